Context: an optimization exercise on an open-source flow, tuned for small area, a short achievable clock period and few clock cycles. The choices shown serve that exercise and are no tape-out recipe.
At most, simulation tests tie the RTL to the original design; equivalence was not proved.
Runs are listed by start time; runs that overlapped did not see each other's results, and the first one shown may already differ from the original design.
Some runs may be left out. An edit can pass the tests and still lose a function that they never use.
No functional check of the RTL was part of runs 2, 5 to 7, 11, 12, 14 and 15.
Power is estimated from default activity; no workload was simulated.

<file path="design/flow/run.sh">
#!/bin/bash
# synth_recipe.tcl (not shown) runs the flow's synth.tcl, then flattens the netlist and writes it again
# the make line also repeats each setting of config.mk as NAME=value (left out here)
make -C /OpenROAD-flow-scripts/flow DESIGN_CONFIG=/design/flow/config.mk WORK_HOME=/design/flow/orfs CLKGATE_MAP_FILE= SYNTH_SCRIPT=/design/flow/synth_recipe.tcl finish
</file>
<file path="design/flow/config.mk">
export PLATFORM = sky130hd
export DESIGN_NAME = two_source_feather_blend
export DESIGN_NICKNAME = two_source_feather_blend
export VERILOG_FILES = /design/flow/design.v
export SDC_FILE = /design/flow/constraint.sdc
export NUM_CORES = 4
export LEC_CHECK = 0
export CAP_MARGIN = 20
export CORE_MARGIN = 2
export CORE_UTILIZATION = 40
export SLEW_MARGIN = 20
</file>
<file path="design/flow/constraint.sdc">
create_clock -name core_clock -period 7.5 [get_ports {clk}]
set_input_delay 1.5000 -clock core_clock [delete_from_list [all_inputs] [get_ports {clk}]]
set_output_delay 1.5000 -clock core_clock [all_outputs]
set_load 0.01 [all_outputs]
</file>
<file path="design/flow/design.v">
package tsfb_pkg;
  localparam logic [2:0] REG_SRC0_WIDTH  = 3'd0;
  localparam logic [2:0] REG_SRC0_HEIGHT = 3'd1;
  localparam logic [2:0] REG_SRC1_WIDTH  = 3'd2;
  localparam logic [2:0] REG_SRC1_HEIGHT = 3'd3;
  localparam logic [2:0] REG_ALPHA_MODE  = 3'd4;
  localparam int REG_IDX_W  = 3;
  localparam int REG_DATA_W = 13;
  localparam int COORD_W    = 14;
  localparam int CHAN_W     = 8;
  localparam int QUOT_W     = 8;
  localparam int IN_DATA_W  = 120;
  localparam int OUT_DATA_W = 32;
  localparam logic [CHAN_W-1:0] ALPHA_FULL = 8'd255;
  typedef struct packed {
    logic [CHAN_W-1:0]         alpha;
    logic [CHAN_W-1:0]         red;
    logic [CHAN_W-1:0]         green;
    logic [CHAN_W-1:0]         blue;
    logic signed [COORD_W-1:0] y;
    logic signed [COORD_W-1:0] x;
  } sample_t;
  typedef struct packed {
    logic [CHAN_W-1:0] red;
    logic [CHAN_W-1:0] green;
    logic [CHAN_W-1:0] blue;
  } rgb_t;
endpackage
module tsfb_divider #(
  parameter int NUM_W = 41,
  parameter int DEN_W = 32
) (
  input  logic                           clk,
  input  logic                           en,
  input  logic [NUM_W-1:0]               num,
  input  logic [DEN_W-1:0]               den,
  output logic [tsfb_pkg::QUOT_W-1:0]    quot
);
  localparam int CMP_W = NUM_W + tsfb_pkg::QUOT_W;
  logic [NUM_W-1:0]  rem [0:tsfb_pkg::QUOT_W];
  logic [DEN_W-1:0]  dv  [0:tsfb_pkg::QUOT_W];
  logic [tsfb_pkg::QUOT_W-1:0] qp  [0:tsfb_pkg::QUOT_W];
  assign rem[0] = num;
  assign dv[0]  = den;
  assign qp[0]  = '0;
  for (genvar k = 0; k < tsfb_pkg::QUOT_W; k++) begin : g_stage
    localparam int SH = tsfb_pkg::QUOT_W - 1 - k;
    logic [CMP_W-1:0] dsh;
    logic [CMP_W-1:0] rext;
    logic             take;
    assign dsh  = CMP_W'(dv[k]) << SH;
    assign rext = CMP_W'(rem[k]);
    assign take = rext >= dsh;
    always_ff @(posedge clk) begin
      if (en) begin
        rem[k+1] <= take ? NUM_W'(rext - dsh) : rem[k];
        dv[k+1]  <= dv[k];
        qp[k+1]  <= qp[k] | (take ? (8'd1 << SH) : '0);
      end
    end
  end
  assign quot = qp[tsfb_pkg::QUOT_W];
endmodule
module two_source_feather_blend #(
  parameter int MAX_DIM = 4096
) (
  input  logic                              clk,
  input  logic                              rst,
  input  logic                              cfg_wen,
  input  logic [tsfb_pkg::REG_IDX_W-1:0]    cfg_index,
  input  logic [tsfb_pkg::REG_DATA_W-1:0]   cfg_data,
  input  logic                              s_tvalid,
  output logic                              s_tready,
  input  logic [tsfb_pkg::IN_DATA_W-1:0]    s_tdata,
  output logic                              m_tvalid,
  input  logic                              m_tready,
  output logic [tsfb_pkg::OUT_DATA_W-1:0]   m_tdata
);
  localparam int DIM_W  = ($clog2(MAX_DIM + 1) > tsfb_pkg::REG_DATA_W + 1) ?
                          $clog2(MAX_DIM + 1) : tsfb_pkg::REG_DATA_W + 1;
  localparam int WGT_W  = 2 * DIM_W;
  localparam int TOT_W  = WGT_W + 1;
  localparam int SUM_W  = WGT_W + tsfb_pkg::CHAN_W + 1;
  localparam int NUM_W  = SUM_W + 2;
  localparam int DEN_W  = TOT_W + 1;
  localparam int QUOT_W = tsfb_pkg::QUOT_W;
  localparam logic [DIM_W-1:0] DIM_MAX = DIM_W'(MAX_DIM);
  logic [tsfb_pkg::REG_DATA_W-1:0] src0_width, src0_height, src1_width, src1_height;
  logic                  alpha_mode;
  always_ff @(posedge clk) begin
    if (rst) begin
      src0_width  <= 13'd1024;
      src0_height <= 13'd1024;
      src1_width  <= 13'd1024;
      src1_height <= 13'd1024;
      alpha_mode  <= 1'b0;
    end else if (cfg_wen) begin
      unique case (cfg_index)
        tsfb_pkg::REG_SRC0_WIDTH:  src0_width  <= cfg_data;
        tsfb_pkg::REG_SRC0_HEIGHT: src0_height <= cfg_data;
        tsfb_pkg::REG_SRC1_WIDTH:  src1_width  <= cfg_data;
        tsfb_pkg::REG_SRC1_HEIGHT: src1_height <= cfg_data;
        tsfb_pkg::REG_ALPHA_MODE:  alpha_mode  <= cfg_data[0];
        default: ;
      endcase
    end
  end
  logic en;
  assign en       = !m_tvalid || m_tready;
  assign s_tready = en;
  tsfb_pkg::sample_t smp0, smp1;
  assign smp0 = s_tdata[59:0];
  assign smp1 = s_tdata[119:60];
  logic [DIM_W-1:0] d0w, d0h, d1w, d1h;
  assign d0w = (DIM_W'(src0_width)  > DIM_MAX) ? DIM_MAX : DIM_W'(src0_width);
  assign d0h = (DIM_W'(src0_height) > DIM_MAX) ? DIM_MAX : DIM_W'(src0_height);
  assign d1w = (DIM_W'(src1_width)  > DIM_MAX) ? DIM_MAX : DIM_W'(src1_width);
  assign d1h = (DIM_W'(src1_height) > DIM_MAX) ? DIM_MAX : DIM_W'(src1_height);
  function automatic logic axis_in(input logic signed [tsfb_pkg::COORD_W-1:0] c,
                                   input logic [DIM_W-1:0] d);
    axis_in = !c[tsfb_pkg::COORD_W-1] && (DIM_W'(c[tsfb_pkg::COORD_W-2:0]) < d);
  endfunction
  function automatic logic [DIM_W-1:0] axis_fac(input logic signed [tsfb_pkg::COORD_W-1:0] c,
                                                input logic [DIM_W-1:0] d);
    logic [DIM_W-1:0] cp, lo, hi;
    cp = DIM_W'(c[tsfb_pkg::COORD_W-2:0]);
    lo = cp + DIM_W'(1);
    hi = d - cp;
    axis_fac = (lo < hi) ? lo : hi;
  endfunction
  logic             v1, in0_1, in1_1, am_1, a0_1, a1_1;
  logic [DIM_W-1:0] f0x, f0y, f1x, f1y;
  tsfb_pkg::rgb_t             c0_1, c1_1;
  always_ff @(posedge clk) begin
    if (rst) v1 <= 1'b0;
    else if (en) v1 <= s_tvalid;
  end
  always_ff @(posedge clk) begin
    if (en) begin
      in0_1 <= axis_in(smp0.x, d0w) && axis_in(smp0.y, d0h);
      in1_1 <= axis_in(smp1.x, d1w) && axis_in(smp1.y, d1h);
      f0x   <= axis_fac(smp0.x, d0w);
      f0y   <= axis_fac(smp0.y, d0h);
      f1x   <= axis_fac(smp1.x, d1w);
      f1y   <= axis_fac(smp1.y, d1h);
      am_1  <= alpha_mode;
      a0_1  <= smp0.alpha[tsfb_pkg::CHAN_W-1];
      a1_1  <= smp1.alpha[tsfb_pkg::CHAN_W-1];
      c0_1  <= {smp0.red, smp0.green, smp0.blue};
      c1_1  <= {smp1.red, smp1.green, smp1.blue};
    end
  end
  logic             v2;
  logic [WGT_W-1:0] w0_2, w1_2;
  tsfb_pkg::rgb_t             c0_2, c1_2;
  always_ff @(posedge clk) begin
    if (rst) v2 <= 1'b0;
    else if (en) v2 <= v1;
  end
  always_ff @(posedge clk) begin
    if (en) begin
      w0_2 <= !in0_1 ? '0 : (am_1 ? WGT_W'(a0_1) : f0x * f0y);
      w1_2 <= !in1_1 ? '0 : (am_1 ? WGT_W'(a1_1) : f1x * f1y);
      c0_2 <= c0_1;
      c1_2 <= c1_1;
    end
  end
  logic             v3;
  logic [SUM_W-1:0] sb_3, sg_3, sr_3;
  logic [TOT_W-1:0] tot_3;
  always_ff @(posedge clk) begin
    if (rst) v3 <= 1'b0;
    else if (en) v3 <= v2;
  end
  always_ff @(posedge clk) begin
    if (en) begin
      sb_3  <= SUM_W'(w0_2) * c0_2.blue  + SUM_W'(w1_2) * c1_2.blue;
      sg_3  <= SUM_W'(w0_2) * c0_2.green + SUM_W'(w1_2) * c1_2.green;
      sr_3  <= SUM_W'(w0_2) * c0_2.red   + SUM_W'(w1_2) * c1_2.red;
      tot_3 <= TOT_W'(w0_2) + TOT_W'(w1_2);
    end
  end
  logic             v4, any_4;
  logic [NUM_W-1:0] nb_4, ng_4, nr_4;
  logic [DEN_W-1:0] den_4;
  always_ff @(posedge clk) begin
    if (rst) v4 <= 1'b0;
    else if (en) v4 <= v3;
  end
  always_ff @(posedge clk) begin
    if (en) begin
      nb_4  <= {sb_3, 1'b0} + NUM_W'(tot_3);
      ng_4  <= {sg_3, 1'b0} + NUM_W'(tot_3);
      nr_4  <= {sr_3, 1'b0} + NUM_W'(tot_3);
      den_4 <= {tot_3, 1'b0};
      any_4 <= tot_3 != '0;
    end
  end
  logic [QUOT_W-1:0] qb, qg, qr;
  logic              vd  [0:QUOT_W-1];
  logic              anyd[0:QUOT_W-1];
  tsfb_divider #(.NUM_W(NUM_W), .DEN_W(DEN_W)) u_div_b (
    .clk(clk), .en(en), .num(nb_4), .den(den_4), .quot(qb));
  tsfb_divider #(.NUM_W(NUM_W), .DEN_W(DEN_W)) u_div_g (
    .clk(clk), .en(en), .num(ng_4), .den(den_4), .quot(qg));
  tsfb_divider #(.NUM_W(NUM_W), .DEN_W(DEN_W)) u_div_r (
    .clk(clk), .en(en), .num(nr_4), .den(den_4), .quot(qr));
  for (genvar k = 0; k < QUOT_W; k++) begin : g_track
    always_ff @(posedge clk) begin
      if (rst) vd[k] <= 1'b0;
      else if (en) vd[k] <= (k == 0) ? v4 : vd[(k == 0) ? 0 : k-1];
    end
    always_ff @(posedge clk) begin
      if (en) anyd[k] <= (k == 0) ? any_4 : anyd[(k == 0) ? 0 : k-1];
    end
  end
  always_ff @(posedge clk) begin
    if (rst) m_tvalid <= 1'b0;
    else if (en) m_tvalid <= vd[QUOT_W-1];
  end
  always_ff @(posedge clk) begin
    if (en) begin
      m_tdata <= anyd[QUOT_W-1] ? {tsfb_pkg::ALPHA_FULL, qr, qg, qb} : '0;
    end
  end
endmodule
</file>
==> results of run 1 <==
## worst paths after layout
check,startpoint,end,slack (ns),depth (start not counted)
worst max-delay path,c0_2[10],sg_3[34],0.24,26
worst min-delay path,u_div_r.qp[2][7],u_div_r.qp[3][7],0.38,0
worst max register to register,c0_2[10],sg_3[34],0.24,26
worst min register to register,u_div_r.qp[2][7],u_div_r.qp[3][7],0.38,0
## cells by family (layout without fill, tap and decap cells)
kind of cell | Yosys count | in the layout
compound gates | 3188 | 3188
xor+xnor | 941 | 941
fa+ha+maj | 2798 | 2798
buf+inv | 2722 | 3007
flops | 1705 | 1705
mux | 130 | 130
other cells | 0 | 11
simple gates | 4631 | 4631
## area by class of cell
type                            instances  area, µm²  share of cell area, %
Antenna cell                           11       27.5                 0.0158
Clock inverter                        148       1440                  0.824
Sequential cell                      1705      50500                   29.0
Timing Repair Buffer                  466       4470                   2.57
Clock buffer                          225       5260                   3.02
Multi-Input combinational cell      11688      97800                   56.1
Tap cell                             5242       6560                   3.76
Inverter                             2168       8150                   4.67
## synthesized netlist by cell type, types with 22 or more instances
cell type / instances / area (µm²)
nor4_1: 77 / 482
dfxtp_1: 66 / 1320
nor2b_1: 217 / 1360
a21boi_0: 40 / 300
or4_1: 27 / 203
o21a_1: 111 / 833
nor3_1: 149 / 746
a211oi_1: 53 / 398
and3_1: 100 / 626
a21oi_1: 1049 / 5250
or3_1: 47 / 294
a31oi_1: 73 / 457
fa_1: 1442 / 28900
o21ai_0: 734 / 3670
mux2i_1: 30 / 300
clkbuf_1: 495 / 1860
xor2_1: 392 / 3430
buf_2: 28 / 140
o21ai_1: 29 / 145
nand2_1: 2000 / 7510
o21bai_1: 113 / 848
xnor2_1: 549 / 4810
nand2b_1: 173 / 1080
nand4_1: 143 / 895
nand3_1: 206 / 1030
or2_2: 25 / 156
o31ai_1: 72 / 541
a31o_2: 55 / 482
and2_1: 705 / 4410
a21o_1: 538 / 4040
edfxtp_1: 1639 / 49200
nor2_1: 660 / 2480
mux2_2: 99 / 1110
inv_1: 2166 / 8130
a211o_1: 22 / 193
ha_1: 1356 / 17000
o211ai_1: 46 / 345
## critical path: cells and delay by family, from the launching register on
family	cells	cell delay, ns
AOI/OAI and AO/OA	11	2.11
xor gates and xnor gates	1	0.08
adders and majority gates	7	3.32
buffers and inverters	6	0.79
DFF	1	0.60
and+or+nand+nor	1	0.10
## routing by layer
| metal | vias to the layer above | GRT usage [%] | routed length (µm) |
|---|---|---|---|
| li1 | 54754 | - | - |
| met1 | 55748 | 26.6 | 182000 |
| met2 | 2658 | 38.7 | 216000 |
| met3 | 845 | 1.82 | 16300 |
| met4 | 2 | 13.8 | 32400 |
| met5 | - | 0 | 11 |
## registers in the layout, indices dropped and copies added (netlist names), 38 cells and up
| register | flops |
|---|---|
| nb_4 | 39 |
| ng_4 | 38 |
| nr_4 | 38 |
| u_div_b.dv | 140 |
| u_div_b.rem | 270 |
| u_div_g.dv | 56 |
| u_div_g.rem | 266 |
| u_div_r.rem | 269 |
## report_power, final
| part | switching [mW] | internal [mW] | total [mW] | leakage (nW) |
|---|---|---|---|---|
| combinational | 22.3 | 15.5 | 37.8 | 55.3 |
| sequential | 1.79 | 14.6 | 16.4 | 19.1 |
| clock | 4.22 | 5.72 | 9.94 | 3.23 |
| total | 28.3 | 35.8 | 64.1 | 77.7 |
## what timing repair did
item | 4_1_cts | 5_1_grt
resized for setup | 1 | 9
setup endpoints to repair | 5 | 13
setup buffers | 0 | 10
pin swaps | 0 | 1
==> key figures, run 1 <==
Clock network
  – Root buffer cell: clkbuf_16
  – Hold-fix buffers, CTS: 0
  – CTS H-Tree Depth: 4
  – Clock latency on the worst-skew pair: 0.93 ns
  – Clk slew on worst S/H paths: 0.06 ns
  – CTS tree: built
  – Clk sink count: 1705
  – Clock Path Buffers: 4
  – Total CTS buffers: 203

Power
  – Total power: 64.1 mW
  – Cell Pwr Density: 368 nW/µm²
  – Static leakage: 77.7 nW
  – Worst vdd ir: 0.604 mV

Global routing
  – Number of global-route vias before repair: 117381
  – Grt ovf: 0
  – Initial antenna violation count: 18
  – First-pass GRT wire length: 685 mm
  – Largest net degree at the start of global routing: 182
  – Gr usage total: 22.2%

STA
  – Fin. max-slew vios: 0
  – Setup TNS: 0 ns
  – Final period utilization: 96.9%
  – Max Clk Rate: 0.138 GHz
  – Setup WS post-layout: 0.236 ns
  – Relative slew margins: 17.6%
  – Fin. Hold Viols: 0
  – Worst slew pin tran: 1.23 ns
  – Hold WS: 0.381 ns
  – Final setup viols: 0
  – Setup Skew: 0.0586 ns
  – Tmin final: 7.26 ns

Run status
  – Status: no timing/DRC/antenna violations

Yosys
  – Synth cell types: 108
  – XOR/XNOR Fraction of Synth Area: 5.20%
  – Post-synthesis mux area share: 0.900%
  – Syn Inst Count: 16115
  – Synth async-reset ratio: 0%
  – Syn Nets: 19054
  – Simple-gate share of the synthesized area: 14.0%
  – Netlist Area Pre-Place: 158000 µm²
  – Main combinational cell family by area after synthesis: adder cells
  – Sequential-to-total area share from yosys stat: 31.9%
  – Synth Warn #: 7
  – Synth Area per Inst: 9.83 µm²
  – Dominant synthesized flop cell: edfxtp_1
  – Number of flops mapped to enable cells by yosys: 1639
  – Area fraction in compound gates after synthesis: 12.6%
  – Post-synthesis adder-cell area fraction: 28.9%
  – #FFs+latches synth: 1705

Layout
  – Commonest cells after routing, fill and taps aside: inv_1 (2165), nand2_1 (1999), edfxtp_1 (1639), fa_1 (1442), ha_1 (1356)
  – Util after Layout: 44.1%
  – Design Area, Final: 174000 µm²
  – Post-route non-filler standard cell count: 21653
  – Final net count: 19171
  – Share of cells above drive strength 1: 5.44%
  – Fill count: 37787
  – Leading cell type in the layout, fill and taps excluded: inv_1
  – Area growth syn-to-layout: 9.96%

Detailed routing
  – Vias after detailed routing: 114007
  – Vias/cell: 5.27
  – Avg WL per Cell: 20.6 µm
  – Drt pass-1 iters: 5
  – Iteration-0 DRC Markers: 6815
  – Post-Route WL: 447 mm
  – DRC: 0
  – Antenna-violating nets left: 0

Worst setup path
  – Crit-path max FO: 8
  – Req. time, crit path: 8.14 ns
  – Most used cell, CP: fa_1
  – Crit path DAT: 7.90 ns
  – CP Launch Type: flip-flop
  – Critical path class: reg2reg
  – Critical path endpoint category: flip-flop
  – CP max stage delay: 0.60 ns
  – Slowest cell on crit path: edfxtp_1

Die
  – I/O pin total: 175
  – Row count: 231
  – Die height: 633 µm
  – Die X: 633 µm
  – Placeable Area: 395000 µm²
  – Full die area: 401000 µm²
  – Initial Util: 40.1%

Place
  – Final GP Congestion: 0.945
  – Area of placed instances: 167000 µm²
  – Pre-CTS WS: -0.0632 ns
  – Placed Cells: 21259
  – # port buffers: 160
  – Half-perimeter wire length after placement: 364 mm

Flow run
  – Max-Cap Viols: 0

Min path
  – Worst min-delay path class: reg2reg
Testbench counts, summed over its fixed seeds: cycles 15,024.
==> run 2, diff against run 1 <==
==> design/flow/design.v (replaced) <==
package tsfb_pkg;
  localparam logic [2:0] REG_SRC0_WIDTH  = 3'd0;
  localparam logic [2:0] REG_SRC0_HEIGHT = 3'd1;
  localparam logic [2:0] REG_SRC1_WIDTH  = 3'd2;
  localparam logic [2:0] REG_SRC1_HEIGHT = 3'd3;
  localparam logic [2:0] REG_ALPHA_MODE  = 3'd4;
  localparam int REG_IDX_W  = 3;
  localparam int REG_DATA_W = 13;
  localparam int COORD_W    = 14;
  localparam int CHAN_W     = 8;
  localparam int QUOT_W     = 8;
  localparam int IN_DATA_W  = 120;
  localparam int OUT_DATA_W = 32;
  localparam logic [CHAN_W-1:0] ALPHA_FULL = 8'd255;
  typedef struct packed {
    logic [CHAN_W-1:0]         alpha;
    logic [CHAN_W-1:0]         red;
    logic [CHAN_W-1:0]         green;
    logic [CHAN_W-1:0]         blue;
    logic signed [COORD_W-1:0] y;
    logic signed [COORD_W-1:0] x;
  } sample_t;
  typedef struct packed {
    logic [CHAN_W-1:0] red;
    logic [CHAN_W-1:0] green;
    logic [CHAN_W-1:0] blue;
  } rgb_t;
endpackage
module tsfb_divider #(
  parameter int SH = 0
) (
  input  logic [31:0] r_in,
  input  logic [23:0] d,
  output logic [31:0] r_out,
  output logic        q
);
  logic [24:0] diff;
  assign diff = {1'b0, r_in[SH+23:SH]} - {1'b0, d};
  assign q    = !diff[24];
  if (SH > 0) begin : g_lo
    assign r_out = q ? {r_in[31:SH+24], diff[23:0], r_in[SH-1:0]} : r_in;
  end else begin : g_nolo
    assign r_out = q ? {r_in[31:24], diff[23:0]} : r_in;
  end
endmodule
module tsfb_pipe #(
  parameter int W   = 1,
  parameter bit CUT = 1'b1
) (
  input  logic         clk,
  input  logic         rst,
  input  logic         en,
  input  logic         vi,
  input  logic [W-1:0] di,
  output logic         vo,
  output logic [W-1:0] dq
);
  if (CUT) begin : g_reg
    always_ff @(posedge clk) begin
      if (rst) vo <= 1'b0;
      else if (en) vo <= vi;
    end
    always_ff @(posedge clk) begin
      if (en) dq <= di;
    end
  end else begin : g_wire
    assign vo = vi;
    assign dq = di;
  end
endmodule
module two_source_feather_blend #(
  parameter int MAX_DIM = 4096,
  parameter bit      CUT_A = 1'b1,
  parameter bit      CUT_B = 1'b1,
  parameter bit      CUT_C = 1'b1,
  parameter bit [7:0] CUT_D = 8'b0101_0101,
  parameter bit      CUT_O = 1'b0
) (
  input  logic                              clk,
  input  logic                              rst,
  input  logic                              cfg_wen,
  input  logic [tsfb_pkg::REG_IDX_W-1:0]    cfg_index,
  input  logic [tsfb_pkg::REG_DATA_W-1:0]   cfg_data,
  input  logic                              s_tvalid,
  output logic                              s_tready,
  input  logic [tsfb_pkg::IN_DATA_W-1:0]    s_tdata,
  output logic                              m_tvalid,
  input  logic                              m_tready,
  output logic [tsfb_pkg::OUT_DATA_W-1:0]   m_tdata
);
  logic [12:0] dim [0:3];
  logic        alpha_mode;
  logic [12:0] cfg_clamped;
  assign cfg_clamped = (cfg_data > 13'(MAX_DIM)) ? 13'(MAX_DIM) : cfg_data;
  always_ff @(posedge clk) begin
    if (rst) begin
      dim[0] <= 13'd1024;
      dim[1] <= 13'd1024;
      dim[2] <= 13'd1024;
      dim[3] <= 13'd1024;
      alpha_mode <= 1'b0;
    end else if (cfg_wen) begin
      case (cfg_index)
        3'd0: dim[0] <= cfg_clamped;
        3'd1: dim[1] <= cfg_clamped;
        3'd2: dim[2] <= cfg_clamped;
        3'd3: dim[3] <= cfg_clamped;
        3'd4: alpha_mode <= cfg_data[0];
        default: ;
      endcase
    end
  end
  logic en;
  assign en       = !m_tvalid || m_tready;
  assign s_tready = en;
  logic [55:0] crd;
  assign crd = {s_tdata[87:60], s_tdata[27:0]};
  logic [3:0]  ax_in;
  logic [47:0] fac;
  for (genvar i = 0; i < 4; i++) begin : g_axis
    logic [13:0] c;
    logic [12:0] hi;
    assign c = crd[14*i +: 14];
    assign ax_in[i] = !c[13] && (c[12:0] < dim[i]);
    assign hi       = dim[i] - c[12:0];
    assign fac[12*i +: 12] = (c[12:0] < {1'b0, dim[i][12:1]}) ? 12'(c[11:0] + 12'd1) : hi[11:0];
  end
  logic [1:0]  nz0;
  logic [47:0] m0;
  assign nz0[0] = ax_in[0] && ax_in[1] && (!alpha_mode || s_tdata[59]);
  assign nz0[1] = ax_in[2] && ax_in[3] && (!alpha_mode || s_tdata[119]);
  assign m0 = alpha_mode ? {4{12'd1}} : fac;
  localparam int WA = 2 + 48 + 48;
  logic          v1;
  logic [WA-1:0] pa;
  tsfb_pipe #(.W(WA), .CUT(CUT_A)) u_cut_a (
    .clk(clk), .rst(rst), .en(en), .vi(s_tvalid),
    .di({nz0, m0, s_tdata[111:88], s_tdata[51:28]}), .vo(v1), .dq(pa));
  logic [1:0]  nz1;
  logic [47:0] m1;
  logic [47:0] col1;
  assign {nz1, m1, col1} = pa;
  logic [22:0] wt1_0;
  logic [22:0] wt1_1;
  assign wt1_0 = nz1[0] ? 23'(m1[11:0] * m1[23:12]) : 23'd0;
  assign wt1_1 = nz1[1] ? 23'(m1[35:24] * m1[47:36]) : 23'd0;
  localparam int WB = 1 + 46 + 48;
  logic          v2;
  logic [WB-1:0] pb;
  tsfb_pipe #(.W(WB), .CUT(CUT_B)) u_cut_b (
    .clk(clk), .rst(rst), .en(en), .vi(v1),
    .di({|nz1, wt1_1, wt1_0, col1}), .vo(v2), .dq(pb));
  logic        any2;
  logic [22:0] wt2_0;
  logic [22:0] wt2_1;
  logic [47:0] col2;
  assign {any2, wt2_1, wt2_0, col2} = pb;
  logic [23:0] tot2;
  logic [95:0] num2;
  logic [23:0] lo2;
  assign tot2 = {1'b0, wt2_0} + {1'b0, wt2_1};
  for (genvar c = 0; c < 3; c++) begin : g_chan
    logic [7:0]  a;
    logic [7:0]  b;
    logic [7:0]  d;
    logic        ge;
    logic [22:0] wh;
    assign a  = col2[8*c +: 8];
    assign b  = col2[24 + 8*c +: 8];
    assign ge = b >= a;
    assign lo2[8*c +: 8] = ge ? a : b;
    assign d  = ge ? b - a : a - b;
    assign wh = ge ? wt2_1 : wt2_0;
    assign num2[32*c +: 32] = 32'(wh * d) + 32'(tot2[23:1]);
  end
  localparam int WC = 1 + 24 + 96 + 24;
  logic          v3;
  logic [WC-1:0] pc;
  tsfb_pipe #(.W(WC), .CUT(CUT_C)) u_cut_c (
    .clk(clk), .rst(rst), .en(en), .vi(v2),
    .di({any2, tot2, num2, lo2}), .vo(v3), .dq(pc));
  localparam int WD = 1 + 24 + 96 + 24 + 24;
  logic [8:0]        vd;
  logic [9*WD-1:0]   bd;
  assign vd[0] = v3;
  assign bd[WD-1:0] = {pc[WC-1:24], 24'd0, pc[23:0]};
  for (genvar j = 0; j < 8; j++) begin : g_div
    localparam int K = 7 - j;
    logic        any_j;
    logic [23:0] den_j;
    logic [95:0] rem_j;
    logic [95:0] rem_n;
    logic [23:0] q_j;
    logic [23:0] q_n;
    logic [23:0] lo_j;
    assign {any_j, den_j, rem_j, q_j, lo_j} = bd[WD*j +: WD];
    for (genvar c = 0; c < 3; c++) begin : g_c
      logic qb;
      tsfb_divider #(.SH(K)) u_step (
        .r_in(rem_j[32*c +: 32]), .d(den_j), .r_out(rem_n[32*c +: 32]), .q(qb));
      if (K == 7) begin : g_top
        assign q_n[8*c +: 8] = {qb, q_j[8*c +: 7]};
      end else if (K == 0) begin : g_bot
        assign q_n[8*c +: 8] = {q_j[8*c+1 +: 7], qb};
      end else begin : g_mid
        assign q_n[8*c +: 8] = {q_j[8*c+K+1 +: 7-K], qb, q_j[8*c +: K]};
      end
    end
    tsfb_pipe #(.W(WD), .CUT(CUT_D[K])) u_cut_d (
      .clk(clk), .rst(rst), .en(en), .vi(vd[j]),
      .di({any_j, den_j, rem_n, q_n, lo_j}), .vo(vd[j+1]), .dq(bd[WD*(j+1) +: WD]));
  end
  logic        any8;
  logic [23:0] q8;
  logic [23:0] lo8;
  assign any8 = bd[9*WD-1];
  assign q8   = bd[8*WD+24 +: 24];
  assign lo8  = bd[8*WD +: 24];
  logic [31:0] res;
  assign res = any8 ? {8'hff, 8'(lo8[23:16] + q8[23:16]), 8'(lo8[15:8] + q8[15:8]),
                       8'(lo8[7:0] + q8[7:0])} : 32'd0;
  tsfb_pipe #(.W(32), .CUT(CUT_O)) u_cut_o (
    .clk(clk), .rst(rst), .en(en), .vi(vd[8]),
    .di(res), .vo(m_tvalid), .dq(m_tdata));
endmodule
==> run 2 against run 1 <==
Now fails the layout checks on setup timing; worst hold slack improved by 0.032 ns; global-route usage rose by 1.2 points; final area fell by 35%; non-clock buffer count rose by 556; die area fell by 38%; clock skew rose by 0.038 ns; register-to-register slack got worse by 0.38 ns; maximum frequency fell by 5.0%.
==> key figures, run 2 <==
Run status
  – Status: failed layout checks
  – Layout Check Fail Reasons: setup timing

Global routing
  – Number of global-route vias before repair: 80929 (-31%)
  – First-pass GRT wire length: 457 mm (-33%)
  – Largest net degree at the start of global routing: 163 (-10%)
  – Initial antenna violation count: 17 (-1)
  – Gr usage total: 23.4% (+1.2 points)
  – Grt ovf: 0 (unchanged)

STA
  – Fin. max-slew vios: 0 (unchanged)
  – Max Clk Rate: 0.131 GHz (-5.0%)
  – Unrepaired setup endpoints after global routing: yes
  – Relative slew margins: 20.5% (+2.9 points)
  – Hold WS: 0.412 ns (+0.0319 ns)
  – Final period utilization: 102% (+5.1 points)
  – Worst slew pin tran: 1.18 ns (-0.0480 ns)
  – Setup WS post-layout: -0.147 ns (-0.383 ns)
  – Tmin final: 7.65 ns (+0.383 ns)
  – Setup Skew: 0.0963 ns (+0.0378 ns)
  – Fin. Hold Viols: 0 (unchanged)
  – Final setup viols: 7 (+7)

Worst setup path
  – Crit-path max FO: 8 (unchanged)
  – Critical path endpoint category: flip-flop
  – Crit path DAT: 8.19 ns (+0.29 ns)
  – Req. time, crit path: 8.05 ns (-0.09 ns)
  – CP max stage delay: 0.59 ns (about the same)
  – Cell family with most CP delay: adder cells
  – Slowest cell on crit path: fa_1
  – CP Launch Type: flip-flop
  – CP bufs+invs: 7 (+1)
  – Critical path class: reg2reg

Layout
  – Commonest cells after routing, fill and taps aside: inv_1 (1157), ha_1 (1042), edfxtp_1 (810), buf_4 (751), fa_1 (658)
  – Most flops, register: g_div.u_cut_d.dq
  – Final net count: 12654 (-34%)
  – Max reg flops: 475 (+76%)
  – Top Registers: g_div.u_cut_d.dq (475), u_cut_c.dq (142), u_cut_a.dq (98)
  – Sequential cell area: 25500 µm² (-49%)
  – Area growth syn-to-layout: 17.0%
  – Fill count: 22483 (-41%)
  – Share of cells above drive strength 1: 17.0% (+12 points)
  – Area of the multi-input gates: 67400 µm² (-31%)
  – Leading cell type in the layout, fill and taps excluded: inv_1

Detailed routing
  – Vias/cell: 5.59 (+6.1%)
  – Vias after detailed routing: 78461 (-31%)
  – DRC: 0 (unchanged)
  – Iteration-0 DRC Markers: 4883 (-28%)
  – Drt pass-1 iters: 5 (unchanged)
  – Antenna-violating nets left: 0 (unchanged)
  – Post-Route WL: 299 mm (-33%)
  – Avg WL per Cell: 21.3 µm (+3.2%)

Die
  – Die height: 497 µm (-21%)
  – I/O pin total: 175 (unchanged)
  – Full die area: 247000 µm² (-38%)
  – Die X: 497 µm (-21%)
  – Initial Util: 40.1% (about the same)
  – Placeable Area: 243000 µm² (-39%)
  – Row count: 181 (-22%)

Yosys
  – Syn Inst Count: 10077 (-37%)
  – Dominant synthesized flop cell: edfxtp_1
  – Share of the synthesized area in the top cell type: 25.0% (-6.1 points)
  – Synth async-reset ratio: 0% (unchanged)
  – Area contributors post-synth: edfxtp_1 (25%), fa_1 (14%), ha_1 (14%), inv_1 (4.6%), xnor2_1 (3.8%)
  – Synth Warn #: 6 (-1)
  – #FFs+latches synth: 870 (-49%)
  – Number of flops mapped to enable cells by yosys: 810 (-51%)
  – Syn Nets: 11975 (-37%)
  – Netlist Area Pre-Place: 97400 µm² (-39%)
  – Post-synth top area cell: edfxtp_1
  – Sequential-to-total area share from yosys stat: 26.2% (-5.7 points)
  – Count leader, synth: inv_1
  – Synth Area per Inst: 9.66 µm² (-1.7%)
  – Synth cell types: 98 (-9.3%)
  – List of most frequent post-synthesis cells: inv_1 (1181), ha_1 (1077), edfxtp_1 (810)

Clock network
  – CTS tree: built
  – CTS H-Tree Depth: 3 (-1)
  – Clk slew on worst S/H paths: 0.06 ns (about the same)
  – Clock Path Buffers: 3 (-1)
  – Clock latency on the worst-skew pair: 0.80 ns (-0.13 ns)
  – Root buffer cell: clkbuf_16
  – Clk sink count: 870 (-49%)
  – Total CTS buffers: 102 (-50%)
  – Hold-fix buffers, CTS: 0 (unchanged)

Place
  – Final GP Congestion: 0.962 (+1.8%)
  – # port buffers: 160 (unchanged)
  – Pre-CTS WS: -0.634 ns (-0.571 ns)
  – Half-perimeter wire length after placement: 238 mm (-35%)

Min path
  – Worst min-delay path class: reg2reg

Flow run
  – Max-Cap Viols: 0 (unchanged)
-- run 2: timing repair --
action | in CTS | in global routing
endpoints found under the setup margin | 37 | 51
setup buffers | 32 | 53
gates resized for setup | 152 | 321
cloned | 2 | 2
pin swaps | 94 | 189
-- run 2: worst paths after layout --
kind                       startpoint                        to  slack, ns  cells after the start
max                    u_cut_b.dq[24]            u_cut_c.dq[54]      -0.15                     34
min          g_div[1].u_cut_d.dq[168]  g_div[3].u_cut_d.dq[168]       0.41                      0
max reg2reg            u_cut_b.dq[24]            u_cut_c.dq[54]      -0.15                     34
min reg2reg  g_div[1].u_cut_d.dq[168]  g_div[3].u_cut_d.dq[168]       0.41                      0
-- run 2: stage by stage --
step	setup TNS [ns]	instance area (µm²)	util, %	std cells
final	-0.497	114000	46.9	14047
after global routing	-4.95	114000	46.9	14045
after CTS	-0.0321	112000	46.2	13994
after detailed placement	-10.29	108000	44.3	13773
after global placement	-8.73	108000	44.3	13773
after floorplan	0	97400	-	10077
-- run 2: cells by family after synthesis --
group,count (synthesis),share of synthesized area (%)
mux,443,5.10
simple gates,2146,10.6
flops,870,26.2
fa+ha+maj,1757,27.8
buf+inv,1633,6.43
xor+xnor,629,5.66
compound gates,2599,18.2
-- run 2: metal layers --
| metal | up-vias | track usage (%) | wire length [µm] |
|---|---|---|---|
| li1 | 36942 | - | - |
| met1 | 38727 | 27.9 | 121000 |
| met2 | 2108 | 42.2 | 150000 |
| met3 | 674 | 2.62 | 13100 |
| met4 | 10 | 10.5 | 14700 |
| met5 | - | 0 | 64 |
-- run 2: final cells by class --
cell class              instances  share of cell area, %
clock buffers                 120                   2.31
clock inverters                69                  0.781
inverters                    1186                   3.91
flip-flops and latches        870                   22.4
repair buffers               1022                   7.87
multi-input cells            7574                   59.2
diodes                          4                0.00879
well taps                    3202                   3.52
-- run 2: worst reg2reg max path: cells and delay by family (launching register included) --
| kind | cells | cell delay [ns] |
|---|---|---|
| buf+inv | 7 | 0.73 |
| xor+xnor | 1 | 0.13 |
| simple gates | 3 | 0.56 |
| compound gates | 16 | 2.76 |
| fa+ha+maj | 7 | 2.79 |
| flops | 1 | 0.40 |
Power of run 2 is left out: the tool's default activity adds up to more than one toggle a clock period on the data nets, which glitch-free logic cannot reach.
==> run 3, diff against run 2 <==
--- a/design/flow/design.v
+++ b/design/flow/design.v
@@ -73,7 +73,7 @@
   parameter bit      CUT_A = 1'b1,
   parameter bit      CUT_B = 1'b1,
+  parameter bit      CUT_P = 1'b1,
   parameter bit      CUT_C = 1'b1,
-  parameter bit [7:0] CUT_D = 8'b0101_0101,
-  parameter bit      CUT_O = 1'b0
+  parameter bit [7:0] CUT_D = 8'b1111_1111
 ) (
   input  logic                              clk,
@@ -112,5 +112,6 @@
   end
   logic en;
-  assign en       = !m_tvalid || m_tready;
+  logic sv;
+  assign en       = !sv;
   assign s_tready = en;
   logic [55:0] crd;
@@ -131,46 +132,65 @@
   assign nz0[1] = ax_in[2] && ax_in[3] && (!alpha_mode || s_tdata[119]);
   assign m0 = alpha_mode ? {4{12'd1}} : fac;
-  localparam int WA = 2 + 48 + 48;
+  logic [50:0] ch0;
+  for (genvar c = 0; c < 3; c++) begin : g_ch0
+    logic [7:0] a;
+    logic [7:0] b;
+    logic       ge;
+    assign a  = s_tdata[28 + 8*c +: 8];
+    assign b  = s_tdata[88 + 8*c +: 8];
+    assign ge = b >= a;
+    assign ch0[17*c +: 17] = {ge, ge ? a : b, ge ? 8'(b - a) : 8'(a - b)};
+  end
+  localparam int WA = 2 + 48 + 51;
   logic          v1;
   logic [WA-1:0] pa;
   tsfb_pipe #(.W(WA), .CUT(CUT_A)) u_cut_a (
     .clk(clk), .rst(rst), .en(en), .vi(s_tvalid),
-    .di({nz0, m0, s_tdata[111:88], s_tdata[51:28]}), .vo(v1), .dq(pa));
+    .di({nz0, m0, ch0}), .vo(v1), .dq(pa));
   logic [1:0]  nz1;
   logic [47:0] m1;
-  logic [47:0] col1;
-  assign {nz1, m1, col1} = pa;
+  logic [50:0] ch1;
+  assign {nz1, m1, ch1} = pa;
   logic [22:0] wt1_0;
   logic [22:0] wt1_1;
   assign wt1_0 = nz1[0] ? 23'(m1[11:0] * m1[23:12]) : 23'd0;
   assign wt1_1 = nz1[1] ? 23'(m1[35:24] * m1[47:36]) : 23'd0;
-  localparam int WB = 1 + 46 + 48;
+  localparam int WB = 1 + 46 + 51;
   logic          v2;
   logic [WB-1:0] pb;
   tsfb_pipe #(.W(WB), .CUT(CUT_B)) u_cut_b (
     .clk(clk), .rst(rst), .en(en), .vi(v1),
-    .di({|nz1, wt1_1, wt1_0, col1}), .vo(v2), .dq(pb));
+    .di({|nz1, wt1_1, wt1_0, ch1}), .vo(v2), .dq(pb));
   logic        any2;
   logic [22:0] wt2_0;
   logic [22:0] wt2_1;
-  logic [47:0] col2;
-  assign {any2, wt2_1, wt2_0, col2} = pb;
+  logic [50:0] ch2;
+  assign {any2, wt2_1, wt2_0, ch2} = pb;
   logic [23:0] tot2;
-  logic [95:0] num2;
+  logic [92:0] prd2;
   logic [23:0] lo2;
   assign tot2 = {1'b0, wt2_0} + {1'b0, wt2_1};
   for (genvar c = 0; c < 3; c++) begin : g_chan
-    logic [7:0]  a;
-    logic [7:0]  b;
+    logic        ge;
     logic [7:0]  d;
-    logic        ge;
     logic [22:0] wh;
-    assign a  = col2[8*c +: 8];
-    assign b  = col2[24 + 8*c +: 8];
-    assign ge = b >= a;
-    assign lo2[8*c +: 8] = ge ? a : b;
-    assign d  = ge ? b - a : a - b;
+    assign {ge, lo2[8*c +: 8], d} = ch2[17*c +: 17];
     assign wh = ge ? wt2_1 : wt2_0;
-    assign num2[32*c +: 32] = 32'(wh * d) + 32'(tot2[23:1]);
+    assign prd2[31*c +: 31] = wh * d;
+  end
+  localparam int WP = 1 + 24 + 93 + 24;
+  logic          v2p;
+  logic [WP-1:0] pp;
+  tsfb_pipe #(.W(WP), .CUT(CUT_P)) u_cut_p (
+    .clk(clk), .rst(rst), .en(en), .vi(v2),
+    .di({any2, tot2, prd2, lo2}), .vo(v2p), .dq(pp));
+  logic        any2p;
+  logic [23:0] tot2p;
+  logic [92:0] prd2p;
+  logic [23:0] lo2p;
+  logic [95:0] num2;
+  assign {any2p, tot2p, prd2p, lo2p} = pp;
+  for (genvar c = 0; c < 3; c++) begin : g_num
+    assign num2[32*c +: 32] = {1'b0, prd2p[31*c +: 31]} + {9'd0, tot2p[23:1]};
   end
   localparam int WC = 1 + 24 + 96 + 24;
@@ -178,6 +198,6 @@
   logic [WC-1:0] pc;
   tsfb_pipe #(.W(WC), .CUT(CUT_C)) u_cut_c (
-    .clk(clk), .rst(rst), .en(en), .vi(v2),
-    .di({any2, tot2, num2, lo2}), .vo(v3), .dq(pc));
+    .clk(clk), .rst(rst), .en(en), .vi(v2p),
+    .di({any2p, tot2p, num2, lo2p}), .vo(v3), .dq(pc));
   localparam int WD = 1 + 24 + 96 + 24 + 24;
   logic [8:0]        vd;
@@ -185,4 +205,6 @@
   assign vd[0] = v3;
   assign bd[WD-1:0] = {pc[WC-1:24], 24'd0, pc[23:0]};
+  logic        last_v;
+  logic [48:0] last_d;
   for (genvar j = 0; j < 8; j++) begin : g_div
     localparam int K = 7 - j;
@@ -207,19 +229,41 @@
       end
     end
-    tsfb_pipe #(.W(WD), .CUT(CUT_D[K])) u_cut_d (
-      .clk(clk), .rst(rst), .en(en), .vi(vd[j]),
-      .di({any_j, den_j, rem_n, q_n, lo_j}), .vo(vd[j+1]), .dq(bd[WD*(j+1) +: WD]));
+    if (j < 7) begin : g_pipe
+      tsfb_pipe #(.W(WD), .CUT(CUT_D[K])) u_cut_d (
+        .clk(clk), .rst(rst), .en(en), .vi(vd[j]),
+        .di({any_j, den_j, rem_n, q_n, lo_j}), .vo(vd[j+1]), .dq(bd[WD*(j+1) +: WD]));
+    end else begin : g_last
+      assign last_v = vd[j];
+      assign last_d = {any_j, q_n, lo_j};
+    end
+  end
+  logic        ov;
+  logic [48:0] od;
+  logic [48:0] sd;
+  always_ff @(posedge clk) begin
+    if (rst) begin
+      ov <= 1'b0;
+      sv <= 1'b0;
+    end else if (en) begin
+      if (!ov || m_tready) ov <= last_v;
+      else                 sv <= last_v;
+    end else if (m_tready) begin
+      ov <= 1'b1;
+      sv <= 1'b0;
+    end
+  end
+  always_ff @(posedge clk) begin
+    if (en && (!ov || m_tready)) od <= last_d;
+    else if (!en && m_tready)    od <= sd;
+  end
+  always_ff @(posedge clk) begin
+    if (en && ov && !m_tready) sd <= last_d;
   end
   logic        any8;
   logic [23:0] q8;
   logic [23:0] lo8;
-  assign any8 = bd[9*WD-1];
-  assign q8   = bd[8*WD+24 +: 24];
-  assign lo8  = bd[8*WD +: 24];
-  logic [31:0] res;
-  assign res = any8 ? {8'hff, 8'(lo8[23:16] + q8[23:16]), 8'(lo8[15:8] + q8[15:8]),
-                       8'(lo8[7:0] + q8[7:0])} : 32'd0;
-  tsfb_pipe #(.W(32), .CUT(CUT_O)) u_cut_o (
-    .clk(clk), .rst(rst), .en(en), .vi(vd[8]),
-    .di(res), .vo(m_tvalid), .dq(m_tdata));
+  assign {any8, q8, lo8} = od;
+  assign m_tvalid = ov;
+  assign m_tdata  = any8 ? {8'hff, 8'(lo8[23:16] + q8[23:16]), 8'(lo8[15:8] + q8[15:8]),
+                            8'(lo8[7:0] + q8[7:0])} : 32'd0;
 endmodule
--- a/design/flow/config.mk
+++ b/design/flow/config.mk
@@ -9,3 +9,4 @@
 export CORE_MARGIN = 2
 export CORE_UTILIZATION = 40
+export SETUP_SLACK_MARGIN = 3.8
 export SLEW_MARGIN = 20
==> run 3 against run 2 <==
The run now finishes clean; highest routed layer unchanged; global-route usage down 2.3 points; area after synthesis up 23%; first-iteration DRC count is 4.2% lower; die area grew 23%.
==> key figures, run 3 <==
Yosys
  – Simple-gate share of the synthesized area: 11.8% (+1.2 points)
  – XOR/XNOR Fraction of Synth Area: 5.03% (-0.63 points)
  – Main combinational cell family by area after synthesis: adder cells
  – Number of flops mapped to enable cells by yosys: 1575 (+94%)
  – Dominant synthesized flop cell: edfxtp_1
  – Post-synthesis mux area share: 3.43% (-1.7 points)
  – Area contributors post-synth: edfxtp_1 (39%), ha_1 (12%), fa_1 (10%), inv_1 (3.7%), xnor2_1 (3.1%)
  – Share of the synthesized area in the top cell type: 39.5% (+15 points)
  – Syn Nets: 12950 (+8.1%)
  – Post-synthesis adder-cell area fraction: 22.2% (-5.6 points)
  – Post-synth top area cell: edfxtp_1
  – Area fraction in compound gates after synthesis: 12.2% (-5.9 points)
  – #FFs+latches synth: 1641 (+89%)
  – Syn Inst Count: 11049 (+9.6%)
  – List of most frequent post-synthesis cells: edfxtp_1 (1575), inv_1 (1175), ha_1 (1146)
  – Synth Warn #: 7 (+1)
  – Netlist Area Pre-Place: 120000 µm² (+23%)
  – Synth async-reset ratio: 0% (unchanged)
  – Count leader, synth: edfxtp_1
  – Synth Area per Inst: 10.8 µm² (+12%)
  – Sequential-to-total area share from yosys stat: 40.6% (+14 points)
  – Synth cell types: 94 (-4.1%)

Detailed routing
  – Routed metal-1 wire length: 132 mm (+8.9%)
  – Antenna-violating nets left: 0 (unchanged)
  – Post-Route WL: 330 mm (+10%)
  – DRC: 0 (unchanged)
  – Iteration-0 DRC Markers: 4678 (-4.2%)
  – Metal2 WL: 168 mm (+12%)
  – Vias after detailed routing: 84556 (+7.8%)
  – Vias/cell: 5.29 (-5.3%)
  – DR top layer: met5
  – Drt pass-1 iters: 6 (+1)
  – Met3 WL: 11.5 mm (-12%)
  – Avg WL per Cell: 20.6 µm (-3.1%)

Die
  – Die height: 551 µm (+11%)
  – I/O pin total: 175 (unchanged)
  – Initial Util: 40.3% (+0.16 points)
  – Row count: 200 (+10%)
  – Placeable Area: 297000 µm² (+22%)
  – Die X: 551 µm (+11%)
  – Full die area: 304000 µm² (+23%)

Layout
  – Leading cell type in the layout, fill and taps excluded: edfxtp_1
  – Top Registers: g_div.g_pipe.u_cut_d.dq (994), u_cut_c.dq (142), u_cut_p.dq (142)
  – Area growth syn-to-layout: 20.7%
  – Most flops, register: g_div.g_pipe.u_cut_d.dq
  – Share of cells above drive strength 1: 18.3% (+1.3 points)
  – Final net count: 13815 (+9.2%)
  – Commonest cells after routing, fill and taps aside: edfxtp_1 (1575), inv_1 (1104), ha_1 (1039), nand2_1 (831), a21oi_1 (617)
  – Max reg flops: 994 (+110%)
  – Fill count: 26247 (+17%)

STA
  – Final setup viols: 0 (-7)
  – Fin. Hold Viols: 0 (unchanged)
  – Setup Skew: 0.0930 ns (-0.00331 ns)
  – Unrepaired setup endpoints after global routing: yes
  – Tmin final: 5.63 ns (-2.01 ns)
  – Max Clk Rate: 0.177 GHz (+36%)
  – Fin. max-slew vios: 0 (unchanged)
  – Worst slew pin tran: 1.20 ns (+0.0225 ns)
  – Setup WS post-layout: 1.87 ns (+2.01 ns)
  – Setup TNS: 0 ns (+0.497 ns)
  – Relative slew margins: 19.3% (-1.2 points)
  – Final period utilization: 75.1% (-27 points)

Place
  – Pre-CTS WS: 0.619 ns (+1.25 ns)
  – # port buffers: 160 (unchanged)
  – Final GP Congestion: 0.890 (-7.5%)
  – Half-perimeter wire length after placement: 239 mm (+0.52%)

Global routing
  – Initial antenna violation count: 5 (-12)
  – Largest net degree at the start of global routing: 169 (+3.7%)
  – Grt ovf: 0 (unchanged)
  – Number of global-route vias before repair: 88027 (+8.8%)
  – First-pass GRT wire length: 500 mm (+9.5%)
  – Gr usage total: 21.1% (-2.3 points)

Clock network
  – CTS tree: built
  – Root buffer cell: clkbuf_16
  – Clk slew on worst S/H paths: 0.06 ns (about the same)
  – CTS H-Tree Depth: 4 (+1)
  – Clock Path Buffers: 4 (+1)
  – Total CTS buffers: 188 (+84%)
  – Clock latency on the worst-skew pair: 0.88 ns (+0.08 ns)
  – Clk sink count: 1641 (+89%)

Flow run
  – Max-Cap Viols: 0 (unchanged)

Worst setup path
  – Reg2Reg Launch Point: u_cut_b.dq[33]
  – Critical path endpoint category: flip-flop
  – Req. time, crit path: 8.06 ns (about the same)
  – CP Launch Type: flip-flop
  – Crit path DAT: 6.20 ns (-1.99 ns)
  – Critical path class: reg2reg
  – Crit-path max FO: 5 (-3)
  – Flop2flop setup slack: 1.87 ns (+2.01 ns)
  – Crit path from: u_cut_b.dq[33]

Run status
  – Status: no timing/DRC/antenna violations

Min path
  – Worst hold start: u_cut_p.dq[18]
  – Worst min-delay path class: reg2reg
run 3: cell count changes after synthesis, moves of 94 or more:
cell / previous run / this run
a22oi_1: 134 / 4
o21ai_0: 360 / 480
edfxtp_1: 810 / 1575
nor2b_1: 132 / 490
a221oi_1: 151 / 10
and2_1: 179 / 273
clkbuf_1: 367 / 214
nand2_1: 591 / 855
or2_2: 152 / 35
a22o_1: 239 / 22
run 3: cell type report:
class                      count  area [µm²]  area share [%]
antenna                        4        10.0         0.00692
clock buffer                 221        4920            3.40
clock inverter               104         985           0.681
inverter                    1176        4430            3.06
multi-input combinational   7969       71100            49.2
sequential                  1641       48600            33.6
tap                         3939        4930            3.41
timing repair buffer         938        9570            6.62
run 3: per-stage QoR:
stage | instances | cell area (µm²) | utilization (%) | hold slack, ns
6_report | 15992 | 145000 | 48.6 | 0.332
5_1_grt | 15990 | 145000 | 48.6 | 0.343
4_1_cts | 15776 | 141000 | 47.4 | 0.323
3_5_place_dp | 14973 | 126000 | 42.4 | 0.405
3_3_place_gp | 14973 | 126000 | 42.4 | 0.400
2_1_floorplan | 11049 | 120000 | - | 0.400
run 3: kinds of logic after synthesis:
| group | after synthesis |
|---|---|
| xor gates and xnor gates | 687 |
| adders and majority gates | 1760 |
| AOI/OAI and AO/OA | 2295 |
| muxes | 380 |
| buffers and inverters | 1450 |
| DFF | 1641 |
| and+or+nand+nor | 2836 |
run 3: final timing paths:
check	endpoint	cells after the start
worst max-delay path	u_cut_p.dq[84]	21
worst min register to register	u_cut_c.dq[18]	0
worst max register to register	u_cut_p.dq[84]	21
worst min-delay path	u_cut_c.dq[18]	0
run 3: what timing repair did:
action | CTS | global route
hold buffers | 0 | 0
gates cloned | 26 | 8
resized for setup | 1111 | 503
setup buffers | 452 | 204
pin swaps | 375 | 379
setup endpoints to repair | 758 | 816
run 3: worst max-delay path, stage by stage, from the launching register on:
cell and delay [ns]:
edfxtp_1 0.44, buf_12 0.17, buf_12 0.13, mux2i_4 0.35, nand2b_4 0.21, fa_1 0.45
fa_1 0.49, inv_1 0.05, fa_1 0.47, inv_1 0.05, fa_1 0.49, inv_2 0.05
ha_4 0.15, or3_4 0.38, o211ai_1 0.17, buf_4 0.17, a31oi_4 0.10, and3_4 0.19
o21a_4 0.22, a21oi_4 0.21, o211ai_1 0.13, a211o_1 0.28
run 3: per-layer routing:
metal  vias up  GRT usage [%]
met4         2           10.6
met3       714           2.51
li1      40539              -
met5         -              0
met2      1793           38.2
met1     41508           24.6
Testbench counts for the RTL of run 3, summed over its fixed seeds: cycles 14,976.
Power of run 3 is not shown: the default activity estimate is doubtful for this run.
==> run 4, diff against run 3 <==
--- a/design/flow/config.mk
+++ b/design/flow/config.mk
@@ -9,4 +9,4 @@
 export CORE_MARGIN = 2
 export CORE_UTILIZATION = 40
-export SETUP_SLACK_MARGIN = 3.8
+export SETUP_SLACK_MARGIN = 3.0
 export SLEW_MARGIN = 20
==> run 4 against run 3 <==
Still clean; register-to-register slack about the same; via count decreased by 2.3%; count of clock-buffer cells in the layout unchanged; critical path depth unchanged; cell count fell by 1.7%; setup slack lost 0.0027 ns; flip-flop and latch count unchanged; clock skew barely moved; maximum frequency about the same; global-route usage decreased by 0.92 points; critical endpoint unchanged.
==> key figures, run 4 <==
Global routing
  – Grt ovf: 0 (unchanged)
  – Gr usage total: 20.2% (-0.92 points)
  – First-pass GRT wire length: 483 mm (-3.5%)
  – Largest net degree at the start of global routing: 169 (unchanged)
  – Number of global-route vias before repair: 86273 (-2.0%)
  – Initial antenna violation count: 9 (+4)

Place
  – Area of placed instances: 126000 µm² (unchanged)
  – Final GP Congestion: 0.890 (unchanged)
  – Half-perimeter wire length after placement: 239 mm (unchanged)
  – # port buffers: 160 (unchanged)
  – Pre-CTS WS: 0.619 ns (unchanged)

Clock network
  – CTS tree: built
  – Total CTS buffers: 188 (unchanged)
  – Hold-fix buffers, CTS: 0 (unchanged)
  – Root buffer cell: clkbuf_16
  – Clk slew on worst S/H paths: 0.06 ns (about the same)
  – Clock Path Buffers: 4 (unchanged)
  – Clock latency on the worst-skew pair: 0.88 ns (about the same)
  – CTS H-Tree Depth: 4 (unchanged)
  – Clk sink count: 1641 (unchanged)

STA
  – Final setup viols: 0 (unchanged)
  – Fin. Hold Viols: 0 (unchanged)
  – Max Clk Rate: 0.177 GHz (about the same)
  – Setup TNS: 0 ns (unchanged)
  – Worst slew pin tran: 1.16 ns (-0.0402 ns)
  – Relative slew margins: 20.7% (+1.4 points)
  – Setup WS post-layout: 1.86 ns (-0.00274 ns)
  – Final period utilization: 75.2% (about the same)
  – Unrepaired setup endpoints after global routing: yes
  – Setup Skew: 0.0931 ns (+0.000135 ns)
  – Tmin final: 5.64 ns (+0.00274 ns)
  – Fin. max-slew vios: 0 (unchanged)

Layout
  – Area of the multi-input gates: 68800 µm² (-3.2%)
  – Max reg flops: 994 (unchanged)
  – Top Registers: g_div.g_pipe.u_cut_d.dq (994), u_cut_c.dq (142), u_cut_p.dq (142)
  – Fill count: 26760 (+2.0%)
  – Commonest cells after routing, fill and taps aside: edfxtp_1 (1575), inv_1 (1139), ha_1 (1083), nand2_1 (835), a21oi_1 (639)
  – Sequential cell area: 48600 µm² (unchanged)
  – Leading cell type in the layout, fill and taps excluded: edfxtp_1
  – Area growth syn-to-layout: 16.1%
  – Most flops, register: g_div.g_pipe.u_cut_d.dq
  – Share of cells above drive strength 1: 13.6% (-4.7 points)
  – Design Area, Final: 139000 µm² (-3.8%)
  – Final net count: 13545 (-2.0%)

Min path
  – Worst min-delay path class: reg2reg
  – Hold Path Depth: 0 (unchanged)

Detailed routing
  – Drt pass-1 iters: 8 (+2)
  – DR top layer: met4
  – Metal2 WL: 158 mm (-5.7%)
  – Routed metal-1 wire length: 130 mm (-1.6%)
  – Antenna-violating nets left: 0 (unchanged)
  – Vias after detailed routing: 82639 (-2.3%)
  – Post-Route WL: 313 mm (-5.1%)
  – Vias/cell: 5.26 (-0.61%)
  – Avg WL per Cell: 19.9 µm (-3.4%)
  – DRC: 0 (unchanged)
  – Met3 WL: 10.8 mm (-6.5%)
  – Iteration-0 DRC Markers: 4468 (-4.5%)

Yosys
  – Syn Inst Count: 11049 (unchanged)
  – Synth cell types: 94 (unchanged)
  – List of most frequent post-synthesis cells: edfxtp_1 (1575), inv_1 (1175), ha_1 (1146)
  – Main combinational cell family by area after synthesis: adder cells
  – #FFs+latches synth: 1641 (unchanged)
  – Synth Area per Inst: 10.8 µm² (unchanged)
  – Area fraction in compound gates after synthesis: 12.2% (unchanged)
  – Sequential-to-total area share from yosys stat: 40.6% (unchanged)
  – Dominant synthesized flop cell: edfxtp_1
  – Count leader, synth: edfxtp_1
  – Post-synth top area cell: edfxtp_1
  – Simple-gate share of the synthesized area: 11.8% (unchanged)
  – Post-synthesis mux area share: 3.43% (unchanged)
  – Syn Nets: 12950 (unchanged)
  – Area contributors post-synth: edfxtp_1 (39%), ha_1 (12%), fa_1 (10%), inv_1 (3.7%), xnor2_1 (3.1%)
  – Synth async-reset ratio: 0% (unchanged)
  – Netlist Area Pre-Place: 120000 µm² (unchanged)
  – Number of flops mapped to enable cells by yosys: 1575 (unchanged)
  – XOR/XNOR Fraction of Synth Area: 5.03% (unchanged)
  – Post-synthesis adder-cell area fraction: 22.2% (unchanged)
  – Synth Warn #: 7 (unchanged)
  – Share of the synthesized area in the top cell type: 39.5% (unchanged)

Die
  – Placeable Area: 297000 µm² (unchanged)
  – Die height: 551 µm (unchanged)
  – Die X: 551 µm (unchanged)
  – Row count: 200 (unchanged)
  – I/O pin total: 175 (unchanged)
  – Initial Util: 40.3% (unchanged)
  – Full die area: 304000 µm² (unchanged)

Flow run
  – Max-Cap Viols: 0 (unchanged)

Worst setup path
  – Slowest cell on crit path: fa_1
  – Crit path DAT: 6.20 ns (about the same)
  – Critical path class: reg2reg
  – Req. time, crit path: 8.06 ns (about the same)
  – Critical path endpoint category: flip-flop
  – Worst-path cell chain: buf_12 -> buf_12 -> mux2i_4 -> nand2b_4 -> fa_1 -> fa_1 -> inv_1 -> fa_1 -> inv_1 -> fa_1 -> inv_2 -> ha_4 -> or3_4 -> o211ai_1 -> buf_4 -> a31oi_4 -> and3_4 -> o21a_4 -> a21oi_4 -> o211ai_1 -> a211o_1
  – FF-to-FF path depth: 21 (unchanged)
  – CP Launch Type: flip-flop
  – CP max stage delay: 0.49 ns (about the same)
  – Crit-path max FO: 5 (unchanged)
  – Most used cell, CP: fa_1

Run status
  – Status: no timing/DRC/antenna violations
run 4: what timing repair did:
item,CTS,global route
endpoints found under the setup margin,142,193
pin swaps,253,226
gates cloned,3,2
setup buffers,296,119
gates resized for setup,590,246
run 4: critical path, delay by kind of cell, from the launching register on:
kind | cells | cell delay, ns
adders and majority gates | 5 | 2.05
and+or+nand+nor | 3 | 0.81
DFF | 1 | 0.44
muxes | 1 | 0.35
AOI/OAI and AO/OA | 6 | 1.11
buffers and inverters | 6 | 0.62
run 4: stage by stage:
step	utilization (%)	hold slack, ns	instances
after floorplan	-	0.400	11049
after global placement	42.4	0.400	14973
after global routing	46.8	0.343	15721
final	46.8	0.334	15725
after detailed placement	42.4	0.405	14973
after CTS	46.1	0.323	15597
run 4: final cells by class:
type / count / area share [%]
Tap cell: 3939 / 3.54
Inverter: 1176 / 3.18
Sequential cell: 1641 / 35.0
Multi-Input combinational cell: 7961 / 49.5
Antenna cell: 7 / 0.0126
Clock inverter: 104 / 0.708
Timing Repair Buffer: 676 / 4.55
Clock buffer: 221 / 3.54
run 4: logic make-up (layout without fill, tap and decap cells):
logic type	Yosys count	count (layout)
and+or+nand+nor	2836	2838
AOI/OAI and AO/OA	2295	2296
adders and majority gates	1760	1760
DFF	1641	1641
buffers and inverters	1450	2177
xor gates and xnor gates	687	687
muxes	380	380
other	0	7
run 4: final timing paths:
kind	to	slack, ns	from
max	u_cut_p.dq[84]	1.86	u_cut_b.dq[33]
min	u_cut_c.dq[18]	0.33	u_cut_p.dq[18]
min reg2reg	u_cut_c.dq[18]	0.33	u_cut_p.dq[18]
max reg2reg	u_cut_p.dq[84]	1.86	u_cut_b.dq[33]
run 4: metal layers:
metal  track usage (%)  vias up
met1              24.3    40382
met5                 0        -
met4              8.30        0
met2              36.5     1657
met3              2.39      608
li1                  -    39992
Power of run 4 is not shown: the default activity estimate is doubtful for this run.
==> run 5, diff against run 4 <==
--- a/design/flow/design.v
+++ b/design/flow/design.v
@@ -69,4 +69,1096 @@
   end
 endmodule
+module tsfb_mul_12x12 (
+  input  logic [11:0] a,
+  input  logic [11:0] b,
+  output logic [23:0] ps,
+  output logic [23:0] pc
+);
+  logic s0;
+  logic c0;
+  logic s1;
+  logic c1;
+  logic s2;
+  logic c2;
+  logic s3;
+  logic c3;
+  logic s4;
+  logic c4;
+  logic s5;
+  logic c5;
+  logic s6;
+  logic c6;
+  logic s7;
+  logic c7;
+  logic s8;
+  logic c8;
+  logic s9;
+  logic c9;
+  logic s10;
+  logic c10;
+  logic s11;
+  logic c11;
+  logic s12;
+  logic c12;
+  logic s13;
+  logic c13;
+  logic s14;
+  logic c14;
+  logic s15;
+  logic c15;
+  logic s16;
+  logic c16;
+  logic s17;
+  logic c17;
+  logic s18;
+  logic c18;
+  logic s19;
+  logic c19;
+  logic s20;
+  logic c20;
+  logic s21;
+  logic c21;
+  logic s22;
+  logic c22;
+  logic s23;
+  logic c23;
+  logic s24;
+  logic c24;
+  logic s25;
+  logic c25;
+  logic s26;
+  logic c26;
+  logic s27;
+  logic c27;
+  logic s28;
+  logic c28;
+  logic s29;
+  logic c29;
+  logic s30;
+  logic c30;
+  logic s31;
+  logic c31;
+  logic s32;
+  logic c32;
+  logic s33;
+  logic c33;
+  logic s34;
+  logic c34;
+  logic s35;
+  logic c35;
+  logic s36;
+  logic c36;
+  logic s37;
+  logic c37;
+  logic s38;
+  logic c38;
+  logic s39;
+  logic c39;
+  logic s40;
+  logic c40;
+  logic s41;
+  logic c41;
+  logic s42;
+  logic c42;
+  logic s43;
+  logic c43;
+  logic s44;
+  logic c44;
+  logic s45;
+  logic c45;
+  logic s46;
+  logic c46;
+  logic s47;
+  logic c47;
+  logic s48;
+  logic c48;
+  logic s49;
+  logic c49;
+  logic s50;
+  logic c50;
+  logic s51;
+  logic c51;
+  logic s52;
+  logic c52;
+  logic s53;
+  logic c53;
+  logic s54;
+  logic c54;
+  logic s55;
+  logic c55;
+  logic s56;
+  logic c56;
+  logic s57;
+  logic c57;
+  logic s58;
+  logic c58;
+  logic s59;
+  logic c59;
+  logic s60;
+  logic c60;
+  logic s61;
+  logic c61;
+  logic s62;
+  logic c62;
+  logic s63;
+  logic c63;
+  logic s64;
+  logic c64;
+  logic s65;
+  logic c65;
+  logic s66;
+  logic c66;
+  logic s67;
+  logic c67;
+  logic s68;
+  logic c68;
+  logic s69;
+  logic c69;
+  logic s70;
+  logic c70;
+  logic s71;
+  logic c71;
+  logic s72;
+  logic c72;
+  logic s73;
+  logic c73;
+  logic s74;
+  logic c74;
+  logic s75;
+  logic c75;
+  logic s76;
+  logic c76;
+  logic s77;
+  logic c77;
+  logic s78;
+  logic c78;
+  logic s79;
+  logic c79;
+  logic s80;
+  logic c80;
+  logic s81;
+  logic c81;
+  logic s82;
+  logic c82;
+  logic s83;
+  logic c83;
+  logic s84;
+  logic c84;
+  logic s85;
+  logic c85;
+  logic s86;
+  logic c86;
+  logic s87;
+  logic c87;
+  logic s88;
+  logic c88;
+  logic s89;
+  logic c89;
+  logic s90;
+  logic c90;
+  logic s91;
+  logic c91;
+  logic s92;
+  logic c92;
+  logic s93;
+  logic c93;
+  logic s94;
+  logic c94;
+  logic s95;
+  logic c95;
+  logic s96;
+  logic c96;
+  logic s97;
+  logic c97;
+  logic s98;
+  logic c98;
+  logic s99;
+  logic c99;
+  logic s100;
+  logic c100;
+  logic s101;
+  logic c101;
+  logic s102;
+  logic c102;
+  logic s103;
+  logic c103;
+  logic s104;
+  logic c104;
+  logic s105;
+  logic c105;
+  logic s106;
+  logic c106;
+  logic s107;
+  logic c107;
+  logic s108;
+  logic c108;
+  logic s109;
+  logic c109;
+  assign s0 = (a[0] & b[9]) ^ (a[1] & b[8]);
+  assign c0 = (a[0] & b[9]) & (a[1] & b[8]);
+  assign s1 = (a[0] & b[10]) ^ (a[1] & b[9]) ^ (a[2] & b[8]);
+  assign c1 = ((a[0] & b[10]) & (a[1] & b[9])) | ((a[0] & b[10]) & (a[2] & b[8])) | ((a[1] & b[9]) & (a[2] & b[8]));
+  assign s2 = (a[3] & b[7]) ^ (a[4] & b[6]);
+  assign c2 = (a[3] & b[7]) & (a[4] & b[6]);
+  assign s3 = (a[0] & b[11]) ^ (a[1] & b[10]) ^ (a[2] & b[9]);
+  assign c3 = ((a[0] & b[11]) & (a[1] & b[10])) | ((a[0] & b[11]) & (a[2] & b[9])) | ((a[1] & b[10]) & (a[2] & b[9]));
+  assign s4 = (a[3] & b[8]) ^ (a[4] & b[7]) ^ (a[5] & b[6]);
+  assign c4 = ((a[3] & b[8]) & (a[4] & b[7])) | ((a[3] & b[8]) & (a[5] & b[6])) | ((a[4] & b[7]) & (a[5] & b[6]));
+  assign s5 = (a[6] & b[5]) ^ (a[7] & b[4]);
+  assign c5 = (a[6] & b[5]) & (a[7] & b[4]);
+  assign s6 = (a[1] & b[11]) ^ (a[2] & b[10]) ^ (a[3] & b[9]);
+  assign c6 = ((a[1] & b[11]) & (a[2] & b[10])) | ((a[1] & b[11]) & (a[3] & b[9])) | ((a[2] & b[10]) & (a[3] & b[9]));
+  assign s7 = (a[4] & b[8]) ^ (a[5] & b[7]) ^ (a[6] & b[6]);
+  assign c7 = ((a[4] & b[8]) & (a[5] & b[7])) | ((a[4] & b[8]) & (a[6] & b[6])) | ((a[5] & b[7]) & (a[6] & b[6]));
+  assign s8 = (a[7] & b[5]) ^ (a[8] & b[4]);
+  assign c8 = (a[7] & b[5]) & (a[8] & b[4]);
+  assign s9 = (a[2] & b[11]) ^ (a[3] & b[10]) ^ (a[4] & b[9]);
+  assign c9 = ((a[2] & b[11]) & (a[3] & b[10])) | ((a[2] & b[11]) & (a[4] & b[9])) | ((a[3] & b[10]) & (a[4] & b[9]));
+  assign s10 = (a[5] & b[8]) ^ (a[6] & b[7]) ^ (a[7] & b[6]);
+  assign c10 = ((a[5] & b[8]) & (a[6] & b[7])) | ((a[5] & b[8]) & (a[7] & b[6])) | ((a[6] & b[7]) & (a[7] & b[6]));
+  assign s11 = (a[3] & b[11]) ^ (a[4] & b[10]) ^ (a[5] & b[9]);
+  assign c11 = ((a[3] & b[11]) & (a[4] & b[10])) | ((a[3] & b[11]) & (a[5] & b[9])) | ((a[4] & b[10]) & (a[5] & b[9]));
+  assign s12 = (a[0] & b[6]) ^ (a[1] & b[5]);
+  assign c12 = (a[0] & b[6]) & (a[1] & b[5]);
+  assign s13 = (a[0] & b[7]) ^ (a[1] & b[6]) ^ (a[2] & b[5]);
+  assign c13 = ((a[0] & b[7]) & (a[1] & b[6])) | ((a[0] & b[7]) & (a[2] & b[5])) | ((a[1] & b[6]) & (a[2] & b[5]));
+  assign s14 = (a[3] & b[4]) ^ (a[4] & b[3]);
+  assign c14 = (a[3] & b[4]) & (a[4] & b[3]);
+  assign s15 = (a[0] & b[8]) ^ (a[1] & b[7]) ^ (a[2] & b[6]);
+  assign c15 = ((a[0] & b[8]) & (a[1] & b[7])) | ((a[0] & b[8]) & (a[2] & b[6])) | ((a[1] & b[7]) & (a[2] & b[6]));
+  assign s16 = (a[3] & b[5]) ^ (a[4] & b[4]) ^ (a[5] & b[3]);
+  assign c16 = ((a[3] & b[5]) & (a[4] & b[4])) | ((a[3] & b[5]) & (a[5] & b[3])) | ((a[4] & b[4]) & (a[5] & b[3]));
+  assign s17 = (a[6] & b[2]) ^ (a[7] & b[1]);
+  assign c17 = (a[6] & b[2]) & (a[7] & b[1]);
+  assign s18 = (a[2] & b[7]) ^ (a[3] & b[6]) ^ (a[4] & b[5]);
+  assign c18 = ((a[2] & b[7]) & (a[3] & b[6])) | ((a[2] & b[7]) & (a[4] & b[5])) | ((a[3] & b[6]) & (a[4] & b[5]));
+  assign s19 = (a[5] & b[4]) ^ (a[6] & b[3]) ^ (a[7] & b[2]);
+  assign c19 = ((a[5] & b[4]) & (a[6] & b[3])) | ((a[5] & b[4]) & (a[7] & b[2])) | ((a[6] & b[3]) & (a[7] & b[2]));
+  assign s20 = (a[8] & b[1]) ^ (a[9] & b[0]) ^ (s0);
+  assign c20 = ((a[8] & b[1]) & (a[9] & b[0])) | ((a[8] & b[1]) & (s0)) | ((a[9] & b[0]) & (s0));
+  assign s21 = (a[5] & b[5]) ^ (a[6] & b[4]) ^ (a[7] & b[3]);
+  assign c21 = ((a[5] & b[5]) & (a[6] & b[4])) | ((a[5] & b[5]) & (a[7] & b[3])) | ((a[6] & b[4]) & (a[7] & b[3]));
+  assign s22 = (a[8] & b[2]) ^ (a[9] & b[1]) ^ (a[10] & b[0]);
+  assign c22 = ((a[8] & b[2]) & (a[9] & b[1])) | ((a[8] & b[2]) & (a[10] & b[0])) | ((a[9] & b[1]) & (a[10] & b[0]));
+  assign s23 = (c0) ^ (s1) ^ (s2);
+  assign c23 = ((c0) & (s1)) | ((c0) & (s2)) | ((s1) & (s2));
+  assign s24 = (a[8] & b[3]) ^ (a[9] & b[2]) ^ (a[10] & b[1]);
+  assign c24 = ((a[8] & b[3]) & (a[9] & b[2])) | ((a[8] & b[3]) & (a[10] & b[1])) | ((a[9] & b[2]) & (a[10] & b[1]));
+  assign s25 = (a[11] & b[0]) ^ (c1) ^ (c2);
+  assign c25 = ((a[11] & b[0]) & (c1)) | ((a[11] & b[0]) & (c2)) | ((c1) & (c2));
+  assign s26 = (s3) ^ (s4) ^ (s5);
+  assign c26 = ((s3) & (s4)) | ((s3) & (s5)) | ((s4) & (s5));
+  assign s27 = (a[9] & b[3]) ^ (a[10] & b[2]) ^ (a[11] & b[1]);
+  assign c27 = ((a[9] & b[3]) & (a[10] & b[2])) | ((a[9] & b[3]) & (a[11] & b[1])) | ((a[10] & b[2]) & (a[11] & b[1]));
+  assign s28 = (c3) ^ (c4) ^ (c5);
+  assign c28 = ((c3) & (c4)) | ((c3) & (c5)) | ((c4) & (c5));
+  assign s29 = (s6) ^ (s7) ^ (s8);
+  assign c29 = ((s6) & (s7)) | ((s6) & (s8)) | ((s7) & (s8));
+  assign s30 = (a[8] & b[5]) ^ (a[9] & b[4]) ^ (a[10] & b[3]);
+  assign c30 = ((a[8] & b[5]) & (a[9] & b[4])) | ((a[8] & b[5]) & (a[10] & b[3])) | ((a[9] & b[4]) & (a[10] & b[3]));
+  assign s31 = (a[11] & b[2]) ^ (c6) ^ (c7);
+  assign c31 = ((a[11] & b[2]) & (c6)) | ((a[11] & b[2]) & (c7)) | ((c6) & (c7));
+  assign s32 = (c8) ^ (s9) ^ (s10);
+  assign c32 = ((c8) & (s9)) | ((c8) & (s10)) | ((s9) & (s10));
+  assign s33 = (a[6] & b[8]) ^ (a[7] & b[7]) ^ (a[8] & b[6]);
+  assign c33 = ((a[6] & b[8]) & (a[7] & b[7])) | ((a[6] & b[8]) & (a[8] & b[6])) | ((a[7] & b[7]) & (a[8] & b[6]));
+  assign s34 = (a[9] & b[5]) ^ (a[10] & b[4]) ^ (a[11] & b[3]);
+  assign c34 = ((a[9] & b[5]) & (a[10] & b[4])) | ((a[9] & b[5]) & (a[11] & b[3])) | ((a[10] & b[4]) & (a[11] & b[3]));
+  assign s35 = (c9) ^ (c10) ^ (s11);
+  assign c35 = ((c9) & (c10)) | ((c9) & (s11)) | ((c10) & (s11));
+  assign s36 = (a[4] & b[11]) ^ (a[5] & b[10]) ^ (a[6] & b[9]);
+  assign c36 = ((a[4] & b[11]) & (a[5] & b[10])) | ((a[4] & b[11]) & (a[6] & b[9])) | ((a[5] & b[10]) & (a[6] & b[9]));
+  assign s37 = (a[7] & b[8]) ^ (a[8] & b[7]) ^ (a[9] & b[6]);
+  assign c37 = ((a[7] & b[8]) & (a[8] & b[7])) | ((a[7] & b[8]) & (a[9] & b[6])) | ((a[8] & b[7]) & (a[9] & b[6]));
+  assign s38 = (a[10] & b[5]) ^ (a[11] & b[4]) ^ (c11);
+  assign c38 = ((a[10] & b[5]) & (a[11] & b[4])) | ((a[10] & b[5]) & (c11)) | ((a[11] & b[4]) & (c11));
+  assign s39 = (a[5] & b[11]) ^ (a[6] & b[10]) ^ (a[7] & b[9]);
+  assign c39 = ((a[5] & b[11]) & (a[6] & b[10])) | ((a[5] & b[11]) & (a[7] & b[9])) | ((a[6] & b[10]) & (a[7] & b[9]));
+  assign s40 = (a[8] & b[8]) ^ (a[9] & b[7]) ^ (a[10] & b[6]);
+  assign c40 = ((a[8] & b[8]) & (a[9] & b[7])) | ((a[8] & b[8]) & (a[10] & b[6])) | ((a[9] & b[7]) & (a[10] & b[6]));
+  assign s41 = (a[6] & b[11]) ^ (a[7] & b[10]) ^ (a[8] & b[9]);
+  assign c41 = ((a[6] & b[11]) & (a[7] & b[10])) | ((a[6] & b[11]) & (a[8] & b[9])) | ((a[7] & b[10]) & (a[8] & b[9]));
+  assign s42 = (a[0] & b[4]) ^ (a[1] & b[3]);
+  assign c42 = (a[0] & b[4]) & (a[1] & b[3]);
+  assign s43 = (a[0] & b[5]) ^ (a[1] & b[4]) ^ (a[2] & b[3]);
+  assign c43 = ((a[0] & b[5]) & (a[1] & b[4])) | ((a[0] & b[5]) & (a[2] & b[3])) | ((a[1] & b[4]) & (a[2] & b[3]));
+  assign s44 = (a[3] & b[2]) ^ (a[4] & b[1]);
+  assign c44 = (a[3] & b[2]) & (a[4] & b[1]);
+  assign s45 = (a[2] & b[4]) ^ (a[3] & b[3]) ^ (a[4] & b[2]);
+  assign c45 = ((a[2] & b[4]) & (a[3] & b[3])) | ((a[2] & b[4]) & (a[4] & b[2])) | ((a[3] & b[3]) & (a[4] & b[2]));
+  assign s46 = (a[5] & b[1]) ^ (a[6] & b[0]) ^ (s12);
+  assign c46 = ((a[5] & b[1]) & (a[6] & b[0])) | ((a[5] & b[1]) & (s12)) | ((a[6] & b[0]) & (s12));
+  assign s47 = (a[5] & b[2]) ^ (a[6] & b[1]) ^ (a[7] & b[0]);
+  assign c47 = ((a[5] & b[2]) & (a[6] & b[1])) | ((a[5] & b[2]) & (a[7] & b[0])) | ((a[6] & b[1]) & (a[7] & b[0]));
+  assign s48 = (c12) ^ (s13) ^ (s14);
+  assign c48 = ((c12) & (s13)) | ((c12) & (s14)) | ((s13) & (s14));
+  assign s49 = (a[8] & b[0]) ^ (c13) ^ (c14);
+  assign c49 = ((a[8] & b[0]) & (c13)) | ((a[8] & b[0]) & (c14)) | ((c13) & (c14));
+  assign s50 = (s15) ^ (s16) ^ (s17);
+  assign c50 = ((s15) & (s16)) | ((s15) & (s17)) | ((s16) & (s17));
+  assign s51 = (c15) ^ (c16) ^ (c17);
+  assign c51 = ((c15) & (c16)) | ((c15) & (c17)) | ((c16) & (c17));
+  assign s52 = (s18) ^ (s19) ^ (s20);
+  assign c52 = ((s18) & (s19)) | ((s18) & (s20)) | ((s19) & (s20));
+  assign s53 = (c18) ^ (c19) ^ (c20);
+  assign c53 = ((c18) & (c19)) | ((c18) & (c20)) | ((c19) & (c20));
+  assign s54 = (s21) ^ (s22) ^ (s23);
+  assign c54 = ((s21) & (s22)) | ((s21) & (s23)) | ((s22) & (s23));
+  assign s55 = (c21) ^ (c22) ^ (c23);
+  assign c55 = ((c21) & (c22)) | ((c21) & (c23)) | ((c22) & (c23));
+  assign s56 = (s24) ^ (s25) ^ (s26);
+  assign c56 = ((s24) & (s25)) | ((s24) & (s26)) | ((s25) & (s26));
+  assign s57 = (c24) ^ (c25) ^ (c26);
+  assign c57 = ((c24) & (c25)) | ((c24) & (c26)) | ((c25) & (c26));
+  assign s58 = (s27) ^ (s28) ^ (s29);
+  assign c58 = ((s27) & (s28)) | ((s27) & (s29)) | ((s28) & (s29));
+  assign s59 = (c27) ^ (c28) ^ (c29);
+  assign c59 = ((c27) & (c28)) | ((c27) & (c29)) | ((c28) & (c29));
+  assign s60 = (s30) ^ (s31) ^ (s32);
+  assign c60 = ((s30) & (s31)) | ((s30) & (s32)) | ((s31) & (s32));
+  assign s61 = (c30) ^ (c31) ^ (c32);
+  assign c61 = ((c30) & (c31)) | ((c30) & (c32)) | ((c31) & (c32));
+  assign s62 = (s33) ^ (s34) ^ (s35);
+  assign c62 = ((s33) & (s34)) | ((s33) & (s35)) | ((s34) & (s35));
+  assign s63 = (c33) ^ (c34) ^ (c35);
+  assign c63 = ((c33) & (c34)) | ((c33) & (c35)) | ((c34) & (c35));
+  assign s64 = (s36) ^ (s37) ^ (s38);
+  assign c64 = ((s36) & (s37)) | ((s36) & (s38)) | ((s37) & (s38));
+  assign s65 = (a[11] & b[5]) ^ (c36) ^ (c37);
+  assign c65 = ((a[11] & b[5]) & (c36)) | ((a[11] & b[5]) & (c37)) | ((c36) & (c37));
+  assign s66 = (c38) ^ (s39) ^ (s40);
+  assign c66 = ((c38) & (s39)) | ((c38) & (s40)) | ((s39) & (s40));
+  assign s67 = (a[9] & b[8]) ^ (a[10] & b[7]) ^ (a[11] & b[6]);
+  assign c67 = ((a[9] & b[8]) & (a[10] & b[7])) | ((a[9] & b[8]) & (a[11] & b[6])) | ((a[10] & b[7]) & (a[11] & b[6]));
+  assign s68 = (c39) ^ (c40) ^ (s41);
+  assign c68 = ((c39) & (c40)) | ((c39) & (s41)) | ((c40) & (s41));
+  assign s69 = (a[7] & b[11]) ^ (a[8] & b[10]) ^ (a[9] & b[9]);
+  assign c69 = ((a[7] & b[11]) & (a[8] & b[10])) | ((a[7] & b[11]) & (a[9] & b[9])) | ((a[8] & b[10]) & (a[9] & b[9]));
+  assign s70 = (a[10] & b[8]) ^ (a[11] & b[7]) ^ (c41);
+  assign c70 = ((a[10] & b[8]) & (a[11] & b[7])) | ((a[10] & b[8]) & (c41)) | ((a[11] & b[7]) & (c41));
+  assign s71 = (a[8] & b[11]) ^ (a[9] & b[10]) ^ (a[10] & b[9]);
+  assign c71 = ((a[8] & b[11]) & (a[9] & b[10])) | ((a[8] & b[11]) & (a[10] & b[9])) | ((a[9] & b[10]) & (a[10] & b[9]));
+  assign s72 = (a[0] & b[3]) ^ (a[1] & b[2]);
+  assign c72 = (a[0] & b[3]) & (a[1] & b[2]);
+  assign s73 = (a[2] & b[2]) ^ (a[3] & b[1]) ^ (a[4] & b[0]);
+  assign c73 = ((a[2] & b[2]) & (a[3] & b[1])) | ((a[2] & b[2]) & (a[4] & b[0])) | ((a[3] & b[1]) & (a[4] & b[0]));
+  assign s74 = (a[5] & b[0]) ^ (c42) ^ (s43);
+  assign c74 = ((a[5] & b[0]) & (c42)) | ((a[5] & b[0]) & (s43)) | ((c42) & (s43));
+  assign s75 = (c43) ^ (c44) ^ (s45);
+  assign c75 = ((c43) & (c44)) | ((c43) & (s45)) | ((c44) & (s45));
+  assign s76 = (c45) ^ (c46) ^ (s47);
+  assign c76 = ((c45) & (c46)) | ((c45) & (s47)) | ((c46) & (s47));
+  assign s77 = (c47) ^ (c48) ^ (s49);
+  assign c77 = ((c47) & (c48)) | ((c47) & (s49)) | ((c48) & (s49));
+  assign s78 = (c49) ^ (c50) ^ (s51);
+  assign c78 = ((c49) & (c50)) | ((c49) & (s51)) | ((c50) & (s51));
+  assign s79 = (c51) ^ (c52) ^ (s53);
+  assign c79 = ((c51) & (c52)) | ((c51) & (s53)) | ((c52) & (s53));
+  assign s80 = (c53) ^ (c54) ^ (s55);
+  assign c80 = ((c53) & (c54)) | ((c53) & (s55)) | ((c54) & (s55));
+  assign s81 = (c55) ^ (c56) ^ (s57);
+  assign c81 = ((c55) & (c56)) | ((c55) & (s57)) | ((c56) & (s57));
+  assign s82 = (c57) ^ (c58) ^ (s59);
+  assign c82 = ((c57) & (c58)) | ((c57) & (s59)) | ((c58) & (s59));
+  assign s83 = (c59) ^ (c60) ^ (s61);
+  assign c83 = ((c59) & (c60)) | ((c59) & (s61)) | ((c60) & (s61));
+  assign s84 = (c61) ^ (c62) ^ (s63);
+  assign c84 = ((c61) & (c62)) | ((c61) & (s63)) | ((c62) & (s63));
+  assign s85 = (c63) ^ (c64) ^ (s65);
+  assign c85 = ((c63) & (c64)) | ((c63) & (s65)) | ((c64) & (s65));
+  assign s86 = (c65) ^ (c66) ^ (s67);
+  assign c86 = ((c65) & (c66)) | ((c65) & (s67)) | ((c66) & (s67));
+  assign s87 = (c67) ^ (c68) ^ (s69);
+  assign c87 = ((c67) & (c68)) | ((c67) & (s69)) | ((c68) & (s69));
+  assign s88 = (a[11] & b[8]) ^ (c69) ^ (c70);
+  assign c88 = ((a[11] & b[8]) & (c69)) | ((a[11] & b[8]) & (c70)) | ((c69) & (c70));
+  assign s89 = (a[9] & b[11]) ^ (a[10] & b[10]) ^ (a[11] & b[9]);
+  assign c89 = ((a[9] & b[11]) & (a[10] & b[10])) | ((a[9] & b[11]) & (a[11] & b[9])) | ((a[10] & b[10]) & (a[11] & b[9]));
+  assign s90 = (a[0] & b[2]) ^ (a[1] & b[1]);
+  assign c90 = (a[0] & b[2]) & (a[1] & b[1]);
+  assign s91 = (a[2] & b[1]) ^ (a[3] & b[0]) ^ (s72);
+  assign c91 = ((a[2] & b[1]) & (a[3] & b[0])) | ((a[2] & b[1]) & (s72)) | ((a[3] & b[0]) & (s72));
+  assign s92 = (s42) ^ (c72) ^ (s73);
+  assign c92 = ((s42) & (c72)) | ((s42) & (s73)) | ((c72) & (s73));
+  assign s93 = (s44) ^ (c73) ^ (s74);
+  assign c93 = ((s44) & (c73)) | ((s44) & (s74)) | ((c73) & (s74));
+  assign s94 = (s46) ^ (c74) ^ (s75);
+  assign c94 = ((s46) & (c74)) | ((s46) & (s75)) | ((c74) & (s75));
+  assign s95 = (s48) ^ (c75) ^ (s76);
+  assign c95 = ((s48) & (c75)) | ((s48) & (s76)) | ((c75) & (s76));
+  assign s96 = (s50) ^ (c76) ^ (s77);
+  assign c96 = ((s50) & (c76)) | ((s50) & (s77)) | ((c76) & (s77));
+  assign s97 = (s52) ^ (c77) ^ (s78);
+  assign c97 = ((s52) & (c77)) | ((s52) & (s78)) | ((c77) & (s78));
+  assign s98 = (s54) ^ (c78) ^ (s79);
+  assign c98 = ((s54) & (c78)) | ((s54) & (s79)) | ((c78) & (s79));
+  assign s99 = (s56) ^ (c79) ^ (s80);
+  assign c99 = ((s56) & (c79)) | ((s56) & (s80)) | ((c79) & (s80));
+  assign s100 = (s58) ^ (c80) ^ (s81);
+  assign c100 = ((s58) & (c80)) | ((s58) & (s81)) | ((c80) & (s81));
+  assign s101 = (s60) ^ (c81) ^ (s82);
+  assign c101 = ((s60) & (c81)) | ((s60) & (s82)) | ((c81) & (s82));
+  assign s102 = (s62) ^ (c82) ^ (s83);
+  assign c102 = ((s62) & (c82)) | ((s62) & (s83)) | ((c82) & (s83));
+  assign s103 = (s64) ^ (c83) ^ (s84);
+  assign c103 = ((s64) & (c83)) | ((s64) & (s84)) | ((c83) & (s84));
+  assign s104 = (s66) ^ (c84) ^ (s85);
+  assign c104 = ((s66) & (c84)) | ((s66) & (s85)) | ((c84) & (s85));
+  assign s105 = (s68) ^ (c85) ^ (s86);
+  assign c105 = ((s68) & (c85)) | ((s68) & (s86)) | ((c85) & (s86));
+  assign s106 = (s70) ^ (c86) ^ (s87);
+  assign c106 = ((s70) & (c86)) | ((s70) & (s87)) | ((c86) & (s87));
+  assign s107 = (s71) ^ (c87) ^ (s88);
+  assign c107 = ((s71) & (c87)) | ((s71) & (s88)) | ((c87) & (s88));
+  assign s108 = (c71) ^ (c88) ^ (s89);
+  assign c108 = ((c71) & (c88)) | ((c71) & (s89)) | ((c88) & (s89));
+  assign s109 = (a[10] & b[11]) ^ (a[11] & b[10]) ^ (c89);
+  assign c109 = ((a[10] & b[11]) & (a[11] & b[10])) | ((a[10] & b[11]) & (c89)) | ((a[11] & b[10]) & (c89));
+  assign ps[0] = a[0] & b[0];
+  assign pc[0] = 1'b0;
+  assign ps[1] = a[0] & b[1];
+  assign pc[1] = a[1] & b[0];
+  assign ps[2] = a[2] & b[0];
+  assign pc[2] = s90;
+  assign ps[3] = c90;
+  assign pc[3] = s91;
+  assign ps[4] = c91;
+  assign pc[4] = s92;
+  assign ps[5] = c92;
+  assign pc[5] = s93;
+  assign ps[6] = c93;
+  assign pc[6] = s94;
+  assign ps[7] = c94;
+  assign pc[7] = s95;
+  assign ps[8] = c95;
+  assign pc[8] = s96;
+  assign ps[9] = c96;
+  assign pc[9] = s97;
+  assign ps[10] = c97;
+  assign pc[10] = s98;
+  assign ps[11] = c98;
+  assign pc[11] = s99;
+  assign ps[12] = c99;
+  assign pc[12] = s100;
+  assign ps[13] = c100;
+  assign pc[13] = s101;
+  assign ps[14] = c101;
+  assign pc[14] = s102;
+  assign ps[15] = c102;
+  assign pc[15] = s103;
+  assign ps[16] = c103;
+  assign pc[16] = s104;
+  assign ps[17] = c104;
+  assign pc[17] = s105;
+  assign ps[18] = c105;
+  assign pc[18] = s106;
+  assign ps[19] = c106;
+  assign pc[19] = s107;
+  assign ps[20] = c107;
+  assign pc[20] = s108;
+  assign ps[21] = c108;
+  assign pc[21] = s109;
+  assign ps[22] = a[11] & b[11];
+  assign pc[22] = c109;
+  assign ps[23] = 1'b0;
+  assign pc[23] = 1'b0;
+endmodule
+module tsfb_mul_23x8 (
+  input  logic [22:0] a,
+  input  logic [7:0] b,
+  output logic [30:0] ps,
+  output logic [30:0] pc
+);
+  logic s0;
+  logic c0;
+  logic s1;
+  logic c1;
+  logic s2;
+  logic c2;
+  logic s3;
+  logic c3;
+  logic s4;
+  logic c4;
+  logic s5;
+  logic c5;
+  logic s6;
+  logic c6;
+  logic s7;
+  logic c7;
+  logic s8;
+  logic c8;
+  logic s9;
+  logic c9;
+  logic s10;
+  logic c10;
+  logic s11;
+  logic c11;
+  logic s12;
+  logic c12;
+  logic s13;
+  logic c13;
+  logic s14;
+  logic c14;
+  logic s15;
+  logic c15;
+  logic s16;
+  logic c16;
+  logic s17;
+  logic c17;
+  logic s18;
+  logic c18;
+  logic s19;
+  logic c19;
+  logic s20;
+  logic c20;
+  logic s21;
+  logic c21;
+  logic s22;
+  logic c22;
+  logic s23;
+  logic c23;
+  logic s24;
+  logic c24;
+  logic s25;
+  logic c25;
+  logic s26;
+  logic c26;
+  logic s27;
+  logic c27;
+  logic s28;
+  logic c28;
+  logic s29;
+  logic c29;
+  logic s30;
+  logic c30;
+  logic s31;
+  logic c31;
+  logic s32;
+  logic c32;
+  logic s33;
+  logic c33;
+  logic s34;
+  logic c34;
+  logic s35;
+  logic c35;
+  logic s36;
+  logic c36;
+  logic s37;
+  logic c37;
+  logic s38;
+  logic c38;
+  logic s39;
+  logic c39;
+  logic s40;
+  logic c40;
+  logic s41;
+  logic c41;
+  logic s42;
+  logic c42;
+  logic s43;
+  logic c43;
+  logic s44;
+  logic c44;
+  logic s45;
+  logic c45;
+  logic s46;
+  logic c46;
+  logic s47;
+  logic c47;
+  logic s48;
+  logic c48;
+  logic s49;
+  logic c49;
+  logic s50;
+  logic c50;
+  logic s51;
+  logic c51;
+  logic s52;
+  logic c52;
+  logic s53;
+  logic c53;
+  logic s54;
+  logic c54;
+  logic s55;
+  logic c55;
+  logic s56;
+  logic c56;
+  logic s57;
+  logic c57;
+  logic s58;
+  logic c58;
+  logic s59;
+  logic c59;
+  logic s60;
+  logic c60;
+  logic s61;
+  logic c61;
+  logic s62;
+  logic c62;
+  logic s63;
+  logic c63;
+  logic s64;
+  logic c64;
+  logic s65;
+  logic c65;
+  logic s66;
+  logic c66;
+  logic s67;
+  logic c67;
+  logic s68;
+  logic c68;
+  logic s69;
+  logic c69;
+  logic s70;
+  logic c70;
+  logic s71;
+  logic c71;
+  logic s72;
+  logic c72;
+  logic s73;
+  logic c73;
+  logic s74;
+  logic c74;
+  logic s75;
+  logic c75;
+  logic s76;
+  logic c76;
+  logic s77;
+  logic c77;
+  logic s78;
+  logic c78;
+  logic s79;
+  logic c79;
+  logic s80;
+  logic c80;
+  logic s81;
+  logic c81;
+  logic s82;
+  logic c82;
+  logic s83;
+  logic c83;
+  logic s84;
+  logic c84;
+  logic s85;
+  logic c85;
+  logic s86;
+  logic c86;
+  logic s87;
+  logic c87;
+  logic s88;
+  logic c88;
+  logic s89;
+  logic c89;
+  logic s90;
+  logic c90;
+  logic s91;
+  logic c91;
+  logic s92;
+  logic c92;
+  logic s93;
+  logic c93;
+  logic s94;
+  logic c94;
+  logic s95;
+  logic c95;
+  logic s96;
+  logic c96;
+  logic s97;
+  logic c97;
+  logic s98;
+  logic c98;
+  logic s99;
+  logic c99;
+  logic s100;
+  logic c100;
+  logic s101;
+  logic c101;
+  logic s102;
+  logic c102;
+  logic s103;
+  logic c103;
+  logic s104;
+  logic c104;
+  logic s105;
+  logic c105;
+  logic s106;
+  logic c106;
+  logic s107;
+  logic c107;
+  logic s108;
+  logic c108;
+  logic s109;
+  logic c109;
+  logic s110;
+  logic c110;
+  logic s111;
+  logic c111;
+  logic s112;
+  logic c112;
+  logic s113;
+  logic c113;
+  logic s114;
+  logic c114;
+  logic s115;
+  logic c115;
+  logic s116;
+  logic c116;
+  logic s117;
+  logic c117;
+  logic s118;
+  logic c118;
+  logic s119;
+  logic c119;
+  logic s120;
+  logic c120;
+  logic s121;
+  logic c121;
+  logic s122;
+  logic c122;
+  logic s123;
+  logic c123;
+  logic s124;
+  logic c124;
+  logic s125;
+  logic c125;
+  logic s126;
+  logic c126;
+  logic s127;
+  logic c127;
+  logic s128;
+  logic c128;
+  logic s129;
+  logic c129;
+  logic s130;
+  logic c130;
+  logic s131;
+  logic c131;
+  assign s0 = (a[0] & b[6]) ^ (a[1] & b[5]);
+  assign c0 = (a[0] & b[6]) & (a[1] & b[5]);
+  assign s1 = (a[0] & b[7]) ^ (a[1] & b[6]) ^ (a[2] & b[5]);
+  assign c1 = ((a[0] & b[7]) & (a[1] & b[6])) | ((a[0] & b[7]) & (a[2] & b[5])) | ((a[1] & b[6]) & (a[2] & b[5]));
+  assign s2 = (a[3] & b[4]) ^ (a[4] & b[3]);
+  assign c2 = (a[3] & b[4]) & (a[4] & b[3]);
+  assign s3 = (a[1] & b[7]) ^ (a[2] & b[6]) ^ (a[3] & b[5]);
+  assign c3 = ((a[1] & b[7]) & (a[2] & b[6])) | ((a[1] & b[7]) & (a[3] & b[5])) | ((a[2] & b[6]) & (a[3] & b[5]));
+  assign s4 = (a[4] & b[4]) ^ (a[5] & b[3]) ^ (a[6] & b[2]);
+  assign c4 = ((a[4] & b[4]) & (a[5] & b[3])) | ((a[4] & b[4]) & (a[6] & b[2])) | ((a[5] & b[3]) & (a[6] & b[2]));
+  assign s5 = (a[2] & b[7]) ^ (a[3] & b[6]) ^ (a[4] & b[5]);
+  assign c5 = ((a[2] & b[7]) & (a[3] & b[6])) | ((a[2] & b[7]) & (a[4] & b[5])) | ((a[3] & b[6]) & (a[4] & b[5]));
+  assign s6 = (a[5] & b[4]) ^ (a[6] & b[3]) ^ (a[7] & b[2]);
+  assign c6 = ((a[5] & b[4]) & (a[6] & b[3])) | ((a[5] & b[4]) & (a[7] & b[2])) | ((a[6] & b[3]) & (a[7] & b[2]));
+  assign s7 = (a[3] & b[7]) ^ (a[4] & b[6]) ^ (a[5] & b[5]);
+  assign c7 = ((a[3] & b[7]) & (a[4] & b[6])) | ((a[3] & b[7]) & (a[5] & b[5])) | ((a[4] & b[6]) & (a[5] & b[5]));
+  assign s8 = (a[6] & b[4]) ^ (a[7] & b[3]) ^ (a[8] & b[2]);
+  assign c8 = ((a[6] & b[4]) & (a[7] & b[3])) | ((a[6] & b[4]) & (a[8] & b[2])) | ((a[7] & b[3]) & (a[8] & b[2]));
+  assign s9 = (a[4] & b[7]) ^ (a[5] & b[6]) ^ (a[6] & b[5]);
+  assign c9 = ((a[4] & b[7]) & (a[5] & b[6])) | ((a[4] & b[7]) & (a[6] & b[5])) | ((a[5] & b[6]) & (a[6] & b[5]));
+  assign s10 = (a[7] & b[4]) ^ (a[8] & b[3]) ^ (a[9] & b[2]);
+  assign c10 = ((a[7] & b[4]) & (a[8] & b[3])) | ((a[7] & b[4]) & (a[9] & b[2])) | ((a[8] & b[3]) & (a[9] & b[2]));
+  assign s11 = (a[5] & b[7]) ^ (a[6] & b[6]) ^ (a[7] & b[5]);
+  assign c11 = ((a[5] & b[7]) & (a[6] & b[6])) | ((a[5] & b[7]) & (a[7] & b[5])) | ((a[6] & b[6]) & (a[7] & b[5]));
+  assign s12 = (a[8] & b[4]) ^ (a[9] & b[3]) ^ (a[10] & b[2]);
+  assign c12 = ((a[8] & b[4]) & (a[9] & b[3])) | ((a[8] & b[4]) & (a[10] & b[2])) | ((a[9] & b[3]) & (a[10] & b[2]));
+  assign s13 = (a[6] & b[7]) ^ (a[7] & b[6]) ^ (a[8] & b[5]);
+  assign c13 = ((a[6] & b[7]) & (a[7] & b[6])) | ((a[6] & b[7]) & (a[8] & b[5])) | ((a[7] & b[6]) & (a[8] & b[5]));
+  assign s14 = (a[9] & b[4]) ^ (a[10] & b[3]) ^ (a[11] & b[2]);
+  assign c14 = ((a[9] & b[4]) & (a[10] & b[3])) | ((a[9] & b[4]) & (a[11] & b[2])) | ((a[10] & b[3]) & (a[11] & b[2]));
+  assign s15 = (a[7] & b[7]) ^ (a[8] & b[6]) ^ (a[9] & b[5]);
+  assign c15 = ((a[7] & b[7]) & (a[8] & b[6])) | ((a[7] & b[7]) & (a[9] & b[5])) | ((a[8] & b[6]) & (a[9] & b[5]));
+  assign s16 = (a[10] & b[4]) ^ (a[11] & b[3]) ^ (a[12] & b[2]);
+  assign c16 = ((a[10] & b[4]) & (a[11] & b[3])) | ((a[10] & b[4]) & (a[12] & b[2])) | ((a[11] & b[3]) & (a[12] & b[2]));
+  assign s17 = (a[8] & b[7]) ^ (a[9] & b[6]) ^ (a[10] & b[5]);
+  assign c17 = ((a[8] & b[7]) & (a[9] & b[6])) | ((a[8] & b[7]) & (a[10] & b[5])) | ((a[9] & b[6]) & (a[10] & b[5]));
+  assign s18 = (a[11] & b[4]) ^ (a[12] & b[3]) ^ (a[13] & b[2]);
+  assign c18 = ((a[11] & b[4]) & (a[12] & b[3])) | ((a[11] & b[4]) & (a[13] & b[2])) | ((a[12] & b[3]) & (a[13] & b[2]));
+  assign s19 = (a[9] & b[7]) ^ (a[10] & b[6]) ^ (a[11] & b[5]);
+  assign c19 = ((a[9] & b[7]) & (a[10] & b[6])) | ((a[9] & b[7]) & (a[11] & b[5])) | ((a[10] & b[6]) & (a[11] & b[5]));
+  assign s20 = (a[12] & b[4]) ^ (a[13] & b[3]) ^ (a[14] & b[2]);
+  assign c20 = ((a[12] & b[4]) & (a[13] & b[3])) | ((a[12] & b[4]) & (a[14] & b[2])) | ((a[13] & b[3]) & (a[14] & b[2]));
+  assign s21 = (a[10] & b[7]) ^ (a[11] & b[6]) ^ (a[12] & b[5]);
+  assign c21 = ((a[10] & b[7]) & (a[11] & b[6])) | ((a[10] & b[7]) & (a[12] & b[5])) | ((a[11] & b[6]) & (a[12] & b[5]));
+  assign s22 = (a[13] & b[4]) ^ (a[14] & b[3]) ^ (a[15] & b[2]);
+  assign c22 = ((a[13] & b[4]) & (a[14] & b[3])) | ((a[13] & b[4]) & (a[15] & b[2])) | ((a[14] & b[3]) & (a[15] & b[2]));
+  assign s23 = (a[11] & b[7]) ^ (a[12] & b[6]) ^ (a[13] & b[5]);
+  assign c23 = ((a[11] & b[7]) & (a[12] & b[6])) | ((a[11] & b[7]) & (a[13] & b[5])) | ((a[12] & b[6]) & (a[13] & b[5]));
+  assign s24 = (a[14] & b[4]) ^ (a[15] & b[3]) ^ (a[16] & b[2]);
+  assign c24 = ((a[14] & b[4]) & (a[15] & b[3])) | ((a[14] & b[4]) & (a[16] & b[2])) | ((a[15] & b[3]) & (a[16] & b[2]));
+  assign s25 = (a[12] & b[7]) ^ (a[13] & b[6]) ^ (a[14] & b[5]);
+  assign c25 = ((a[12] & b[7]) & (a[13] & b[6])) | ((a[12] & b[7]) & (a[14] & b[5])) | ((a[13] & b[6]) & (a[14] & b[5]));
+  assign s26 = (a[15] & b[4]) ^ (a[16] & b[3]) ^ (a[17] & b[2]);
+  assign c26 = ((a[15] & b[4]) & (a[16] & b[3])) | ((a[15] & b[4]) & (a[17] & b[2])) | ((a[16] & b[3]) & (a[17] & b[2]));
+  assign s27 = (a[13] & b[7]) ^ (a[14] & b[6]) ^ (a[15] & b[5]);
+  assign c27 = ((a[13] & b[7]) & (a[14] & b[6])) | ((a[13] & b[7]) & (a[15] & b[5])) | ((a[14] & b[6]) & (a[15] & b[5]));
+  assign s28 = (a[16] & b[4]) ^ (a[17] & b[3]) ^ (a[18] & b[2]);
+  assign c28 = ((a[16] & b[4]) & (a[17] & b[3])) | ((a[16] & b[4]) & (a[18] & b[2])) | ((a[17] & b[3]) & (a[18] & b[2]));
+  assign s29 = (a[14] & b[7]) ^ (a[15] & b[6]) ^ (a[16] & b[5]);
+  assign c29 = ((a[14] & b[7]) & (a[15] & b[6])) | ((a[14] & b[7]) & (a[16] & b[5])) | ((a[15] & b[6]) & (a[16] & b[5]));
+  assign s30 = (a[17] & b[4]) ^ (a[18] & b[3]) ^ (a[19] & b[2]);
+  assign c30 = ((a[17] & b[4]) & (a[18] & b[3])) | ((a[17] & b[4]) & (a[19] & b[2])) | ((a[18] & b[3]) & (a[19] & b[2]));
+  assign s31 = (a[15] & b[7]) ^ (a[16] & b[6]) ^ (a[17] & b[5]);
+  assign c31 = ((a[15] & b[7]) & (a[16] & b[6])) | ((a[15] & b[7]) & (a[17] & b[5])) | ((a[16] & b[6]) & (a[17] & b[5]));
+  assign s32 = (a[18] & b[4]) ^ (a[19] & b[3]) ^ (a[20] & b[2]);
+  assign c32 = ((a[18] & b[4]) & (a[19] & b[3])) | ((a[18] & b[4]) & (a[20] & b[2])) | ((a[19] & b[3]) & (a[20] & b[2]));
+  assign s33 = (a[16] & b[7]) ^ (a[17] & b[6]) ^ (a[18] & b[5]);
+  assign c33 = ((a[16] & b[7]) & (a[17] & b[6])) | ((a[16] & b[7]) & (a[18] & b[5])) | ((a[17] & b[6]) & (a[18] & b[5]));
+  assign s34 = (a[19] & b[4]) ^ (a[20] & b[3]);
+  assign c34 = (a[19] & b[4]) & (a[20] & b[3]);
+  assign s35 = (a[17] & b[7]) ^ (a[18] & b[6]) ^ (a[19] & b[5]);
+  assign c35 = ((a[17] & b[7]) & (a[18] & b[6])) | ((a[17] & b[7]) & (a[19] & b[5])) | ((a[18] & b[6]) & (a[19] & b[5]));
+  assign s36 = (a[0] & b[4]) ^ (a[1] & b[3]);
+  assign c36 = (a[0] & b[4]) & (a[1] & b[3]);
+  assign s37 = (a[0] & b[5]) ^ (a[1] & b[4]) ^ (a[2] & b[3]);
+  assign c37 = ((a[0] & b[5]) & (a[1] & b[4])) | ((a[0] & b[5]) & (a[2] & b[3])) | ((a[1] & b[4]) & (a[2] & b[3]));
+  assign s38 = (a[3] & b[2]) ^ (a[4] & b[1]);
+  assign c38 = (a[3] & b[2]) & (a[4] & b[1]);
+  assign s39 = (a[2] & b[4]) ^ (a[3] & b[3]) ^ (a[4] & b[2]);
+  assign c39 = ((a[2] & b[4]) & (a[3] & b[3])) | ((a[2] & b[4]) & (a[4] & b[2])) | ((a[3] & b[3]) & (a[4] & b[2]));
+  assign s40 = (a[5] & b[1]) ^ (a[6] & b[0]) ^ (s0);
+  assign c40 = ((a[5] & b[1]) & (a[6] & b[0])) | ((a[5] & b[1]) & (s0)) | ((a[6] & b[0]) & (s0));
+  assign s41 = (a[5] & b[2]) ^ (a[6] & b[1]) ^ (a[7] & b[0]);
+  assign c41 = ((a[5] & b[2]) & (a[6] & b[1])) | ((a[5] & b[2]) & (a[7] & b[0])) | ((a[6] & b[1]) & (a[7] & b[0]));
+  assign s42 = (c0) ^ (s1) ^ (s2);
+  assign c42 = ((c0) & (s1)) | ((c0) & (s2)) | ((s1) & (s2));
+  assign s43 = (a[7] & b[1]) ^ (a[8] & b[0]) ^ (c1);
+  assign c43 = ((a[7] & b[1]) & (a[8] & b[0])) | ((a[7] & b[1]) & (c1)) | ((a[8] & b[0]) & (c1));
+  assign s44 = (c2) ^ (s3) ^ (s4);
+  assign c44 = ((c2) & (s3)) | ((c2) & (s4)) | ((s3) & (s4));
+  assign s45 = (a[8] & b[1]) ^ (a[9] & b[0]) ^ (c3);
+  assign c45 = ((a[8] & b[1]) & (a[9] & b[0])) | ((a[8] & b[1]) & (c3)) | ((a[9] & b[0]) & (c3));
+  assign s46 = (c4) ^ (s5) ^ (s6);
+  assign c46 = ((c4) & (s5)) | ((c4) & (s6)) | ((s5) & (s6));
+  assign s47 = (a[9] & b[1]) ^ (a[10] & b[0]) ^ (c5);
+  assign c47 = ((a[9] & b[1]) & (a[10] & b[0])) | ((a[9] & b[1]) & (c5)) | ((a[10] & b[0]) & (c5));
+  assign s48 = (c6) ^ (s7) ^ (s8);
+  assign c48 = ((c6) & (s7)) | ((c6) & (s8)) | ((s7) & (s8));
+  assign s49 = (a[10] & b[1]) ^ (a[11] & b[0]) ^ (c7);
+  assign c49 = ((a[10] & b[1]) & (a[11] & b[0])) | ((a[10] & b[1]) & (c7)) | ((a[11] & b[0]) & (c7));
+  assign s50 = (c8) ^ (s9) ^ (s10);
+  assign c50 = ((c8) & (s9)) | ((c8) & (s10)) | ((s9) & (s10));
+  assign s51 = (a[11] & b[1]) ^ (a[12] & b[0]) ^ (c9);
+  assign c51 = ((a[11] & b[1]) & (a[12] & b[0])) | ((a[11] & b[1]) & (c9)) | ((a[12] & b[0]) & (c9));
+  assign s52 = (c10) ^ (s11) ^ (s12);
+  assign c52 = ((c10) & (s11)) | ((c10) & (s12)) | ((s11) & (s12));
+  assign s53 = (a[12] & b[1]) ^ (a[13] & b[0]) ^ (c11);
+  assign c53 = ((a[12] & b[1]) & (a[13] & b[0])) | ((a[12] & b[1]) & (c11)) | ((a[13] & b[0]) & (c11));
+  assign s54 = (c12) ^ (s13) ^ (s14);
+  assign c54 = ((c12) & (s13)) | ((c12) & (s14)) | ((s13) & (s14));
+  assign s55 = (a[13] & b[1]) ^ (a[14] & b[0]) ^ (c13);
+  assign c55 = ((a[13] & b[1]) & (a[14] & b[0])) | ((a[13] & b[1]) & (c13)) | ((a[14] & b[0]) & (c13));
+  assign s56 = (c14) ^ (s15) ^ (s16);
+  assign c56 = ((c14) & (s15)) | ((c14) & (s16)) | ((s15) & (s16));
+  assign s57 = (a[14] & b[1]) ^ (a[15] & b[0]) ^ (c15);
+  assign c57 = ((a[14] & b[1]) & (a[15] & b[0])) | ((a[14] & b[1]) & (c15)) | ((a[15] & b[0]) & (c15));
+  assign s58 = (c16) ^ (s17) ^ (s18);
+  assign c58 = ((c16) & (s17)) | ((c16) & (s18)) | ((s17) & (s18));
+  assign s59 = (a[15] & b[1]) ^ (a[16] & b[0]) ^ (c17);
+  assign c59 = ((a[15] & b[1]) & (a[16] & b[0])) | ((a[15] & b[1]) & (c17)) | ((a[16] & b[0]) & (c17));
+  assign s60 = (c18) ^ (s19) ^ (s20);
+  assign c60 = ((c18) & (s19)) | ((c18) & (s20)) | ((s19) & (s20));
+  assign s61 = (a[16] & b[1]) ^ (a[17] & b[0]) ^ (c19);
+  assign c61 = ((a[16] & b[1]) & (a[17] & b[0])) | ((a[16] & b[1]) & (c19)) | ((a[17] & b[0]) & (c19));
+  assign s62 = (c20) ^ (s21) ^ (s22);
+  assign c62 = ((c20) & (s21)) | ((c20) & (s22)) | ((s21) & (s22));
+  assign s63 = (a[17] & b[1]) ^ (a[18] & b[0]) ^ (c21);
+  assign c63 = ((a[17] & b[1]) & (a[18] & b[0])) | ((a[17] & b[1]) & (c21)) | ((a[18] & b[0]) & (c21));
+  assign s64 = (c22) ^ (s23) ^ (s24);
+  assign c64 = ((c22) & (s23)) | ((c22) & (s24)) | ((s23) & (s24));
+  assign s65 = (a[18] & b[1]) ^ (a[19] & b[0]) ^ (c23);
+  assign c65 = ((a[18] & b[1]) & (a[19] & b[0])) | ((a[18] & b[1]) & (c23)) | ((a[19] & b[0]) & (c23));
+  assign s66 = (c24) ^ (s25) ^ (s26);
+  assign c66 = ((c24) & (s25)) | ((c24) & (s26)) | ((s25) & (s26));
+  assign s67 = (a[19] & b[1]) ^ (a[20] & b[0]) ^ (c25);
+  assign c67 = ((a[19] & b[1]) & (a[20] & b[0])) | ((a[19] & b[1]) & (c25)) | ((a[20] & b[0]) & (c25));
+  assign s68 = (c26) ^ (s27) ^ (s28);
+  assign c68 = ((c26) & (s27)) | ((c26) & (s28)) | ((s27) & (s28));
+  assign s69 = (a[20] & b[1]) ^ (a[21] & b[0]) ^ (c27);
+  assign c69 = ((a[20] & b[1]) & (a[21] & b[0])) | ((a[20] & b[1]) & (c27)) | ((a[21] & b[0]) & (c27));
+  assign s70 = (c28) ^ (s29) ^ (s30);
+  assign c70 = ((c28) & (s29)) | ((c28) & (s30)) | ((s29) & (s30));
+  assign s71 = (a[21] & b[1]) ^ (a[22] & b[0]) ^ (c29);
+  assign c71 = ((a[21] & b[1]) & (a[22] & b[0])) | ((a[21] & b[1]) & (c29)) | ((a[22] & b[0]) & (c29));
+  assign s72 = (c30) ^ (s31) ^ (s32);
+  assign c72 = ((c30) & (s31)) | ((c30) & (s32)) | ((s31) & (s32));
+  assign s73 = (a[21] & b[2]) ^ (a[22] & b[1]) ^ (c31);
+  assign c73 = ((a[21] & b[2]) & (a[22] & b[1])) | ((a[21] & b[2]) & (c31)) | ((a[22] & b[1]) & (c31));
+  assign s74 = (c32) ^ (s33) ^ (s34);
+  assign c74 = ((c32) & (s33)) | ((c32) & (s34)) | ((s33) & (s34));
+  assign s75 = (a[20] & b[4]) ^ (a[21] & b[3]) ^ (a[22] & b[2]);
+  assign c75 = ((a[20] & b[4]) & (a[21] & b[3])) | ((a[20] & b[4]) & (a[22] & b[2])) | ((a[21] & b[3]) & (a[22] & b[2]));
+  assign s76 = (c33) ^ (c34) ^ (s35);
+  assign c76 = ((c33) & (c34)) | ((c33) & (s35)) | ((c34) & (s35));
+  assign s77 = (a[18] & b[7]) ^ (a[19] & b[6]) ^ (a[20] & b[5]);
+  assign c77 = ((a[18] & b[7]) & (a[19] & b[6])) | ((a[18] & b[7]) & (a[20] & b[5])) | ((a[19] & b[6]) & (a[20] & b[5]));
+  assign s78 = (a[21] & b[4]) ^ (a[22] & b[3]) ^ (c35);
+  assign c78 = ((a[21] & b[4]) & (a[22] & b[3])) | ((a[21] & b[4]) & (c35)) | ((a[22] & b[3]) & (c35));
+  assign s79 = (a[19] & b[7]) ^ (a[20] & b[6]) ^ (a[21] & b[5]);
+  assign c79 = ((a[19] & b[7]) & (a[20] & b[6])) | ((a[19] & b[7]) & (a[21] & b[5])) | ((a[20] & b[6]) & (a[21] & b[5]));
+  assign s80 = (a[0] & b[3]) ^ (a[1] & b[2]);
+  assign c80 = (a[0] & b[3]) & (a[1] & b[2]);
+  assign s81 = (a[2] & b[2]) ^ (a[3] & b[1]) ^ (a[4] & b[0]);
+  assign c81 = ((a[2] & b[2]) & (a[3] & b[1])) | ((a[2] & b[2]) & (a[4] & b[0])) | ((a[3] & b[1]) & (a[4] & b[0]));
+  assign s82 = (a[5] & b[0]) ^ (c36) ^ (s37);
+  assign c82 = ((a[5] & b[0]) & (c36)) | ((a[5] & b[0]) & (s37)) | ((c36) & (s37));
+  assign s83 = (c37) ^ (c38) ^ (s39);
+  assign c83 = ((c37) & (c38)) | ((c37) & (s39)) | ((c38) & (s39));
+  assign s84 = (c39) ^ (c40) ^ (s41);
+  assign c84 = ((c39) & (c40)) | ((c39) & (s41)) | ((c40) & (s41));
+  assign s85 = (c41) ^ (c42) ^ (s43);
+  assign c85 = ((c41) & (c42)) | ((c41) & (s43)) | ((c42) & (s43));
+  assign s86 = (c43) ^ (c44) ^ (s45);
+  assign c86 = ((c43) & (c44)) | ((c43) & (s45)) | ((c44) & (s45));
+  assign s87 = (c45) ^ (c46) ^ (s47);
+  assign c87 = ((c45) & (c46)) | ((c45) & (s47)) | ((c46) & (s47));
+  assign s88 = (c47) ^ (c48) ^ (s49);
+  assign c88 = ((c47) & (c48)) | ((c47) & (s49)) | ((c48) & (s49));
+  assign s89 = (c49) ^ (c50) ^ (s51);
+  assign c89 = ((c49) & (c50)) | ((c49) & (s51)) | ((c50) & (s51));
+  assign s90 = (c51) ^ (c52) ^ (s53);
+  assign c90 = ((c51) & (c52)) | ((c51) & (s53)) | ((c52) & (s53));
+  assign s91 = (c53) ^ (c54) ^ (s55);
+  assign c91 = ((c53) & (c54)) | ((c53) & (s55)) | ((c54) & (s55));
+  assign s92 = (c55) ^ (c56) ^ (s57);
+  assign c92 = ((c55) & (c56)) | ((c55) & (s57)) | ((c56) & (s57));
+  assign s93 = (c57) ^ (c58) ^ (s59);
+  assign c93 = ((c57) & (c58)) | ((c57) & (s59)) | ((c58) & (s59));
+  assign s94 = (c59) ^ (c60) ^ (s61);
+  assign c94 = ((c59) & (c60)) | ((c59) & (s61)) | ((c60) & (s61));
+  assign s95 = (c61) ^ (c62) ^ (s63);
+  assign c95 = ((c61) & (c62)) | ((c61) & (s63)) | ((c62) & (s63));
+  assign s96 = (c63) ^ (c64) ^ (s65);
+  assign c96 = ((c63) & (c64)) | ((c63) & (s65)) | ((c64) & (s65));
+  assign s97 = (c65) ^ (c66) ^ (s67);
+  assign c97 = ((c65) & (c66)) | ((c65) & (s67)) | ((c66) & (s67));
+  assign s98 = (c67) ^ (c68) ^ (s69);
+  assign c98 = ((c67) & (c68)) | ((c67) & (s69)) | ((c68) & (s69));
+  assign s99 = (c69) ^ (c70) ^ (s71);
+  assign c99 = ((c69) & (c70)) | ((c69) & (s71)) | ((c70) & (s71));
+  assign s100 = (c71) ^ (c72) ^ (s73);
+  assign c100 = ((c71) & (c72)) | ((c71) & (s73)) | ((c72) & (s73));
+  assign s101 = (c73) ^ (c74) ^ (s75);
+  assign c101 = ((c73) & (c74)) | ((c73) & (s75)) | ((c74) & (s75));
+  assign s102 = (c75) ^ (c76) ^ (s77);
+  assign c102 = ((c75) & (c76)) | ((c75) & (s77)) | ((c76) & (s77));
+  assign s103 = (a[22] & b[4]) ^ (c77) ^ (c78);
+  assign c103 = ((a[22] & b[4]) & (c77)) | ((a[22] & b[4]) & (c78)) | ((c77) & (c78));
+  assign s104 = (a[20] & b[7]) ^ (a[21] & b[6]) ^ (a[22] & b[5]);
+  assign c104 = ((a[20] & b[7]) & (a[21] & b[6])) | ((a[20] & b[7]) & (a[22] & b[5])) | ((a[21] & b[6]) & (a[22] & b[5]));
+  assign s105 = (a[0] & b[2]) ^ (a[1] & b[1]);
+  assign c105 = (a[0] & b[2]) & (a[1] & b[1]);
+  assign s106 = (a[2] & b[1]) ^ (a[3] & b[0]) ^ (s80);
+  assign c106 = ((a[2] & b[1]) & (a[3] & b[0])) | ((a[2] & b[1]) & (s80)) | ((a[3] & b[0]) & (s80));
+  assign s107 = (s36) ^ (c80) ^ (s81);
+  assign c107 = ((s36) & (c80)) | ((s36) & (s81)) | ((c80) & (s81));
+  assign s108 = (s38) ^ (c81) ^ (s82);
+  assign c108 = ((s38) & (c81)) | ((s38) & (s82)) | ((c81) & (s82));
+  assign s109 = (s40) ^ (c82) ^ (s83);
+  assign c109 = ((s40) & (c82)) | ((s40) & (s83)) | ((c82) & (s83));
+  assign s110 = (s42) ^ (c83) ^ (s84);
+  assign c110 = ((s42) & (c83)) | ((s42) & (s84)) | ((c83) & (s84));
+  assign s111 = (s44) ^ (c84) ^ (s85);
+  assign c111 = ((s44) & (c84)) | ((s44) & (s85)) | ((c84) & (s85));
+  assign s112 = (s46) ^ (c85) ^ (s86);
+  assign c112 = ((s46) & (c85)) | ((s46) & (s86)) | ((c85) & (s86));
+  assign s113 = (s48) ^ (c86) ^ (s87);
+  assign c113 = ((s48) & (c86)) | ((s48) & (s87)) | ((c86) & (s87));
+  assign s114 = (s50) ^ (c87) ^ (s88);
+  assign c114 = ((s50) & (c87)) | ((s50) & (s88)) | ((c87) & (s88));
+  assign s115 = (s52) ^ (c88) ^ (s89);
+  assign c115 = ((s52) & (c88)) | ((s52) & (s89)) | ((c88) & (s89));
+  assign s116 = (s54) ^ (c89) ^ (s90);
+  assign c116 = ((s54) & (c89)) | ((s54) & (s90)) | ((c89) & (s90));
+  assign s117 = (s56) ^ (c90) ^ (s91);
+  assign c117 = ((s56) & (c90)) | ((s56) & (s91)) | ((c90) & (s91));
+  assign s118 = (s58) ^ (c91) ^ (s92);
+  assign c118 = ((s58) & (c91)) | ((s58) & (s92)) | ((c91) & (s92));
+  assign s119 = (s60) ^ (c92) ^ (s93);
+  assign c119 = ((s60) & (c92)) | ((s60) & (s93)) | ((c92) & (s93));
+  assign s120 = (s62) ^ (c93) ^ (s94);
+  assign c120 = ((s62) & (c93)) | ((s62) & (s94)) | ((c93) & (s94));
+  assign s121 = (s64) ^ (c94) ^ (s95);
+  assign c121 = ((s64) & (c94)) | ((s64) & (s95)) | ((c94) & (s95));
+  assign s122 = (s66) ^ (c95) ^ (s96);
+  assign c122 = ((s66) & (c95)) | ((s66) & (s96)) | ((c95) & (s96));
+  assign s123 = (s68) ^ (c96) ^ (s97);
+  assign c123 = ((s68) & (c96)) | ((s68) & (s97)) | ((c96) & (s97));
+  assign s124 = (s70) ^ (c97) ^ (s98);
+  assign c124 = ((s70) & (c97)) | ((s70) & (s98)) | ((c97) & (s98));
+  assign s125 = (s72) ^ (c98) ^ (s99);
+  assign c125 = ((s72) & (c98)) | ((s72) & (s99)) | ((c98) & (s99));
+  assign s126 = (s74) ^ (c99) ^ (s100);
+  assign c126 = ((s74) & (c99)) | ((s74) & (s100)) | ((c99) & (s100));
+  assign s127 = (s76) ^ (c100) ^ (s101);
+  assign c127 = ((s76) & (c100)) | ((s76) & (s101)) | ((c100) & (s101));
+  assign s128 = (s78) ^ (c101) ^ (s102);
+  assign c128 = ((s78) & (c101)) | ((s78) & (s102)) | ((c101) & (s102));
+  assign s129 = (s79) ^ (c102) ^ (s103);
+  assign c129 = ((s79) & (c102)) | ((s79) & (s103)) | ((c102) & (s103));
+  assign s130 = (c79) ^ (c103) ^ (s104);
+  assign c130 = ((c79) & (c103)) | ((c79) & (s104)) | ((c103) & (s104));
+  assign s131 = (a[21] & b[7]) ^ (a[22] & b[6]) ^ (c104);
+  assign c131 = ((a[21] & b[7]) & (a[22] & b[6])) | ((a[21] & b[7]) & (c104)) | ((a[22] & b[6]) & (c104));
+  assign ps[0] = a[0] & b[0];
+  assign pc[0] = 1'b0;
+  assign ps[1] = a[0] & b[1];
+  assign pc[1] = a[1] & b[0];
+  assign ps[2] = a[2] & b[0];
+  assign pc[2] = s105;
+  assign ps[3] = c105;
+  assign pc[3] = s106;
+  assign ps[4] = c106;
+  assign pc[4] = s107;
+  assign ps[5] = c107;
+  assign pc[5] = s108;
+  assign ps[6] = c108;
+  assign pc[6] = s109;
+  assign ps[7] = c109;
+  assign pc[7] = s110;
+  assign ps[8] = c110;
+  assign pc[8] = s111;
+  assign ps[9] = c111;
+  assign pc[9] = s112;
+  assign ps[10] = c112;
+  assign pc[10] = s113;
+  assign ps[11] = c113;
+  assign pc[11] = s114;
+  assign ps[12] = c114;
+  assign pc[12] = s115;
+  assign ps[13] = c115;
+  assign pc[13] = s116;
+  assign ps[14] = c116;
+  assign pc[14] = s117;
+  assign ps[15] = c117;
+  assign pc[15] = s118;
+  assign ps[16] = c118;
+  assign pc[16] = s119;
+  assign ps[17] = c119;
+  assign pc[17] = s120;
+  assign ps[18] = c120;
+  assign pc[18] = s121;
+  assign ps[19] = c121;
+  assign pc[19] = s122;
+  assign ps[20] = c122;
+  assign pc[20] = s123;
+  assign ps[21] = c123;
+  assign pc[21] = s124;
+  assign ps[22] = c124;
+  assign pc[22] = s125;
+  assign ps[23] = c125;
+  assign pc[23] = s126;
+  assign ps[24] = c126;
+  assign pc[24] = s127;
+  assign ps[25] = c127;
+  assign pc[25] = s128;
+  assign ps[26] = c128;
+  assign pc[26] = s129;
+  assign ps[27] = c129;
+  assign pc[27] = s130;
+  assign ps[28] = c130;
+  assign pc[28] = s131;
+  assign ps[29] = a[22] & b[7];
+  assign pc[29] = c131;
+  assign ps[30] = 1'b0;
+  assign pc[30] = 1'b0;
+endmodule
 module two_source_feather_blend #(
   parameter int MAX_DIM = 4096,
@@ -154,6 +1246,16 @@
   logic [22:0] wt1_0;
   logic [22:0] wt1_1;
-  assign wt1_0 = nz1[0] ? 23'(m1[11:0] * m1[23:12]) : 23'd0;
-  assign wt1_1 = nz1[1] ? 23'(m1[35:24] * m1[47:36]) : 23'd0;
+  logic [23:0] ws1_0;
+  logic [23:0] wc1_0;
+  logic [23:0] ws1_1;
+  logic [23:0] wc1_1;
+  logic [23:0] wp1_0;
+  logic [23:0] wp1_1;
+  tsfb_mul_12x12 u_mul_w0 (.a(m1[11:0]),  .b(m1[23:12]), .ps(ws1_0), .pc(wc1_0));
+  tsfb_mul_12x12 u_mul_w1 (.a(m1[35:24]), .b(m1[47:36]), .ps(ws1_1), .pc(wc1_1));
+  assign wp1_0 = ws1_0 + wc1_0;
+  assign wp1_1 = ws1_1 + wc1_1;
+  assign wt1_0 = nz1[0] ? wp1_0[22:0] : 23'd0;
+  assign wt1_1 = nz1[1] ? wp1_1[22:0] : 23'd0;
   localparam int WB = 1 + 46 + 51;
   logic          v2;
@@ -167,7 +1269,7 @@
   logic [50:0] ch2;
   assign {any2, wt2_1, wt2_0, ch2} = pb;
-  logic [23:0] tot2;
-  logic [92:0] prd2;
-  logic [23:0] lo2;
+  logic [23:0]  tot2;
+  logic [185:0] prd2;
+  logic [23:0]  lo2;
   assign tot2 = {1'b0, wt2_0} + {1'b0, wt2_1};
   for (genvar c = 0; c < 3; c++) begin : g_chan
@@ -177,7 +1279,7 @@
     assign {ge, lo2[8*c +: 8], d} = ch2[17*c +: 17];
     assign wh = ge ? wt2_1 : wt2_0;
-    assign prd2[31*c +: 31] = wh * d;
+    tsfb_mul_23x8 u_mul_p (.a(wh), .b(d), .ps(prd2[62*c +: 31]), .pc(prd2[62*c + 31 +: 31]));
   end
-  localparam int WP = 1 + 24 + 93 + 24;
+  localparam int WP = 1 + 24 + 186 + 24;
   logic          v2p;
   logic [WP-1:0] pp;
@@ -185,12 +1287,14 @@
     .clk(clk), .rst(rst), .en(en), .vi(v2),
     .di({any2, tot2, prd2, lo2}), .vo(v2p), .dq(pp));
-  logic        any2p;
-  logic [23:0] tot2p;
-  logic [92:0] prd2p;
-  logic [23:0] lo2p;
-  logic [95:0] num2;
+  logic         any2p;
+  logic [23:0]  tot2p;
+  logic [185:0] prd2p;
+  logic [23:0]  lo2p;
+  logic [95:0]  num2;
   assign {any2p, tot2p, prd2p, lo2p} = pp;
   for (genvar c = 0; c < 3; c++) begin : g_num
-    assign num2[32*c +: 32] = {1'b0, prd2p[31*c +: 31]} + {9'd0, tot2p[23:1]};
+    logic [30:0] n;
+    assign n = prd2p[62*c +: 31] + prd2p[62*c + 31 +: 31] + {8'd0, tot2p[23:1]};
+    assign num2[32*c +: 32] = {1'b0, n};
   end
   localparam int WC = 1 + 24 + 96 + 24;
@@ -205,6 +1309,4 @@
   assign vd[0] = v3;
   assign bd[WD-1:0] = {pc[WC-1:24], 24'd0, pc[23:0]};
-  logic        last_v;
-  logic [48:0] last_d;
   for (genvar j = 0; j < 8; j++) begin : g_div
     localparam int K = 7 - j;
@@ -229,16 +1331,22 @@
       end
     end
-    if (j < 7) begin : g_pipe
-      tsfb_pipe #(.W(WD), .CUT(CUT_D[K])) u_cut_d (
-        .clk(clk), .rst(rst), .en(en), .vi(vd[j]),
-        .di({any_j, den_j, rem_n, q_n, lo_j}), .vo(vd[j+1]), .dq(bd[WD*(j+1) +: WD]));
-    end else begin : g_last
-      assign last_v = vd[j];
-      assign last_d = {any_j, q_n, lo_j};
-    end
+    tsfb_pipe #(.W(WD), .CUT(CUT_D[K])) u_cut_d (
+      .clk(clk), .rst(rst), .en(en), .vi(vd[j]),
+      .di({any_j, den_j, rem_n, q_n, lo_j}), .vo(vd[j+1]), .dq(bd[WD*(j+1) +: WD]));
   end
+  logic        any8;
+  logic [23:0] q8;
+  logic [23:0] lo8;
+  assign any8 = bd[9*WD-1];
+  assign q8   = bd[8*WD+24 +: 24];
+  assign lo8  = bd[8*WD +: 24];
+  logic        last_v;
+  logic [24:0] last_d;
+  assign last_v = vd[8];
+  assign last_d = {any8, 8'(lo8[23:16] + q8[23:16]), 8'(lo8[15:8] + q8[15:8]),
+                   8'(lo8[7:0] + q8[7:0])};
   logic        ov;
-  logic [48:0] od;
-  logic [48:0] sd;
+  logic [24:0] od;
+  logic [24:0] sd;
   always_ff @(posedge clk) begin
     if (rst) begin
@@ -260,10 +1368,5 @@
     if (en && ov && !m_tready) sd <= last_d;
   end
-  logic        any8;
-  logic [23:0] q8;
-  logic [23:0] lo8;
-  assign {any8, q8, lo8} = od;
   assign m_tvalid = ov;
-  assign m_tdata  = any8 ? {8'hff, 8'(lo8[23:16] + q8[23:16]), 8'(lo8[15:8] + q8[15:8]),
-                            8'(lo8[7:0] + q8[7:0])} : 32'd0;
+  assign m_tdata  = od[24] ? {8'hff, od[23:0]} : 32'd0;
 endmodule
--- a/design/flow/config.mk
+++ b/design/flow/config.mk
@@ -9,4 +9,4 @@
 export CORE_MARGIN = 2
 export CORE_UTILIZATION = 40
-export SETUP_SLACK_MARGIN = 3.0
+export SETUP_SLACK_MARGIN = 3.7
 export SLEW_MARGIN = 20
==> run 5 against run 4 <==
Worst hold slack worse by 0.0028 ns; flip-flop and latch count rose by 86; wire length shrank 0.24%; count of clock-buffer cells in the layout up 8; clock skew rose by 0.0013 ns; global-route usage is 0.27 points higher; setup slack better by 0.25 ns; core utilization increased by 0.54 points; critical path type unchanged; area after synthesis shrank 1.6%; largest cell class unchanged.
==> key figures, run 5 <==
STA
  – Tmin final: 5.39 ns (-0.246 ns)
  – Max Clk Rate: 0.185 GHz (+4.6%)
  – Unrepaired setup endpoints after global routing: yes
  – Fin. Hold Viols: 0 (unchanged)
  – Setup Skew: 0.0945 ns (+0.00134 ns)
  – Setup TNS: 0 ns (unchanged)
  – Relative slew margins: 25.3% (+4.6 points)
  – Worst slew pin tran: 1.12 ns (-0.0389 ns)
  – Final period utilization: 71.9% (-3.3 points)
  – Final setup viols: 0 (unchanged)
  – Fin. max-slew vios: 0 (unchanged)

Detailed routing
  – Vias after detailed routing: 79887 (-3.3%)
  – Antenna-violating nets left: 0 (unchanged)
  – Vias/cell: 5.23 (-0.50%)
  – Drt pass-1 iters: 5 (-3)
  – DRC: 0 (unchanged)
  – Iteration-0 DRC Markers: 4562 (+2.1%)
  – Post-Route WL: 313 mm (-0.24%)
  – Avg WL per Cell: 20.5 µm (+2.7%)

Yosys
  – Synth cell types: 94 (unchanged)
  – Synth Area per Inst: 11.2 µm² (+3.1%)
  – Post-synth top area cell: edfxtp_1
  – Area contributors post-synth: edfxtp_1 (42%), fa_1 (12%), ha_1 (11%), inv_1 (3.7%), xnor2_1 (3.0%)
  – Syn Nets: 12372 (-4.5%)
  – Syn Inst Count: 10550 (-4.5%)
  – Sequential-to-total area share from yosys stat: 43.4% (+2.8 points)
  – Share of the synthesized area in the top cell type: 42.3% (+2.8 points)
  – Netlist Area Pre-Place: 118000 µm² (-1.6%)
  – Synth async-reset ratio: 0% (unchanged)
  – Synth Warn #: 7 (unchanged)
  – Count leader, synth: edfxtp_1
  – Dominant synthesized flop cell: edfxtp_1
  – List of most frequent post-synthesis cells: edfxtp_1 (1660), inv_1 (1161), ha_1 (1002)
  – #FFs+latches synth: 1727 (+5.2%)
  – Number of flops mapped to enable cells by yosys: 1660 (+5.4%)

Worst setup path
  – Critical path endpoint category: flip-flop
  – Cell family with most CP delay: adder cells
  – CP max stage delay: 0.55 ns (+0.06 ns)
  – CP Launch Type: flip-flop
  – CP bufs+invs: 4 (-2)
  – Crit-path max FO: 4 (-1)
  – Crit path DAT: 5.98 ns (-0.22 ns)
  – Slowest cell on crit path: fa_2
  – Critical path class: reg2reg
  – Req. time, crit path: 8.09 ns (+0.03 ns)
  – Worst-path cell chain: nand2_1 -> fa_1 -> fa_2 -> inv_2 -> fa_2 -> fa_1 -> inv_2 -> fa_1 -> inv_2 -> ha_4 -> and2_4 -> a221o_1 -> buf_4 -> a31oi_4 -> o21ai_4 -> o2111a_1 -> o21ai_1 -> nand2b_1 -> a21oi_2 -> xnor2_1 -> and2_1

Layout
  – Area growth syn-to-layout: 17.9%
  – Max reg flops: 1043 (+4.9%)
  – Area of the multi-input gates: 65000 µm² (-5.6%)
  – Leading cell type in the layout, fill and taps excluded: edfxtp_1
  – Commonest cells after routing, fill and taps aside: edfxtp_1 (1660), inv_1 (1118), ha_1 (959), nand2_1 (918), fa_1 (639)
  – Fill count: 26218 (-2.0%)
  – Top Registers: g_div.u_cut_d.dq (1043), u_cut_p.dq (226), u_cut_c.dq (142)
  – Sequential cell area: 51200 µm² (+5.3%)
  – Most flops, register: g_div.u_cut_d.dq
  – Share of cells above drive strength 1: 14.4% (+0.78 points)
  – Final net count: 13010 (-3.9%)

Die
  – Die height: 547 µm (-0.80%)
  – Initial Util: 40.1% (-0.14 points)
  – Die X: 547 µm (-0.80%)
  – I/O pin total: 175 (unchanged)
  – Full die area: 299000 µm² (-1.6%)
  – Row count: 199 (-0.50%)
  – Placeable Area: 294000 µm² (-1.3%)

Clock network
  – Root buffer cell: clkbuf_16
  – CTS tree: built
  – Clk slew on worst S/H paths: 0.06 ns (about the same)
  – Total CTS buffers: 200 (+6.4%)
  – Clk sink count: 1727 (+5.2%)
  – Hold-fix buffers, CTS: 0 (unchanged)
  – Clock latency on the worst-skew pair: 0.90 ns (+0.02 ns)
  – CTS H-Tree Depth: 4 (unchanged)
  – Clock Path Buffers: 4 (unchanged)

Flow run
  – Max-Cap Viols: 0 (unchanged)

Place
  – Final GP Congestion: 0.897 (+0.84%)
  – # port buffers: 160 (unchanged)
  – Half-perimeter wire length after placement: 229 mm (-4.3%)

Global routing
  – First-pass GRT wire length: 479 mm (-0.77%)
  – Gr usage total: 20.5% (+0.27 points)
  – Grt ovf: 0 (unchanged)
  – Initial antenna violation count: 21 (+12)
  – Largest net degree at the start of global routing: 160 (-5.3%)
  – Number of global-route vias before repair: 84016 (-2.6%)

Min path
  – Worst min-delay path class: reg2reg

Run status
  – Status: no timing/DRC/antenna violations
==> run 5: changes by cell type in the layout (fill, tap and decap cells not counted), moves of 48 or more <==
| cell | delta |
|---|---|
| a21o_1 | -88 |
| and2_1 | +175 |
| edfxtp_1 | +85 |
| fa_1 | +52 |
| ha_1 | -124 |
| mux2_2 | -80 |
| mux2_4 | +79 |
| nand2_1 | +83 |
| nor2b_1 | -173 |
| nor2b_2 | -48 |
| o21ai_0 | -74 |
| xor2_1 | -48 |
==> run 5: cell families after synthesis <==
family,synth area share (%)
buffers and inverters,4.59
DFF,43.4
xor gates and xnor gates,4.59
adders and majority gates,22.2
AOI/OAI and AO/OA,11.0
and+or+nand+nor,11.4
muxes,2.85
==> run 5: layer usage <==
metal	global-route usage, %	up-vias	part of all wire [%]
li1	-	38022	-
met1	24.3	39557	40
met2	37.5	1645	51
met3	2.01	661	3.2
met4	8.76	2	5.2
met5	0	-	0.0035
==> run 5: worst reg2reg max path: stages, from the launching register on <==
cell and delay [ns]:
edfxtp_1 0.51, nand2_1 0.12, fa_1 0.44, fa_2 0.55, inv_2 0.04, fa_2 0.34, fa_1 0.52, inv_2 0.04
fa_1 0.52, inv_2 0.05, ha_4 0.24, and2_4 0.14, a221o_1 0.32, buf_4 0.15, a31oi_4 0.19, o21ai_4 0.10
o2111a_1 0.30, o21ai_1 0.13, nand2b_1 0.08, a21oi_2 0.14, xnor2_1 0.07, and2_1 0.15
==> run 5: path summary, 6_finish.rpt <==
check	start	cells past startpoint	to	slack (ns)
worst max-delay path	u_cut_a.dq[95]	21	u_cut_b.dq[95]	2.11
worst min-delay path	u_cut_a.dq[17]	0	u_cut_b.dq[17]	0.33
worst max register to register	u_cut_a.dq[95]	21	u_cut_b.dq[95]	2.11
worst min register to register	u_cut_a.dq[17]	0	u_cut_b.dq[17]	0.33
==> run 5: final cells by class <==
| class | count | share of cell area, % |
|---|---|---|
| clock buffers | 229 | 3.70 |
| diodes | 14 | 0.0252 |
| repair buffers | 675 | 5.01 |
| repair inverters | 1 | 0.00360 |
| flip-flops and latches | 1727 | 36.9 |
| multi-input cells | 7422 | 46.8 |
| clock inverters | 130 | 0.949 |
| well taps | 3919 | 3.53 |
| inverters | 1161 | 3.15 |
==> run 5: timing repair <==
action | CTS | global route
setup endpoints to repair | 668 | 498
cloned | 23 | 11
gates resized for setup | 633 | 458
setup buffers | 270 | 142
pin swaps | 285 | 235
==> run 5: metrics by stage <==
stage               hold WS [ns]  cell area (µm²)  utilization, %  setup slack, ns  cells
floorplan                  0.400           118000               -           -17.67  10550
global placement           0.401           124000            42.3             1.25  14459
detailed placement         0.405           124000            42.3             1.24  14459
CTS                        0.322           136000            46.2             2.21  15111
global route               0.357           139000            47.3             1.90  15274
finish                     0.332           139000            47.3             2.11  15278
Power of run 5 is not shown: the default activity estimate is doubtful for this run.
==> run 6, diff against run 5 <==
--- a/design/flow/design.v
+++ b/design/flow/design.v
@@ -1164,4 +1164,5 @@
   parameter int MAX_DIM = 4096,
   parameter bit      CUT_A = 1'b1,
+  parameter bit      CUT_R = 1'b1,
   parameter bit      CUT_B = 1'b1,
   parameter bit      CUT_P = 1'b1,
@@ -1244,33 +1245,43 @@
   logic [50:0] ch1;
   assign {nz1, m1, ch1} = pa;
-  logic [22:0] wt1_0;
-  logic [22:0] wt1_1;
   logic [23:0] ws1_0;
   logic [23:0] wc1_0;
   logic [23:0] ws1_1;
   logic [23:0] wc1_1;
+  tsfb_mul_12x12 u_mul_w0 (.a(nz1[0] ? m1[11:0]  : 12'd0), .b(m1[23:12]), .ps(ws1_0), .pc(wc1_0));
+  tsfb_mul_12x12 u_mul_w1 (.a(nz1[1] ? m1[35:24] : 12'd0), .b(m1[47:36]), .ps(ws1_1), .pc(wc1_1));
+  localparam int WR = 1 + 96 + 51;
+  logic          v1r;
+  logic [WR-1:0] pr;
+  tsfb_pipe #(.W(WR), .CUT(CUT_R)) u_cut_r (
+    .clk(clk), .rst(rst), .en(en), .vi(v1),
+    .di({|nz1, wc1_1, ws1_1, wc1_0, ws1_0, ch1}), .vo(v1r), .dq(pr));
+  logic        any1r;
+  logic [23:0] ws1r_0;
+  logic [23:0] wc1r_0;
+  logic [23:0] ws1r_1;
+  logic [23:0] wc1r_1;
+  logic [50:0] ch1r;
+  assign {any1r, wc1r_1, ws1r_1, wc1r_0, ws1r_0, ch1r} = pr;
   logic [23:0] wp1_0;
   logic [23:0] wp1_1;
-  tsfb_mul_12x12 u_mul_w0 (.a(m1[11:0]),  .b(m1[23:12]), .ps(ws1_0), .pc(wc1_0));
-  tsfb_mul_12x12 u_mul_w1 (.a(m1[35:24]), .b(m1[47:36]), .ps(ws1_1), .pc(wc1_1));
-  assign wp1_0 = ws1_0 + wc1_0;
-  assign wp1_1 = ws1_1 + wc1_1;
-  assign wt1_0 = nz1[0] ? wp1_0[22:0] : 23'd0;
-  assign wt1_1 = nz1[1] ? wp1_1[22:0] : 23'd0;
-  localparam int WB = 1 + 46 + 51;
+  logic [23:0] tot1;
+  assign wp1_0 = ws1r_0 + wc1r_0;
+  assign wp1_1 = ws1r_1 + wc1r_1;
+  assign tot1  = ws1r_0 + wc1r_0 + ws1r_1 + wc1r_1;
+  localparam int WB = 1 + 24 + 46 + 51;
   logic          v2;
   logic [WB-1:0] pb;
   tsfb_pipe #(.W(WB), .CUT(CUT_B)) u_cut_b (
-    .clk(clk), .rst(rst), .en(en), .vi(v1),
-    .di({|nz1, wt1_1, wt1_0, ch1}), .vo(v2), .dq(pb));
+    .clk(clk), .rst(rst), .en(en), .vi(v1r),
+    .di({any1r, tot1, wp1_1[22:0], wp1_0[22:0], ch1r}), .vo(v2), .dq(pb));
   logic        any2;
+  logic [23:0] tot2;
   logic [22:0] wt2_0;
   logic [22:0] wt2_1;
   logic [50:0] ch2;
-  assign {any2, wt2_1, wt2_0, ch2} = pb;
-  logic [23:0]  tot2;
+  assign {any2, tot2, wt2_1, wt2_0, ch2} = pb;
   logic [185:0] prd2;
   logic [23:0]  lo2;
-  assign tot2 = {1'b0, wt2_0} + {1'b0, wt2_1};
   for (genvar c = 0; c < 3; c++) begin : g_chan
     logic        ge;
--- a/design/flow/config.mk
+++ b/design/flow/config.mk
@@ -8,5 +8,5 @@
 export CAP_MARGIN = 20
 export CORE_MARGIN = 2
-export CORE_UTILIZATION = 40
+export CORE_UTILIZATION = 55
 export SETUP_SLACK_MARGIN = 3.7
 export SLEW_MARGIN = 20
==> run 6 against run 5 <==
Still clean on timing, DRC and antenna; setup slack gained 0.60 ns; first-iteration DRC count grew 16%; non-clock buffer count grew 65; via count is 5.7% higher; global-route usage increased by 8.3 points; area after synthesis up 5.6%; core utilization increased by 18 points; clock skew down 0.034 ns; sequential share of layout area rose by 1.3 points; die area decreased by 23%; count of clock-buffer cells in the layout rose by 22; critical path type unchanged; critical endpoint is now u_cut_b.dq[120]; highest routed layer unchanged.
==> key figures, run 6 <==
Run status
  – Status: no timing/DRC/antenna violations

Yosys
  – Syn Inst Count: 10821 (+2.6%)
  – Count leader, synth: edfxtp_1
  – Area contributors post-synth: edfxtp_1 (44%), fa_1 (11%), ha_1 (10%), inv_1 (3.6%), xnor2_1 (2.7%)
  – List of most frequent post-synthesis cells: edfxtp_1 (1826), inv_1 (1199), ha_1 (1003)
  – Post-synthesis mux area share: 3.04% (+0.18 points)
  – Syn Nets: 12666 (+2.4%)
  – Synth cell types: 85 (-9.6%)
  – Area fraction in compound gates after synthesis: 10.7% (-0.26 points)
  – Number of flops mapped to enable cells by yosys: 1826 (+10%)
  – Synth Warn #: 8 (+1)
  – Post-synth top area cell: edfxtp_1
  – Sequential-to-total area share from yosys stat: 45.1% (+1.7 points)
  – Synth async-reset ratio: 0% (unchanged)
  – Dominant synthesized flop cell: edfxtp_1
  – Synth Area per Inst: 11.5 µm² (+3.0%)
  – Share of the synthesized area in the top cell type: 44.1% (+1.7 points)
  – Main combinational cell family by area after synthesis: adder cells
  – #FFs+latches synth: 1894 (+9.7%)
  – Post-synthesis adder-cell area fraction: 21.4% (-0.82 points)
  – XOR/XNOR Fraction of Synth Area: 4.45% (-0.14 points)
  – Netlist Area Pre-Place: 124000 µm² (+5.6%)
  – Simple-gate share of the synthesized area: 10.7% (-0.63 points)

Power
  – Cell Pwr Density: 453 nW/µm²
  – Static leakage: 63.5 nW
  – Worst vdd ir: 0.301 mV

STA
  – Relative slew margins: 22.0% (-3.3 points)
  – Max Clk Rate: 0.209 GHz (+12%)
  – Tmin final: 4.79 ns (-0.596 ns)
  – Setup Skew: 0.0607 ns (-0.0338 ns)
  – Fin. Hold Viols: 0 (unchanged)
  – Final setup viols: 0 (unchanged)
  – Unrepaired setup endpoints after global routing: yes
  – Fin. max-slew vios: 0 (unchanged)
  – Worst slew pin tran: 1.17 ns (+0.0498 ns)
  – Setup TNS: 0 ns (unchanged)
  – Final period utilization: 63.9% (-7.9 points)

Detailed routing
  – DR top layer: met5
  – Vias/cell: 5.76 (+10%)
  – Routed metal-1 wire length: 126 mm (+0.24%)
  – Drt pass-1 iters: 6 (+1)
  – DRC: 0 (unchanged)
  – Avg WL per Cell: 23.2 µm (+13%)
  – Antenna-violating nets left: 0 (unchanged)
  – Vias after detailed routing: 84404 (+5.7%)
  – Met3 WL: 12.5 mm (+23%)
  – Metal2 WL: 179 mm (+12%)
  – Post-Route WL: 340 mm (+8.8%)
  – Iteration-0 DRC Markers: 5298 (+16%)

Die
  – I/O pin total: 175 (unchanged)
  – Die height: 480 µm (-12%)
  – Placeable Area: 225000 µm² (-23%)
  – Die X: 480 µm (-12%)
  – Initial Util: 55.3% (+15 points)
  – Row count: 174 (-13%)
  – Full die area: 230000 µm² (-23%)

Global routing
  – Largest net degree at the start of global routing: 164 (+2.5%)
  – Initial antenna violation count: 15 (-29%)
  – First-pass GRT wire length: 505 mm (+5.4%)
  – Grt ovf: 0 (unchanged)
  – Number of global-route vias before repair: 87069 (+3.6%)
  – Gr usage total: 28.8% (+8.3 points)

Worst setup path
  – Critical path endpoint category: flip-flop
  – Flop2flop setup slack: 2.71 ns (+0.60 ns)
  – CP max stage delay: 0.48 ns (-0.07 ns)
  – Slowest cell on crit path: fa_1
  – FF-to-FF path depth: 22 (+4.8%)
  – RR Endpoint: u_cut_b.dq[120]
  – Most used cell, CP: a21o_1
  – Crit-path max FO: 4 (unchanged)
  – CP Launch Type: flip-flop
  – Req. time, crit path: 8.14 ns (+0.05 ns)
  – Reg2Reg Launch Point: u_cut_r.dq[77]
  – Crit path DAT: 5.44 ns (-0.54 ns)
  – Worst-path cell chain: ha_1 -> a21o_1 -> a211oi_2 -> buf_4 -> o21ai_2 -> nand3_1 -> a311oi_1 -> o21ai_0 -> nand2b_1 -> a21oi_1 -> xnor2_2 -> inv_1 -> fa_1 -> inv_1 -> ha_1 -> a21o_1 -> a21o_1 -> a21oi_2 -> o31ai_4 -> a31oi_1 -> xor2_1 -> xnor2_1
  – Critical path class: reg2reg

Place
  – Placed Cells: 13784 (-4.7%)
  – # port buffers: 160 (unchanged)
  – Half-perimeter wire length after placement: 240 mm (+4.8%)
  – Final GP Congestion: 0.920 (+2.6%)
  – Area of placed instances: 130000 µm² (+4.4%)

Clock network
  – Total CTS buffers: 204 (+2.0%)
  – Root buffer cell: clkbuf_16
  – Clk slew on worst S/H paths: 0.07 ns (about the same)
  – Clk sink count: 1894 (+9.7%)
  – Clock latency on the worst-skew pair: 0.90 ns (about the same)
  – CTS tree: built
  – CTS H-Tree Depth: 4 (unchanged)
  – Clock Path Buffers: 3 (-1)
  – Hold-fix buffers, CTS: 0 (unchanged)

Layout
  – Top Registers: g_div.u_cut_d.dq (1043), u_cut_p.dq (226)
  – Commonest cells after routing, fill and taps aside: edfxtp_1 (1826), inv_1 (1148), ha_1 (946), nand2_1 (789), fa_1 (681)
  – Design Area, Final: 147000 µm² (+6.0%)
  – Most flops, register: g_div.u_cut_d.dq
  – Area growth syn-to-layout: 18.3%
  – Final net count: 13340 (+2.5%)
  – Share of cells above drive strength 1: 15.8% (+1.4 points)
  – Max reg flops: 1043 (unchanged)
  – Fill count: 16807 (-36%)
  – Post-route non-filler standard cell count: 14663 (-4.0%)
  – Leading cell type in the layout, fill and taps excluded: edfxtp_1

Flow run
  – Max-Cap Viols: 0 (unchanged)

Min path
  – Worst min-delay path class: reg2reg
  – Worst hold start: u_cut_p.dq[22]
  – Hold Path Depth: 0 (unchanged)
  – WHS Endpoint: u_cut_c.dq[22]
## run 6: cell count changes after synthesis, sizes merged, moves of 68 or more
cell / delta
and2: -191
and3: +240
o21ai: +68
nor2: -114
edfxtp: +166
nand2: -70
## run 6: critical path, delay by kind of cell (launching register included)
kind	cells	cell delay [ns]
adders and majority gates	3	1.13
buffers and inverters	3	0.30
xor gates and xnor gates	3	0.48
AOI/OAI and AO/OA	11	1.94
and+or+nand+nor	2	0.25
DFF	1	0.43
## run 6: cell type report
cell class	instances	area [µm²]	share of cell area, %
Multi-Input combinational cell	7456	67000	45.5
Sequential cell	1894	56200	38.2
Timing Repair Buffer	740	8840	6.01
Clock buffer	251	5310	3.61
Inverter	1199	4510	3.07
Tap cell	2992	3740	2.54
Clock inverter	127	1580	1.07
Antenna cell	4	10.0	0.00680
## run 6: kinds of logic (layout without fill, tap and decap cells)
| kind of cell | Yosys count | after routing |
|---|---|---|
| and+or+nand+nor | 2653 | 2653 |
| AOI/OAI and AO/OA | 2120 | 2120 |
| adders and majority gates | 1704 | 1704 |
| DFF | 1894 | 1894 |
| buffers and inverters | 1471 | 2317 |
| other | 0 | 4 |
| xor gates and xnor gates | 633 | 633 |
| muxes | 346 | 346 |
## run 6: layer usage
metal / up-vias / GRT usage (%)
met1: 41945 / 32.4
met2: 2122 / 53.3
met4: 8 / 14.8
met5: - / 0
met3: 857 / 3.28
li1: 39472 / -
## run 6: worst max path at each step
stage / from / cells past startpoint / end / slack, ns
after floorplan: sv / 2 / g_div[0].u_cut_d.dq[0] / -20.19
final: u_cut_r.dq[77] / 22 / u_cut_b.dq[120] / 2.71
after detailed placement: s_tdata[29] / 12 / u_cut_a.dq[7] / 2.05
after global routing: u_cut_r.dq[52] / 22 / u_cut_b.dq[120] / 2.45
after CTS: u_cut_r.dq[76] / 21 / u_cut_b.dq[120] / 2.67
after global placement: s_tdata[29] / 13 / u_cut_a.dq[7] / 2.06
## run 6: report_power, final
part           switching (mW)  internal, mW  leakage (nW)
combinational            20.6          17.5          39.1
clock                    4.36          5.86          3.29
sequential               2.12          16.3          21.1
## run 6: timing repair
action / CTS / global route
endpoints found under the setup margin: 664 / 660
endpoints found under the hold margin: 0 / 0
setup buffers: 245 / 173
cloned: 55 / 21
gates resized for setup: 895 / 510
pin swaps: 301 / 212
## run 6: through the flow
stage          setup slack [ns]  power (mW)  hold slack [ns]  utilization [%]
6_report                   2.71        66.7            0.378             65.4
5_1_grt                    2.45        70.3            0.390             65.4
4_1_cts                    2.67        63.4            0.379             63.7
3_5_place_dp               2.05        45.8            0.405             57.6
3_3_place_gp               2.06        45.1            0.400             57.5
2_1_floorplan            -20.19        37.6            0.400                -
==> run 7, diff against run 6 <==
--- a/design/flow/config.mk
+++ b/design/flow/config.mk
@@ -8,5 +8,5 @@
 export CAP_MARGIN = 20
 export CORE_MARGIN = 2
-export CORE_UTILIZATION = 55
+export CORE_UTILIZATION = 40
 export SETUP_SLACK_MARGIN = 3.7
 export SLEW_MARGIN = 20
==> run 7 against run 6 <==
Sequential share of layout area is 0.62 points lower; combinational power is 2% higher; via count hardly changed; die area is 37% higher; area after synthesis stayed put; largest power group unchanged; flip-flop and latch count stayed put; final area is 1.7% higher; synthesized cell count stayed put; core utilization is 17 points lower; critical path type unchanged; worst hold slack worse by 0.032 ns.
==> key figures, run 7 <==
Run status
  – Status: no timing/DRC/antenna violations

Yosys
  – #FFs+latches synth: 1894 (unchanged)
  – Share of the synthesized area in the top cell type: 44.1% (unchanged)
  – Synth Area per Inst: 11.5 µm² (unchanged)
  – Sequential-to-total area share from yosys stat: 45.1% (unchanged)
  – Area contributors post-synth: edfxtp_1 (44%), fa_1 (11%), ha_1 (10%), inv_1 (3.6%), xnor2_1 (2.7%)
  – Number of flops mapped to enable cells by yosys: 1826 (unchanged)
  – Syn Inst Count: 10821 (unchanged)
  – Syn Nets: 12666 (unchanged)
  – Count leader, synth: edfxtp_1
  – Dominant synthesized flop cell: edfxtp_1
  – List of most frequent post-synthesis cells: edfxtp_1 (1826), inv_1 (1199), ha_1 (1003)
  – Synth cell types: 85 (unchanged)
  – Synth Warn #: 8 (unchanged)
  – Post-synth top area cell: edfxtp_1
  – Synth async-reset ratio: 0% (unchanged)
  – Netlist Area Pre-Place: 124000 µm² (unchanged)

Layout
  – Leading cell type in the layout, fill and taps excluded: edfxtp_1
  – Top Registers: g_div.u_cut_d.dq (1043), u_cut_p.dq (226)
  – Max reg flops: 1043 (unchanged)
  – Final net count: 13413 (+0.55%)
  – Util after Layout: 48.4% (-17 points)
  – Post-route non-filler standard cell count: 15865 (+8.2%)
  – Area growth syn-to-layout: 20.2%
  – Design Area, Final: 150000 µm² (+1.7%)
  – Most flops, register: g_div.u_cut_d.dq
  – Share of cells above drive strength 1: 16.6% (+0.76 points)
  – Commonest cells after routing, fill and taps aside: edfxtp_1 (1826), inv_1 (1154), ha_1 (938), nand2_1 (771), fa_1 (677)

Power
  – Psw: 27.4 mW (+1.3%)
  – Switching part of the total: 40.5% (-0.067 points)
  – Static leakage: 64.3 nW (+1.2%)
  – Cell Pwr Density: 452 nW/µm² (-0.19%)
  – Worst vdd ir: 0.320 mV (+6.2%)
  – Logic pwr share: 57.2% (+0.2 points)
  – Total power: 67.6 mW (+1.5%)
  – Pint: 40.3 mW (+1.6%)
  – Clock power frac: 15.6% (+0.3 points)
  – Sequential power share: 27.3% (-0.4 points)

STA
  – Setup TNS: 0 ns (unchanged)
  – Tmin final: 4.81 ns (+0.0110 ns)
  – Unrepaired setup endpoints after global routing: yes
  – Setup Skew: 0.0880 ns (+0.0273 ns)
  – Hold WS: 0.346 ns (-0.0319 ns)
  – Final period utilization: 64.1% (+0.15 points)
  – Relative slew margins: 21.7% (-0.27 points)
  – Fin. max-slew vios: 0 (unchanged)
  – Setup WS post-layout: 2.69 ns (-0.0110 ns)
  – Final setup viols: 0 (unchanged)
  – Worst slew pin tran: 1.17 ns (+0.00409 ns)
  – Fin. Hold Viols: 0 (unchanged)
  – Max Clk Rate: 0.208 GHz (-0.23%)

Min path
  – Worst min-delay path class: reg2reg

Place
  – Area of placed instances: 131000 µm² (+0.95%)
  – Final GP Congestion: 0.902 (-2.0%)
  – # port buffers: 160 (unchanged)
  – Pre-CTS WS: 1.71 ns (-0.337 ns)
  – Placed Cells: 14893 (+8.0%)
  – Half-perimeter wire length after placement: 243 mm (+1.4%)

Detailed routing
  – Drt pass-1 iters: 5 (-1)
  – Iteration-0 DRC Markers: 5093 (-3.9%)
  – Vias after detailed routing: 84370 (-0.040%)
  – Post-Route WL: 348 mm (+2.3%)
  – Vias/cell: 5.32 (-7.6%)
  – DRC: 0 (unchanged)
  – Avg WL per Cell: 21.9 µm (-5.4%)
  – Antenna-violating nets left: 0 (unchanged)

Die
  – Row count: 204 (+17%)
  – Die height: 562 µm (+17%)
  – Initial Util: 40.2% (-15 points)
  – Full die area: 316000 µm² (+37%)
  – I/O pin total: 175 (unchanged)
  – Die X: 562 µm (+17%)
  – Placeable Area: 309000 µm² (+38%)

Worst setup path
  – Crit-path max FO: 2 (-2)
  – Req. time, crit path: 8.10 ns (-0.04 ns)
  – CP Launch Type: flip-flop
  – Crit path DAT: 5.40 ns (-0.04 ns)
  – Critical path class: reg2reg
  – Critical path endpoint category: flip-flop

Clock network
  – Hold-fix buffers, CTS: 0 (unchanged)
  – Clk sink count: 1894 (unchanged)
  – Clock Path Buffers: 4 (+1)
  – Clock latency on the worst-skew pair: 0.91 ns (about the same)
  – Total CTS buffers: 212 (+3.9%)
  – Root buffer cell: clkbuf_16
  – Clk slew on worst S/H paths: 0.06 ns (about the same)
  – CTS tree: built
  – CTS H-Tree Depth: 4 (unchanged)

Global routing
  – Number of global-route vias before repair: 89039 (+2.3%)
  – First-pass GRT wire length: 513 mm (+1.6%)
  – Grt ovf: 0 (unchanged)
  – Gr usage total: 21.1% (-7.7 points)
  – Largest net degree at the start of global routing: 192 (+17%)
  – Initial antenna violation count: 8 (-7)

Flow run
  – Max-Cap Viols: 0 (unchanged)
-- run 7: worst paths after layout --
check / start / end / slack [ns] / cells after the start
setup / recovery: u_cut_r.dq[76] / u_cut_b.dq[120] / 2.69 / 22
hold reg to reg: u_cut_c.dq[59] / g_div[0].u_cut_d.dq[83] / 0.35 / 0
setup reg to reg: u_cut_r.dq[76] / u_cut_b.dq[120] / 2.69 / 22
hold / removal: u_cut_c.dq[59] / g_div[0].u_cut_d.dq[83] / 0.35 / 0
-- run 7: timing repair --
action                                  in CTS  in global routing
resized for setup                          998                558
pin swaps                                  304                217
endpoints found under the setup margin    1001                745
setup buffers                              341                156
gates cloned                                54                 24
-- run 7: cell families (layout without fill, tap and decap cells) --
group	count (synthesis)	in the layout	share of synthesized area, %
simple gates	2653	2653	10.7
mux	346	346	3.04
other cells	0	5	0
buf+inv	1471	2389	4.55
flops	1894	1894	45.1
compound gates	2120	2121	10.7
xor+xnor	633	633	4.45
fa+ha+maj	1704	1704	21.4
-- run 7: worst max-delay path, stage by stage (launching register included) --
cell,delay [ns]
edfxtp_1,0.38
ha_2,0.22
fa_2,0.39
a21oi_2,0.17
o211ai_1,0.13
a31oi_2,0.23
o21ai_2,0.10
a41o_1,0.30
or2_4,0.26
xnor2_2,0.16
inv_1,0.08
fa_1,0.50
inv_2,0.05
ha_4,0.15
a21o_1,0.18
a21o_1,0.18
a21o_1,0.20
a21o_1,0.19
a21oi_2,0.14
o31ai_2,0.10
a31oi_1,0.19
xor2_1,0.19
xnor2_1,0.09
-- run 7: power groups by stage --
stage               Sequential, mW  Clock (mW)  Combinational (mW)
CTS                           18.4        10.8                35.0
global placement              18.6           0                26.5
global route                  18.8        11.2                41.5
finish                        18.5        10.5                38.7
floorplan                     17.3           0                20.3
detailed placement            18.7           0                27.1
-- run 7: per-layer routing --
metal  GRT usage (%)  share of wire (%)  wire (µm)
met1            22.6                 36     127000
met2            40.3                 54     188000
met3            2.20                3.1      10700
met4            11.1                6.5      22600
met5               0             0.0086         30
-- run 7: layout make-up --
| class | count | area, µm² |
|---|---|---|
| Clock buffer | 253 | 5550 |
| Inverter | 1199 | 4520 |
| Fill cell | 27113 | 160000 |
| Antenna cell | 5 | 12.5 |
| Tap cell | 4120 | 5150 |
| Clock inverter | 133 | 1430 |
| Timing Repair Buffer | 804 | 9390 |
| Multi-Input combinational cell | 7457 | 67400 |
| Sequential cell | 1894 | 56200 |
==> run 8, diff against run 7 <==
--- a/design/flow/design.v
+++ b/design/flow/design.v
@@ -1266,22 +1266,21 @@
   logic [23:0] wp1_0;
   logic [23:0] wp1_1;
-  logic [23:0] tot1;
   assign wp1_0 = ws1r_0 + wc1r_0;
   assign wp1_1 = ws1r_1 + wc1r_1;
-  assign tot1  = ws1r_0 + wc1r_0 + ws1r_1 + wc1r_1;
-  localparam int WB = 1 + 24 + 46 + 51;
+  localparam int WB = 1 + 46 + 51;
   logic          v2;
   logic [WB-1:0] pb;
   tsfb_pipe #(.W(WB), .CUT(CUT_B)) u_cut_b (
     .clk(clk), .rst(rst), .en(en), .vi(v1r),
-    .di({any1r, tot1, wp1_1[22:0], wp1_0[22:0], ch1r}), .vo(v2), .dq(pb));
+    .di({any1r, wp1_1[22:0], wp1_0[22:0], ch1r}), .vo(v2), .dq(pb));
   logic        any2;
-  logic [23:0] tot2;
   logic [22:0] wt2_0;
   logic [22:0] wt2_1;
   logic [50:0] ch2;
-  assign {any2, tot2, wt2_1, wt2_0, ch2} = pb;
+  assign {any2, wt2_1, wt2_0, ch2} = pb;
+  logic [23:0]  tot2;
   logic [185:0] prd2;
   logic [23:0]  lo2;
+  assign tot2 = {1'b0, wt2_0} + {1'b0, wt2_1};
   for (genvar c = 0; c < 3; c++) begin : g_chan
     logic        ge;
--- a/design/flow/config.mk
+++ b/design/flow/config.mk
@@ -8,5 +8,5 @@
 export CAP_MARGIN = 20
 export CORE_MARGIN = 2
-export CORE_UTILIZATION = 40
-export SETUP_SLACK_MARGIN = 3.7
+export CORE_UTILIZATION = 50
+export SETUP_SLACK_MARGIN = 4.0
 export SLEW_MARGIN = 20
==> run 8 against run 7 <==
Still clean; area after synthesis down 0.42%; wire length up 1.1%; first-iteration DRC count down 3.2%; sequential power down 4%; critical endpoint is now u_cut_c.dq[83]; largest power group unchanged.
==> key figures, run 8 <==
Layout
  – Area growth syn-to-layout: 23.3%
  – Leading cell type in the layout, fill and taps excluded: edfxtp_1
  – Design Area, Final: 153000 µm² (+2.1%)
  – Most flops, register: g_div.u_cut_d.dq
  – Post-route non-filler standard cell count: 15272 (-3.7%)
  – Share of cells above drive strength 1: 22.8% (+6.2 points)
  – Commonest cells after routing, fill and taps aside: edfxtp_1 (1802), inv_1 (1057), ha_1 (952), nand2_1 (619), a21oi_1 (568)
  – Final net count: 13597 (+1.4%)
  – Max reg flops: 1043 (unchanged)
  – Top Registers: g_div.u_cut_d.dq (1043), u_cut_p.dq (226)

Min path
  – Worst hold start: g_div[4].u_cut_d.dq[4]
  – Hold Path Depth: 0 (unchanged)
  – Worst min-delay path class: reg2reg
  – WHS Endpoint: g_div[5].u_cut_d.dq[4]

Place
  – Final GP Congestion: 0.919 (+1.8%)
  – Pre-CTS WS: 2.38 ns (+0.666 ns)
  – Half-perimeter wire length after placement: 243 mm (+0.25%)
  – # port buffers: 160 (unchanged)
  – Placed Cells: 14075 (-5.5%)
  – Area of placed instances: 129000 µm² (-1.3%)

Yosys
  – Share of the synthesized area in the top cell type: 43.7% (-0.39 points)
  – Count leader, synth: edfxtp_1
  – Post-synthesis adder-cell area fraction: 21.1% (-0.27 points)
  – Synth Area per Inst: 11.5 µm² (-0.42%)
  – Dominant synthesized flop cell: edfxtp_1
  – Area contributors post-synth: edfxtp_1 (44%), fa_1 (11%), ha_1 (10%), inv_1 (3.6%), xnor2_1 (2.8%)
  – #FFs+latches synth: 1870 (-1.3%)
  – Number of flops mapped to enable cells by yosys: 1802 (-1.3%)
  – Synth cell types: 108 (+27%)
  – Synth Warn #: 8 (unchanged)
  – Netlist Area Pre-Place: 124000 µm² (-0.42%)
  – Area fraction in compound gates after synthesis: 10.6% (-0.12 points)
  – List of most frequent post-synthesis cells: edfxtp_1 (1802), inv_1 (1199), ha_1 (1002)
  – Post-synthesis mux area share: 3.38% (+0.34 points)
  – Sequential-to-total area share from yosys stat: 44.8% (-0.39 points)
  – XOR/XNOR Fraction of Synth Area: 4.44% (-0.016 points)
  – Syn Nets: 12643 (-0.18%)
  – Synth async-reset ratio: 0% (unchanged)
  – Simple-gate share of the synthesized area: 11.1% (+0.35 points)
  – Syn Inst Count: 10821 (unchanged)
  – Main combinational cell family by area after synthesis: adder cells
  – Post-synth top area cell: edfxtp_1

Worst setup path
  – Req. time, crit path: 8.07 ns (-0.03 ns)
  – Slowest cell on crit path: fa_1
  – RR Endpoint: u_cut_c.dq[83]
  – FF-to-FF path depth: 17 (-23%)
  – CP Launch Type: flip-flop
  – Crit path DAT: 4.54 ns (-0.86 ns)
  – CP max stage delay: 0.46 ns (-0.04 ns)
  – Crit-path max FO: 4 (+2)
  – Critical path class: reg2reg
  – Reg2Reg Launch Point: u_cut_p.dq[212]
  – Flop2flop setup slack: 3.53 ns (+0.83 ns)
  – Worst-path cell chain: buf_6 -> buf_4 -> fa_1 -> ha_2 -> inv_2 -> fa_2 -> nor2b_1 -> o21ai_1 -> a21o_1 -> a21oi_2 -> buf_6 -> a2111oi_4 -> o211a_1 -> o21ai_4 -> a2111oi_4 -> nor3_2 -> xor2_2
  – Critical path endpoint category: flip-flop

Detailed routing
  – DRC: 0 (unchanged)
  – Vias/cell: 5.56 (+4.6%)
  – Antenna-violating nets left: 0 (unchanged)
  – Vias after detailed routing: 84935 (+0.67%)
  – Iteration-0 DRC Markers: 4930 (-3.2%)
  – Drt pass-1 iters: 5 (unchanged)
  – Post-Route WL: 352 mm (+1.1%)
  – Avg WL per Cell: 23.1 µm (+5.1%)

Clock network
  – Clock latency on the worst-skew pair: 0.90 ns (about the same)
  – Hold-fix buffers, CTS: 0 (unchanged)
  – Total CTS buffers: 205 (-3.3%)
  – CTS tree: built
  – Root buffer cell: clkbuf_16
  – Clock Path Buffers: 3 (-1)
  – Clk slew on worst S/H paths: 0.06 ns (about the same)
  – CTS H-Tree Depth: 4 (unchanged)
  – Clk sink count: 1870 (-1.3%)

Global routing
  – Gr usage total: 27.2% (+6.1 points)
  – Initial antenna violation count: 17 (+9)
  – Largest net degree at the start of global routing: 197 (+2.6%)
  – First-pass GRT wire length: 518 mm (+1.1%)
  – Grt ovf: 0 (unchanged)
  – Number of global-route vias before repair: 88430 (-0.68%)

STA
  – Setup Skew: 0.0748 ns (-0.0132 ns)
  – Final period utilization: 52.9% (-11 points)
  – Relative slew margins: 14.9% (-6.8 points)
  – Unrepaired setup endpoints after global routing: yes
  – Tmin final: 3.97 ns (-0.835 ns)
  – Setup WS post-layout: 3.53 ns (+0.835 ns)
  – Hold WS: 0.393 ns (+0.0466 ns)
  – Fin. max-slew vios: 0 (unchanged)
  – Max Clk Rate: 0.252 GHz (+21%)
  – Fin. Hold Viols: 0 (unchanged)
  – Worst slew pin tran: 1.27 ns (+0.0916 ns)
  – Setup TNS: 0 ns (unchanged)
  – Final setup viols: 0 (unchanged)

Die
  – Die height: 502 µm (-11%)
  – Placeable Area: 246000 µm² (-20%)
  – Die X: 502 µm (-11%)
  – I/O pin total: 175 (unchanged)
  – Row count: 182 (-11%)
  – Full die area: 252000 µm² (-20%)
  – Initial Util: 50.3% (+10 points)

Power
  – Switching part of the total: 39.6% (-0.88 points)
  – Static leakage: 64.8 nW (+0.73%)
  – Pint: 39.2 mW (-2.5%)
  – Clock power frac: 16.3% (+0.7 points)
  – Logic pwr share: 56.3% (-0.9 points)
  – Worst vdd ir: 0.315 mV (-1.4%)
  – Cell Pwr Density: 425 nW/µm² (-5.9%)
  – Psw: 25.7 mW (-6.0%)
  – Sequential power share: 27.4% (about the same)

Run status
  – Status: no timing/DRC/antenna violations

Flow run
  – Max-Cap Viols: 0 (unchanged)
==> run 8: changes by cell type after synthesis, moves of 36 or more <==
| cell | previous run | this run |
|---|---|---|
| and2_1 | 246 | 130 |
| and3_1 | 306 | 257 |
| mux2i_1 | 99 | 135 |
| nand2_1 | 866 | 680 |
| nand3_1 | 134 | 204 |
| nor2_1 | 402 | 511 |
| nor2b_1 | 250 | 460 |
| nor3_1 | 80 | 132 |
| o21ai_0 | 535 | 427 |
==> run 8: worst max-delay path, delay by kind of cell, from the launching register on <==
kind	cells	cell delay, ns
flops	1	0.38
simple gates	2	0.16
compound gates	7	1.62
fa+ha+maj	3	0.87
buf+inv	4	0.48
xor+xnor	1	0.18
==> run 8: cell type report <==
| type | instances | area (µm²) |
|---|---|---|
| fill | 19034 | 93400 |
| multi-input combinational | 7469 | 69400 |
| sequential | 1870 | 55500 |
| timing repair buffer | 1029 | 12100 |
| clock buffer | 240 | 5310 |
| inverter | 1199 | 4510 |
| tap | 3312 | 4140 |
| clock inverter | 145 | 1890 |
| antenna | 7 | 17.5 |
| timing repair inverter | 1 | 7.51 |
==> run 8: how the worst max path moves through the flow <==
stage,start,end,slack [ns],cells past startpoint
2_1_floorplan,sv,g_div[0].u_cut_d.dq[0],-19.83,2
3_3_place_gp,s_tdata[38],u_cut_a.dq[22],2.37,13
3_5_place_dp,s_tdata[38],u_cut_a.dq[23],2.38,13
4_1_cts,u_cut_p.dq[212],u_cut_c.dq[117],3.58,16
5_1_grt,u_cut_p.dq[212],u_cut_c.dq[117],3.41,16
6_report,u_cut_p.dq[212],u_cut_c.dq[83],3.53,17
==> run 8: logic make-up (layout without fill, tap and decap cells) <==
family	count (synthesis)	after routing
AO/OA/AOI/OAI	2045	2048
XOR/XNOR	628	628
adder cells (fa/ha/maj)	1681	1681
buffers and inverters	1485	2614
flip-flops	1870	1870
multiplexers	384	384
other	0	7
AND/OR/NAND/NOR	2728	2728
==> run 8: metal layers <==
| layer | wire (µm) | vias up | track usage, % |
|---|---|---|---|
| met3 | 11700 | 953 | 3.28 |
| met4 | 28000 | 12 | 17.0 |
| li1 | - | 39945 | - |
| met1 | 124000 | 41940 | 28.4 |
| met5 | 83 | - | 0 |
| met2 | 188000 | 2085 | 51.4 |
==> run 8: power by group through the flow <==
stage	combinational, mW	sequential (mW)	clock [mW]
final	36.5	17.8	10.6
after global placement	24.5	18.0	0
after global routing	39.1	18.1	11.3
after detailed placement	24.9	18.0	0
after floorplan	18.8	16.8	0
after CTS	33.0	17.8	10.8
==> run 8: per-stage QoR <==
stage / power [mW] / utilization (%)
finish: 65.0 / 62.1
global route: 68.4 / 62.1
CTS: 61.6 / 59.8
detailed placement: 42.9 / 52.4
global placement: 42.4 / 52.4
floorplan: 35.6 / -
==> run 8: timing repair <==
| item | CTS | global route |
|---|---|---|
| gates cloned | 60 | 22 |
| setup buffers | 500 | 220 |
| setup endpoints to repair | 1141 | 1103 |
| pin swaps | 329 | 428 |
| resized for setup | 1300 | 968 |
Testbench counts for the RTL of run 8, summed over its fixed seeds: cycles 15,072.
==> run 9, diff against run 8 <==
--- a/design/flow/config.mk
+++ b/design/flow/config.mk
@@ -8,5 +8,5 @@
 export CAP_MARGIN = 20
 export CORE_MARGIN = 2
-export CORE_UTILIZATION = 50
-export SETUP_SLACK_MARGIN = 4.0
+export CORE_UTILIZATION = 40
+export SETUP_SLACK_MARGIN = 3.7
 export SLEW_MARGIN = 20
==> run 9 against run 8 <==
Still clean; critical path depth unchanged; global-route usage shrank 7.8 points; via count decreased by 4.4%; power is 14% lower; worst hold slack got worse by 0.013 ns; critical endpoint is now u_cut_c.dq[117]; largest cell class unchanged; largest power group unchanged.
==> key figures, run 9 <==
Run status
  – Status: no timing/DRC/antenna violations

Power
  – Worst vdd ir: 0.266 mV (-16%)
  – Static leakage: 59.8 nW (-7.7%)
  – Cell Pwr Density: 394 nW/µm² (-7.3%)

Worst setup path
  – CP Launch Type: flip-flop
  – Req. time, crit path: 8.12 ns (+0.05 ns)
  – Critical path class: reg2reg
  – RR Endpoint: u_cut_c.dq[117]
  – Critical path endpoint category: flip-flop
  – Crit path DAT: 4.50 ns (-0.04 ns)
  – Flop2flop setup slack: 3.62 ns (+0.09 ns)
  – FF-to-FF path depth: 17 (unchanged)
  – Reg2Reg Launch Point: u_cut_p.dq[212]
  – Crit-path max FO: 3 (-1)

Detailed routing
  – Iteration-0 DRC Markers: 4564 (-7.4%)
  – Vias after detailed routing: 81199 (-4.4%)
  – Drt pass-1 iters: 5 (unchanged)
  – Post-Route WL: 317 mm (-9.9%)
  – Antenna-violating nets left: 0 (unchanged)
  – Avg WL per Cell: 20.4 µm (-11%)
  – DRC: 0 (unchanged)
  – Vias/cell: 5.23 (-6.0%)

Clock network
  – Clock latency on the worst-skew pair: 0.90 ns (about the same)
  – CTS tree: built
  – Clk slew on worst S/H paths: 0.06 ns (about the same)
  – Root buffer cell: clkbuf_16
  – Clk sink count: 1870 (unchanged)
  – Total CTS buffers: 215 (+4.9%)
  – Clock Path Buffers: 4 (+1)
  – CTS H-Tree Depth: 4 (unchanged)

Layout
  – Leading cell type in the layout, fill and taps excluded: edfxtp_1
  – Post-route non-filler standard cell count: 15535 (+1.7%)
  – Max reg flops: 1043 (unchanged)
  – Commonest cells after routing, fill and taps aside: edfxtp_1 (1802), inv_1 (1189), ha_1 (989), nand2_1 (679), fa_1 (668)
  – Final net count: 13070 (-3.9%)
  – Area growth syn-to-layout: 14.9%
  – Top Registers: g_div.u_cut_d.dq (1043), u_cut_p.dq (226)
  – Share of cells above drive strength 1: 10.9% (-12 points)
  – Most flops, register: g_div.u_cut_d.dq
  – Fill count: 27623 (+45%)

Yosys
  – Share of the synthesized area in the top cell type: 43.7% (unchanged)
  – Synth cell types: 108 (unchanged)
  – Number of flops mapped to enable cells by yosys: 1802 (unchanged)
  – Count leader, synth: edfxtp_1
  – Syn Nets: 12643 (unchanged)
  – Syn Inst Count: 10821 (unchanged)
  – Synth async-reset ratio: 0% (unchanged)
  – Synth Area per Inst: 11.5 µm² (unchanged)
  – Synth Warn #: 8 (unchanged)
  – List of most frequent post-synthesis cells: edfxtp_1 (1802), inv_1 (1199), ha_1 (1002)
  – Area contributors post-synth: edfxtp_1 (44%), fa_1 (11%), ha_1 (10%), inv_1 (3.6%), xnor2_1 (2.8%)
  – #FFs+latches synth: 1870 (unchanged)
  – Netlist Area Pre-Place: 124000 µm² (unchanged)
  – Post-synth top area cell: edfxtp_1
  – Dominant synthesized flop cell: edfxtp_1
  – Sequential-to-total area share from yosys stat: 44.8% (unchanged)

Global routing
  – Grt ovf: 0 (unchanged)
  – Largest net degree at the start of global routing: 166 (-16%)
  – First-pass GRT wire length: 479 mm (-7.6%)
  – Number of global-route vias before repair: 84631 (-4.3%)
  – Initial antenna violation count: 20 (+3)
  – Gr usage total: 19.4% (-7.8 points)

STA
  – Fin. max-slew vios: 0 (unchanged)
  – Fin. Hold Viols: 0 (unchanged)
  – Final period utilization: 51.7% (-1.2 points)
  – Setup TNS: 0 ns (unchanged)
  – Max Clk Rate: 0.258 GHz (+2.4%)
  – Final setup viols: 0 (unchanged)
  – Worst slew pin tran: 1.11 ns (-0.157 ns)
  – Unrepaired setup endpoints after global routing: yes
  – Relative slew margins: 26.1% (+11 points)
  – Tmin final: 3.88 ns (-0.0937 ns)
  – Setup Skew: 0.0834 ns (+0.00857 ns)

Place
  – # port buffers: 160 (unchanged)
  – Half-perimeter wire length after placement: 239 mm (-2.0%)
  – Placed Cells: 14879 (+5.7%)
  – Final GP Congestion: 0.901 (-1.9%)

Die
  – I/O pin total: 175 (unchanged)
  – Die height: 561 µm (+12%)
  – Die X: 561 µm (+12%)
  – Row count: 204 (+12%)
  – Initial Util: 40.2% (-10 points)
  – Placeable Area: 309000 µm² (+25%)
  – Full die area: 314000 µm² (+25%)

Min path
  – Hold Path Depth: 0 (unchanged)
  – WHS Endpoint: g_div[5].u_cut_d.dq[18]
  – Worst min-delay path class: reg2reg
  – Worst hold start: g_div[4].u_cut_d.dq[18]

Flow run
  – Max-Cap Viols: 0 (unchanged)
run 9: cell counts after synthesis:
No cell type changed its count.
run 9: per-layer routing:
| metal | vias to the layer above | GRT usage, % | part of all wire, % |
|---|---|---|---|
| li1 | 38947 | - | - |
| met1 | 39844 | 21.9 | 39 |
| met2 | 1661 | 35.8 | 52 |
| met3 | 715 | 2.56 | 3.3 |
| met4 | 32 | 9.58 | 6.0 |
| met5 | - | 0 | 0.061 |
run 9: power by group:
group          leakage, nW  switching [mW]  internal, mW
Sequential            20.8            1.95          15.8
Combinational         35.6            15.6          12.3
Clock                 3.38            4.30          6.14
run 9: area by class of cell:
cell class	instances	area [µm²]	area share [%]
Timing Repair Buffer	488	5250	3.69
Multi-Input combinational cell	7474	65000	45.7
Sequential cell	1870	55500	39.0
Antenna cell	4	10.0	0.00703
Clock inverter	121	1260	0.887
Inverter	1199	4510	3.17
Clock buffer	259	5680	3.99
Tap cell	4120	5150	3.62
run 9: cells by family after synthesis:
family | after synthesis | synth area share, %
and+or+nand+nor | 2728 | 11.1
buffers and inverters | 1485 | 4.66
xor gates and xnor gates | 628 | 4.44
DFF | 1870 | 44.8
muxes | 384 | 3.38
AOI/OAI and AO/OA | 2045 | 10.6
adders and majority gates | 1681 | 21.1
run 9: what timing repair did:
action	CTS	global route
hold buffers	0	0
cloned	8	17
gates resized for setup	305	233
setup buffers	107	139
setup endpoints to repair	881	565
pin swaps	80	101
run 9: how the worst max path moves through the flow:
| stage | from | endpoint | slack (ns) | cells past startpoint |
|---|---|---|---|---|
| after floorplan | sv | g_div[0].u_cut_d.dq[0] | -19.83 | 2 |
| after global placement | s_tdata[88] | u_cut_a.dq[7] | 2.28 | 14 |
| after detailed placement | s_tdata[38] | u_cut_a.dq[23] | 2.32 | 13 |
| after CTS | u_cut_p.dq[213] | u_cut_c.dq[118] | 3.59 | 13 |
| after global routing | u_cut_p.dq[212] | u_cut_c.dq[53] | 3.54 | 15 |
| final | u_cut_p.dq[212] | u_cut_c.dq[117] | 3.62 | 17 |
run 9: stage by stage:
step / total power [mW] / setup slack (ns) / hold slack [ns] / area, µm² / utilization, %
final: 56.1 / 3.62 / 0.380 / 142000 / 46.1
after global routing: 59.8 / 3.54 / 0.393 / 142000 / 46.1
after CTS: 54.9 / 3.59 / 0.368 / 140000 / 45.3
after detailed placement: 42.7 / 2.32 / 0.405 / 130000 / 42.2
after global placement: 42.2 / 2.28 / 0.401 / 130000 / 42.2
after floorplan: 35.6 / -19.83 / 0.400 / 124000 / -
run 9: worst max-delay path: stages, from the launching register on:
cell	delay (ns)
edfxtp_1	0.41
buf_6	0.15
fa_1	0.46
ha_2	0.22
inv_2	0.05
fa_2	0.19
nor2b_1	0.05
o21a_1	0.21
o21ai_2	0.18
a21oi_2	0.10
a41oi_2	0.33
o31ai_2	0.09
buf_4	0.16
o41a_1	0.39
buf_6	0.15
a21o_4	0.22
a31oi_4	0.20
xnor2_1	0.08
==> run 10, diff against run 9 <==
--- a/design/flow/config.mk
+++ b/design/flow/config.mk
@@ -6,4 +6,5 @@
 export NUM_CORES = 4
 export LEC_CHECK = 0
+export ABC_AREA = 1
 export CAP_MARGIN = 20
 export CORE_MARGIN = 2
==> run 10 against run 9 <==
Sequential share of layout area down 3.3 points; die area up 14%; flip-flop and latch count unchanged; core utilization down 2.0 points; count of clock-buffer cells in the layout down 14; area after synthesis up 14%; wire length up 29%; power up 19%; critical path depth down 6; worst hold slack better by 0.028 ns; clock skew down 0.027 ns; critical path type unchanged; critical endpoint is now u_cut_r.dq[134]; largest cell class unchanged; largest power group unchanged; highest routed layer unchanged.
==> key figures, run 10 <==
STA
  – Final period utilization: 49.6% (-2.1 points)
  – Fin. max-slew vios: 0 (unchanged)
  – Worst slew pin tran: 1.05 ns (-0.0629 ns)
  – Max Clk Rate: 0.269 GHz (+4.3%)
  – Final setup viols: 0 (unchanged)
  – Setup Skew: 0.0563 ns (-0.0271 ns)
  – Setup TNS: 0 ns (unchanged)
  – Fin. Hold Viols: 0 (unchanged)
  – Relative slew margins: 29.8% (+3.7 points)
  – Unrepaired setup endpoints after global routing: yes
  – Tmin final: 3.72 ns (-0.159 ns)

Power
  – Total power: 66.6 mW (+19%)
  – Worst vdd ir: 0.252 mV (-5.4%)
  – Cell Pwr Density: 428 nW/µm² (+8.7%)
  – Static leakage: 75.6 nW (+26%)

Global routing
  – Initial antenna violation count: 21 (+5.0%)
  – Number of global-route vias before repair: 105057 (+24%)
  – Largest net degree at the start of global routing: 173 (+4.2%)
  – First-pass GRT wire length: 620 mm (+29%)
  – Gr usage total: 22.6% (+3.2 points)
  – Grt ovf: 0 (unchanged)

Detailed routing
  – DRC: 0 (unchanged)
  – Met3 WL: 17.0 mm (+60%)
  – Post-Route WL: 408 mm (+29%)
  – Vias/cell: 4.89 (-6.4%)
  – Antenna-violating nets left: 0 (unchanged)
  – DR top layer: met5
  – Metal2 WL: 196 mm (+19%)
  – Drt pass-1 iters: 7 (+2)
  – Avg WL per Cell: 18.4 µm (-10%)
  – Iteration-0 DRC Markers: 7335 (+61%)
  – Vias after detailed routing: 108700 (+34%)
  – Routed metal-1 wire length: 169 mm (+38%)

Yosys
  – Synth Area per Inst: 8.27 µm² (-28%)
  – Syn Nets: 18920 (+50%)
  – List of most frequent post-synthesis cells: nand2_1 (4885), inv_1 (3175), nor2_1 (1803)
  – #FFs+latches synth: 1870 (unchanged)
  – Share of the synthesized area in the top cell type: 38.2% (-5.4 points)
  – Area contributors post-synth: edfxtp_1 (38%), nand2_1 (13%), fa_1 (9.6%), ha_1 (8.9%), inv_1 (8.4%)
  – Synth Warn #: 8 (unchanged)
  – Number of flops mapped to enable cells by yosys: 1802 (unchanged)
  – Synth async-reset ratio: 0% (unchanged)
  – Post-synth top area cell: edfxtp_1
  – Netlist Area Pre-Place: 141000 µm² (+14%)
  – Sequential-to-total area share from yosys stat: 39.2% (-5.5 points)
  – Dominant synthesized flop cell: edfxtp_1
  – Syn Inst Count: 17098 (+58%)
  – Synth cell types: 51 (-53%)
  – Count leader, synth: nand2_1

Worst setup path
  – Critical path class: reg2reg
  – CP Launch Type: flip-flop
  – Req. time, crit path: 8.18 ns (+0.06 ns)
  – Cell family with most CP delay: adder cells
  – Critical path endpoint category: flip-flop
  – CP bufs+invs: 4 (unchanged)
  – Slowest cell on crit path: fa_1
  – CP max stage delay: 0.54 ns (+0.08 ns)
  – Crit path DAT: 4.40 ns (-0.10 ns)
  – Worst-path cell chain: buf_12 -> buf_4 -> nand2_4 -> nor2_1 -> fa_1 -> inv_1 -> fa_1 -> fa_1 -> fa_1 -> inv_1 -> fa_1
  – Crit-path max FO: 11 (+8)
  – Most used cell, CP: fa_1

Clock network
  – Clk slew on worst S/H paths: 0.06 ns (about the same)
  – Total CTS buffers: 207 (-3.7%)
  – CTS H-Tree Depth: 4 (unchanged)
  – Clock Path Buffers: 4 (unchanged)
  – Root buffer cell: clkbuf_16
  – Clock latency on the worst-skew pair: 0.92 ns (+0.02 ns)
  – CTS tree: built
  – Clk sink count: 1870 (unchanged)

Layout
  – Final net count: 19135 (+46%)
  – Top Registers: g_div.u_cut_d.dq (1043), u_cut_p.dq (226)
  – Leading cell type in the layout, fill and taps excluded: nand2_1
  – Design Area, Final: 155000 µm² (+9.2%)
  – Area growth syn-to-layout: 9.88%
  – Most flops, register: g_div.u_cut_d.dq
  – Max reg flops: 1043 (unchanged)
  – Share of cells above drive strength 1: 5.47% (-5.5 points)
  – Commonest cells after routing, fill and taps aside: nand2_1 (4868), inv_1 (3169), nor2_1 (1802), edfxtp_1 (1802), ha_1 (1002)
  – Post-route non-filler standard cell count: 22222 (+43%)
  – Util after Layout: 44.1% (-2.0 points)

Die
  – Full die area: 358000 µm² (+14%)
  – I/O pin total: 175 (unchanged)
  – Die X: 599 µm (+6.8%)
  – Initial Util: 40.1% (about the same)
  – Placeable Area: 352000 µm² (+14%)
  – Row count: 218 (+6.9%)
  – Die height: 599 µm (+6.8%)

Place
  – Half-perimeter wire length after placement: 336 mm (+41%)
  – # port buffers: 160 (unchanged)
  – Final GP Congestion: 1.01 (+12%)
  – Placed Cells: 21814 (+47%)
  – Area of placed instances: 148000 µm² (+14%)

Run status
  – Status: no timing/DRC/antenna violations

Min path
  – Worst min-delay path class: reg2reg

Flow run
  – Max-Cap Viols: 0 (unchanged)
run 10: changes by cell type after synthesis, sizes merged, moves of 249 or more:
cell / delta
mux2: -249
and3: -257
inv: +2047
nor2: +1338
a21o: -263
nand3: +647
nor2b: -460
nand2: +4314
nand4: +296
run 10: metal layers:
metal,vias up,GRT usage (%)
met2,2512,39.1
met1,50547,27.9
met4,6,12.2
li1,54865,-
met3,770,2.26
met5,-,0
run 10: worst paths after layout:
path / from / endpoint / slack [ns] / cells past startpoint
worst max register to register: u_cut_a.dq[100] / u_cut_r.dq[134] / 3.78 / 11
worst min register to register: g_div[0].u_cut_d.dq[31] / g_div[1].u_cut_d.dq[31] / 0.41 / 0
worst min-delay path: g_div[0].u_cut_d.dq[31] / g_div[1].u_cut_d.dq[31] / 0.41 / 0
worst max-delay path: u_cut_a.dq[100] / u_cut_r.dq[134] / 3.78 / 11
run 10: power by group:
group / internal (mW) / leakage, nW / switching, mW / total (mW)
Sequential: 16.7 / 20.4 / 2.41 / 19.1
Combinational: 12.5 / 51.8 / 24.5 / 37.0
Clock: 6.01 / 3.36 / 4.49 / 10.5
Total: 35.3 / 75.6 / 31.3 / 66.6
run 10: stage by stage:
stage / setup slack, ns / hold slack [ns]
after floorplan: 1.45 / 0.400
after global placement: 3.10 / 0.400
after detailed placement: 3.07 / 0.405
after CTS: 3.68 / 0.400
after global routing: 3.65 / 0.416
final: 3.78 / 0.408
run 10: worst reg2reg max path: stages (launching register included):
cell      delay [ns]
edfxtp_1        0.43
buf_12          0.17
buf_4           0.16
nand2_4         0.15
nor2_1          0.09
fa_1            0.54
inv_1           0.06
fa_1            0.50
fa_1            0.41
fa_1            0.52
inv_1           0.05
fa_1            0.42
run 10: area by class of cell:
class / instances / area, µm²
fill: 35286 / 197000
antenna: 4 / 10.0
clock buffer: 245 / 5410
inverter: 3263 / 12300
timing repair buffer: 223 / 2250
tap: 4730 / 5920
clock inverter: 139 / 1590
multi-input combinational: 11748 / 72500
sequential: 1870 / 55500
run 10: timing repair:
| action | CTS | global route |
|---|---|---|
| pin swaps | 0 | 1 |
| hold buffers | 0 | 0 |
| setup endpoints to repair | 98 | 86 |
| setup buffers | 10 | 7 |
| gates resized for setup | 40 | 42 |
run 10: logic make-up (layout without fill, tap and decap cells):
kind of cell | Yosys count | count (layout) | share of synthesized area, %
DFF | 1870 | 1870 | 39.2
other | 0 | 4 | 0
buffers and inverters | 3480 | 3870 | 9.72
and+or+nand+nor | 8363 | 8363 | 24.9
xor gates and xnor gates | 360 | 360 | 2.23
AOI/OAI and AO/OA | 1344 | 1344 | 5.51
adders and majority gates | 1681 | 1681 | 18.5
==> run 11, diff against run 10 <==
--- a/design/flow/design.v
+++ b/design/flow/design.v
@@ -1204,8 +1204,11 @@
     end
   end
-  logic en;
-  logic sv;
-  assign en       = !sv;
-  assign s_tready = en;
+  localparam int FIFO_D = 16;
+  logic       en;
+  logic [4:0] occ;
+  assign en       = 1'b1;
+  assign s_tready = occ < 5'(FIFO_D);
+  logic acc_hs;
+  assign acc_hs = s_tvalid && s_tready;
   logic [55:0] crd;
   assign crd = {s_tdata[87:60], s_tdata[27:0]};
@@ -1239,5 +1242,5 @@
   logic [WA-1:0] pa;
   tsfb_pipe #(.W(WA), .CUT(CUT_A)) u_cut_a (
-    .clk(clk), .rst(rst), .en(en), .vi(s_tvalid),
+    .clk(clk), .rst(rst), .en(en), .vi(acc_hs),
     .di({nz0, m0, ch0}), .vo(v1), .dq(pa));
   logic [1:0]  nz1;
@@ -1356,27 +1359,31 @@
   assign last_d = {any8, 8'(lo8[23:16] + q8[23:16]), 8'(lo8[15:8] + q8[15:8]),
                    8'(lo8[7:0] + q8[7:0])};
-  logic        ov;
-  logic [24:0] od;
-  logic [24:0] sd;
+  logic [24:0] fifo_mem [0:FIFO_D-1];
+  logic [3:0]  wr_ptr;
+  logic [3:0]  rd_ptr;
+  logic [4:0]  fifo_cnt;
+  logic        out_hs;
+  assign out_hs = m_tvalid && m_tready;
   always_ff @(posedge clk) begin
     if (rst) begin
-      ov <= 1'b0;
-      sv <= 1'b0;
-    end else if (en) begin
-      if (!ov || m_tready) ov <= last_v;
-      else                 sv <= last_v;
-    end else if (m_tready) begin
-      ov <= 1'b1;
-      sv <= 1'b0;
+      occ      <= 5'd0;
+      wr_ptr   <= 4'd0;
+      rd_ptr   <= 4'd0;
+      fifo_cnt <= 5'd0;
+    end else begin
+      occ      <= occ + 5'(acc_hs) - 5'(out_hs);
+      wr_ptr   <= wr_ptr + 4'(last_v);
+      rd_ptr   <= rd_ptr + 4'(out_hs);
+      fifo_cnt <= fifo_cnt + 5'(last_v) - 5'(out_hs);
     end
   end
-  always_ff @(posedge clk) begin
-    if (en && (!ov || m_tready)) od <= last_d;
-    else if (!en && m_tready)    od <= sd;
-  end
-  always_ff @(posedge clk) begin
-    if (en && ov && !m_tready) sd <= last_d;
+  for (genvar e = 0; e < FIFO_D; e++) begin : g_fifo
+    always_ff @(posedge clk) begin
+      if (last_v && wr_ptr == 4'(e)) fifo_mem[e] <= last_d;
+    end
   end
-  assign m_tvalid = ov;
-  assign m_tdata  = od[24] ? {8'hff, od[23:0]} : 32'd0;
+  logic [24:0] head;
+  assign head     = fifo_mem[rd_ptr];
+  assign m_tvalid = fifo_cnt != 5'd0;
+  assign m_tdata  = head[24] ? {8'hff, head[23:0]} : 32'd0;
 endmodule
--- a/design/flow/config.mk
+++ b/design/flow/config.mk
@@ -6,5 +6,4 @@
 export NUM_CORES = 4
 export LEC_CHECK = 0
-export ABC_AREA = 1
 export CAP_MARGIN = 20
 export CORE_MARGIN = 2
==> run 11 against run 10 <==
Still clean on timing, DRC and antenna; global-route usage decreased by 2.3 points; clock power grew 18%; cell count down 28%; non-clock buffer count increased by 117; worst hold slack got worse by 0.17 ns; synthesized cell count decreased by 32%; flip-flop and latch count is 366 higher; critical path type is now reg2out.
==> key figures, run 11 <==
Global routing
  – Initial antenna violation count: 18 (-14%)
  – Gr usage total: 20.3% (-2.3 points)
  – Grt ovf: 0 (unchanged)
  – First-pass GRT wire length: 486 mm (-22%)
  – Number of global-route vias before repair: 87500 (-17%)
  – Largest net degree at the start of global routing: 85 (-51%)

Yosys
  – Number of flops mapped to enable cells by yosys: 400 (-78%)
  – Count leader, synth: dfxtp_1
  – Synth Warn #: 9 (+1)
  – Area contributors post-synth: dfxtp_1 (31%), fa_1 (11%), ha_1 (11%), edfxtp_1 (10%), inv_1 (3.8%)
  – Syn Inst Count: 11600 (-32%)
  – Sequential-to-total area share from yosys stat: 40.8% (+1.6 points)
  – Dominant synthesized flop cell: dfxtp_1
  – Netlist Area Pre-Place: 120000 µm² (-15%)
  – Synth Area per Inst: 10.3 µm² (+25%)
  – List of most frequent post-synthesis cells: dfxtp_1 (1836), inv_1 (1207), ha_1 (1017)
  – Syn Nets: 13439 (-29%)
  – Share of the synthesized area in the top cell type: 30.7% (-7.5 points)
  – Synth async-reset ratio: 0% (unchanged)
  – Synth cell types: 93 (+82%)
  – Post-synth top area cell: dfxtp_1
  – #FFs+latches synth: 2236 (+20%)

Clock network
  – CTS tree: built
  – Clock Path Buffers: 4 (unchanged)
  – Clock latency on the worst-skew pair: 0.95 ns (+0.03 ns)
  – Hold-fix buffers, CTS: 0 (unchanged)
  – CTS H-Tree Depth: 4 (unchanged)
  – Total CTS buffers: 242 (+17%)
  – Clk slew on worst S/H paths: 0.07 ns (about the same)
  – Root buffer cell: clkbuf_16
  – Clk sink count: 2236 (+20%)

Place
  – Final GP Congestion: 0.893 (-12%)
  – # port buffers: 160 (unchanged)
  – Half-perimeter wire length after placement: 238 mm (-29%)

Layout
  – Commonest cells after routing, fill and taps aside: dfxtp_1 (1808), inv_1 (1206), ha_1 (1017), a21oi_1 (737), fa_1 (681)
  – Top Registers: g_div.u_cut_d.dq (1043), fifo_mem (400), u_cut_p.dq (226)
  – Sequential cell area: 48800 µm² (-12%)
  – Util after Layout: 46.1% (+2.0 points)
  – Final net count: 13707 (-28%)
  – Area of the multi-input gates: 66900 µm² (-7.8%)
  – Share of cells above drive strength 1: 9.70% (+4.2 points)
  – Leading cell type in the layout, fill and taps excluded: dfxtp_1
  – Max reg flops: 1043 (unchanged)
  – Area growth syn-to-layout: 14.6%
  – Most flops, register: g_div.u_cut_d.dq
  – Fill count: 27135 (-23%)

Worst setup path
  – CP Launch Type: flip-flop
  – Req. time, crit path: 6.00 ns (-2.18 ns)
  – Slowest cell on crit path: and2_1
  – Worst-path cell chain: and2_1 -> a22oi_1 -> o221ai_2 -> o32ai_4 -> buf_4 -> buf_6 -> buf_4 -> nor3_4 -> buf_2
  – CP max stage delay: 0.45 ns (-0.09 ns)
  – Crit path DAT: 3.25 ns (-1.15 ns)
  – Critical path class: reg2out
  – Most used cell, CP: buf_4
  – Critical path endpoint category: output pin
  – Crit-path max FO: 8 (-3)

Detailed routing
  – Antenna-violating nets left: 0 (unchanged)
  – Vias/cell: 5.22 (+6.7%)
  – Vias after detailed routing: 83580 (-23%)
  – Iteration-0 DRC Markers: 5342 (-27%)
  – DRC: 0 (unchanged)
  – Post-Route WL: 315 mm (-23%)
  – Avg WL per Cell: 19.6 µm (+6.9%)
  – Drt pass-1 iters: 5 (-2)

STA
  – Fin. max-slew vios: 0 (unchanged)
  – Setup TNS: 0 ns (unchanged)
  – Setup Skew: 0.156 ns (+0.100 ns)
  – Max Clk Rate: 0.211 GHz (-22%)
  – Tmin final: 4.75 ns (+1.03 ns)
  – Relative slew margins: 20.5% (-9.3 points)
  – Unrepaired setup endpoints after global routing: yes
  – Final setup viols: 0 (unchanged)
  – Fin. Hold Viols: 0 (unchanged)
  – Worst slew pin tran: 1.19 ns (+0.146 ns)
  – Final period utilization: 63.3% (+14 points)

Die
  – Full die area: 303000 µm² (-15%)
  – Row count: 200 (-8.3%)
  – Initial Util: 40.3% (+0.11 points)
  – I/O pin total: 175 (unchanged)
  – Die X: 551 µm (-8.0%)
  – Die height: 551 µm (-8.0%)
  – Placeable Area: 297000 µm² (-16%)

Power
  – Cell Pwr Density: 416 nW/µm² (-2.9%)
  – Worst vdd ir: 0.241 mV (-4.1%)
  – Static leakage: 58.0 nW (-23%)

Run status
  – Status: no timing/DRC/antenna violations

Min path
  – Worst min-delay path class: reg2reg

Flow run
  – Max-Cap Viols: 0 (unchanged)
[run 11: cell families (layout without fill, tap and decap cells)]
group | count (synthesis) | after routing | synth area share, %
buf+inv | 1530 | 1995 | 4.91
compound gates | 2339 | 2342 | 12.6
mux | 331 | 331 | 3.08
flops | 2236 | 2236 | 40.8
other cells | 0 | 7 | 0
simple gates | 2828 | 2829 | 11.9
fa+ha+maj | 1698 | 1698 | 22.0
xor+xnor | 638 | 638 | 4.67
[run 11: what timing repair did]
action	CTS	global route
setup endpoints to repair	455	392
pin swaps	42	36
cloned	6	2
setup buffers	62	31
resized for setup	452	167
[run 11: metrics by stage]
| stage | std cells | cell area [µm²] | power, mW | hold WS [ns] | setup WS (ns) |
|---|---|---|---|---|---|
| floorplan | 11600 | 120000 | 36.0 | 0.310 | 3.72 |
| global placement | 15462 | 126000 | 42.9 | 0.310 | 2.03 |
| detailed placement | 15462 | 126000 | 43.4 | 0.312 | 2.00 |
| CTS | 15975 | 136000 | 56.7 | 0.229 | 2.85 |
| global route | 16010 | 137000 | 60.8 | 0.235 | 2.67 |
| finish | 16015 | 137000 | 57.0 | 0.237 | 2.75 |
[run 11: worst max-delay path, delay by kind of cell (launching register included)]
kind	cells	cell delay, ns
AO/OA/AOI/OAI	3	0.55
buffers and inverters	4	0.59
flip-flops	1	0.44
AND/OR/NAND/NOR	2	0.72
[run 11: cell type report]
cell class	count	share of cell area, %
clock buffers	320	4.94
diodes	7	0.0128
flip-flops and latches	2236	35.6
inverters	1210	3.34
well taps	3939	3.60
multi-input cells	7838	48.8
repair buffers	340	2.50
clock inverters	125	1.18
[run 11: final timing paths]
path	start	end	slack (ns)	cells after the start
worst max-delay path	rd_ptr[0]	m_tdata[2]	2.75	9
worst min-delay path	g_div[1].u_cut_d.dq[23]	g_div[2].u_cut_d.dq[23]	0.24	0
worst max register to register	u_cut_p.dq[215]	u_cut_c.dq[45]	3.79	11
worst min register to register	g_div[1].u_cut_d.dq[23]	g_div[2].u_cut_d.dq[23]	0.24	0
[run 11: layer usage]
layer	vias up	GRT usage, %	share of wire (%)
li1	40075	-	-
met1	40700	24.9	42
met2	2131	36.5	50
met3	670	2.43	4.6
met4	4	7.45	3.8
met5	-	0	0.0095
[run 11: power by group]
part | internal (mW) | switching [mW] | leakage [nW]
logic | 11.5 | 15.1 | 35.1
clock network | 7.40 | 5.01 | 4.09
registers | 15.8 | 2.04 | 18.9
==> run 12, diff against run 11 <==
--- a/design/flow/config.mk
+++ b/design/flow/config.mk
@@ -9,4 +9,4 @@
 export CORE_MARGIN = 2
 export CORE_UTILIZATION = 40
-export SETUP_SLACK_MARGIN = 3.7
+export SETUP_SLACK_MARGIN = 3.4
 export SLEW_MARGIN = 20
==> run 12 against run 11 <==
Sequential share of layout area is 0.40 points higher; highest routed layer unchanged; final area is 1.2% lower; critical path depth is 1 higher; critical endpoint is now m_tdata[14]; cell count is 0.20% lower; largest cell class unchanged.
==> key figures, run 12 <==
Run status
  – Status: no timing/DRC/antenna violations

Yosys
  – Synth async-reset ratio: 0% (unchanged)
  – Synth cell types: 93 (unchanged)
  – Share of the synthesized area in the top cell type: 30.7% (unchanged)
  – List of most frequent post-synthesis cells: dfxtp_1 (1836), inv_1 (1207), ha_1 (1017)
  – Synth Area per Inst: 10.3 µm² (unchanged)
  – #FFs+latches synth: 2236 (unchanged)
  – Area contributors post-synth: dfxtp_1 (31%), fa_1 (11%), ha_1 (11%), edfxtp_1 (10%), inv_1 (3.8%)
  – Syn Nets: 13439 (unchanged)
  – Count leader, synth: dfxtp_1
  – Netlist Area Pre-Place: 120000 µm² (unchanged)
  – Sequential-to-total area share from yosys stat: 40.8% (unchanged)
  – Post-synth top area cell: dfxtp_1
  – Dominant synthesized flop cell: dfxtp_1
  – Number of flops mapped to enable cells by yosys: 400 (unchanged)
  – Syn Inst Count: 11600 (unchanged)
  – Synth Warn #: 9 (unchanged)

Flow run
  – Max-Cap Viols: 0 (unchanged)

Clock network
  – Clk slew on worst S/H paths: 0.06 ns (about the same)
  – Clock Path Buffers: 4 (unchanged)
  – CTS H-Tree Depth: 4 (unchanged)
  – Clock latency on the worst-skew pair: 0.92 ns (-0.03 ns)
  – Clk sink count: 2236 (unchanged)
  – Root buffer cell: clkbuf_16
  – CTS tree: built
  – Total CTS buffers: 241 (-0.41%)

Layout
  – Max reg flops: 1043 (unchanged)
  – Share of cells above drive strength 1: 8.65% (-1.1 points)
  – Top Registers: g_div.u_cut_d.dq (1043), fifo_mem (400), u_cut_p.dq (226)
  – Util after Layout: 45.6% (-0.54 points)
  – Commonest cells after routing, fill and taps aside: dfxtp_1 (1817), inv_1 (1206), ha_1 (1017), a21oi_1 (750), fa_1 (681)
  – Design Area, Final: 135000 µm² (-1.2%)
  – Final net count: 13686 (-0.15%)
  – Post-route non-filler standard cell count: 15983 (-0.20%)
  – Area growth syn-to-layout: 13.2%
  – Leading cell type in the layout, fill and taps excluded: dfxtp_1
  – Most flops, register: g_div.u_cut_d.dq

Global routing
  – GR Util met1: 24.8% (-0.091 points)
  – Number of global-route vias before repair: 88135 (+0.73%)
  – Gr usage total: 20.2% (-0.096 points)
  – First-pass GRT wire length: 486 mm (about the same)
  – GR Util met2: 36.3% (-0.20 points)
  – Gr busiest metal: met2
  – Largest net degree at the start of global routing: 94 (+11%)
  – Met3 Usage GRT: 2.38% (-0.051 points)
  – Grt ovf: 0 (unchanged)
  – Initial antenna violation count: 15 (-3)

Die
  – Die height: 551 µm (unchanged)
  – Full die area: 303000 µm² (unchanged)
  – Initial Util: 40.3% (unchanged)
  – Die X: 551 µm (unchanged)
  – I/O pin total: 175 (unchanged)
  – Placeable Area: 297000 µm² (unchanged)
  – Row count: 200 (unchanged)

Detailed routing
  – Vias/cell: 5.22 (+0.10%)
  – Post-Route WL: 313 mm (-0.64%)
  – Antenna-violating nets left: 0 (unchanged)
  – Iteration-0 DRC Markers: 5503 (+3.0%)
  – Vias after detailed routing: 83499 (-0.097%)
  – DRC: 0 (unchanged)
  – Avg WL per Cell: 19.6 µm (-0.44%)
  – Drt pass-1 iters: 6 (+1)

Worst setup path
  – CP max stage delay: 0.40 ns (-0.05 ns)
  – Req. time, crit path: 6.00 ns (about the same)
  – Crit-path max FO: 13 (+5)
  – Crit path DAT: 3.17 ns (-0.08 ns)
  – CP Launch Type: flip-flop
  – Critical path class: reg2out
  – Worst-path cell chain: buf_4 -> nand2_2 -> nor2_2 -> buf_6 -> a22o_1 -> a221oi_2 -> o21ai_1 -> a2111oi_4 -> nor3_2 -> buf_2
  – Slowest cell on crit path: a2111oi_4
  – Critical path endpoint category: output pin

STA
  – Worst slew pin tran: 1.17 ns (-0.0226 ns)
  – Unrepaired setup endpoints after global routing: yes
  – Fin. max-slew vios: 0 (unchanged)
  – Final setup viols: 0 (unchanged)
  – Max Clk Rate: 0.214 GHz (+1.6%)
  – Tmin final: 4.67 ns (-0.0753 ns)
  – Setup Skew: 0.123 ns (-0.0332 ns)
  – Setup TNS: 0 ns (unchanged)
  – Fin. Hold Viols: 0 (unchanged)
  – Relative slew margins: 21.9% (+1.4 points)
  – Final period utilization: 62.3% (-1.0 points)

Power
  – Static leakage: 57.6 nW (-0.69%)
  – Cell Pwr Density: 414 nW/µm² (-0.47%)
  – Worst vdd ir: 0.244 mV (+1.0%)

Place
  – Area of placed instances: 126000 µm² (about the same)
  – Half-perimeter wire length after placement: 238 mm (+0.14%)
  – Final GP Congestion: 0.916 (+2.6%)
  – Placed Cells: 15467 (+0.032%)
  – # port buffers: 160 (unchanged)

Min path
  – Worst min-delay path class: reg2reg
[run 12: metal layers]
| metal | vias up | share of wire (%) | wire length [µm] |
|---|---|---|---|
| met4 | 2 | 3.8 | 11900 |
| met1 | 40617 | 42 | 132000 |
| li1 | 40019 | - | - |
| met2 | 2171 | 50 | 155000 |
| met3 | 690 | 4.4 | 13700 |
| met5 | - | 0.0042 | 13 |
[run 12: where the power goes]
part           internal (mW)  switching (mW)  total [mW]  leakage (nW)
combinational           11.3            14.9        26.2          34.8
sequential              15.8            2.04        17.9          18.8
clock                   7.08            4.92        12.0          3.96
total                   34.2            21.9        56.0          57.6
[run 12: cells by family after synthesis]
logic type	after synthesis	share of synthesized area, %
simple gates	2828	11.9
compound gates	2339	12.6
flops	2236	40.8
fa+ha+maj	1698	22.0
buf+inv	1530	4.91
xor+xnor	638	4.67
mux	331	3.08
[run 12: final timing paths]
kind             startpoint              end  slack [ns]  cells after the start
max               rd_ptr[3]      m_tdata[14]        2.83                     10
min          u_cut_a.dq[29]   u_cut_r.dq[29]        0.27                      0
max reg2reg  u_cut_b.dq[33]  u_cut_p.dq[136]        3.47                      9
min reg2reg  u_cut_a.dq[29]   u_cut_r.dq[29]        0.27                      0
[run 12: timing repair]
item                       CTS  global route
setup buffers               48            21
pin swaps                   24            27
setup endpoints to repair  108           186
hold buffers                 0             0
cloned                       4             3
gates resized for setup    287           110
[run 12: critical path: cells and delay by family, from the launching register on]
family                 cells  cell delay, ns
AOI/OAI and AO/OA          4            0.99
DFF                        1            0.38
and+or+nand+nor            3            0.37
buffers and inverters      3            0.50
[run 12: final cells by class]
cell class	instances	area (µm²)
Inverter	1210	4550
Tap cell	3939	4930
Clock inverter	108	1190
Timing Repair Buffer	323	3120
Fill cell	27239	162000
Sequential cell	2236	48800
Clock buffer	328	6890
Antenna cell	4	10.0
Multi-Input combinational cell	7835	65900
[run 12: stage by stage]
stage / hold slack (ns) / worst slack [ns] / total power [mW]
global route: 0.257 / 2.69 / 59.9
floorplan: 0.310 / 3.56 / 36.0
global placement: 0.310 / 2.10 / 42.8
finish: 0.266 / 2.83 / 56.0
CTS: 0.256 / 2.81 / 56.0
detailed placement: 0.312 / 2.12 / 43.4
==> run 13, diff against run 12 <==
--- a/design/flow/design.v
+++ b/design/flow/design.v
@@ -1204,5 +1204,6 @@
     end
   end
-  localparam int FIFO_D = 16;
+  localparam int MEM_D  = 14;
+  localparam int FIFO_D = MEM_D + 1;
   logic       en;
   logic [4:0] occ;
@@ -1359,10 +1360,18 @@
   assign last_d = {any8, 8'(lo8[23:16] + q8[23:16]), 8'(lo8[15:8] + q8[15:8]),
                    8'(lo8[7:0] + q8[7:0])};
-  logic [24:0] fifo_mem [0:FIFO_D-1];
+  logic [24:0] fifo_mem [0:MEM_D-1];
   logic [3:0]  wr_ptr;
   logic [3:0]  rd_ptr;
-  logic [4:0]  fifo_cnt;
+  logic [3:0]  fifo_cnt;
+  logic        ov;
+  logic [24:0] od;
   logic        out_hs;
-  assign out_hs = m_tvalid && m_tready;
+  logic        take_new;
+  logic        take_mem;
+  logic        push;
+  assign out_hs   = ov && m_tready;
+  assign take_mem = (!ov || m_tready) && fifo_cnt != 4'd0;
+  assign take_new = (!ov || m_tready) && fifo_cnt == 4'd0 && last_v;
+  assign push     = last_v && !take_new;
   always_ff @(posedge clk) begin
     if (rst) begin
@@ -1370,20 +1379,24 @@
       wr_ptr   <= 4'd0;
       rd_ptr   <= 4'd0;
-      fifo_cnt <= 5'd0;
+      fifo_cnt <= 4'd0;
+      ov       <= 1'b0;
     end else begin
       occ      <= occ + 5'(acc_hs) - 5'(out_hs);
-      wr_ptr   <= wr_ptr + 4'(last_v);
-      rd_ptr   <= rd_ptr + 4'(out_hs);
-      fifo_cnt <= fifo_cnt + 5'(last_v) - 5'(out_hs);
+      if (push)     wr_ptr <= (wr_ptr == 4'(MEM_D - 1)) ? 4'd0 : wr_ptr + 4'd1;
+      if (take_mem) rd_ptr <= (rd_ptr == 4'(MEM_D - 1)) ? 4'd0 : rd_ptr + 4'd1;
+      fifo_cnt <= fifo_cnt + 4'(push) - 4'(take_mem);
+      if (!ov || m_tready) ov <= take_mem || take_new;
     end
   end
-  for (genvar e = 0; e < FIFO_D; e++) begin : g_fifo
+  always_ff @(posedge clk) begin
+    if (take_mem)      od <= fifo_mem[rd_ptr];
+    else if (take_new) od <= last_d;
+  end
+  for (genvar e = 0; e < MEM_D; e++) begin : g_fifo
     always_ff @(posedge clk) begin
-      if (last_v && wr_ptr == 4'(e)) fifo_mem[e] <= last_d;
+      if (push && wr_ptr == 4'(e)) fifo_mem[e] <= last_d;
     end
   end
-  logic [24:0] head;
-  assign head     = fifo_mem[rd_ptr];
-  assign m_tvalid = fifo_cnt != 5'd0;
-  assign m_tdata  = head[24] ? {8'hff, head[23:0]} : 32'd0;
+  assign m_tvalid = ov;
+  assign m_tdata  = od[24] ? {8'hff, od[23:0]} : 32'd0;
 endmodule
--- a/design/flow/config.mk
+++ b/design/flow/config.mk
@@ -9,4 +9,4 @@
 export CORE_MARGIN = 2
 export CORE_UTILIZATION = 40
-export SETUP_SLACK_MARGIN = 3.4
+export SETUP_SLACK_MARGIN = 3.7
 export SLEW_MARGIN = 20
==> run 13 against run 12 <==
Sequential power hardly changed; non-clock buffer count is 2 lower; cell count is 1.1% lower; sequential share of layout area is 0.37 points lower; count of clock-buffer cells in the layout is 24 lower; setup slack better by 0.91 ns; wire length is 1.9% lower; critical path type is now reg2reg; largest cell class unchanged; largest power group unchanged; highest routed layer unchanged.
==> key figures, run 13 <==
Yosys
  – Synth cell types: 100 (+7.5%)
  – Post-synth top area cell: dfxtp_1
  – #FFs+latches synth: 2211 (-1.1%)
  – Area contributors post-synth: dfxtp_1 (31%), fa_1 (12%), ha_1 (11%), edfxtp_1 (9.5%), inv_1 (3.8%)
  – Sequential-to-total area share from yosys stat: 40.7% (-0.11 points)
  – Syn Inst Count: 11429 (-1.5%)
  – List of most frequent post-synthesis cells: dfxtp_1 (1836), inv_1 (1183), ha_1 (1014)
  – Synth Area per Inst: 10.3 µm² (+0.21%)
  – Dominant synthesized flop cell: dfxtp_1
  – Syn Nets: 13265 (-1.3%)
  – Number of flops mapped to enable cells by yosys: 375 (-6.3%)
  – Netlist Area Pre-Place: 118000 µm² (-1.3%)
  – Count leader, synth: dfxtp_1
  – Synth async-reset ratio: 0% (unchanged)
  – Share of the synthesized area in the top cell type: 31.1% (+0.39 points)
  – Synth Warn #: 9 (unchanged)

Die
  – Die height: 547 µm (-0.63%)
  – I/O pin total: 175 (unchanged)
  – Placeable Area: 294000 µm² (-1.1%)
  – Die X: 547 µm (-0.63%)
  – Full die area: 300000 µm² (-1.3%)
  – Initial Util: 40.2% (-0.074 points)
  – Row count: 199 (-0.50%)

Layout
  – Share of cells above drive strength 1: 8.90% (+0.25 points)
  – Max reg flops: 1043 (unchanged)
  – Leading cell type in the layout, fill and taps excluded: dfxtp_1
  – Top Registers: g_div.u_cut_d.dq (1043), fifo_mem (350), u_cut_p.dq (226)
  – Area growth syn-to-layout: 14.1%
  – Util after Layout: 45.9% (+0.27 points)
  – Commonest cells after routing, fill and taps aside: dfxtp_1 (1809), inv_1 (1176), ha_1 (1004), fa_1 (677), a21oi_1 (657)
  – Design Area, Final: 135000 µm² (-0.50%)
  – Final net count: 13516 (-1.2%)
  – Post-route non-filler standard cell count: 15801 (-1.1%)
  – Most flops, register: g_div.u_cut_d.dq

Clock network
  – Clk sink count: 2211 (-1.1%)
  – Clock Path Buffers: 4 (unchanged)
  – Root buffer cell: clkbuf_16
  – Clock latency on the worst-skew pair: 0.90 ns (-0.02 ns)
  – CTS tree: built
  – Hold-fix buffers, CTS: 0 (unchanged)
  – Total CTS buffers: 239 (-0.83%)
  – Clk slew on worst S/H paths: 0.06 ns (about the same)
  – CTS H-Tree Depth: 4 (unchanged)

Global routing
  – Largest net degree at the start of global routing: 137 (+46%)
  – Gr usage total: 20.0% (-0.21 points)
  – Number of global-route vias before repair: 86443 (-1.9%)
  – Initial antenna violation count: 15 (unchanged)
  – First-pass GRT wire length: 476 mm (-2.0%)
  – Grt ovf: 0 (unchanged)

Worst setup path
  – Crit-path max FO: 19 (+6)
  – Slowest cell on crit path: nor3_2
  – Most used cell, CP: buf_4
  – Critical path endpoint category: flip-flop
  – Cell family with most CP delay: simple AND/OR/NAND/NOR gates
  – Req. time, crit path: 8.12 ns (+2.12 ns)
  – Critical path class: reg2reg
  – Worst-path cell chain: buf_4 -> nand2b_1 -> nor3_2 -> buf_4 -> a22oi_1 -> nand2_1 -> a2111oi_0 -> o31ai_1
  – CP Launch Type: flip-flop
  – CP max stage delay: 0.90 ns (+0.50 ns)
  – CP bufs+invs: 2 (-1)
  – Crit path DAT: 4.38 ns (+1.21 ns)

Place
  – Area of placed instances: 124000 µm² (-1.1%)
  – Final GP Congestion: 0.922 (+0.69%)
  – Placed Cells: 15279 (-1.2%)
  – # port buffers: 160 (unchanged)
  – Half-perimeter wire length after placement: 232 mm (-2.7%)

STA
  – Hold WS: 0.229 ns (-0.0369 ns)
  – Worst slew pin tran: 1.19 ns (+0.0186 ns)
  – Relative slew margins: 20.4% (-1.6 points)
  – Max Clk Rate: 0.266 GHz (+24%)
  – Final period utilization: 50.2% (-12 points)
  – Setup TNS: 0 ns (unchanged)
  – Tmin final: 3.76 ns (-0.907 ns)
  – Fin. max-slew vios: 0 (unchanged)
  – Unrepaired setup endpoints after global routing: yes
  – Final setup viols: 0 (unchanged)
  – Setup Skew: 0.103 ns (-0.0199 ns)
  – Fin. Hold Viols: 0 (unchanged)

Power
  – Cell Pwr Density: 438 nW/µm² (+5.9%)
  – Static leakage: 57.0 nW (-0.99%)
  – Worst vdd ir: 0.279 mV (+14%)

Detailed routing
  – Post-Route WL: 307 mm (-1.9%)
  – DRC: 0 (unchanged)
  – Antenna-violating nets left: 0 (unchanged)
  – Vias/cell: 5.21 (-0.31%)
  – Vias after detailed routing: 82293 (-1.4%)
  – Drt pass-1 iters: 26 (+20)
  – Avg WL per Cell: 19.4 µm (-0.80%)
  – Iteration-0 DRC Markers: 5063 (-8.0%)

Min path
  – Worst min-delay path class: reg2reg

Flow run
  – Max-Cap Viols: 0 (unchanged)

Run status
  – Status: no timing/DRC/antenna violations
-- run 13: final timing paths --
| check | to | cells after the start | from | slack, ns |
|---|---|---|---|---|
| min reg2reg | u_cut_p.dq[14] | 0 | u_cut_b.dq[31] | 0.23 |
| max | od[6] | 8 | rd_ptr[0] | 3.74 |
| max reg2reg | od[6] | 8 | rd_ptr[0] | 3.74 |
| min | u_cut_p.dq[14] | 0 | u_cut_b.dq[31] | 0.23 |
-- run 13: cell type report --
cell class / instances / area [µm²]
well taps: 3919 / 4900
clock buffers: 304 / 6550
repair buffers: 321 / 3220
inverters: 1186 / 4460
flip-flops and latches: 2211 / 48100
clock inverters: 132 / 1570
fillers: 27116 / 159000
repair inverters: 1 / 7.51
diodes: 7 / 17.5
multi-input cells: 7720 / 66000
-- run 13: routing by layer --
metal / vias up / part of all wire [%] / GRT usage (%)
met4: 2 / 3.4 / 6.69
met2: 1848 / 50 / 36.3
met1: 40325 / 42 / 24.6
met5: - / 0.0042 / 0
met3: 600 / 4.1 / 2.20
li1: 39518 / - / -
-- run 13: kinds of logic (layout without fill, tap and decap cells) --
kind of cell | Yosys count | count (layout) | synth area share [%]
xor+xnor | 632 | 632 | 4.69
other cells | 0 | 7 | 0
flops | 2211 | 2211 | 40.7
simple gates | 2706 | 2706 | 11.7
buf+inv | 1504 | 1944 | 4.86
mux | 324 | 324 | 2.96
compound gates | 2357 | 2363 | 12.8
fa+ha+maj | 1695 | 1695 | 22.3
-- run 13: timing repair --
item / CTS / global route
pin swaps: 32 / 40
setup buffers: 40 / 25
cloned: 7 / 6
resized for setup: 205 / 171
setup endpoints to repair: 519 / 338
-- run 13: through the flow --
step	power, mW	worst slack [ns]
2_1_floorplan	37.6	3.26
3_3_place_gp	45.1	2.47
3_5_place_dp	45.7	2.47
4_1_cts	58.9	3.47
5_1_grt	63.2	3.62
6_report	59.1	3.74
-- run 13: report_power, final --
part / leakage [nW] / switching (mW) / internal (mW)
Sequential: 18.7 / 2.25 / 16.0
Clock: 3.92 / 4.92 / 7.14
Combinational: 34.4 / 16.3 / 12.5
-- run 13: worst register-to-register path: stages (launching register included) --
cell,delay [ns]
dfxtp_1,0.52
buf_4,0.35
nand2b_1,0.23
nor3_2,0.91
buf_4,0.44
a22oi_1,0.12
nand2_1,0.10
a2111oi_0,0.09
o31ai_1,0.70
Testbench counts for the RTL of run 13, summed over its fixed seeds: cycles 15,072.
==> run 14, diff against run 13 <==
--- a/design/flow/design.v
+++ b/design/flow/design.v
@@ -1358,6 +1358,6 @@
   logic [24:0] last_d;
   assign last_v = vd[8];
-  assign last_d = {any8, 8'(lo8[23:16] + q8[23:16]), 8'(lo8[15:8] + q8[15:8]),
-                   8'(lo8[7:0] + q8[7:0])};
+  assign last_d = any8 ? {1'b1, 8'(lo8[23:16] + q8[23:16]), 8'(lo8[15:8] + q8[15:8]),
+                          8'(lo8[7:0] + q8[7:0])} : 25'd0;
   logic [24:0] fifo_mem [0:MEM_D-1];
   logic [3:0]  wr_ptr;
@@ -1399,4 +1399,4 @@
   end
   assign m_tvalid = ov;
-  assign m_tdata  = od[24] ? {8'hff, od[23:0]} : 32'd0;
+  assign m_tdata  = {{8{od[24]}}, od[23:0]};
 endmodule
--- a/design/flow/config.mk
+++ b/design/flow/config.mk
@@ -9,4 +9,4 @@
 export CORE_MARGIN = 2
 export CORE_UTILIZATION = 40
-export SETUP_SLACK_MARGIN = 3.7
+export SETUP_SLACK_MARGIN = 4.0
 export SLEW_MARGIN = 20
==> run 14 against run 13 <==
Maximum frequency increased by 4.4%; critical endpoint is now g_div[3].u_cut_d.dq[99]; synthesized cell count increased by 1.9%; clock skew increased by 0.047 ns; combinational power increased by 5%; final area increased by 4.6%; first-iteration DRC count decreased by 3.7%; largest power group unchanged; flip-flop and latch count unchanged; register-to-register slack improved by 0.16 ns; critical path depth increased by 6; largest cell class unchanged; worst hold slack improved by 0.0083 ns; still clean on timing, DRC and antenna; die area increased by 0.99%; highest routed layer is now met4; critical path type unchanged.
==> key figures, run 14 <==
Yosys
  – #FFs+latches synth: 2211 (unchanged)
  – Number of flops mapped to enable cells by yosys: 375 (unchanged)
  – Synth Warn #: 9 (unchanged)
  – Synth cell types: 95 (-5.0%)
  – Count leader, synth: dfxtp_1
  – Post-synth top area cell: dfxtp_1
  – Synth Area per Inst: 10.2 µm² (-0.87%)
  – Area contributors post-synth: dfxtp_1 (31%), fa_1 (11%), ha_1 (11%), edfxtp_1 (9.4%), inv_1 (3.8%)
  – Syn Nets: 13480 (+1.6%)
  – Sequential-to-total area share from yosys stat: 40.3% (-0.40 points)
  – Synth async-reset ratio: 0% (unchanged)
  – Share of the synthesized area in the top cell type: 30.8% (-0.31 points)
  – Syn Inst Count: 11644 (+1.9%)
  – Netlist Area Pre-Place: 119000 µm² (+1.0%)
  – List of most frequent post-synthesis cells: dfxtp_1 (1836), inv_1 (1217), ha_1 (1014)
  – Dominant synthesized flop cell: dfxtp_1

Worst setup path
  – Critical path endpoint category: flip-flop
  – Flop2flop setup slack: 3.90 ns (+0.16 ns)
  – CP max stage delay: 0.41 ns (-0.49 ns)
  – Stages on the worst setup path: 14 (+6)
  – Crit path DAT: 4.38 ns (about the same)
  – Critical path class: reg2reg
  – Slowest cell on crit path: o41ai_4
  – Worst-path cell chain: buf_6 -> ha_4 -> fa_2 -> nor2b_2 -> o31a_1 -> o2111ai_2 -> a21oi_2 -> o21ai_4 -> o221ai_4 -> a211oi_4 -> o41ai_4 -> buf_4 -> clkbuf_16 -> mux2_4
  – CP bufs+invs: 3 (+1)
  – Cell family with most CP delay: compound AO/OA/AOI/OAI gates
  – FF-to-FF path depth: 14 (+6)
  – Req. time, crit path: 8.27 ns (+0.15 ns)
  – CP Launch Type: flip-flop
  – Crit-path max FO: 8 (-11)

Power
  – Cell Pwr Density: 421 nW/µm² (-4.0%)
  – Pint: 36.1 mW (+1.5%)
  – Psw: 23.2 mW (-1.1%)
  – Sequential power share: 29.0% (-1.8 points)
  – Logic pwr share: 50.7% (+1.9 points)
  – Switching part of the total: 39.1% (-0.62 points)
  – Static leakage: 59.4 nW (+4.2%)
  – Clock power frac: 20.3% (about the same)
  – Worst vdd ir: 0.258 mV (-7.5%)
  – Total power: 59.3 mW (+0.43%)

Detailed routing
  – Post-Route WL: 331 mm (+7.9%)
  – DRC: 0 (unchanged)
  – Iteration-0 DRC Markers: 4876 (-3.7%)
  – Drt pass-1 iters: 7 (-73%)
  – Avg WL per Cell: 20.3 µm (+4.6%)
  – Antenna-violating nets left: 0 (unchanged)
  – Vias after detailed routing: 85624 (+4.0%)
  – Vias/cell: 5.26 (+0.92%)

Layout
  – Fill count: 27110 (-0.022%)
  – Sequential cell area: 48200 µm² (+0.25%)
  – Area growth syn-to-layout: 18.2%
  – Commonest cells after routing, fill and taps aside: dfxtp_1 (1750), inv_1 (1203), ha_1 (986), fa_1 (659), a21oi_1 (649)
  – Share of cells above drive strength 1: 13.5% (+4.6 points)
  – Area of the multi-input gates: 68700 µm² (+4.1%)
  – Most flops, register: g_div.u_cut_d.dq
  – Max reg flops: 1043 (unchanged)
  – Leading cell type in the layout, fill and taps excluded: dfxtp_1
  – Final net count: 13994 (+3.5%)
  – Top Registers: g_div.u_cut_d.dq (1043), fifo_mem (350), u_cut_p.dq (226)

Place
  – # port buffers: 160 (unchanged)
  – Pre-CTS WS: 2.59 ns (+0.122 ns)
  – Half-perimeter wire length after placement: 237 mm (+2.5%)
  – Final GP Congestion: 0.928 (+0.60%)

Global routing
  – Number of global-route vias before repair: 88523 (+2.4%)
  – First-pass GRT wire length: 494 mm (+3.7%)
  – Gr usage total: 20.7% (+0.71 points)
  – Grt ovf: 0 (unchanged)
  – Initial antenna violation count: 29 (+14)
  – Largest net degree at the start of global routing: 85 (-38%)

Flow run
  – Max-Cap Viols: 0 (unchanged)

STA
  – Final period utilization: 48.1% (-2.1 points)
  – Relative slew margins: 23.6% (+3.2 points)
  – Setup TNS: 0 ns (unchanged)
  – Fin. max-slew vios: 0 (unchanged)
  – Worst slew pin tran: 1.15 ns (-0.0417 ns)
  – Setup Skew: 0.150 ns (+0.0467 ns)
  – Fin. Hold Viols: 0 (unchanged)
  – Tmin final: 3.60 ns (-0.160 ns)
  – Max Clk Rate: 0.277 GHz (+4.4%)
  – Unrepaired setup endpoints after global routing: yes
  – Setup WS post-layout: 3.90 ns (+0.160 ns)
  – Hold WS: 0.238 ns (+0.00828 ns)
  – Final setup viols: 0 (unchanged)

Min path
  – Hold Path Depth: 0 (unchanged)
  – Worst min-delay path class: reg2reg

Clock network
  – Hold-fix buffers, CTS: 0 (unchanged)
  – Clk slew on worst S/H paths: 0.06 ns (about the same)
  – Root buffer cell: clkbuf_16
  – CTS tree: built
  – Clock Path Buffers: 4 (unchanged)
  – CTS H-Tree Depth: 4 (unchanged)
  – Total CTS buffers: 237 (-0.84%)
  – Clock latency on the worst-skew pair: 0.95 ns (+0.05 ns)
  – Clk sink count: 2211 (unchanged)

Die
  – I/O pin total: 175 (unchanged)
  – Die X: 550 µm (+0.49%)
  – Initial Util: 40.2% (about the same)
  – Row count: 200 (+0.50%)
  – Die height: 550 µm (+0.49%)
  – Full die area: 302000 µm² (+0.99%)
  – Placeable Area: 297000 µm² (+1.0%)

Run status
  – Status: no timing/DRC/antenna violations
## run 14: worst paths after layout
path | start | end
worst max-delay path | g_div[2].u_cut_d.dq[144] | g_div[3].u_cut_d.dq[99]
worst min-delay path | u_cut_c.dq[61] | g_div[0].u_cut_d.dq[85]
worst max register to register | g_div[2].u_cut_d.dq[144] | g_div[3].u_cut_d.dq[99]
worst min register to register | u_cut_c.dq[61] | g_div[0].u_cut_d.dq[85]
## run 14: layout make-up
| class | instances | area share, % |
|---|---|---|
| repair buffers | 583 | 4.51 |
| clock inverters | 128 | 1.12 |
| flip-flops and latches | 2211 | 34.2 |
| multi-input cells | 7904 | 48.7 |
| diodes | 6 | 0.0107 |
| clock buffers | 299 | 4.64 |
| well taps | 3939 | 3.50 |
| inverters | 1221 | 3.28 |
## run 14: through the flow
stage	utilization, %	instance area [µm²]	std cells
after floorplan	-	119000	11644
after global placement	42.3	125000	15501
after detailed placement	42.3	125000	15502
after CTS	46.3	138000	16105
after global routing	47.5	141000	16287
final	47.5	141000	16291
## run 14: repair_timing
item                                    in CTS  in global routing
setup buffers                              155                148
endpoints found under the setup margin     738                531
gates resized for setup                    495                427
pin swaps                                  102                158
gates cloned                                21                 32
## run 14: power by group through the flow
| stage | registers, mW | clock network (mW) | logic [mW] |
|---|---|---|---|
| 2_1_floorplan | 16.2 | 0 | 18.6 |
| 3_3_place_gp | 17.3 | 0 | 24.1 |
| 3_5_place_dp | 17.3 | 0 | 24.6 |
| 4_1_cts | 17.1 | 12.3 | 27.6 |
| 5_1_grt | 17.4 | 12.8 | 32.6 |
| 6_report | 17.2 | 12.1 | 30.1 |
## run 14: kinds of logic after synthesis
family,count (synthesis),synth area share (%)
and+or+nand+nor,2898,12.4
muxes,369,3.37
DFF,2211,40.3
adders and majority gates,1695,22.1
buffers and inverters,1534,4.91
xor gates and xnor gates,602,4.42
AOI/OAI and AO/OA,2335,12.6
## run 14: metal layers
layer  vias to the layer above  global-route usage (%)  part of all wire [%]
li1                      40811                       -                     -
met1                     41853                    25.6                    41
met2                      2203                    36.9                    50
met3                       757                    2.36                   4.3
met4                         0                    8.09                   4.8
met5                         -                       0                     0
## run 14: worst register-to-register path, cell delays in order (launching register included)
cell and delay (ns):
dfxtp_4 0.36, buf_6 0.12, ha_4 0.16, fa_2 0.40
nor2b_2 0.14, o31a_1 0.23, o2111ai_2 0.19, a21oi_2 0.27
o21ai_4 0.11, o221ai_4 0.26, a211oi_4 0.13, o41ai_4 0.41
buf_4 0.18, clkbuf_16 0.17, mux2_4 0.33
==> run 15, diff against run 14 <==
--- a/design/flow/config.mk
+++ b/design/flow/config.mk
@@ -9,4 +9,4 @@
 export CORE_MARGIN = 2
 export CORE_UTILIZATION = 40
-export SETUP_SLACK_MARGIN = 4.0
+export SETUP_SLACK_MARGIN = 4.3
 export SLEW_MARGIN = 20
==> run 15 against run 14 <==
Now fails the layout checks on antenna rules; synthesized cell count unchanged; die area unchanged; register-to-register slack better by 0.04 ns.
==> key figures, run 15 <==
Clock network
  – Clock latency on the worst-skew pair: 0.94 ns (about the same)
  – Clock Path Buffers: 4 (unchanged)
  – Hold-fix buffers, CTS: 0 (unchanged)
  – CTS H-Tree Depth: 4 (unchanged)
  – Clk slew on worst S/H paths: 0.06 ns (about the same)
  – Total CTS buffers: 237 (unchanged)
  – Root buffer cell: clkbuf_16
  – Clk sink count: 2211 (unchanged)
  – CTS tree: built

Yosys
  – Synth cell types: 95 (unchanged)
  – Number of flops mapped to enable cells by yosys: 375 (unchanged)
  – Count leader, synth: dfxtp_1
  – Sequential-to-total area share from yosys stat: 40.3% (unchanged)
  – Share of the synthesized area in the top cell type: 30.8% (unchanged)
  – Synth async-reset ratio: 0% (unchanged)
  – Post-synth top area cell: dfxtp_1
  – Synth Area per Inst: 10.2 µm² (unchanged)
  – Netlist Area Pre-Place: 119000 µm² (unchanged)
  – Syn Nets: 13480 (unchanged)
  – Syn Inst Count: 11644 (unchanged)
  – Dominant synthesized flop cell: dfxtp_1
  – Synth Warn #: 9 (unchanged)
  – #FFs+latches synth: 2211 (unchanged)
  – List of most frequent post-synthesis cells: dfxtp_1 (1836), inv_1 (1217), ha_1 (1014)
  – Area contributors post-synth: dfxtp_1 (31%), fa_1 (11%), ha_1 (11%), edfxtp_1 (9.4%), inv_1 (3.8%)

Run status
  – Layout Check Fail Reasons: antenna rules
  – Status: failed layout checks

Layout
  – Area of the multi-input gates: 73200 µm² (+6.6%)
  – Max reg flops: 1043 (unchanged)
  – Commonest cells after routing, fill and taps aside: dfxtp_1 (1704), inv_1 (1031), ha_1 (917), nand2_1 (597), a21oi_1 (578)
  – Most flops, register: g_div.u_cut_d.dq
  – Share of cells above drive strength 1: 24.2% (+11 points)
  – Top Registers: g_div.u_cut_d.dq (1043), fifo_mem (350), u_cut_p.dq (226)
  – Area growth syn-to-layout: 26.8%
  – Fill count: 25946 (-4.3%)
  – Final net count: 14421 (+3.1%)
  – Leading cell type in the layout, fill and taps excluded: dfxtp_1
  – Sequential cell area: 48300 µm² (+0.31%)

Detailed routing
  – Antenna-violating nets left: 1 (+1)
  – Drt pass-1 iters: 6 (-1)
  – Vias after detailed routing: 88497 (+3.4%)
  – Vias/cell: 5.29 (+0.67%)
  – Avg WL per Cell: 21.6 µm (+6.5%)
  – DRC: 0 (unchanged)
  – Iteration-0 DRC Markers: 5574 (+14%)
  – Post-Route WL: 362 mm (+9.4%)

STA
  – Fin. max-slew vios: 0 (unchanged)
  – Setup Skew: 0.0886 ns (-0.0613 ns)
  – Tmin final: 3.56 ns (-0.0413 ns)
  – Final setup viols: 0 (unchanged)
  – Final period utilization: 47.5% (-0.55 points)
  – Worst slew pin tran: 1.21 ns (+0.0634 ns)
  – Relative slew margins: 19.3% (-4.2 points)
  – Fin. Hold Viols: 0 (unchanged)
  – Max Clk Rate: 0.281 GHz (+1.2%)
  – Unrepaired setup endpoints after global routing: yes
  – Setup TNS: 0 ns (unchanged)
  – Setup WS post-layout: 3.94 ns (+0.0413 ns)

Place
  – Half-perimeter wire length after placement: 247 mm (+3.9%)
  – # port buffers: 160 (unchanged)
  – Final GP Congestion: 0.906 (-2.4%)
  – Pre-CTS WS: 2.46 ns (-0.130 ns)

Global routing
  – Number of global-route vias before repair: 92122 (+4.1%)
  – First-pass GRT wire length: 539 mm (+9.0%)
  – Initial antenna violation count: 23 (-21%)
  – Largest net degree at the start of global routing: 85 (unchanged)
  – Gr usage total: 23.0% (+2.3 points)
  – Grt ovf: 0 (unchanged)

Worst setup path
  – Crit path from: g_div[2].u_cut_d.dq[116]
  – CP Launch Type: flip-flop
  – Critical path endpoint category: flip-flop
  – Crit path DAT: 4.34 ns (-0.04 ns)
  – Flop2flop setup slack: 3.94 ns (+0.04 ns)
  – Req. time, crit path: 8.28 ns (about the same)
  – Critical path class: reg2reg
  – Reg2Reg Launch Point: g_div[2].u_cut_d.dq[116]
  – Crit-path max FO: 7 (-1)

Flow run
  – Max-Cap Viols: 0 (unchanged)

Min path
  – Worst hold start: g_div[2].u_cut_d.dq[47]
  – Worst min-delay path class: reg2reg

Die
  – Die height: 550 µm (unchanged)
  – Die X: 550 µm (unchanged)
  – I/O pin total: 175 (unchanged)
  – Row count: 200 (unchanged)
  – Placeable Area: 297000 µm² (unchanged)
  – Initial Util: 40.2% (unchanged)
  – Full die area: 302000 µm² (unchanged)

Power
  – Static leakage: 63.6 nW (+7.0%)
  – Cell Pwr Density: 439 nW/µm² (+4.4%)
  – Worst vdd ir: 0.277 mV (+7.2%)
run 15: cell counts after synthesis:
Identical to the previous run, type by type.
run 15: worst paths after layout:
check / to / depth (start not counted)
worst max register to register: g_div[3].u_cut_d.dq[119] / 15
worst min register to register: g_div[3].u_cut_d.dq[47] / 0
worst max-delay path: g_div[3].u_cut_d.dq[119] / 15
worst min-delay path: g_div[3].u_cut_d.dq[47] / 0
run 15: report_power, final:
group	total (mW)	leakage (nW)	switching (mW)	internal, mW
Clock	12.3	4.02	4.97	7.32
Combinational	36.8	41.2	18.7	18.1
Sequential	17.4	18.4	2.27	15.1
Total	66.4	63.6	25.9	40.5
run 15: routing by layer:
layer | wire, µm | GRT usage [%] | vias to the layer above
met2 | 179000 | 40.9 | 2407
met5 | 22 | 0 | -
met3 | 16900 | 3.05 | 818
li1 | - | - | 41725
met1 | 147000 | 27.7 | 43543
met4 | 19100 | 10.3 | 4
run 15: metrics by stage:
stage | std cells | hold WS, ns | total power, mW | cell area (µm²) | utilization, %
floorplan | 11644 | 0.310 | 35.0 | 121000 | -
global placement | 15499 | 0.310 | 41.7 | 126000 | 42.6
detailed placement | 15501 | 0.312 | 42.2 | 126000 | 42.6
CTS | 16492 | 0.252 | 63.4 | 146000 | 49.3
global route | 16717 | 0.257 | 69.9 | 151000 | 50.9
finish | 16725 | 0.254 | 66.4 | 151000 | 50.9
run 15: layout make-up:
class	instances	area share (%)
timing repair buffer	1009	7.72
antenna	9	0.0149
multi-input combinational	7905	48.4
sequential	2211	32.0
clock buffer	313	4.43
inverter	1221	3.13
clock inverter	118	1.03
tap	3939	3.26
run 15: cells by family after synthesis:
logic type	count (synthesis)	share of synthesized area (%)
AND/OR/NAND/NOR	2898	12.4
AO/OA/AOI/OAI	2335	12.6
flip-flops	2211	40.3
adder cells (fa/ha/maj)	1695	22.1
buffers and inverters	1534	4.91
XOR/XNOR	602	4.42
multiplexers	369	3.37
run 15: worst max-delay path, stage by stage, from the launching register on:
cell and delay, ns:
dfxtp_4 0.37, inv_4 0.07, ha_4 0.14, fa_2 0.20, nor2b_1 0.04, o21a_1 0.19, o21a_1 0.23, o41a_1 0.41
a311o_1 0.31, buf_6 0.14, a41oi_4 0.21, a221oi_4 0.12, o32ai_4 0.35, buf_4 0.18, buf_12 0.15, mux2_4 0.31
run 15: repair_timing:
item                                     CTS  global route
pin swaps                                424           419
resized for setup                       1652           829
setup buffers                            483           206
endpoints found under the setup margin   890           720
gates cloned                              77            17
endpoints found under the hold margin      0             0
==> run 16, diff against run 15 <==
--- a/design/flow/design.v
+++ b/design/flow/design.v
@@ -1358,6 +1358,6 @@
   logic [24:0] last_d;
   assign last_v = vd[8];
-  assign last_d = any8 ? {1'b1, 8'(lo8[23:16] + q8[23:16]), 8'(lo8[15:8] + q8[15:8]),
-                          8'(lo8[7:0] + q8[7:0])} : 25'd0;
+  assign last_d = {any8, 8'(lo8[23:16] + q8[23:16]), 8'(lo8[15:8] + q8[15:8]),
+                   8'(lo8[7:0] + q8[7:0])};
   logic [24:0] fifo_mem [0:MEM_D-1];
   logic [3:0]  wr_ptr;
@@ -1399,4 +1399,4 @@
   end
   assign m_tvalid = ov;
-  assign m_tdata  = {{8{od[24]}}, od[23:0]};
+  assign m_tdata  = od[24] ? {8'hff, od[23:0]} : 32'd0;
 endmodule
--- a/design/flow/config.mk
+++ b/design/flow/config.mk
@@ -9,4 +9,4 @@
 export CORE_MARGIN = 2
 export CORE_UTILIZATION = 40
-export SETUP_SLACK_MARGIN = 4.3
+export SETUP_SLACK_MARGIN = 4.0
 export SLEW_MARGIN = 20
==> run 16 against run 15 <==
Now clean on timing, DRC and antenna; non-clock buffer count is 509 lower; area after synthesis is 0.99% lower; via count is 5.6% lower; sequential share of layout area is 2.7 points higher; clock skew is 0.015 ns higher; power is 5.8% lower; synthesized cell count is 1.8% lower; maximum frequency is 1.8% lower; setup slack worse by 0.065 ns; critical path type unchanged.
==> key figures, run 16 <==
Run status
  – Status: no timing/DRC/antenna violations

Clock network
  – Clk sink count: 2211 (unchanged)
  – Total CTS buffers: 238 (+0.42%)
  – CTS tree: built
  – Clock Path Buffers: 4 (unchanged)
  – Root buffer cell: clkbuf_16
  – CTS H-Tree Depth: 4 (unchanged)
  – Clk slew on worst S/H paths: 0.06 ns (about the same)
  – Hold-fix buffers, CTS: 0 (unchanged)
  – Clock latency on the worst-skew pair: 0.93 ns (about the same)

Power
  – Total power: 62.6 mW (-5.8%)
  – Worst vdd ir: 0.286 mV (+3.4%)
  – Cell Pwr Density: 450 nW/µm² (+2.5%)
  – Static leakage: 58.8 nW (-7.5%)

Detailed routing
  – Avg WL per Cell: 19.9 µm (-7.9%)
  – Drt pass-1 iters: 26 (+20)
  – Post-Route WL: 318 mm (-12%)
  – Vias after detailed routing: 83557 (-5.6%)
  – Iteration-0 DRC Markers: 4629 (-17%)
  – Vias/cell: 5.23 (-1.2%)
  – DRC: 0 (unchanged)
  – Antenna-violating nets left: 0 (-1)

STA
  – Unrepaired setup endpoints after global routing: yes
  – Final period utilization: 48.4% (+0.87 points)
  – Setup TNS: 0 ns (unchanged)
  – Max Clk Rate: 0.276 GHz (-1.8%)
  – Tmin final: 3.63 ns (+0.0652 ns)
  – Relative slew margins: 13.5% (-5.9 points)
  – Fin. Hold Viols: 0 (unchanged)
  – Fin. max-slew vios: 0 (unchanged)
  – Hold WS: 0.227 ns (-0.0269 ns)
  – Setup Skew: 0.104 ns (+0.0154 ns)
  – Final setup viols: 0 (unchanged)
  – Worst slew pin tran: 1.29 ns (+0.0759 ns)

Die
  – Die X: 547 µm (-0.49%)
  – I/O pin total: 175 (unchanged)
  – Die height: 547 µm (-0.49%)
  – Placeable Area: 294000 µm² (-1.0%)
  – Row count: 199 (-0.50%)
  – Initial Util: 40.2% (about the same)
  – Full die area: 300000 µm² (-0.98%)

Worst setup path
  – Critical path endpoint category: flip-flop
  – Critical path class: reg2reg
  – Crit-path max FO: 6 (-1)
  – Crit path DAT: 4.41 ns (+0.07 ns)
  – CP Launch Type: flip-flop
  – Req. time, crit path: 8.28 ns (about the same)

Layout
  – Util after Layout: 47.3% (-3.6 points)
  – Design Area, Final: 139000 µm² (-8.0%)
  – Most flops, register: g_div.u_cut_d.dq
  – Fill count: 26609 (+2.6%)
  – Max reg flops: 1043 (unchanged)
  – Sequential cell area: 48200 µm² (-0.29%)
  – Commonest cells after routing, fill and taps aside: dfxtp_1 (1754), inv_1 (1154), ha_1 (958), fa_1 (662), nand2_1 (653)
  – Area of the multi-input gates: 67800 µm² (-7.5%)
  – Top Registers: g_div.u_cut_d.dq (1043), fifo_mem (350), u_cut_p.dq (226)
  – Final net count: 13695 (-5.0%)
  – Area growth syn-to-layout: 17.8%
  – Share of cells above drive strength 1: 13.0% (-11 points)
  – Leading cell type in the layout, fill and taps excluded: dfxtp_1

Yosys
  – Syn Inst Count: 11429 (-1.8%)
  – #FFs+latches synth: 2211 (unchanged)
  – Synth Area per Inst: 10.3 µm² (+0.88%)
  – Share of the synthesized area in the top cell type: 31.1% (+0.31 points)
  – Syn Nets: 13265 (-1.6%)
  – Post-synth top area cell: dfxtp_1
  – Synth cell types: 100 (+5.3%)
  – List of most frequent post-synthesis cells: dfxtp_1 (1836), inv_1 (1183), ha_1 (1014)
  – Dominant synthesized flop cell: dfxtp_1
  – Count leader, synth: dfxtp_1
  – Synth async-reset ratio: 0% (unchanged)
  – Synth Warn #: 9 (unchanged)
  – Netlist Area Pre-Place: 118000 µm² (-0.99%)
  – Sequential-to-total area share from yosys stat: 40.7% (+0.40 points)
  – Number of flops mapped to enable cells by yosys: 375 (unchanged)
  – Area contributors post-synth: dfxtp_1 (31%), fa_1 (12%), ha_1 (11%), edfxtp_1 (9.5%), inv_1 (3.8%)

Place
  – Area of placed instances: 124000 µm² (-1.6%)
  – Final GP Congestion: 0.903 (-0.31%)
  – # port buffers: 160 (unchanged)
  – Half-perimeter wire length after placement: 231 mm (-6.2%)

Global routing
  – Initial antenna violation count: 21 (-8.7%)
  – Largest net degree at the start of global routing: 85 (unchanged)
  – Gr usage total: 20.5% (-2.5 points)
  – Grt ovf: 0 (unchanged)
  – Number of global-route vias before repair: 87530 (-5.0%)
  – First-pass GRT wire length: 486 mm (-9.8%)

Flow run
  – Max-Cap Viols: 0 (unchanged)

Min path
  – Worst min-delay path class: reg2reg
==> run 16: through the flow <==
step / cells / setup WS (ns)
floorplan: 11429 / 3.29
global placement: 15269 / 2.55
detailed placement: 15270 / 2.52
CTS: 15859 / 3.87
global route: 15975 / 3.78
finish: 15977 / 3.87
==> run 16: repair_timing <==
action                                 4_1_cts  5_1_grt
endpoints found under the hold margin        0        0
gates cloned                                23       13
gates resized for setup                    726      304
setup endpoints to repair                  745      457
setup buffers                              130      101
pin swaps                                  121      123
==> run 16: worst paths after layout <==
check | from | endpoint | slack [ns] | depth (start not counted)
worst min register to register | u_cut_p.dq[17] | u_cut_c.dq[17] | 0.23 | 0
worst min-delay path | u_cut_p.dq[17] | u_cut_c.dq[17] | 0.23 | 0
worst max-delay path | g_div[5].u_cut_d.dq[149] | g_div[6].u_cut_d.dq[65] | 3.87 | 16
worst max register to register | g_div[5].u_cut_d.dq[149] | g_div[6].u_cut_d.dq[65] | 3.87 | 16
==> run 16: power by group <==
part	internal, mW	total (mW)	switching (mW)
Sequential	16.0	18.3	2.29
Combinational	14.4	32.1	17.6
Clock	7.32	12.3	4.93
Total	37.7	62.6	24.9
==> run 16: cells by family (layout without fill, tap and decap cells) <==
group / after synthesis / after routing / synth area share, %
mux: 324 / 324 / 2.96
compound gates: 2357 / 2364 / 12.8
fa+ha+maj: 1695 / 1695 / 22.3
other cells: 0 / 3 / 0
simple gates: 2706 / 2706 / 11.7
buf+inv: 1504 / 2123 / 4.86
flops: 2211 / 2211 / 40.7
xor+xnor: 632 / 632 / 4.69
==> run 16: final cells by class <==
| type | instances | area share (%) |
|---|---|---|
| inverter | 1186 | 3.22 |
| antenna | 3 | 0.00540 |
| clock buffer | 305 | 4.74 |
| timing repair inverter | 1 | 0.00540 |
| tap | 3919 | 3.53 |
| timing repair buffer | 500 | 3.91 |
| sequential | 2211 | 34.7 |
| multi-input combinational | 7721 | 48.7 |
| clock inverter | 131 | 1.21 |
==> run 16: per-layer routing <==
layer	global-route usage (%)	wire, µm
met1	24.7	131000
met2	37.0	160000
met3	2.37	13200
met4	8.51	14100
met5	0	39
==> run 16: critical path: stages (launching register included) <==
cell and delay (ns):
dfxtp_4 0.37, inv_4 0.05, ha_4 0.23, a21o_1 0.16
or3_4 0.34, o21ai_4 0.18, o21ai_1 0.09, buf_4 0.16
o211ai_1 0.38, a21oi_1 0.15, a21o_1 0.19, a21o_1 0.20
a21oi_4 0.20, buf_12 0.16, buf_8 0.13, buf_12 0.15
mux2_4 0.31
Testbench counts for the RTL of run 16, summed over its fixed seeds: cycles 15,072.

==> port drivers added, routing unchanged <==
No port has a modelled driver above. Below, the same layouts with a new extraction and two added sets of constraints. Step 1 (the two cells are an assumption about what drives the block):
set clk [get_ports {clk}]
set_driving_cell -lib_cell sky130_fd_sc_hd__clkbuf_16 $clk
set_driving_cell -lib_cell sky130_fd_sc_hd__buf_2 [delete_from_list [all_inputs] $clk]
Step 2 adds t to the input delays and takes it off the output delays; t is the mean of the earliest and latest rising clock arrival at the registers after step 1. Input paths then give back, and output paths get back, about the clock's delay inside the block. a / b / c = no drivers / after step 1 / after step 2; a / b = the first two.
run | shift t [ns] | setup WS [ns] | clock arrival spread, ns | worst register clock-pin slew, ns
run 1 | 1.018 | 0.236 / 0.236 / 0.236 | 0.059 / 0.059 | 0.07 / 0.07
run 2 | 0.843 | -0.147 / -0.147 / -0.147 | 0.096 / 0.097 | 0.07 / 0.07
run 3 | 0.932 | 1.866 / 1.866 / 1.866 | 0.095 / 0.095 | 0.07 / 0.07
run 4 | 0.929 | 1.863 / 1.863 / 1.863 | 0.096 / 0.097 | 0.07 / 0.07
run 5 | 0.954 | 2.109 / 2.109 / 2.109 | 0.096 / 0.097 | 0.07 / 0.07
run 6 | 0.967 | 2.705 / 2.705 / 2.705 | 0.066 / 0.066 | 0.07 / 0.07
run 7 | 0.969 | 2.694 / 2.694 / 2.694 | 0.092 / 0.092 | 0.07 / 0.07
run 8 | 0.971 | 3.529 / 3.529 / 3.199 | 0.083 / 0.083 | 0.07 / 0.07
run 9 | 0.958 | 3.623 / 3.623 / 2.865 | 0.083 / 0.084 | 0.07 / 0.07
run 10 | 1.004 | 3.782 / 3.726 / 3.058 | 0.075 / 0.075 | 0.07 / 0.07
run 11 | 0.970 | 2.754 / 2.659 / 2.848 | 0.166 / 0.165 | 0.07 / 0.07
run 12 | 0.958 | 2.829 / 2.733 / 2.667 | 0.139 / 0.139 | 0.07 / 0.07
run 13 | 0.966 | 3.736 / 3.696 / 2.867 | 0.150 / 0.149 | 0.07 / 0.07
run 14 | 0.976 | 3.896 / 3.896 / 3.138 | 0.157 / 0.157 | 0.07 / 0.07
run 15 | 0.976 | 3.937 / 3.937 / 3.276 | 0.162 / 0.162 | 0.07 / 0.07
run 16 | 0.968 | 3.872 / 3.872 / 3.178 | 0.124 / 0.124 | 0.07 / 0.07
The setup slack of run 13, which loses most, moves by -0.040 ns with the drivers and by -0.869 ns with both steps.
